This design comes from an exercise in tuning for small area on the open sky130 flow, not from production work.
In this exercise RTL edits were held to simulation tests only and were not proved equivalent to the original.
The runs stand in the order in which they began. Some may have run side by side, so a run need not build on the results above it, and the first need not be the original design.
The series may have gaps, and a smaller design here may also do less where the tests do not look.
Power is estimated from default activity; no workload was simulated. No driver is modelled on the clock port, so clocking that relies on it looks cheaper here than on a real chip.

File: flow/constraint.sdc
create_clock -name core_clock -period 27.7 [get_ports {clk_36MHz}]
set_input_delay 5.5400 -clock core_clock [delete_from_list [all_inputs] [get_ports {clk_36MHz}]]
set_output_delay 5.5400 -clock core_clock [all_outputs]
set_load 0.01 [all_outputs]
File: flow/design.v
`default_nettype none
package video_timing_pkg;
   localparam int ACTIVE_H = 640;    
   localparam int ACTIVE_V = 480;    
   localparam int H_FP     = 32;     
   localparam int H_PULSE  = 48;     
   localparam int H_BP     = 112;    
   localparam int V_FP     = 1;      
   localparam int V_PULSE  = 3;      
   localparam int V_BP     = 25;     
   typedef logic [9:0] coord_t;
   typedef struct packed
   {
      logic red;
      logic green;
      logic blue;
   } rgb_t;
   typedef struct packed
   {
      logic   hsync;     
      logic   vsync;     
      rgb_t   colour;    
      coord_t x;         
      coord_t y;         
   } vga_out_t;
endpackage
`default_nettype wire
`default_nettype none
package tile_cmd_pkg;
   localparam int TILE_SHIFT = 5;                       
   localparam int GRID_COLS  = 20;                      
   localparam int GRID_ROWS  = 15;                      
   localparam int TILE_COUNT = GRID_COLS * GRID_ROWS;   
   typedef logic [8:0] tile_addr_t;    
   typedef enum logic
   {
      OP_TILE = 1'b0,    
      OP_BG   = 1'b1     
   } cmd_op_e;
   typedef struct packed
   {
      cmd_op_e              op;
      logic [4:0]           col;       
      logic [3:0]           row;       
      logic [2:0]           colour;    
      logic [2:0]           spare;
   } tile_write_t;
   typedef struct packed
   {
      cmd_op_e              op;
      logic [11:0]          spare;
      logic [2:0]           colour;    
   } bg_set_t;
   typedef union packed
   {
      tile_write_t tile;
      bg_set_t     bg;
   } cmd_u;
   typedef struct packed
   {
      logic                 valid;
      logic                 is_bg;     
      tile_addr_t           addr;
      logic [2:0]           colour;    
   } store_req_t;
endpackage
`default_nettype wire
`timescale 1ns/10ps
`default_nettype none
module cmd_decoder
(
   input  wire                      clk_36MHz,
   input  wire                      arst_n,
   input  wire                      req,
   input  tile_cmd_pkg::cmd_u  cmd,
   output logic                     ack,
   output tile_cmd_pkg::store_req_t store
);
   typedef enum logic [1:0]
   {
      S_IDLE,     
      S_ISSUE,    
      S_ACKD      
   } state_e;
   state_e     state;
   tile_cmd_pkg::cmd_u       cmd_q;       
   logic       in_range;    
   tile_cmd_pkg::store_req_t next_req;
   always_ff @(posedge clk_36MHz)
   begin
      if (state == S_IDLE && req && !ack)
         cmd_q <= cmd;
   end
   always_comb
   begin
      in_range = (cmd_q.tile.col < tile_cmd_pkg::GRID_COLS) && (cmd_q.tile.row < tile_cmd_pkg::GRID_ROWS);
      next_req = '0;
      if (cmd_q.tile.op == tile_cmd_pkg::OP_BG)
      begin
         next_req.valid  = 1'b1;
         next_req.is_bg  = 1'b1;
         next_req.colour = cmd_q.bg.colour;
      end
      else
      begin
         next_req.valid  = in_range;      
         next_req.addr   = tile_cmd_pkg::tile_addr_t'(cmd_q.tile.row) * tile_cmd_pkg::tile_addr_t'(tile_cmd_pkg::GRID_COLS)
                           + tile_cmd_pkg::tile_addr_t'(cmd_q.tile.col);
         next_req.colour = cmd_q.tile.colour;
      end
   end
   always_ff @(posedge clk_36MHz or negedge arst_n)
   begin
      if (!arst_n)
      begin
         state <= S_IDLE;
         ack   <= 1'b0;
         store <= '0;
      end
      else
      begin
         store.valid <= 1'b0;               
         ack         <= (state == S_ACKD);  
         case (state)
            S_IDLE:  if (req && !ack) state <= S_ISSUE;
            S_ISSUE:
            begin
               store <= next_req;
               state <= S_ACKD;
            end
            S_ACKD:  if (ack && !req) state <= S_IDLE;
            default: state <= S_IDLE;
         endcase
      end
   end
endmodule
`default_nettype wire
`timescale 1ns/10ps
`default_nettype none
module tile_store
(
   input  wire                          clk_36MHz,
   input  wire                          arst_n,
   input  tile_cmd_pkg::store_req_t store,
   input  tile_cmd_pkg::tile_addr_t rd_addr,
   output video_timing_pkg::rgb_t       tile_colour,
   output video_timing_pkg::rgb_t       bg_colour
);
   logic [2:0] mem [0:tile_cmd_pkg::TILE_COUNT-1];    
   always_ff @(posedge clk_36MHz or negedge arst_n)
   begin
      if (!arst_n)
      begin
         for (int i = 0; i < tile_cmd_pkg::TILE_COUNT; i++)
            mem[i] <= '0;
         bg_colour <= '0;
      end
      else if (store.valid)
      begin
         if (store.is_bg)
            bg_colour <= store.colour;        
         else
            mem[store.addr] <= store.colour;  
      end
   end
   always_ff @(posedge clk_36MHz or negedge arst_n)
   begin
      if (!arst_n)
         tile_colour <= '0;
      else if (rd_addr < tile_cmd_pkg::TILE_COUNT)
         tile_colour <= mem[rd_addr];
      else
         tile_colour <= '0;    
   end
endmodule
`default_nettype wire
`timescale 1ns/10ps
`default_nettype none
module vga_controller
#(
   parameter int ACTIVE_H = video_timing_pkg::ACTIVE_H,
   parameter int ACTIVE_V = video_timing_pkg::ACTIVE_V,
   parameter int H_FP     = video_timing_pkg::H_FP,
   parameter int H_PULSE  = video_timing_pkg::H_PULSE,
   parameter int H_BP     = video_timing_pkg::H_BP,
   parameter int V_FP     = video_timing_pkg::V_FP,
   parameter int V_PULSE  = video_timing_pkg::V_PULSE,
   parameter int V_BP     = video_timing_pkg::V_BP
)
(
   input  wire                           clk_36MHz,
   input  wire                           arst_n,
   output tile_cmd_pkg::tile_addr_t      rd_addr,
   input  video_timing_pkg::rgb_t   tile_colour,
   input  video_timing_pkg::rgb_t   bg_colour,
   output video_timing_pkg::vga_out_t    vga
);
   localparam int H_BLANK = H_FP + H_PULSE + H_BP;    
   localparam int V_BLANK = V_FP + V_PULSE + V_BP;    
   localparam int H_TOTAL = H_BLANK + ACTIVE_H;       
   localparam int V_TOTAL = V_BLANK + ACTIVE_V;       
   video_timing_pkg::coord_t h_cnt;
   video_timing_pkg::coord_t v_cnt;
   logic   hsync_c;
   logic   vsync_c;
   logic   active_c;
   video_timing_pkg::coord_t x_c;
   video_timing_pkg::coord_t y_c;
   logic   hsync_s1;
   logic   vsync_s1;
   logic   active_s1;
   video_timing_pkg::coord_t x_s1;
   video_timing_pkg::coord_t y_s1;
   video_timing_pkg::rgb_t   pix_colour;
   always_ff @(posedge clk_36MHz or negedge arst_n)
   begin
      if (!arst_n)
      begin
         h_cnt <= '0;
         v_cnt <= '0;
      end
      else if (h_cnt < video_timing_pkg::coord_t'(H_TOTAL - 1))
         h_cnt <= h_cnt + 1'b1;
      else
      begin
         h_cnt <= '0;                                  
         if (v_cnt < video_timing_pkg::coord_t'(V_TOTAL - 1))
            v_cnt <= v_cnt + 1'b1;
         else
            v_cnt <= '0;                               
      end
   end
   assign hsync_c  = !((h_cnt >= video_timing_pkg::coord_t'(H_FP)) && (h_cnt < video_timing_pkg::coord_t'(H_FP + H_PULSE)));
   assign vsync_c  = !((v_cnt >= video_timing_pkg::coord_t'(V_FP)) && (v_cnt < video_timing_pkg::coord_t'(V_FP + V_PULSE)));
   assign active_c = (h_cnt >= video_timing_pkg::coord_t'(H_BLANK)) && (v_cnt >= video_timing_pkg::coord_t'(V_BLANK));
   assign x_c = active_c ? h_cnt - video_timing_pkg::coord_t'(H_BLANK) : '0;
   assign y_c = active_c ? v_cnt - video_timing_pkg::coord_t'(V_BLANK) : '0;
   assign rd_addr = tile_cmd_pkg::tile_addr_t'(y_c >> tile_cmd_pkg::TILE_SHIFT) * tile_cmd_pkg::tile_addr_t'(tile_cmd_pkg::GRID_COLS)
                    + tile_cmd_pkg::tile_addr_t'(x_c >> tile_cmd_pkg::TILE_SHIFT);
   always_ff @(posedge clk_36MHz or negedge arst_n)
   begin
      if (!arst_n)
      begin
         hsync_s1  <= 1'b1;
         vsync_s1  <= 1'b1;
         active_s1 <= 1'b0;
         x_s1      <= '0;
         y_s1      <= '0;
      end
      else
      begin
         hsync_s1  <= hsync_c;
         vsync_s1  <= vsync_c;
         active_s1 <= active_c;
         x_s1      <= x_c;
         y_s1      <= y_c;
      end
   end
   assign pix_colour = !active_s1           ? '0 :
                       (tile_colour != '0) ? tile_colour : bg_colour;
   always_ff @(posedge clk_36MHz or negedge arst_n)
   begin
      if (!arst_n)
      begin
         vga.hsync  <= 1'b1;
         vga.vsync  <= 1'b1;
         vga.colour <= '0;
         vga.x      <= '0;
         vga.y      <= '0;
      end
      else
      begin
         vga.hsync  <= hsync_s1;
         vga.vsync  <= vsync_s1;
         vga.colour <= pix_colour;
         vga.x      <= x_s1;     
         vga.y      <= y_s1;
      end
   end
endmodule
`default_nettype wire
`timescale 1ns/10ps
`default_nettype none
module tile_display_top
#(
   parameter int ACTIVE_H = video_timing_pkg::ACTIVE_H,
   parameter int ACTIVE_V = video_timing_pkg::ACTIVE_V,
   parameter int H_FP     = video_timing_pkg::H_FP,
   parameter int H_PULSE  = video_timing_pkg::H_PULSE,
   parameter int H_BP     = video_timing_pkg::H_BP,
   parameter int V_FP     = video_timing_pkg::V_FP,
   parameter int V_PULSE  = video_timing_pkg::V_PULSE,
   parameter int V_BP     = video_timing_pkg::V_BP
)
(
   input  wire                             clk_36MHz,
   input  wire                             arst_n,
   input  wire                             req,
   input  wire [15:0]                      cmd,    
   output wire                             ack,
   output wire [24:0]                      vga     
);
   tile_cmd_pkg::store_req_t   store;          
   tile_cmd_pkg::tile_addr_t   rd_addr;        
   video_timing_pkg::rgb_t     tile_colour;
   video_timing_pkg::rgb_t     bg_colour;
   tile_cmd_pkg::cmd_u         cmd_w;
   video_timing_pkg::vga_out_t vga_w;
   assign cmd_w = cmd;
   assign vga   = vga_w;
   cmd_decoder u_decoder
   (
      .clk_36MHz (clk_36MHz),
      .arst_n    (arst_n),
      .req       (req),
      .cmd       (cmd_w),
      .ack       (ack),
      .store     (store)
   );
   tile_store u_store
   (
      .clk_36MHz   (clk_36MHz),
      .arst_n      (arst_n),
      .store       (store),
      .rd_addr     (rd_addr),
      .tile_colour (tile_colour),
      .bg_colour   (bg_colour)
   );
   vga_controller
   #(
      .ACTIVE_H (ACTIVE_H),
      .ACTIVE_V (ACTIVE_V),
      .H_FP     (H_FP),
      .H_PULSE  (H_PULSE),
      .H_BP     (H_BP),
      .V_FP     (V_FP),
      .V_PULSE  (V_PULSE),
      .V_BP     (V_BP)
   )
   u_vga
   (
      .clk_36MHz   (clk_36MHz),
      .arst_n      (arst_n),
      .rd_addr     (rd_addr),
      .tile_colour (tile_colour),
      .bg_colour   (bg_colour),
      .vga         (vga_w)
   );
endmodule
`default_nettype wire
File: flow/config.mk
export PLATFORM = sky130hd
export DESIGN_NAME = tile_display_top
export DESIGN_NICKNAME = tile_display_top
export VERILOG_FILES = /design/flow/design.v
export SDC_FILE = /design/flow/constraint.sdc
export NUM_CORES = 4
export LEC_CHECK = 0
export CAP_MARGIN = 20
export CORE_MARGIN = 2
export CORE_UTILIZATION = 30
export PLACE_DENSITY = 0.5
export SLEW_MARGIN = 20
File: flow/run.sh
#!/bin/bash
# synth_recipe.tcl (not shown) runs the flow's synth.tcl, then flattens the netlist and writes it again
# the make line also repeats each setting of config.mk as NAME=value (left out here)
make -C /OpenROAD-flow-scripts/flow DESIGN_CONFIG=/design/flow/config.mk WORK_HOME=/design/flow/orfs CLKGATE_MAP_FILE= SYNTH_SCRIPT=/design/flow/synth_recipe.tcl finish
==> results of run 1 <==
## state kept, by name (all words and copies together) (netlist names), 2 cells and up
name                 count
u_decoder.cmd_q         16
u_decoder.state          2
u_decoder.store         14
u_store.bg_colour        3
u_store.mem            900
u_store.tile_colour      3
u_vga.h_cnt             10
u_vga.v_cnt             10
u_vga.vga               25
u_vga.x_s1              10
u_vga.y_s1              10
## final cells by class
type | instances | area share (%)
flip-flops and latches | 1007 | 43.6
multi-input cells | 2980 | 40.5
clock buffers | 159 | 5.73
well taps | 2189 | 4.72
repair buffers | 273 | 3.85
clock inverters | 56 | 1.35
inverters | 20 | 0.129
diodes | 20 | 0.0863
## final timing paths
path | startpoint | to | slack, ns | cells past startpoint
min | u_vga.y_s1[4] | u_vga.vga[4] | 0.34 | 0
max reg2reg | u_vga.h_cnt[6] | u_store.tile_colour[2] | 17.69 | 20
max | u_vga.h_cnt[6] | u_store.tile_colour[2] | 17.69 | 20
min in group asynchronous | arst_n | u_store.mem[217][0] | 4.69 | 1
max in group asynchronous | arst_n | u_store.mem[280][2] | 18.86 | 5
min reg2reg | u_vga.y_s1[4] | u_vga.vga[4] | 0.34 | 0
## per-stage QoR
| stage | util (%) | hold slack [ns] | total power [mW] | instances |
|---|---|---|---|---|
| floorplan | - | 0.331 | 1.86 | 4350 |
| global placement | 32.6 | 0.332 | 2.16 | 6467 |
| detailed placement | 32.7 | 0.335 | 2.17 | 6468 |
| CTS | 35.2 | 0.348 | 3.84 | 6683 |
| global route | 35.2 | 0.356 | 3.94 | 6685 |
| finish | 35.2 | 0.343 | 3.84 | 6704 |
## placed cells by master (no fill, tap or decap), types with 44 or more instances in the layout
master / synthesis / layout
a21oi_1: 100 / 94
a22o_1: 55 / 55
a22oi_1: 159 / 157
a32oi_1: 44 / 44
and3_1: 48 / 48
buf_4: 4 / 224
clkbuf_16: 0 / 118
dfrtp_1: 987 / 984
mux2_2: 903 / 903
nand2_1: 345 / 345
nand3_1: 135 / 135
nand4_1: 83 / 83
nor2_1: 270 / 257
nor3_1: 90 / 63
o21ai_0: 86 / 83
o22ai_1: 44 / 44
## power breakdown
group	internal, mW	switching (mW)	total (mW)
Combinational	0.100	0.399	0.500
Sequential	1.53	0.125	1.66
Clock	0.990	0.691	1.68
## cell families (layout without fill, tap and decap cells)
group           count (synthesis)  in the layout
simple gates                 1141           1141
mux                           921            921
other cells                     0             20
xor+xnor                       30             30
flops                        1007           1007
fa+ha+maj                      28             28
compound gates                860            860
buf+inv                       363            508
## routing by layer
| layer | up-vias | GRT usage [%] | routed length (µm) | share of wire, % |
|---|---|---|---|---|
| met2 | 2794 | 53.8 | 134000 | 42 |
| met5 | - | 0 | 258 | 0.080 |
| met4 | 24 | 26.3 | 26900 | 8.3 |
| met3 | 779 | 9.51 | 29400 | 9.1 |
| li1 | 16500 | - | - | - |
| met1 | 23200 | 49.4 | 132000 | 41 |
==> flow_metrics.env, run 1 <==
export IMPL_status="timing/DRC/antenna clean"
export IMPL_synth_top_area_share_pct=49.7
export IMPL_path_cells="nand2_1 > o41ai_4 > o21ai_4 > nor2_1 > ha_1 > ha_1 > fa_1 > nand2_1 > or3_1 > o21ai_1 > o211ai_1 > buf_4 > buf_4 > nand3_1 > o22ai_1 > a311oi_1 > nand4_1 > nor4_1 > o2111ai_1 > o211a_1"
export IMPL_drv_slew=0
export IMPL_synth_top_cell_by_area="dfrtp_1"
export IMPL_io_buffers=44
export IMPL_design_area_um2=58000
export IMPL_synth_comb_area_leader="multiplexers"
export IMPL_wl_per_cell_um=48.1
export IMPL_ctsHoldBuffers=0
export IMPL_drc_errors=0
export IMPL_required_ns=28.38
export IMPL_post_route_min_period_ns=10.01
export IMPL_synth_compound_area_share_pct=13.0
export IMPL_clock_fmax_mhz=99.9
export IMPL_cpPeakStageDelay_ns=1.12
export IMPL_crit_buf_inv=2
export IMPL_area_growth_pct=16.8
export IMPL_post_place_ws_ns=17.88
export IMPL_grt_max_degree=171
export IMPL_die_w_um=411
export IMPL_grt_pass1_wl_um=418000
export IMPL_clk_pin_slew_ns=0.08
export IMPL_power_density_nw_per_um2=66.2
export IMPL_synth_avg_cell_area_um2=11.4
export IMPL_fp_dieH_um=411
export IMPL_fin_ws_ns=17.69
export IMPL_async_flop_share_pct=98.4
export IMPL_cp_data_arrival_time_ns=10.69
export IMPL_dpl_hpwl_um=236000
export IMPL_cts_buffer_depth=3
export IMPL_hold_viol=0
export IMPL_multi_input_area_um2=23500
export IMPL_synth_seq_cells=1007
export IMPL_ys_seq_area_share_pct=50.9
export IMPL_initial_core_util_pct=30.1
export IMPL_skew_ns=0.0530
export IMPL_first_pass_iters=6
export IMPL_tritoncts="done"
export IMPL_setup_worst_path_start_class="flop"
export IMPL_grt_usage_pct=37.6
export IMPL_synth_edff_count=16
export IMPL_nets=4445
export IMPL_finalSetupViolations=0
export IMPL_critical_path_peak_fanout=36
export IMPL_ant_nets=0
export IMPL_fin_crit_sh_pct=36.1
export IMPL_drtIter0Drc=6883
export IMPL_cp_slowest_cell="nor4_1"
export IMPL_yosysMostFrequentCell="dfrtp_1"
export IMPL_netlist_cell_type_count=103
export IMPL_yosys_most_used_dff="dfrtp_1"
export IMPL_num_fill_cells=16500
export IMPL_synth_simple_area_share_pct=11.0
export IMPL_core_um2=165000
export IMPL_antenna_found_initial=50
export IMPL_leakage_nw=25.6
export IMPL_ctsHtreeMaxLevel=3
export IMPL_fin_tns_setup_ns=0
export IMPL_cts_resized_gates=0
export IMPL_critPathKind="reg2reg"
export IMPL_synth_area_top_cells="dfrtp_1, mux2_2, nand2_1"
export IMPL_clockRootBuffer="clkbuf_16"
export IMPL_slew_headroom_pct=9.06
export IMPL_viasPerCell=6.47
export IMPL_die_area_um2=169000
export IMPL_cts_sinks=1007
export IMPL_syn_nets=4397
export IMPL_rsz0062_at_grt="no"
export IMPL_place_area_um2=53800
export IMPL_gp_congestion=1.08
export IMPL_drv_cap=0
export IMPL_synthXorXnorAreaFrac_pct=0.587
export IMPL_worst_hold_path_type="reg2reg"
export IMPL_insertion_delay_ns=0.84
export IMPL_ys_top_cells_by_count="dfrtp_1, mux2_2, nand2_1"
export IMPL_cp_top_family="simple AND/OR/NAND/NOR gates"
export IMPL_num_vias=43400
export IMPL_numCtsBuffers=116
export IMPL_syn_area_um2=49700
export IMPL_routed_wl_um=323000
export IMPL_ioPinCount=45
export IMPL_peakVddDrop_mv=0.0596
export IMPL_muxShareOfSynthArea_pct=20.9
export IMPL_drive_gt1_share_pct=32.4
export IMPL_cts_setup_buffers=0
export IMPL_register_area_um2=25300
export IMPL_end_kind="flop"
export IMPL_yosys_warnings=4
export IMPL_rows=149
export IMPL_grt_pass1_vias=41200
export IMPL_synthCells=4350
export IMPL_grt_overflow=0
export IMPL_synth_fa_ha_area_share_pct=0.766
export IMPL_worstMarginPinSlew_ns=1.36
==> run 2, diff against run 1 <==
==> flow/design.v (replaced) <==
`default_nettype none
package video_timing_pkg;
   localparam int ACTIVE_H = 640;    
   localparam int ACTIVE_V = 480;    
   localparam int H_FP     = 32;     
   localparam int H_PULSE  = 48;     
   localparam int H_BP     = 112;    
   localparam int V_FP     = 1;      
   localparam int V_PULSE  = 3;      
   localparam int V_BP     = 25;     
   localparam int H_BLANK = H_FP + H_PULSE + H_BP;    
   localparam int V_BLANK = V_FP + V_PULSE + V_BP;    
   localparam int H_TOTAL = H_BLANK + ACTIVE_H;       
   localparam int V_TOTAL = V_BLANK + ACTIVE_V;       
endpackage
`default_nettype wire
`default_nettype none
package tile_cmd_pkg;
   localparam int GRID_COLS = 20;    
   localparam int GRID_ROWS = 15;    
endpackage
`default_nettype wire
`timescale 1ns/10ps
`default_nettype none
module cmd_decoder
(
   input  wire        clk_36MHz,
   input  wire        arst_n,
   input  wire        req,
   input  wire [15:0] cmd,
   output logic       ack,
   input  wire        commit,       
   output logic       wr_pend,
   output logic [3:0] wr_row,
   output logic [4:0] wr_col,
   output logic [2:0] wr_colour,
   output logic [2:0] bg_colour
);
   typedef enum logic [1:0]
   {
      S_IDLE,     
      S_ISSUE,    
      S_ACKD      
   } state_e;
   state_e state;
   logic   exec;        
   logic   in_range;
   assign exec     = (state == S_ACKD) && !ack;
   assign in_range = (cmd[14:10] < 5'(tile_cmd_pkg::GRID_COLS)) && (cmd[9:6] < 4'(tile_cmd_pkg::GRID_ROWS));
   always_ff @(posedge clk_36MHz)
   begin
      if (exec && !cmd[15])
      begin
         wr_row    <= cmd[9:6];
         wr_col    <= cmd[14:10];
         wr_colour <= cmd[5:3];
      end
   end
   always_ff @(posedge clk_36MHz or negedge arst_n)
   begin
      if (!arst_n)
      begin
         state     <= S_IDLE;
         ack       <= 1'b0;
         wr_pend   <= 1'b0;
         bg_colour <= '0;
      end
      else
      begin
         ack <= (state == S_ACKD);
         case (state)
            S_IDLE:  if (req && !ack) state <= S_ISSUE;
            S_ISSUE: state <= S_ACKD;
            S_ACKD:  if (ack && !req) state <= S_IDLE;
            default: state <= S_IDLE;
         endcase
         if (exec && cmd[15])
            bg_colour <= cmd[2:0];
         if (exec && !cmd[15] && in_range)
            wr_pend <= 1'b1;
         else if (commit)
            wr_pend <= 1'b0;
      end
   end
endmodule
`default_nettype wire
`timescale 1ns/10ps
`default_nettype none
module tile_store
(
   input  wire        clk_36MHz,
   input  wire        arst_n,
   input  wire        wr_pend,
   input  wire [3:0]  wr_row,
   input  wire [4:0]  wr_col,
   input  wire [2:0]  wr_colour,
   output logic       commit,
   input  wire [3:0]  lb_row,        
   input  wire [4:0]  rd_col,        
   output logic [2:0] tile_colour    
);
   localparam int NW = tile_cmd_pkg::GRID_ROWS;    
   localparam int WB = 3 * tile_cmd_pkg::GRID_COLS;  
   logic [NW-1:0][WB-1:0] ring;
   logic [WB-1:0]         lbuf;
   logic [3:0]            psi;         
   logic                  clr;         
   logic [3:0]            row0, row5, row10;
   logic                  hit0, hit5, hit10;
   logic [WB-1:0]         nxt0, nxt5, nxt10;
   logic [WB-1:0]         wmask;       
   logic [WB-1:0]         wdata;
   assign row0  = psi;
   assign row5  = (psi < 4'd10) ? psi + 4'd5  : psi - 4'd10;
   assign row10 = (psi < 4'd5)  ? psi + 4'd10 : psi - 4'd5;
   assign hit0  = wr_pend && (wr_row == row0);
   assign hit5  = wr_pend && (wr_row == row5);
   assign hit10 = wr_pend && (wr_row == row10);
   assign commit = hit0 || hit5 || hit10;
   always_comb
   begin
      for (int c = 0; c < tile_cmd_pkg::GRID_COLS; c++)
      begin
         wmask[3*c +: 3] = {3{wr_col == 5'(c)}};
         wdata[3*c +: 3] = wr_colour;
      end
   end
   logic [WB-1:0] m0, m5, m10;
   logic [WB-1:0] keep;
   assign m0    = hit0  ? wmask : '0;
   assign m5    = hit5  ? wmask : '0;
   assign m10   = hit10 ? wmask : '0;
   assign keep  = {WB{!clr}};
   assign nxt0  = (wdata & m0)  | (ring[NW-1] & ~m0  & keep);
   assign nxt5  = (wdata & m5)  | (ring[4]    & ~m5  & keep);
   assign nxt10 = (wdata & m10) | (ring[9]    & ~m10 & keep);
   always_ff @(posedge clk_36MHz)
   begin
      for (int i = 0; i < NW; i++)
      begin
         if (i == 0)
            ring[i] <= nxt0;
         else if (i == 5)
            ring[i] <= nxt5;
         else if (i == 10)
            ring[i] <= nxt10;
         else
            ring[i] <= ring[i-1];
      end
   end
   always_ff @(posedge clk_36MHz or negedge arst_n)
   begin
      if (!arst_n)
      begin
         psi <= '0;
         clr <= 1'b1;
      end
      else
      begin
         psi <= (psi == 4'd0) ? 4'd14 : psi - 4'd1;
         if (psi == 4'd11)
            clr <= 1'b0;
      end
   end
   logic lb_load;
   logic lb_wr;
   assign lb_load = (psi == lb_row);
   assign lb_wr   = wr_pend && (wr_row == lb_row);
   always_ff @(posedge clk_36MHz)
   begin
      for (int c = 0; c < tile_cmd_pkg::GRID_COLS; c++)
      begin
         if (lb_wr && wr_col == 5'(c))
            lbuf[3*c +: 3] <= wr_colour;
         else if (lb_load)
            lbuf[3*c +: 3] <= ring[NW-1][3*c +: 3];
      end
   end
   always_comb
   begin
      tile_colour = '0;
      for (int c = 0; c < tile_cmd_pkg::GRID_COLS; c++)
         if (rd_col == 5'(c))
            tile_colour = lbuf[3*c +: 3];
   end
endmodule
`default_nettype wire
`timescale 1ns/10ps
`default_nettype none
module vga_controller
(
   input  wire        clk_36MHz,
   input  wire        arst_n,
   input  wire [2:0]  tile_colour,    
   input  wire [2:0]  bg_colour,
   output logic [3:0] lb_row,
   output logic [4:0] rd_col,
   output logic [24:0] vga
);
   localparam int HT = video_timing_pkg::H_TOTAL;
   localparam int VT = video_timing_pkg::V_TOTAL;
   localparam int AH = video_timing_pkg::ACTIVE_H;
   localparam int AV = video_timing_pkg::ACTIVE_V;
   localparam int HS = AH + video_timing_pkg::H_FP;      
   localparam int HE = HS + video_timing_pkg::H_PULSE;   
   localparam int VS = AV + video_timing_pkg::V_FP;
   localparam int VE = VS + video_timing_pkg::V_PULSE;
   logic [9:0] h, h_n;
   logic [8:0] v, v_n;
   logic [1:0] run;       
   logic [2:0] colour;
   logic       act, act_n;
   always_comb
   begin
      h_n = h;
      v_n = v;
      if (run[1])
      begin
         h_n = (h == 10'(HT - 1)) ? '0 : h + 1'b1;
         if (h == 10'(AH - 1))
            v_n = (v == 9'(VT - 1)) ? '0 : v + 1'b1;
      end
   end
   assign act    = (h < 10'(AH)) && (v < 9'(AV));
   assign act_n  = (h_n < 10'(AH)) && (v_n < 9'(AV));
   assign rd_col = h_n[9:5];
   assign lb_row = v[8:5];
   always_ff @(posedge clk_36MHz or negedge arst_n)
   begin
      if (!arst_n)
      begin
         h      <= 10'(AH);
         v      <= 9'(AV);
         run    <= '0;
         colour <= '0;
      end
      else
      begin
         h      <= h_n;
         v      <= v_n;
         run    <= {run[0], 1'b1};
         colour <= !act_n ? 3'd0 : (tile_colour != 3'd0) ? tile_colour : bg_colour;
      end
   end
   assign vga[24]    = !((h >= 10'(HS)) && (h < 10'(HE)));
   assign vga[23]    = !((v >= 9'(VS)) && (v < 9'(VE)));
   assign vga[22:20] = colour;
   assign vga[19:10] = act ? h : '0;
   assign vga[9:0]   = act ? {1'b0, v} : '0;
endmodule
`default_nettype wire
`timescale 1ns/10ps
`default_nettype none
module tile_display_top
(
   input  wire        clk_36MHz,
   input  wire        arst_n,
   input  wire        req,
   input  wire [15:0] cmd,    
   output wire        ack,
   output wire [24:0] vga     
);
   logic       commit;
   logic       wr_pend;
   logic [3:0] wr_row;
   logic [4:0] wr_col;
   logic [2:0] wr_colour;
   logic [2:0] bg_colour;
   logic [3:0] lb_row;
   logic [4:0] rd_col;
   logic [2:0] tile_colour;
   cmd_decoder u_decoder
   (
      .clk_36MHz (clk_36MHz),
      .arst_n    (arst_n),
      .req       (req),
      .cmd       (cmd),
      .ack       (ack),
      .commit    (commit),
      .wr_pend   (wr_pend),
      .wr_row    (wr_row),
      .wr_col    (wr_col),
      .wr_colour (wr_colour),
      .bg_colour (bg_colour)
   );
   tile_store u_store
   (
      .clk_36MHz   (clk_36MHz),
      .arst_n      (arst_n),
      .wr_pend     (wr_pend),
      .wr_row      (wr_row),
      .wr_col      (wr_col),
      .wr_colour   (wr_colour),
      .commit      (commit),
      .lb_row      (lb_row),
      .rd_col      (rd_col),
      .tile_colour (tile_colour)
   );
   vga_controller u_vga
   (
      .clk_36MHz   (clk_36MHz),
      .arst_n      (arst_n),
      .tile_colour (tile_colour),
      .bg_colour   (bg_colour),
      .lb_row      (lb_row),
      .rd_col      (rd_col),
      .vga         (vga)
   );
endmodule
`default_nettype wire
==> run 2 against run 1 <==
Still clean on timing, DRC and antenna. Die area fell by 43%. Core utilization rose by 0.32 points. Clock skew fell by 0.029 ns. Synthesized cell count fell by 51%. Global-route usage fell by 25 points. Routed wire length fell by 82%. Critical path type is now reg2out. Critical endpoint is now vga[14].
==> flow_metrics.env, run 2 <==
export IMPL_rows=112
export IMPL_post_route_min_period_ns=8.42
export IMPL_syn_area_um2=28200
export IMPL_fin_crit_sh_pct=30.4
export IMPL_grt_usage_pct=12.1
export IMPL_synth_top_cell_by_area="dfxtp_1"
export IMPL_post_place_ws_ns=19.93
export IMPL_cts_buffer_depth=3
export IMPL_slew_headroom_pct=35.3
export IMPL_die_w_um=310
export IMPL_ioPinCount=45
export IMPL_critPathKind="reg2out"
export IMPL_finalSetupViolations=0
export IMPL_syn_nets=2141
export IMPL_gp_congestion=0.823
export IMPL_clockRootBuffer="clkbuf_16"
export IMPL_drv_slew=0
export IMPL_drive_gt1_share_pct=16.9
export IMPL_cts_resized_gates=0
export IMPL_skew_ns=0.0241
export IMPL_cp_top_family="compound AO/OA/AOI/OAI gates"
export IMPL_wl_per_cell_um=16.5
export IMPL_yosys_warnings=3
export IMPL_insertion_delay_ns=0.63
export IMPL_area_growth_pct=17.5
export IMPL_power_density_nw_per_um2=90.9
export IMPL_drc_errors=0
export IMPL_place_inst=3335
export IMPL_worstMarginPinSlew_ns=0.970
export IMPL_critical_path_peak_fanout=17
export IMPL_cp_data_arrival_time_ns=2.88
export IMPL_status="timing/DRC/antenna clean"
export IMPL_cp_slowest_cell="a21oi_1"
export IMPL_grt_pass1_vias=15500
export IMPL_use_met3_pct=2.95
export IMPL_synthCells=2111
export IMPL_initial_core_util_pct=30.2
export IMPL_ant_nets=0
export IMPL_yosysMostFrequentCell="dfxtp_1"
export IMPL_finalNonFillerCells=3504
export IMPL_synth_area_top_cells="dfxtp_1, edfxtp_1, mux2_2"
export IMPL_netlist_cell_type_count=84
export IMPL_tritoncts="done"
export IMPL_leakage_nw=13.1
export IMPL_num_vias=15000
export IMPL_antennaDiodeCount=0
export IMPL_grt_busiest_layer="met2"
export IMPL_required_ns=22.16
export IMPL_drv_cap=0
export IMPL_die_area_um2=96300
export IMPL_grt_overflow=0
export IMPL_routed_wl_um=57800
export IMPL_grtUsageMet1_pct=16.8
export IMPL_drtIter0Drc=986
export IMPL_numCtsBuffers=94
export IMPL_grt_max_degree=66
export IMPL_nets=2207
export IMPL_use_met2_pct=18.8
export IMPL_fin_ws_ns=19.28
export IMPL_cts_setup_buffers=0
export IMPL_dpl_hpwl_um=35600
export IMPL_cpPeakStageDelay_ns=0.69
export IMPL_peakVddDrop_mv=0.0474
export IMPL_reg_top3="u_store.ring: 900 flops, u_store.lbuf: 60 flops, u_vga.h: 10 flops"
export IMPL_grt_pass1_wl_um=89800
export IMPL_synth_avg_cell_area_um2=13.3
export IMPL_ctsHtreeMaxLevel=3
export IMPL_synth_top_area_share_pct=64.0
export IMPL_setup_worst_path_start_class="flop"
export IMPL_synth_edff_count=72
export IMPL_synth_seq_cells=1008
export IMPL_end_kind="output port"
export IMPL_final_cell_mix="dfxtp_1, mux2_2, nand2_1, nand3_1, nor2b_1"
export IMPL_ys_seq_area_share_pct=74.9
export IMPL_top_register="u_store.ring"
export IMPL_clk_pin_slew_ns=0.07
export IMPL_fp_dieH_um=310
export IMPL_fin_tns_setup_ns=0
export IMPL_viasPerCell=4.28
export IMPL_yosys_most_used_dff="dfxtp_1"
export IMPL_antenna_found_initial=0
export IMPL_first_pass_iters=6
export IMPL_worst_hold_path_type="reg2reg"
export IMPL_ys_top_cells_by_count="dfxtp_1, mux2_2, nand2_1"
export IMPL_clock_fmax_mhz=119
export IMPL_crit_buf_inv=1
export IMPL_async_flop_share_pct=3.57
export IMPL_p_total_mw=3.01
export IMPL_hold_viol=0
export IMPL_cts_sinks=1008
export IMPL_core_um2=93200
export IMPL_rsz0062_at_grt="no"
export IMPL_largest_register_ff_count=900
export IMPL_final_common_cell="dfxtp_1"
export IMPL_ctsHoldBuffers=0
export IMPL_io_buffers=43
export IMPL_path_cells="or2_1 > a21oi_1 > and2_1 > clkdlybuf4s50_1"
## run 2: changes by cell type after synthesis, moves of 65 or more
cell / change
clkbuf_1: -199
a21oi_1: -77
dfxtp_1: +900
nand4_1: -73
a22oi_1: -153
nor2_1: -176
nand2_1: -202
mux2_2: -720
nor3_1: -65
dfrtp_1: -958
nor2b_1: +105
## run 2: final timing paths
kind                                           to  slack [ns]  cells after the start              start
worst max-delay path                      vga[14]       19.28                      4         u_vga.h[7]
min in group asynchronous              u_vga.h[0]        5.06                      1             arst_n
worst min-delay path            u_store.ring[284]        0.31                      0  u_store.ring[224]
worst min register to register  u_store.ring[284]        0.31                      0  u_store.ring[224]
max in group asynchronous              u_vga.h[8]       22.07                      1             arst_n
worst max register to register    u_vga.colour[2]       23.43                      8         u_vga.h[5]
## run 2: per-stage QoR
stage	hold slack, ns	utilization, %	area [µm²]
2_1_floorplan	0.310	-	28200
3_3_place_gp	0.310	32.1	29900
3_5_place_dp	0.312	32.1	29900
4_1_cts	0.311	35.5	33100
5_1_grt	0.320	35.5	33100
6_report	0.311	35.5	33100
## run 2: kinds of logic (layout without fill, tap and decap cells)
group,after synthesis,after routing,share of synthesized area [%]
muxes,187,187,7.46
DFF,1008,1008,74.9
AOI/OAI and AO/OA,149,149,3.63
and+or+nand+nor,606,606,10.9
buffers and inverters,118,257,1.71
other,2,2,0.0267
xor gates and xnor gates,30,30,0.933
adders and majority gates,11,11,0.489
## run 2: where the power goes
group | total, mW | internal (mW) | leakage (nW) | switching (mW)
clock | 1.28 | 0.756 | 1.56 | 0.520
sequential | 1.53 | 1.50 | 8.20 | 0.0292
combinational | 0.201 | 0.0740 | 3.32 | 0.126
## run 2: per-layer routing
metal | wire [µm] | part of all wire (%)
met4 | 1290 | 2.2
met2 | 25100 | 44
met5 | 0 | 0
met3 | 3110 | 5.4
met1 | 28200 | 49
## run 2: area by class of cell
class | instances | area, µm²
sequential | 1008 | 21100
clock inverter | 26 | 277
inverter | 25 | 98.8
fill | 8979 | 60100
clock buffer | 143 | 2880
timing repair buffer | 63 | 576
multi-input combinational | 985 | 6610
tap | 1254 | 1570
==> run 3, diff against run 2 <==
--- a/flow/config.mk
+++ b/flow/config.mk
@@ -7,6 +7,10 @@
 export LEC_CHECK = 0
+export ABC_AREA = 1
 export CAP_MARGIN = 20
 export CORE_MARGIN = 2
-export CORE_UTILIZATION = 30
-export PLACE_DENSITY = 0.5
+export CORE_UTILIZATION = 55
+export CTS_BUF_LIST = sky130_fd_sc_hd__clkbuf_16
+export CTS_CLUSTER_DIAMETER = 80
+export CTS_CLUSTER_SIZE = 32
+export PLACE_DENSITY = 0.7
 export SLEW_MARGIN = 20
==> run 3 against run 2 <==
Global-route usage grew 6.4 points. Synthesized cell count decreased by 0.76%. Register-to-register slack gained 0.30 ns. Sequential cell count did not move. Die area decreased by 49%. Combinational power decreased by 22%. Via count fell by 6.6%. First-iteration DRC count up 21%. Worst setup slack improved by 0.25 ns. Cell count is 21% lower. Critical path type unchanged. Critical endpoint is now vga[12].
==> flow_metrics.env, run 3 <==
export IMPL_critPathKind="reg2out"
export IMPL_num_fill_cells=3751
export IMPL_grt_overflow=0
export IMPL_clockPowerShare_pct=29.3
export IMPL_syn_area_um2=26200
export IMPL_grt_pass1_vias=13400
export IMPL_synth_edff_count=72
export IMPL_ys_seq_area_share_pct=80.4
export IMPL_drive_gt1_share_pct=5.11
export IMPL_die_area_um2=49400
export IMPL_peakVddDrop_mv=0.0364
export IMPL_fin_tns_setup_ns=0
export IMPL_first_pass_iters=5
export IMPL_rows=80
export IMPL_wl_per_cell_um=16.5
export IMPL_cp_data_arrival_time_ns=2.63
export IMPL_cpPeakStageDelay_ns=0.59
export IMPL_gp_congestion=0.894
export IMPL_insertion_delay_ns=0.60
export IMPL_p_total_mw=2.37
export IMPL_finalNonFillerCells=2767
export IMPL_cts_buffer_depth=3
export IMPL_critical_path_peak_fanout=19
export IMPL_p_comb_share_pct=6.6
export IMPL_swShare_pct=22.6
export IMPL_cts_sinks=1008
export IMPL_post_route_min_period_ns=8.17
export IMPL_place_area_um2=27300
export IMPL_yosysMostFrequentCell="dfxtp_1"
export IMPL_numCtsBuffers=38
export IMPL_syn_nets=2125
export IMPL_clockRootBuffer="clkbuf_16"
export IMPL_setup_worst_path_start_class="flop"
export IMPL_clock_fmax_mhz=122
export IMPL_yosys_most_used_dff="dfxtp_1"
export IMPL_antenna_found_initial=0
export IMPL_synth_seq_cells=1008
export IMPL_slew_headroom_pct=29.2
export IMPL_ioPinCount=45
export IMPL_cts_resized_gates=0
export IMPL_final_common_cell="dfxtp_1"
export IMPL_io_buffers=43
export IMPL_design_area_um2=28500
export IMPL_end_kind="output port"
export IMPL_rsz0062_at_grt="no"
export IMPL_ys_top_cells_by_count="dfxtp_1, nand2_1, o21ai_0"
export IMPL_finalSetupViolations=0
export IMPL_fp_dieH_um=222
export IMPL_leakage_nw=10.9
export IMPL_synth_top_cell_by_area="dfxtp_1"
export IMPL_synth_area_top_cells="dfxtp_1, edfxtp_1, o21ai_0"
export IMPL_viasPerCell=5.06
export IMPL_area_growth_pct=8.64
export IMPL_path_cells="inv_1 > nor3_1 > or2_2 > nor2_1 > clkdlybuf4s50_1"
export IMPL_core_um2=47300
export IMPL_yosys_warnings=3
export IMPL_status="timing/DRC/antenna clean"
export IMPL_place_inst=2704
export IMPL_synth_avg_cell_area_um2=12.5
export IMPL_p_sw_mw=0.537
export IMPL_final_cell_mix="dfxtp_1, nand2_1, o21ai_0, nand3_1, nor2_1"
export IMPL_fin_crit_sh_pct=29.5
export IMPL_async_flop_share_pct=3.57
export IMPL_pwr_share_seq_pct=64.1
export IMPL_clk_pin_slew_ns=0.11
export IMPL_power_density_nw_per_um2=83.2
export IMPL_synth_top_area_share_pct=68.7
export IMPL_top_register="u_store.ring"
export IMPL_nets=2159
export IMPL_grt_usage_pct=18.6
export IMPL_reg_top3="u_store.ring: 900 flops, u_store.lbuf: 60 flops, u_vga.h: 10 flops"
export IMPL_ant_nets=0
export IMPL_cts_setup_buffers=0
export IMPL_worst_hold_path_type="reg2reg"
export IMPL_die_w_um=222
export IMPL_hold_viol=0
export IMPL_routed_wl_um=45700
export IMPL_ctsHtreeMaxLevel=2
export IMPL_skew_ns=0.0258
export IMPL_antennaDiodeCount=0
export IMPL_p_int_mw=1.83
export IMPL_num_vias=14000
export IMPL_dpl_hpwl_um=27200
export IMPL_netlist_cell_type_count=44
export IMPL_ctsHoldBuffers=0
export IMPL_initial_core_util_pct=55.4
export IMPL_cp_top_family="simple AND/OR/NAND/NOR gates"
export IMPL_tritoncts="done"
export IMPL_drv_slew=0
export IMPL_cp_slowest_cell="dfstp_2"
export IMPL_crit_buf_inv=2
export IMPL_synthCells=2095
export IMPL_worstMarginPinSlew_ns=1.06
export IMPL_fin_util_pct=60.2
export IMPL_grt_max_degree=81
export IMPL_drtIter0Drc=1192
export IMPL_drc_errors=0
export IMPL_required_ns=22.16
export IMPL_grt_pass1_wl_um=72100
export IMPL_largest_register_ff_count=900
export IMPL_drv_cap=0
## run 3: cell families (layout without fill, tap and decap cells)
group | after synthesis | in the layout | synth area share [%]
AND/OR/NAND/NOR | 622 | 622 | 10.6
XOR/XNOR | 13 | 13 | 0.434
other | 2 | 2 | 0.0286
adder cells (fa/ha/maj) | 11 | 11 | 0.525
multiplexers | 3 | 3 | 0.129
AO/OA/AOI/OAI | 301 | 301 | 5.93
buffers and inverters | 135 | 192 | 1.96
flip-flops | 1008 | 1008 | 80.4
## run 3: path summary, 6_finish.rpt
check	from	end	slack [ns]	cells past startpoint
setup reg to reg	u_store.psi[1]	u_store.ring[608]	23.73	13
min in group asynchronous	arst_n	u_store.psi[1]	5.03	1
hold reg to reg	u_store.ring[327]	u_store.ring[387]	0.32	0
setup / recovery	u_vga.v[5]	vga[12]	19.53	5
max in group asynchronous	arst_n	u_vga.colour[0]	22.15	1
hold / removal	u_store.ring[327]	u_store.ring[387]	0.32	0
## run 3: per-layer routing
layer	GRT usage, %	part of all wire (%)	up-vias
met4	6.86	2.6	0
li1	-	-	6969
met2	28.6	44	351
met5	0	0	-
met1	27.1	49	6617
met3	2.47	5.0	72
## run 3: cell type report
class	instances	area, µm²	share of cell area [%]
flip-flops and latches	1008	21100	74.0
multi-input cells	952	4660	16.4
clock buffers	41	1030	3.60
well taps	615	769	2.70
repair buffers	54	508	1.78
inverters	75	284	0.997
clock inverters	22	144	0.505
## run 3: per-stage QoR
stage	setup WS, ns	hold WS (ns)
2_1_floorplan	20.48	0.310
3_3_place_gp	20.36	0.310
3_5_place_dp	20.21	0.312
4_1_cts	19.55	0.327
5_1_grt	19.40	0.329
6_report	19.53	0.322
## run 3: worst register-to-register path: stages, from the launching register on
cell	delay, ns
dfrtp_1	0.59
inv_1	0.22
ha_1	0.31
nor2_1	0.13
nor2_1	0.09
inv_1	0.11
nand2_1	0.06
a221oi_1	0.28
o21ai_0	0.21
nor4b_4	0.90
buf_4	0.45
nand2_1	0.21
nand3_1	0.12
o21ai_0	0.10
## run 3: power groups by stage
stage / Combinational (mW) / Clock, mW / Sequential [mW]
2_1_floorplan: 0.0873 / 0 / 1.55
3_5_place_dp: 0.155 / 0 / 1.55
5_1_grt: 0.171 / 0.760 / 1.52
3_3_place_gp: 0.153 / 0 / 1.55
4_1_cts: 0.156 / 0.711 / 1.52
6_report: 0.156 / 0.695 / 1.52
==> run 4, diff against run 3 <==
--- a/flow/config.mk
+++ b/flow/config.mk
@@ -11,5 +11,5 @@
 export CORE_UTILIZATION = 55
-export CTS_BUF_LIST = sky130_fd_sc_hd__clkbuf_16
-export CTS_CLUSTER_DIAMETER = 80
-export CTS_CLUSTER_SIZE = 32
+export CTS_BUF_LIST = sky130_fd_sc_hd__clkbuf_8
+export CTS_CLUSTER_DIAMETER = 60
+export CTS_CLUSTER_SIZE = 16
 export PLACE_DENSITY = 0.7
==> run 4 against run 3 <==
Cell count increased by 1.6%. Still clean on timing, DRC and antenna. Power is essentially flat. Sequential cell count stayed put.
==> flow_metrics.env, run 4 <==
export IMPL_status="timing/DRC/antenna clean"
export IMPL_syn_nets=2125
export IMPL_crit_buf_inv=2
export IMPL_antenna_found_initial=0
export IMPL_yosys_warnings=3
export IMPL_post_route_min_period_ns=8.20
export IMPL_critPathKind="reg2out"
export IMPL_netlist_cell_type_count=44
export IMPL_drc_errors=0
export IMPL_top_register="u_store.ring"
export IMPL_initial_core_util_pct=55.4
export IMPL_drtIter0Drc=1147
export IMPL_syn_area_um2=26200
export IMPL_clockRootBuffer="clkbuf_8"
export IMPL_final_cell_mix="dfxtp_1, nand2_1, o21ai_0, nand3_1, nor2_1"
export IMPL_fin_tns_setup_ns=0
export IMPL_synth_avg_cell_area_um2=12.5
export IMPL_grt_usage_pct=18.9
export IMPL_hold_depth=0
export IMPL_regToRegEndpoint="u_store.ring[608]"
export IMPL_area_growth_pct=8.92
export IMPL_end_kind="output port"
export IMPL_yosysMostFrequentCell="dfxtp_1"
export IMPL_wl_per_cell_um=16.4
export IMPL_rsz0062_at_grt="no"
export IMPL_synthCells=2095
export IMPL_rows=80
export IMPL_ys_seq_area_share_pct=80.4
export IMPL_grt_pass1_wl_um=73200
export IMPL_grt_overflow=0
export IMPL_cpPeakStageDelay_ns=0.58
export IMPL_cts_setup_buffers=0
export IMPL_peakVddDrop_mv=0.0312
export IMPL_clock_fmax_mhz=122
export IMPL_ys_top_cells_by_count="dfxtp_1, nand2_1, o21ai_0"
export IMPL_cts_sinks=1008
export IMPL_fin_crit_sh_pct=29.6
export IMPL_viasPerCell=5.06
export IMPL_required_ns=22.16
export IMPL_cp_top_family="simple AND/OR/NAND/NOR gates"
export IMPL_yosys_most_used_dff="dfxtp_1"
export IMPL_fp_dieH_um=222
export IMPL_reg2reg_from="u_store.psi[1]"
export IMPL_ctsHoldBuffers=0
export IMPL_drv_cap=0
export IMPL_dpl_hpwl_um=27200
export IMPL_worst_hold_path_type="reg2reg"
export IMPL_async_flop_share_pct=3.57
export IMPL_routed_wl_um=46100
export IMPL_setup_worst_path_start_class="flop"
export IMPL_cts_resized_gates=0
export IMPL_reg_top3="u_store.ring: 900 flops, u_store.lbuf: 60 flops, u_vga.h: 10 flops"
export IMPL_synth_top_area_share_pct=68.7
export IMPL_cp_slowest_cell="dfstp_2"
export IMPL_path_cells="inv_1 > nor3_1 > or2_2 > nor2_1 > clkdlybuf4s50_1"
export IMPL_hold_ws_ns=0.315
export IMPL_largest_register_ff_count=900
export IMPL_ctsHtreeMaxLevel=3
export IMPL_finalSetupViolations=0
export IMPL_grt_max_degree=81
export IMPL_power_density_nw_per_um2=83.1
export IMPL_nets=2195
export IMPL_gp_congestion=0.894
export IMPL_synth_edff_count=72
export IMPL_r2r_worst_path_cells=13
export IMPL_drv_slew=0
export IMPL_cts_buffer_depth=3
export IMPL_leakage_nw=10.9
export IMPL_whs_endpoint="u_store.ring[750]"
export IMPL_final_common_cell="dfxtp_1"
export IMPL_clk_pin_slew_ns=0.10
export IMPL_die_area_um2=49400
export IMPL_antennaDiodeCount=0
export IMPL_synth_top_cell_by_area="dfxtp_1"
export IMPL_ioPinCount=45
export IMPL_critical_path_peak_fanout=19
export IMPL_die_w_um=222
export IMPL_worstHoldStart="u_store.ring[690]"
export IMPL_ant_nets=0
export IMPL_io_buffers=43
export IMPL_grt_pass1_vias=13700
export IMPL_r2r_slack_ns=23.79
export IMPL_worstMarginPinSlew_ns=1.06
export IMPL_numCtsBuffers=74
export IMPL_synth_seq_cells=1008
export IMPL_hold_viol=0
export IMPL_first_pass_iters=5
export IMPL_insertion_delay_ns=0.68
export IMPL_tritoncts="done"
export IMPL_cp_data_arrival_time_ns=2.66
export IMPL_num_vias=14200
export IMPL_skew_ns=0.0355
export IMPL_drive_gt1_share_pct=6.74
export IMPL_core_um2=47300
export IMPL_synth_area_top_cells="dfxtp_1, edfxtp_1, o21ai_0"
export IMPL_slew_headroom_pct=29.2
[run 4: cell types whose count changed in the layout (fill, tap and decap cells not counted), moves of 2 or more]
cell / previous run / this run
inv_1: 79 / 86
inv_6: 0 / 2
inv_4: 3 / 1
clkbuf_16: 41 / 0
clkbuf_8: 0 / 79
[run 4: cell type report]
class / count / area, µm²
multi-input cells: 952 / 4660
well taps: 615 / 769
clock buffers: 79 / 1090
fillers: 3746 / 18800
clock inverters: 29 / 158
repair buffers: 54 / 508
flip-flops and latches: 1008 / 21100
inverters: 75 / 284
[run 4: per-stage QoR]
step	setup slack (ns)	area [µm²]	power, mW	instances	util (%)
3_5_place_dp	20.21	27300	1.71	2704	57.7
2_1_floorplan	20.48	26200	1.63	2095	-
4_1_cts	19.44	28500	2.39	2812	60.3
6_report	19.50	28600	2.37	2812	60.3
5_1_grt	19.28	28600	2.46	2812	60.3
3_3_place_gp	20.36	27300	1.70	2704	57.7
[run 4: how the worst max path moves through the flow]
stage               cells after the start        from                  end  slack, ns
floorplan                               1     cmd[15]  u_decoder.wr_col[0]      20.48
CTS                                     5  u_vga.v[5]               vga[8]      19.44
finish                                  5  u_vga.v[5]              vga[12]      19.50
detailed placement                      5  u_vga.v[5]               vga[8]      20.21
global route                            5  u_vga.v[5]              vga[12]      19.28
global placement                        5  u_vga.v[5]              vga[12]      20.36
[run 4: cell families (layout without fill, tap and decap cells)]
kind of cell,count (synthesis),in the layout,synth area share (%)
buf+inv,135,237,1.96
mux,3,3,0.129
other cells,2,2,0.0286
compound gates,301,301,5.93
fa+ha+maj,11,11,0.525
xor+xnor,13,13,0.434
simple gates,622,622,10.6
flops,1008,1008,80.4
[run 4: power breakdown]
part	leakage [nW]	total, mW	internal [mW]	switching (mW)
logic	2.02	0.157	0.0495	0.107
clock network	0.724	0.697	0.273	0.425
registers	8.21	1.52	1.50	0.0196
[run 4: worst register-to-register path: stages, from the launching register on]
cell and delay, ns:
dfrtp_1 0.58, inv_1 0.22, ha_1 0.31, nor2_1 0.13
nor2_1 0.09, inv_1 0.12, nand2_1 0.06, a221oi_1 0.29
o21ai_0 0.21, nor4b_4 0.87, buf_4 0.44, nand2_1 0.22
nand3_1 0.12, o21ai_0 0.10
[run 4: per-layer routing]
metal	track usage [%]	wire [µm]	vias up
li1	-	-	7032
met1	27.1	22400	6731
met2	28.3	19800	388
met3	3.33	2510	90
met4	8.68	1430	0
met5	0	0	-
==> run 5, diff against run 4 <==
--- a/flow/design.v
+++ b/flow/design.v
@@ -97,4 +97,6 @@
    output logic       commit,
-   input  wire [3:0]  lb_row,        
-   input  wire [4:0]  rd_col,        
+   input  wire [3:0]  rd_row,        
+   input  wire [4:0]  cur_col,       
+   input  wire [4:0]  nxt_col,       
+   input  wire        advance,       
    output logic [2:0] tile_colour    
@@ -104,3 +106,2 @@
    logic [NW-1:0][WB-1:0] ring;
-   logic [WB-1:0]         lbuf;
    logic [3:0]            psi;         
@@ -164,22 +165,25 @@
    end
-   logic lb_load;
-   logic lb_wr;
-   assign lb_load = (psi == lb_row);
-   assign lb_wr   = wr_pend && (wr_row == lb_row);
-   always_ff @(posedge clk_36MHz)
+   logic       row_hit;
+   logic       nxt_load;
+   logic [2:0] nxt_fetch;
+   logic [2:0] nxt;
+   assign row_hit  = wr_pend && (wr_row == rd_row);
+   assign nxt_load = (psi == rd_row);
+   always_comb
    begin
+      nxt_fetch = 'x;
       for (int c = 0; c < tile_cmd_pkg::GRID_COLS; c++)
-      begin
-         if (lb_wr && wr_col == 5'(c))
-            lbuf[3*c +: 3] <= wr_colour;
-         else if (lb_load)
-            lbuf[3*c +: 3] <= ring[NW-1][3*c +: 3];
-      end
+         if (nxt_col == 5'(c))
+            nxt_fetch = ring[NW-1][3*c +: 3];
    end
-   always_comb
+   always_ff @(posedge clk_36MHz)
    begin
-      tile_colour = '0;
-      for (int c = 0; c < tile_cmd_pkg::GRID_COLS; c++)
-         if (rd_col == 5'(c))
-            tile_colour = lbuf[3*c +: 3];
+      if (row_hit && wr_col == cur_col)
+         tile_colour <= wr_colour;
+      else if (advance)
+         tile_colour <= nxt;
+      if (row_hit && wr_col == nxt_col)
+         nxt <= wr_colour;
+      else if (nxt_load)
+         nxt <= nxt_fetch;
    end
@@ -195,4 +199,6 @@
    input  wire [2:0]  bg_colour,
-   output logic [3:0] lb_row,
-   output logic [4:0] rd_col,
+   output logic [3:0] rd_row,
+   output logic [4:0] cur_col,    
+   output logic [4:0] nxt_col,    
+   output logic       advance,    
    output logic [24:0] vga
@@ -225,4 +231,8 @@
    assign act_n  = (h_n < 10'(AH)) && (v_n < 9'(AV));
-   assign rd_col = h_n[9:5];
-   assign lb_row = v[8:5];
+   logic [9:0] s;
+   assign s       = (h >= 10'(HT - 2)) ? h - 10'(HT - 2) : h + 10'd2;
+   assign cur_col = s[9:5];
+   assign nxt_col = (s[9:5] >= 5'(tile_cmd_pkg::GRID_COLS - 1)) ? 5'd0 : s[9:5] + 5'd1;
+   assign advance = (s[4:0] == 5'd0);
+   assign rd_row  = v[8:5];
    always_ff @(posedge clk_36MHz or negedge arst_n)
@@ -268,4 +278,6 @@
    logic [2:0] bg_colour;
-   logic [3:0] lb_row;
-   logic [4:0] rd_col;
+   logic [3:0] rd_row;
+   logic [4:0] cur_col;
+   logic [4:0] nxt_col;
+   logic       advance;
    logic [2:0] tile_colour;
@@ -294,4 +306,6 @@
       .commit      (commit),
-      .lb_row      (lb_row),
-      .rd_col      (rd_col),
+      .rd_row      (rd_row),
+      .cur_col     (cur_col),
+      .nxt_col     (nxt_col),
+      .advance     (advance),
       .tile_colour (tile_colour)
@@ -304,4 +318,6 @@
       .bg_colour   (bg_colour),
-      .lb_row      (lb_row),
-      .rd_col      (rd_col),
+      .rd_row      (rd_row),
+      .cur_col     (cur_col),
+      .nxt_col     (nxt_col),
+      .advance     (advance),
       .vga         (vga)
--- a/flow/config.mk
+++ b/flow/config.mk
@@ -11,5 +11,5 @@
 export CORE_UTILIZATION = 55
-export CTS_BUF_LIST = sky130_fd_sc_hd__clkbuf_8
-export CTS_CLUSTER_DIAMETER = 60
-export CTS_CLUSTER_SIZE = 16
+export CTS_BUF_LIST = sky130_fd_sc_hd__clkbuf_16
+export CTS_CLUSTER_DIAMETER = 80
+export CTS_CLUSTER_SIZE = 32
 export PLACE_DENSITY = 0.7
==> run 5 against run 4 <==
Still clean. Combinational power is 32% lower. Fmax is 2.8% lower. First-iteration DRC count is 1.5% higher. Routed wire length is 4.2% lower. Non-clock buffer count is 2 lower. Clock-buffer cell count is 41 lower.
==> flow_metrics.env, run 5 <==
export IMPL_setup_worst_path_start_class="flop"
export IMPL_drtIter0Drc=1164
export IMPL_core_um2=44400
export IMPL_peakVddDrop_mv=0.0595
export IMPL_cpPeakStageDelay_ns=0.57
export IMPL_hold_viol=0
export IMPL_synth_avg_cell_area_um2=12.1
export IMPL_drv_cap=0
export IMPL_yosys_most_used_dff="dfxtp_1"
export IMPL_p_int_mw=1.71
export IMPL_rsz0062_at_grt="no"
export IMPL_initial_core_util_pct=55.9
export IMPL_fp_dieH_um=217
export IMPL_power_density_nw_per_um2=81.3
export IMPL_hold_depth=0
export IMPL_regToRegEndpoint="u_store.nxt[1]"
export IMPL_tritoncts="done"
export IMPL_grt_pass1_wl_um=70000
export IMPL_ys_top_cells_by_count="dfxtp_1, nand2_1, nand3_1"
export IMPL_die_w_um=217
export IMPL_crit_buf_inv=3
export IMPL_leakage_nw=10.6
export IMPL_status="timing/DRC/antenna clean"
export IMPL_synth_top_area_share_pct=72.5
export IMPL_p_sw_mw=0.492
export IMPL_synth_top_cell_by_area="dfxtp_1"
export IMPL_post_route_min_period_ns=8.44
export IMPL_drv_slew=0
export IMPL_antenna_found_initial=1
export IMPL_grt_pass1_vias=12800
export IMPL_syn_area_um2=24800
export IMPL_ctsHtreeMaxLevel=2
export IMPL_required_ns=22.16
export IMPL_whs_endpoint="u_store.ring[503]"
export IMPL_dpl_hpwl_um=27300
export IMPL_end_kind="output port"
export IMPL_final_common_cell="dfxtp_1"
export IMPL_worst_hold_path_type="reg2reg"
export IMPL_area_growth_pct=8.77
export IMPL_ctsHoldBuffers=0
export IMPL_grt_max_degree=110
export IMPL_routed_wl_um=44200
export IMPL_die_area_um2=46900
export IMPL_largest_register_ff_count=900
export IMPL_ioPinCount=45
export IMPL_swShare_pct=22.4
export IMPL_synth_area_top_cells="dfxtp_1, nand3_1, o21ai_0"
export IMPL_cp_slowest_cell="clkdlybuf4s50_1"
export IMPL_register_area_um2=19500
export IMPL_drive_gt1_share_pct=6.29
export IMPL_top_register="u_store.ring"
export IMPL_fin_tns_setup_ns=0
export IMPL_antennaDiodeCount=0
export IMPL_num_fill_cells=3464
export IMPL_io_buffers=43
export IMPL_reg2reg_from="u_vga.h[1]"
export IMPL_worstHoldStart="u_store.ring[443]"
export IMPL_critPathKind="reg2out"
export IMPL_syn_nets=2081
export IMPL_cts_sinks=954
export IMPL_clockRootBuffer="clkbuf_16"
export IMPL_p_total_mw=2.20
export IMPL_synth_seq_cells=954
export IMPL_skew_ns=0.0322
export IMPL_wl_per_cell_um=16.4
export IMPL_cp_data_arrival_time_ns=2.90
export IMPL_nets=2122
export IMPL_drc_errors=0
export IMPL_fin_crit_sh_pct=30.5
export IMPL_slew_headroom_pct=29.9
export IMPL_final_cell_mix="dfxtp_1, nand2_1, nand3_1, o21ai_0, nor2_1"
export IMPL_clk_pin_slew_ns=0.10
export IMPL_clock_fmax_mhz=119
export IMPL_viasPerCell=5.04
export IMPL_yosysMostFrequentCell="dfxtp_1"
export IMPL_cp_top_family="buffers and inverters"
export IMPL_rows=77
export IMPL_num_vias=13600
export IMPL_first_pass_iters=5
export IMPL_yosys_warnings=3
export IMPL_r2r_worst_path_cells=38
export IMPL_gp_congestion=0.864
export IMPL_async_flop_share_pct=3.77
export IMPL_synth_edff_count=18
export IMPL_r2r_slack_ns=23.23
export IMPL_clockPowerShare_pct=30.2
export IMPL_finalSetupViolations=0
export IMPL_p_comb_share_pct=4.8
export IMPL_pwr_share_seq_pct=65.0
export IMPL_cts_buffer_depth=3
export IMPL_ys_seq_area_share_pct=78.4
export IMPL_grt_overflow=0
export IMPL_cts_setup_buffers=0
export IMPL_path_cells="nand2_1 > inv_1 > nor3_1 > clkinv_1 > nor2_1 > clkdlybuf4s50_1"
export IMPL_insertion_delay_ns=0.60
export IMPL_reg_top3="u_store.ring: 900 flops, u_vga.h: 10 flops, u_vga.v: 9 flops"
export IMPL_critical_path_peak_fanout=18
export IMPL_grt_usage_pct=19.0
export IMPL_netlist_cell_type_count=52
export IMPL_multi_input_area_um2=4800
export IMPL_ant_nets=0
export IMPL_numCtsBuffers=38
export IMPL_worstMarginPinSlew_ns=1.04
export IMPL_cts_resized_gates=0
export IMPL_synthCells=2047
-- run 5: cell types whose count changed after synthesis, moves of 8 or more --
cell | before | now
inv_1 | 66 | 92
nand2_4 | 0 | 8
edfxtp_1 | 72 | 18
clkbuf_1 | 38 | 30
nand3_1 | 205 | 216
o21ai_0 | 258 | 200
a21oi_1 | 23 | 44
nor2_1 | 92 | 107
nand4_1 | 16 | 6
xor2_1 | 8 | 20
nand2_1 | 263 | 224
-- run 5: per-layer routing --
metal  up-vias  part of all wire [%]  GRT usage [%]
li1       6730                     -              -
met1      6437                    49           27.6
met2       308                    44           29.6
met3        77                   4.2           2.72
met4         2                   2.5           6.07
met5         -                 0.041              0
-- run 5: final cells by class --
type                    count  area share (%)
clock buffers              38            3.52
clock inverters            11           0.616
inverters                 105            1.48
well taps                 592            2.74
repair buffers             52            1.82
flip-flops and latches    954            72.1
multi-input cells         937            17.8
-- run 5: through the flow --
| step | hold WS, ns | setup slack [ns] | util [%] | instance area (µm²) | cells |
|---|---|---|---|---|---|
| finish | 0.318 | 19.26 | 60.8 | 27000 | 2689 |
| global route | 0.320 | 19.03 | 60.8 | 27000 | 2689 |
| CTS | 0.315 | 19.27 | 60.8 | 27000 | 2689 |
| detailed placement | 0.312 | 19.91 | 58.3 | 25900 | 2640 |
| global placement | 0.310 | 19.99 | 58.3 | 25900 | 2640 |
| floorplan | 0.310 | 20.48 | - | 24800 | 2047 |
-- run 5: kinds of logic (layout without fill, tap and decap cells) --
kind of cell	after synthesis	count (layout)	share of synthesized area (%)
mux	3	3	0.136
simple gates	619	619	11.6
buf+inv	156	206	2.40
fa+ha+maj	15	15	0.756
compound gates	278	278	6.02
flops	954	954	78.4
xor+xnor	20	20	0.705
other cells	2	2	0.0302
-- run 5: worst reg2reg max path: cells and delay by family, from the launching register on --
kind / cells / cell delay [ns]
simple gates: 36 / 3.24
flops: 1 / 0.51
fa+ha+maj: 2 / 0.52
-- run 5: how the worst max path moves through the flow --
stage	cells after the start	end	slack, ns	startpoint
6_report	6	vga[10]	19.26	u_vga.h[8]
5_1_grt	6	vga[10]	19.03	u_vga.h[8]
4_1_cts	6	vga[18]	19.27	u_vga.h[8]
3_5_place_dp	6	vga[18]	19.91	u_vga.h[8]
3_3_place_gp	6	vga[8]	19.99	u_vga.h[8]
2_1_floorplan	1	u_decoder.wr_col[0]	20.48	cmd[15]
-- run 5: power by group through the flow --
stage               registers, mW  logic, mW  clock network (mW)
finish                       1.43      0.106               0.664
global route                 1.43      0.116               0.732
CTS                          1.43      0.106               0.681
detailed placement           1.46      0.105                   0
global placement             1.46      0.103                   0
floorplan                    1.45     0.0624                   0
==> run 6, diff against run 5 <==
--- a/flow/design.v
+++ b/flow/design.v
@@ -216,17 +216,11 @@
    logic [1:0] run;       
-   logic [2:0] colour;
-   logic       act, act_n;
+   logic [2:0] colour;    
+   logic       act;
    always_comb
    begin
-      h_n = h;
+      h_n = (h == 10'(HT - 1)) ? '0 : h + 10'(run[1]);
       v_n = v;
-      if (run[1])
-      begin
-         h_n = (h == 10'(HT - 1)) ? '0 : h + 1'b1;
-         if (h == 10'(AH - 1))
-            v_n = (v == 9'(VT - 1)) ? '0 : v + 1'b1;
-      end
+      if (h == 10'(AH - 1))
+         v_n = (v == 9'(VT - 1)) ? '0 : v + 1'b1;
    end
-   assign act    = (h < 10'(AH)) && (v < 9'(AV));
-   assign act_n  = (h_n < 10'(AH)) && (v_n < 9'(AV));
    logic [9:0] s;
@@ -235,3 +229,3 @@
    assign nxt_col = (s[9:5] >= 5'(tile_cmd_pkg::GRID_COLS - 1)) ? 5'd0 : s[9:5] + 5'd1;
-   assign advance = (s[4:0] == 5'd0);
+   assign advance = (h[4:0] == 5'd30);
    assign rd_row  = v[8:5];
@@ -251,8 +245,9 @@
          run    <= {run[0], 1'b1};
-         colour <= !act_n ? 3'd0 : (tile_colour != 3'd0) ? tile_colour : bg_colour;
+         colour <= (tile_colour != 3'd0) ? tile_colour : bg_colour;
       end
    end
+   assign act        = (h < 10'(AH)) && (v < 9'(AV));
    assign vga[24]    = !((h >= 10'(HS)) && (h < 10'(HE)));
    assign vga[23]    = !((v >= 9'(VS)) && (v < 9'(VE)));
-   assign vga[22:20] = colour;
+   assign vga[22:20] = act ? colour : '0;
    assign vga[19:10] = act ? h : '0;
==> run 6 against run 5 <==
Still clean on timing, DRC and antenna. Fmax grew 1.4%. Worst setup slack gained 0.12 ns. Sequential cell count is the same. Sequential power is essentially flat. Routed wire length shrank 1.7%. Core utilization shrank 0.25 points. Synthesized area shrank 1.1%.
==> flow_metrics.env, run 6 <==
export IMPL_status="timing/DRC/antenna clean"
export IMPL_first_pass_iters=5
export IMPL_initial_core_util_pct=55.7
export IMPL_design_area_um2=26700
export IMPL_insertion_delay_ns=0.58
export IMPL_clock_fmax_mhz=120
export IMPL_power_density_nw_per_um2=88.4
export IMPL_fin_crit_sh_pct=30.0
export IMPL_grt_pass1_wl_um=68300
export IMPL_nets=2099
export IMPL_setup_worst_path_start_class="flop"
export IMPL_routed_wl_um=43500
export IMPL_synth_top_cell_by_area="dfxtp_1"
export IMPL_cp_top_family="simple AND/OR/NAND/NOR gates"
export IMPL_synth_edff_count=18
export IMPL_synth_avg_cell_area_um2=12.1
export IMPL_wl_per_cell_um=16.3
export IMPL_grt_overflow=0
export IMPL_rows=77
export IMPL_required_ns=22.16
export IMPL_synth_seq_cells=954
export IMPL_yosysMostFrequentCell="dfxtp_1"
export IMPL_die_area_um2=46400
export IMPL_clockRootBuffer="clkbuf_16"
export IMPL_final_common_cell="dfxtp_1"
export IMPL_synth_top_area_share_pct=73.4
export IMPL_reg_top3="u_store.ring: 900 flops, u_vga.h: 10 flops, u_vga.v: 9 flops"
export IMPL_antenna_found_initial=0
export IMPL_drive_gt1_share_pct=5.16
export IMPL_top_register="u_store.ring"
export IMPL_cts_resized_gates=0
export IMPL_syn_nets=2057
export IMPL_num_vias=13400
export IMPL_core_um2=44100
export IMPL_critPathKind="reg2out"
export IMPL_yosys_most_used_dff="dfxtp_1"
export IMPL_place_inst=2620
export IMPL_antennaDiodeCount=0
export IMPL_cpPeakStageDelay_ns=0.60
export IMPL_leakage_nw=10.5
export IMPL_worst_hold_path_type="reg2reg"
export IMPL_ys_seq_area_share_pct=79.3
export IMPL_ctsHoldBuffers=0
export IMPL_final_cell_mix="dfxtp_1, nand3_1, nand2_1, o21ai_0, nor2_1"
export IMPL_cts_buffer_depth=3
export IMPL_hold_viol=0
export IMPL_finalNonFillerCells=2667
export IMPL_slew_headroom_pct=30.8
export IMPL_clk_pin_slew_ns=0.11
export IMPL_grt_max_degree=100
export IMPL_crit_buf_inv=3
export IMPL_async_flop_share_pct=3.77
export IMPL_drc_errors=0
export IMPL_ioPinCount=45
export IMPL_viasPerCell=5.01
export IMPL_grt_pass1_vias=12700
export IMPL_ys_top_cells_by_count="dfxtp_1, nand3_1, nand2_1"
export IMPL_critical_path_peak_fanout=21
export IMPL_area_growth_pct=8.85
export IMPL_finalSetupViolations=0
export IMPL_drv_cap=0
export IMPL_end_kind="output port"
export IMPL_drv_slew=0
export IMPL_cp_slowest_cell="clkdlybuf4s50_1"
export IMPL_synth_area_top_cells="dfxtp_1, nand3_1, o21ai_0"
export IMPL_numCtsBuffers=37
export IMPL_worstMarginPinSlew_ns=1.04
export IMPL_die_w_um=215
export IMPL_ant_nets=0
export IMPL_io_buffers=43
export IMPL_path_cells="inv_1 > nor2_1 > inv_1 > nand3_1 > nor2_1 > clkdlybuf4s50_1"
export IMPL_grt_usage_pct=18.6
export IMPL_skew_ns=0.0264
export IMPL_netlist_cell_type_count=45
export IMPL_syn_area_um2=24600
export IMPL_dpl_hpwl_um=26600
export IMPL_place_area_um2=25700
export IMPL_fin_tns_setup_ns=0
export IMPL_largest_register_ff_count=900
export IMPL_ctsHtreeMaxLevel=2
export IMPL_synthCells=2025
export IMPL_cts_sinks=954
export IMPL_post_route_min_period_ns=8.32
export IMPL_tritoncts="done"
export IMPL_gp_congestion=0.862
export IMPL_rsz0062_at_grt="no"
export IMPL_hold_ws_ns=0.327
export IMPL_peakVddDrop_mv=0.0763
export IMPL_drtIter0Drc=1067
export IMPL_cp_data_arrival_time_ns=2.78
export IMPL_yosys_warnings=3
export IMPL_fp_dieH_um=215
export IMPL_cts_setup_buffers=0
-- run 6: area by class of cell --
class | count | area, µm²
clock buffers | 39 | 976
clock inverters | 8 | 104
fillers | 3554 | 17400
inverters | 107 | 404
multi-input cells | 913 | 4530
flip-flops and latches | 954 | 19500
well taps | 592 | 741
repair buffers | 54 | 513
-- run 6: cell families after synthesis --
| logic type | after synthesis | share of synthesized area [%] |
|---|---|---|
| DFF | 954 | 79.3 |
| and+or+nand+nor | 617 | 11.3 |
| buffers and inverters | 158 | 2.43 |
| xor gates and xnor gates | 18 | 0.642 |
| other | 2 | 0.0306 |
| AOI/OAI and AO/OA | 262 | 5.60 |
| adders and majority gates | 13 | 0.662 |
| muxes | 1 | 0.0458 |
-- run 6: where the power goes --
group	total, mW	internal [mW]	switching [mW]
logic	0.278	0.0866	0.192
clock network	0.653	0.263	0.390
registers	1.43	1.41	0.0196
-- run 6: layer usage --
metal,routed length (µm),GRT usage (%),vias to the layer above
li1,-,-,6637
met1,21500,27.6,6391
met2,19200,28.9,264
met3,2010,2.75,71
met4,822,4.78,0
met5,0,0,-
-- run 6: final timing paths --
path,startpoint,end,slack [ns],cells after the start
hold / removal,u_store.ring[654],u_store.ring[714],0.33,0
setup / recovery,u_vga.h[7],vga[2],19.38,6
min in group asynchronous,arst_n,u_vga.colour[2],5.39,2
setup reg to reg,u_vga.h[2],u_store.nxt[2],23.36,36
max in group asynchronous,arst_n,u_store.clr,21.94,2
hold reg to reg,u_store.ring[654],u_store.ring[714],0.33,0
-- run 6: per-stage QoR --
stage               utilization (%)  setup WS [ns]  power, mW
floorplan                         -          20.48       1.63
global placement               58.1          20.10       1.73
detailed placement             58.1          20.03       1.74
CTS                            60.6          19.39       2.38
global route                   60.6          19.19       2.46
finish                         60.6          19.38       2.36
==> run 7, diff against run 6 <==
==> flow/flow/run.sh (new file) <==
#!/bin/bash
# The standard layout (standard.sh, unchanged synthesis), with two changes:
# port buffers use buf_1, and CTS inserts no dummy loads.
# Each tool's output goes to its own log under orfs/logs; make's to flow.log.
set -euo pipefail
export BUFFER_PORTS_ARGS="-buffer_cell sky130_fd_sc_hd__buf_1"
export CTS_ARGS="-sink_clustering_enable -repair_clock_nets -dont_use_dummy_load -buf_list sky130_fd_sc_hd__clkbuf_16 -sink_clustering_size 32 -sink_clustering_max_diameter 80"
bash standard.sh > flow.log 2>&1
==> flow/standard.sh (new file) <==
#!/bin/bash
# synth_recipe.tcl (not shown) runs the flow's synth.tcl, then flattens the netlist and writes it again
# the make line also repeats each setting of config.mk as NAME=value (left out here)
make -C /OpenROAD-flow-scripts/flow DESIGN_CONFIG=/design/flow/config.mk WORK_HOME=/design/flow/orfs CLKGATE_MAP_FILE= SYNTH_SCRIPT=/design/flow/synth_recipe.tcl "${@:-finish}"
removed: flow/run.sh
==> run 7 against run 6 <==
Clock power is 4.6% lower. Synthesized area stayed put. Register-to-register slack about the same. Still clean on timing, DRC and antenna. Via count shrank 0.31%. Non-clock buffer count did not move. Worst setup slack better by 0.34 ns. Largest cell class unchanged. Power shrank 1.8%. Hold slack got worse by 0.072 ns. Critical path type unchanged. Sequential cell count did not move. Synthesized cell count unchanged.
==> flow_metrics.env, run 7 <==
export IMPL_rsz0062_at_grt="no"
export IMPL_drtIter0Drc=1038
export IMPL_power_density_nw_per_um2=88.2
export IMPL_ctsHtreeMaxLevel=2
export IMPL_fin_tns_setup_ns=0
export IMPL_drv_cap=0
export IMPL_gp_congestion=0.839
export IMPL_yosysMostFrequentCell="dfxtp_1"
export IMPL_required_ns=22.16
export IMPL_wl_per_cell_um=16.1
export IMPL_yosys_most_used_dff="dfxtp_1"
export IMPL_fp_dieH_um=215
export IMPL_cpPeakStageDelay_ns=0.60
export IMPL_insertion_delay_ns=0.61
export IMPL_grt_max_degree=100
export IMPL_yosys_warnings=3
export IMPL_final_common_cell="dfxtp_1"
export IMPL_netlist_cell_type_count=45
export IMPL_grt_busiest_layer="met2"
export IMPL_die_w_um=215
export IMPL_largest_register_ff_count=900
export IMPL_synth_top_cell_by_area="dfxtp_1"
export IMPL_core_um2=44100
export IMPL_viasPerCell=5.01
export IMPL_critPathKind="reg2out"
export IMPL_synthCells=2025
export IMPL_final_cell_mix="dfxtp_1, nand3_1, nand2_1, o21ai_0, nor2_1"
export IMPL_cp_slowest_cell="dfstp_2"
export IMPL_initial_core_util_pct=55.7
export IMPL_cts_buffer_depth=3
export IMPL_antennaDiodeCount=0
export IMPL_antenna_found_initial=0
export IMPL_crit_buf_inv=1
export IMPL_leakage_nw=10.3
export IMPL_nets=2100
export IMPL_cts_setup_buffers=0
export IMPL_syn_nets=2057
export IMPL_cp_data_arrival_time_ns=2.44
export IMPL_finalSetupViolations=0
export IMPL_post_route_min_period_ns=7.98
export IMPL_cts_sinks=954
export IMPL_routed_wl_um=42700
export IMPL_top_register="u_store.ring"
export IMPL_clk_pin_slew_ns=0.11
export IMPL_grt_pass1_vias=12600
export IMPL_num_vias=13300
export IMPL_synth_edff_count=18
export IMPL_slew_headroom_pct=29.0
export IMPL_setup_worst_path_start_class="flop"
export IMPL_grt_overflow=0
export IMPL_path_cells="nand2_1 > nor2_1 > nand2_1 > nand3_1 > nor2_1 > buf_1"
export IMPL_synth_top_area_share_pct=73.4
export IMPL_clockRootBuffer="clkbuf_16"
export IMPL_cp_top_family="simple AND/OR/NAND/NOR gates"
export IMPL_numCtsBuffers=38
export IMPL_end_kind="output port"
export IMPL_io_buffers=43
export IMPL_synth_seq_cells=954
export IMPL_grtUsageMet1_pct=26.8
export IMPL_skew_ns=0.0919
export IMPL_register_area_um2=19500
export IMPL_clock_fmax_mhz=125
export IMPL_p_total_mw=2.32
export IMPL_first_pass_iters=7
export IMPL_critical_path_peak_fanout=21
export IMPL_fin_crit_sh_pct=28.8
export IMPL_worstMarginPinSlew_ns=1.06
export IMPL_die_area_um2=46400
export IMPL_use_met2_pct=28.1
export IMPL_synth_area_top_cells="dfxtp_1, nand3_1, o21ai_0"
export IMPL_drv_slew=0
export IMPL_cts_resized_gates=0
export IMPL_ys_seq_area_share_pct=79.3
export IMPL_syn_area_um2=24600
export IMPL_area_growth_pct=7.20
export IMPL_async_flop_share_pct=3.77
export IMPL_synth_avg_cell_area_um2=12.1
export IMPL_reg_top3="u_store.ring: 900 flops, u_vga.h: 10 flops, u_vga.v: 9 flops"
export IMPL_drc_errors=0
export IMPL_ctsHoldBuffers=0
export IMPL_peakVddDrop_mv=0.0543
export IMPL_fin_util_pct=59.7
export IMPL_ant_nets=0
export IMPL_grt_pass1_wl_um=67100
export IMPL_multi_input_area_um2=4520
export IMPL_ys_top_cells_by_count="dfxtp_1, nand3_1, nand2_1"
export IMPL_worst_hold_path_type="reg2reg"
export IMPL_ioPinCount=45
export IMPL_dpl_hpwl_um=26600
export IMPL_drive_gt1_share_pct=4.89
export IMPL_tritoncts="done"
export IMPL_status="timing/DRC/antenna clean"
export IMPL_use_met3_pct=3.34
export IMPL_hold_viol=0
export IMPL_num_fill_cells=3581
export IMPL_rows=77
export IMPL_grt_usage_pct=18.4
==> run 7: cell counts after synthesis <==
Identical to the previous run, type by type.
==> run 7: per-layer routing <==
layer / part of all wire [%] / wire length [µm]
met1: 50 / 21200
met3: 4.2 / 1810
met5: 0 / 0
met2: 43 / 18500
met4: 2.7 / 1160
==> run 7: logic make-up after synthesis <==
logic type               after synthesis  share of synthesized area, %
flip-flops                           954                          79.3
AND/OR/NAND/NOR                      617                          11.3
AO/OA/AOI/OAI                        262                          5.60
buffers and inverters                158                          2.43
XOR/XNOR                              18                         0.642
adder cells (fa/ha/maj)               13                         0.662
other                                  2                        0.0306
multiplexers                           1                        0.0458
==> run 7: metrics by stage <==
stage / instances / worst slack, ns / area [µm²] / hold slack [ns]
finish: 2658 / 19.72 / 26300 / 0.255
global route: 2658 / 19.59 / 26300 / 0.253
floorplan: 2025 / 20.48 / 24600 / 0.310
CTS: 2658 / 19.76 / 26300 / 0.263
detailed placement: 2620 / 20.37 / 25400 / 0.312
global placement: 2619 / 20.46 / 25400 / 0.310
==> run 7: final timing paths <==
path,cells after the start,startpoint,endpoint,slack [ns]
worst min register to register,0,u_store.ring[654],u_store.ring[714],0.26
min in group asynchronous,1,arst_n,u_decoder.ack,5.06
max in group asynchronous,1,arst_n,u_vga.v[2],21.96
worst max-delay path,6,u_vga.v[7],vga[13],19.72
worst max register to register,36,u_vga.h[2],u_store.nxt[2],23.37
worst min-delay path,0,u_store.ring[654],u_store.ring[714],0.26
==> run 7: power breakdown <==
part	internal [mW]	switching [mW]
registers	1.41	0.0191
logic	0.0770	0.190
clock network	0.248	0.374
total	1.74	0.584
==> run 7: area by class of cell <==
type	instances	area share, %
sequential	954	73.9
timing repair buffer	54	0.931
inverter	107	1.54
multi-input combinational	913	17.2
clock buffer	38	3.61
tap	592	2.81
==> run 8, diff against run 7 <==
--- a/flow/design.v
+++ b/flow/design.v
@@ -98,4 +98,2 @@
    input  wire [3:0]  rd_row,        
-   input  wire [4:0]  cur_col,       
-   input  wire [4:0]  nxt_col,       
    input  wire        advance,       
@@ -169,10 +167,31 @@
    logic [2:0] nxt;
-   assign row_hit  = wr_pend && (wr_row == rd_row);
-   assign nxt_load = (psi == rd_row);
+   logic [4:0] nxt_col;      
+   logic [4:0] wr_col_p1;    
+   logic       hit_nxt;
+   logic       hit_cur;
+   assign row_hit   = wr_pend && (wr_row == rd_row);
+   assign nxt_load  = (psi == rd_row);
+   assign wr_col_p1 = (wr_col == 5'(tile_cmd_pkg::GRID_COLS - 1)) ? 5'd0 : wr_col + 5'd1;
+   assign hit_nxt   = row_hit && (wr_col == nxt_col);
+   assign hit_cur   = row_hit && (advance ? (wr_col == nxt_col) : (wr_col_p1 == nxt_col));
+   always_ff @(posedge clk_36MHz or negedge arst_n)
+   begin
+      if (!arst_n)
+         nxt_col <= '0;
+      else if (advance)
+         nxt_col <= (nxt_col == 5'(tile_cmd_pkg::GRID_COLS - 1)) ? 5'd0 : nxt_col + 5'd1;
+   end
+   logic [2:0] l1 [0:9];
+   logic [2:0] l2 [0:4];
+   logic [2:0] l3 [0:2];
    always_comb
    begin
-      nxt_fetch = 'x;
-      for (int c = 0; c < tile_cmd_pkg::GRID_COLS; c++)
-         if (nxt_col == 5'(c))
-            nxt_fetch = ring[NW-1][3*c +: 3];
+      for (int i = 0; i < 10; i++)
+         l1[i] = nxt_col[0] ? ring[NW-1][3*(2*i+1) +: 3] : ring[NW-1][3*(2*i) +: 3];
+      for (int i = 0; i < 5; i++)
+         l2[i] = nxt_col[1] ? l1[2*i+1] : l1[2*i];
+      l3[0] = nxt_col[2] ? l2[1] : l2[0];
+      l3[1] = nxt_col[2] ? l2[3] : l2[2];
+      l3[2] = l2[4];
+      nxt_fetch = nxt_col[4] ? l3[2] : (nxt_col[3] ? l3[1] : l3[0]);
    end
@@ -180,3 +199,3 @@
    begin
-      if (row_hit && wr_col == cur_col)
+      if (hit_cur)
          tile_colour <= wr_colour;
@@ -184,3 +203,3 @@
          tile_colour <= nxt;
-      if (row_hit && wr_col == nxt_col)
+      if (hit_nxt)
          nxt <= wr_colour;
@@ -200,4 +219,2 @@
    output logic [3:0] rd_row,
-   output logic [4:0] cur_col,    
-   output logic [4:0] nxt_col,    
    output logic       advance,    
@@ -225,7 +242,3 @@
    end
-   logic [9:0] s;
-   assign s       = (h >= 10'(HT - 2)) ? h - 10'(HT - 2) : h + 10'd2;
-   assign cur_col = s[9:5];
-   assign nxt_col = (s[9:5] >= 5'(tile_cmd_pkg::GRID_COLS - 1)) ? 5'd0 : s[9:5] + 5'd1;
-   assign advance = (h[4:0] == 5'd30);
+   assign advance = (h[4:0] == 5'd30) && ((h < 10'(AH - 2)) || (h >= 10'(HT - 2)));
    assign rd_row  = v[8:5];
@@ -274,4 +287,2 @@
    logic [3:0] rd_row;
-   logic [4:0] cur_col;
-   logic [4:0] nxt_col;
    logic       advance;
@@ -302,4 +313,2 @@
       .rd_row      (rd_row),
-      .cur_col     (cur_col),
-      .nxt_col     (nxt_col),
       .advance     (advance),
@@ -314,4 +323,2 @@
       .rd_row      (rd_row),
-      .cur_col     (cur_col),
-      .nxt_col     (nxt_col),
       .advance     (advance),
==> flow/flow/run.sh (replaced) <==
#!/bin/bash
# The standard layout (standard.sh), with three changes:
#  - synthesis maps the logic with an area-only ABC script (strash; dch;
#    map -a) instead of ORFS's abc_area.script; registers are mapped
#    before ABC runs, so they are the standard synthesis's;
#  - port buffers use buf_1;
#  - CTS inserts no dummy loads.
# Each tool's output goes to its own log under orfs/logs; make's output
# goes to synth.log and flow.log here.
set -euo pipefail
W=$PWD
rm -rf "$W/synth_scripts"
cp -r "$FLOW_HOME/scripts" "$W/synth_scripts"
printf 'strash\ndch\nmap -a\ntopo\nstime -c\n' > "$W/synth_scripts/abc_area.script"
SCRIPTS_DIR="$W/synth_scripts" bash standard.sh synth > synth.log 2>&1
export BUFFER_PORTS_ARGS="-buffer_cell sky130_fd_sc_hd__buf_1"
export CTS_ARGS="-sink_clustering_enable -repair_clock_nets -dont_use_dummy_load -buf_list sky130_fd_sc_hd__clkbuf_16 -sink_clustering_size 32 -sink_clustering_max_diameter 80"
bash standard.sh > flow.log 2>&1
==> run 8 against run 7 <==
Global-route usage rose by 0.30 points. First-iteration DRC count rose by 3.9%. Cell count shrank 5.6%. Synthesized area is 2.5% lower. Worst setup slack got worse by 0.13 ns. Non-clock buffer count is 1 higher. Clock-buffer cell count down 2. Combinational power shrank 51%. Sequential share of layout area increased by 1.8 points. Fmax down 1.6%. Critical path type unchanged. Highest routed layer unchanged.
==> flow_metrics.env, run 8 <==
export IMPL_wl_per_cell_um=16.7
export IMPL_die_w_um=213
export IMPL_fp_dieH_um=213
export IMPL_antenna_found_initial=0
export IMPL_critical_path_peak_fanout=22
export IMPL_final_cell_mix="dfxtp_1, o21ai_0, nand3_1, nor2_1, nand2_1"
export IMPL_clockPowerShare_pct=28.0
export IMPL_ys_seq_area_share_pct=81.8
export IMPL_largest_register_ff_count=900
export IMPL_nets=1963
export IMPL_clk_pin_slew_ns=0.11
export IMPL_status="timing/DRC/antenna clean"
export IMPL_synth_area_top_cells="dfxtp_1, o21ai_0, nand3_1"
export IMPL_synth_edff_count=18
export IMPL_r2r_worst_path_cells=12
export IMPL_cts_setup_buffers=0
export IMPL_grt_overflow=0
export IMPL_multi_input_area_um2=4090
export IMPL_power_density_nw_per_um2=84.1
export IMPL_fin_ws_ns=19.59
export IMPL_crit_top_cell="nor2_1"
export IMPL_clock_fmax_mhz=123
export IMPL_cp_slowest_cell="dfstp_2"
export IMPL_viasPerCell=5.05
export IMPL_post_route_min_period_ns=8.11
export IMPL_cts_resized_gates=0
export IMPL_cts_sinks=959
export IMPL_insertion_delay_ns=0.59
export IMPL_routed_wl_um=41800
export IMPL_drtIter0Drc=1079
export IMPL_synth_seq_cells=959
export IMPL_drv_cap=0
export IMPL_cp_data_arrival_time_ns=2.57
export IMPL_design_area_um2=25900
export IMPL_synth_top_cell_by_area="dfxtp_1"
export IMPL_finalSetupViolations=0
export IMPL_initial_core_util_pct=55.7
export IMPL_yosys_warnings=6
export IMPL_crit_start="u_vga.v[6]"
export IMPL_die_area_um2=45200
export IMPL_fin_crit_sh_pct=29.3
export IMPL_path_cells="clkinv_1 > nor2_1 > clkinv_1 > nor3_1 > nor2_1 > nand2_1 > nor2_1 > buf_1"
export IMPL_crit_cells=8
export IMPL_regToRegEndpoint="u_store.ring[301]"
export IMPL_synth_top_area_share_pct=75.2
export IMPL_crit_buf_inv=3
export IMPL_core_um2=43000
export IMPL_synthCells=1834
export IMPL_syn_nets=1871
export IMPL_fin_util_pct=60.2
export IMPL_cpPeakStageDelay_ns=0.57
export IMPL_required_ns=22.16
export IMPL_end_kind="output port"
export IMPL_worstMarginPinSlew_ns=0.972
export IMPL_antennaDiodeCount=0
export IMPL_swShare_pct=22.3
export IMPL_ioPinCount=45
export IMPL_ys_top_cells_by_count="dfxtp_1, o21ai_0, nand3_1"
export IMPL_p_int_mw=1.69
export IMPL_slew_headroom_pct=34.7
export IMPL_yosysMostFrequentCell="dfxtp_1"
export IMPL_syn_area_um2=23900
export IMPL_netlist_cell_type_count=32
export IMPL_worst_hold_path_type="reg2reg"
export IMPL_dpl_hpwl_um=25200
export IMPL_worstSetupEndpoint="vga[8]"
export IMPL_drive_gt1_share_pct=3.53
export IMPL_first_pass_iters=8
export IMPL_pwr_share_seq_pct=66.0
export IMPL_io_buffers=43
export IMPL_drv_slew=0
export IMPL_hold_ws_ns=0.301
export IMPL_final_common_cell="dfxtp_1"
export IMPL_grt_pass1_wl_um=65200
export IMPL_tritoncts="done"
export IMPL_setup_worst_path_start_class="flop"
export IMPL_cp_top_family="simple AND/OR/NAND/NOR gates"
export IMPL_synth_avg_cell_area_um2=13.1
export IMPL_grt_usage_pct=18.7
export IMPL_critPathKind="reg2out"
export IMPL_r2r_slack_ns=23.97
export IMPL_grt_pass1_vias=12000
export IMPL_gp_congestion=0.844
export IMPL_leakage_nw=9.77
export IMPL_rsz0062_at_grt="no"
export IMPL_async_flop_share_pct=4.28
export IMPL_numCtsBuffers=36
export IMPL_area_growth_pct=7.98
export IMPL_ant_nets=0
export IMPL_register_area_um2=19600
export IMPL_skew_ns=0.0451
export IMPL_hold_viol=0
export IMPL_rows=76
export IMPL_post_place_ws_ns=20.19
export IMPL_grt_max_degree=99
export IMPL_p_comb_share_pct=6.0
export IMPL_place_area_um2=25000
export IMPL_reg2reg_from="u_store.psi[1]"
export IMPL_cts_buffer_depth=3
export IMPL_top_register="u_store.ring"
export IMPL_num_fill_cells=3383
export IMPL_drc_errors=0
export IMPL_num_vias=12700
export IMPL_reg_top3="u_store.ring: 900 flops, u_vga.h: 10 flops, u_vga.v: 9 flops"
export IMPL_clockRootBuffer="clkbuf_16"
export IMPL_peakVddDrop_mv=0.0491
export IMPL_p_sw_mw=0.484
export IMPL_ctsHoldBuffers=0
export IMPL_yosys_most_used_dff="dfxtp_1"
export IMPL_ctsHtreeMaxLevel=2
export IMPL_fin_tns_setup_ns=0
-- run 8: how the worst min path moves through the flow --
| stage | slack (ns) | startpoint | cells past startpoint | end |
|---|---|---|---|---|
| after global routing | 0.30 | u_store.ring[486] | 0 | u_store.ring[546] |
| after global placement | 0.31 | u_store.ring[334] | 0 | u_store.ring[394] |
| after floorplan | 0.31 | u_store.ring[40] | 0 | u_store.ring[100] |
| after detailed placement | 0.31 | u_store.ring[779] | 0 | u_store.ring[839] |
| after CTS | 0.30 | u_store.ring[7] | 0 | u_store.ring[67] |
| final | 0.30 | u_store.ring[486] | 0 | u_store.ring[546] |
-- run 8: routing by layer --
layer | wire length [µm] | GRT usage [%] | vias to the layer above
met3 | 2200 | 3.47 | 74
li1 | - | - | 6285
met5 | 0 | 0 | -
met1 | 20900 | 27.7 | 6034
met2 | 17500 | 28.0 | 289
met4 | 1230 | 6.03 | 0
-- run 8: cell families after synthesis --
logic type | share of synthesized area, %
AO/OA/AOI/OAI | 6.65
other | 0.0314
multiplexers | 0.0470
flip-flops | 81.8
AND/OR/NAND/NOR | 8.41
buffers and inverters | 1.22
adder cells (fa/ha/maj) | 0.941
XOR/XNOR | 0.878
-- run 8: final cells by class --
type                            instances  area share, %
Inverter                               76           1.13
Tap cell                              585           2.83
Timing Repair Buffer                   55          0.977
Clock buffer                           36           3.48
Sequential cell                       959           75.8
Multi-Input combinational cell        798           15.8
-- run 8: power by group through the flow --
stage	Sequential [mW]	Combinational [mW]	Clock [mW]
after detailed placement	1.47	0.130	0
after CTS	1.43	0.130	0.623
after global placement	1.47	0.127	0
after global routing	1.44	0.145	0.673
after floorplan	1.46	0.0726	0
final	1.43	0.131	0.608
-- run 8: metrics by stage --
stage / std cells / power [mW]
global placement: 2473 / 1.59
floorplan: 1834 / 1.54
CTS: 2509 / 2.19
detailed placement: 2473 / 1.60
finish: 2509 / 2.17
global route: 2509 / 2.26
==> run 9, diff against run 8 <==
--- a/flow/flow/run.sh
+++ b/flow/flow/run.sh
@@ -16,3 +16,3 @@
 export BUFFER_PORTS_ARGS="-buffer_cell sky130_fd_sc_hd__buf_1"
-export CTS_ARGS="-sink_clustering_enable -repair_clock_nets -dont_use_dummy_load -buf_list sky130_fd_sc_hd__clkbuf_16 -sink_clustering_size 32 -sink_clustering_max_diameter 80"
+export CTS_ARGS="-sink_clustering_enable -repair_clock_nets -dont_use_dummy_load -buf_list sky130_fd_sc_hd__clkbuf_8 -sink_clustering_size 18 -sink_clustering_max_diameter 60"
 bash standard.sh > flow.log 2>&1
==> run 9 against run 8 <==
Global-route usage is 0.13 points higher. Cell area is 0.28% lower. Synthesized area stayed put. Core utilization is 0.17 points lower. Critical path type unchanged. Hold slack worse by 0.024 ns. Die area stayed put. First-iteration DRC count is 1.1% lower. Clock-buffer cell count is 24 higher. Via count is 0.65% higher. Highest routed layer unchanged. Routed wire length is 0.22% lower. Largest cell class unchanged.
==> flow_metrics.env, run 9 <==
export IMPL_synth_area_top_cells="dfxtp_1, o21ai_0, nand3_1"
export IMPL_worst_hold_path_type="reg2reg"
export IMPL_clockRootBuffer="clkbuf_8"
export IMPL_initial_core_util_pct=55.7
export IMPL_ctsHoldBuffers=0
export IMPL_cts_buffer_depth=3
export IMPL_cts_resized_gates=0
export IMPL_syn_nets=1871
export IMPL_crit_start="u_vga.v[6]"
export IMPL_post_route_min_period_ns=8.20
export IMPL_swShare_pct=22.8
export IMPL_reg_top3="u_store.ring: 900 flops, u_vga.h: 10 flops, u_vga.v: 9 flops"
export IMPL_multi_input_area_um2=4090
export IMPL_cpPeakStageDelay_ns=0.56
export IMPL_antenna_found_initial=0
export IMPL_critical_path_peak_fanout=22
export IMPL_ctsHtreeMaxLevel=2
export IMPL_io_buffers=43
export IMPL_synth_edff_count=18
export IMPL_hold_viol=0
export IMPL_fp_dieH_um=213
export IMPL_grt_max_degree=99
export IMPL_netlist_cell_type_count=32
export IMPL_first_pass_iters=6
export IMPL_yosys_most_used_dff="dfxtp_1"
export IMPL_end_kind="output port"
export IMPL_p_comb_share_pct=6.1
export IMPL_place_inst=2473
export IMPL_p_sw_mw=0.485
export IMPL_slew_headroom_pct=35.7
export IMPL_clockPowerShare_pct=26.6
export IMPL_grt_usage_pct=18.9
export IMPL_pwr_share_seq_pct=67.3
export IMPL_required_ns=22.16
export IMPL_dpl_hpwl_um=25200
export IMPL_synth_top_area_share_pct=75.2
export IMPL_p_int_mw=1.65
export IMPL_nets=1987
export IMPL_skew_ns=0.0970
export IMPL_fin_tns_setup_ns=0
export IMPL_synth_top_cell_by_area="dfxtp_1"
export IMPL_critPathKind="reg2out"
export IMPL_insertion_delay_ns=0.70
export IMPL_leakage_nw=9.76
export IMPL_top_register="u_store.ring"
export IMPL_ioPinCount=45
export IMPL_grt_overflow=0
export IMPL_gp_congestion=0.844
export IMPL_wl_per_cell_um=16.5
export IMPL_synthCells=1834
export IMPL_finalNonFillerCells=2534
export IMPL_power_density_nw_per_um2=82.7
export IMPL_synth_seq_cells=959
export IMPL_tritoncts="done"
export IMPL_path_cells="clkinv_1 > nor2_1 > clkinv_1 > nor3_1 > nor2_1 > nand2_1 > nor2_1 > buf_1"
export IMPL_worstMarginPinSlew_ns=0.958
export IMPL_grt_pass1_wl_um=65700
export IMPL_final_common_cell="dfxtp_1"
export IMPL_num_fill_cells=3426
export IMPL_final_cell_mix="dfxtp_1, o21ai_0, nand3_1, nor2_1, nand2_1"
export IMPL_register_area_um2=19600
export IMPL_async_flop_share_pct=4.28
export IMPL_setup_worst_path_start_class="flop"
export IMPL_cp_slowest_cell="dfstp_2"
export IMPL_cp_data_arrival_time_ns=2.66
export IMPL_crit_top_cell="nor2_1"
export IMPL_routed_wl_um=41700
export IMPL_drtIter0Drc=1067
export IMPL_die_w_um=213
export IMPL_clock_fmax_mhz=122
export IMPL_core_um2=43000
export IMPL_synth_avg_cell_area_um2=13.1
export IMPL_rsz0062_at_grt="no"
export IMPL_rows=76
export IMPL_ys_top_cells_by_count="dfxtp_1, o21ai_0, nand3_1"
export IMPL_reg2reg_from="u_store.psi[1]"
export IMPL_p_total_mw=2.13
export IMPL_viasPerCell=5.04
export IMPL_drv_slew=0
export IMPL_yosysMostFrequentCell="dfxtp_1"
export IMPL_status="timing/DRC/antenna clean"
export IMPL_worstHoldStart="u_store.ring[7]"
export IMPL_yosys_warnings=6
export IMPL_ant_nets=0
export IMPL_cts_sinks=959
export IMPL_ys_seq_area_share_pct=81.8
export IMPL_largest_register_ff_count=900
export IMPL_die_area_um2=45200
export IMPL_area_growth_pct=7.68
export IMPL_num_vias=12800
export IMPL_drv_cap=0
export IMPL_clk_pin_slew_ns=0.10
export IMPL_peakVddDrop_mv=0.0439
export IMPL_syn_area_um2=23900
export IMPL_fin_crit_sh_pct=29.6
export IMPL_numCtsBuffers=60
export IMPL_finalSetupViolations=0
export IMPL_drive_gt1_share_pct=4.72
export IMPL_grt_pass1_vias=12200
export IMPL_cts_setup_buffers=0
export IMPL_drc_errors=0
run 9: worst paths after layout:
check	to	slack, ns	cells past startpoint
hold reg to reg	u_store.ring[67]	0.28	0
max in group asynchronous	u_vga.h[5]	22.12	1
hold / removal	u_store.ring[67]	0.28	0
min in group asynchronous	u_store.psi[2]	4.97	1
setup reg to reg	u_store.ring[301]	23.98	12
setup / recovery	vga[8]	19.50	8
run 9: per-layer routing:
layer | global-route usage (%) | routed length, µm
met5 | 0 | 0
met4 | 5.67 | 987
met1 | 27.9 | 21000
met3 | 3.65 | 2170
met2 | 28.2 | 17600
run 9: cell families (layout without fill, tap and decap cells):
group	Yosys count	in the layout	share of synthesized area, %
multiplexers	1	1	0.0470
other	2	3	0.0314
buffers and inverters	77	191	1.22
flip-flops	959	959	81.8
AO/OA/AOI/OAI	299	299	6.65
adder cells (fa/ha/maj)	18	18	0.941
XOR/XNOR	24	24	0.878
AND/OR/NAND/NOR	454	454	8.41
run 9: layout make-up:
| cell class | instances | share of cell area (%) |
|---|---|---|
| Sequential cell | 959 | 76.0 |
| Antenna cell | 1 | 0.00971 |
| Multi-Input combinational cell | 798 | 15.8 |
| Timing Repair Buffer | 55 | 0.980 |
| Inverter | 76 | 1.14 |
| Tap cell | 585 | 2.84 |
| Clock buffer | 60 | 3.20 |
run 9: critical path: cells and delay by family, from the launching register on:
kind                   cells  cell delay (ns)
buffers and inverters      3             0.40
flip-flops                 1             0.56
AND/OR/NAND/NOR            5             1.02
run 9: through the flow:
stage / worst slack, ns / hold WS, ns / util, % / instance area (µm²)
after detailed placement: 20.19 / 0.312 / 58.1 / 25000
final: 19.50 / 0.277 / 60.0 / 25800
after global routing: 19.19 / 0.277 / 60.0 / 25800
after floorplan: 20.43 / 0.310 / - / 23900
after CTS: 19.43 / 0.283 / 60.0 / 25800
after global placement: 20.22 / 0.310 / 58.1 / 25000
run 9: power groups by stage:
stage / clock, mW / sequential (mW) / combinational (mW)
after CTS: 0.584 / 1.43 / 0.130
after global placement: 0 / 1.47 / 0.127
after floorplan: 0 / 1.46 / 0.0726
final: 0.567 / 1.43 / 0.130
after detailed placement: 0 / 1.47 / 0.130
after global routing: 0.638 / 1.44 / 0.145
==> run 10, diff against run 9 <==
--- a/flow/flow/run.sh
+++ b/flow/flow/run.sh
@@ -16,3 +16,3 @@
 export BUFFER_PORTS_ARGS="-buffer_cell sky130_fd_sc_hd__buf_1"
-export CTS_ARGS="-sink_clustering_enable -repair_clock_nets -dont_use_dummy_load -buf_list sky130_fd_sc_hd__clkbuf_8 -sink_clustering_size 18 -sink_clustering_max_diameter 60"
+export CTS_ARGS="-sink_clustering_enable -repair_clock_nets -dont_use_dummy_load -buf_list sky130_fd_sc_hd__clkbuf_8 -sink_clustering_size 22 -sink_clustering_max_diameter 60"
 bash standard.sh > flow.log 2>&1
==> run 10 against run 9 <==
Clock-buffer cell count is 9 lower. Combinational power hardly changed. Synthesized area stayed put. Highest routed layer unchanged.
==> flow_metrics.env, run 10 <==
export IMPL_status="timing/DRC/antenna clean"
export IMPL_finalSetupViolations=0
export IMPL_largest_register_ff_count=900
export IMPL_ys_seq_area_share_pct=81.8
export IMPL_ant_nets=0
export IMPL_hold_depth=0
export IMPL_die_w_um=213
export IMPL_place_inst=2473
export IMPL_drv_slew=0
export IMPL_core_um2=43000
export IMPL_regToRegEndpoint="u_store.ring[300]"
export IMPL_synthCells=1834
export IMPL_syn_area_um2=23900
export IMPL_num_fill_cells=3429
export IMPL_reg_top3="u_store.ring: 900 flops, u_vga.h: 10 flops, u_vga.v: 9 flops"
export IMPL_drc_errors=0
export IMPL_register_area_um2=19600
export IMPL_area_growth_pct=7.15
export IMPL_grt_pass1_wl_um=65300
export IMPL_ioPinCount=45
export IMPL_synth_avg_cell_area_um2=13.1
export IMPL_skew_ns=0.0942
export IMPL_numCtsBuffers=51
export IMPL_power_density_nw_per_um2=81.9
export IMPL_num_vias=12700
export IMPL_antennaDiodeCount=0
export IMPL_peakVddDrop_mv=0.0384
export IMPL_worstHoldStart="u_store.ring[229]"
export IMPL_cts_sinks=959
export IMPL_ctsHtreeMaxLevel=2
export IMPL_viasPerCell=5.03
export IMPL_grt_usage_pct=18.8
export IMPL_setup_worst_path_start_class="flop"
export IMPL_yosys_most_used_dff="dfxtp_1"
export IMPL_drive_gt1_share_pct=4.28
export IMPL_place_area_um2=25000
export IMPL_yosys_warnings=6
export IMPL_die_area_um2=45200
export IMPL_cts_buffer_depth=3
export IMPL_fin_util_pct=59.7
export IMPL_final_common_cell="dfxtp_1"
export IMPL_crit_top_cell="nor2_1"
export IMPL_synth_edff_count=18
export IMPL_routed_wl_um=41800
export IMPL_slew_headroom_pct=35.9
export IMPL_end_kind="output port"
export IMPL_antenna_found_initial=0
export IMPL_r2r_worst_path_cells=12
export IMPL_post_route_min_period_ns=8.19
export IMPL_insertion_delay_ns=0.69
export IMPL_multi_input_area_um2=4090
export IMPL_clockRootBuffer="clkbuf_8"
export IMPL_synth_top_cell_by_area="dfxtp_1"
export IMPL_drv_cap=0
export IMPL_dpl_hpwl_um=25200
export IMPL_finalNonFillerCells=2524
export IMPL_drtIter0Drc=1014
export IMPL_fin_crit_sh_pct=29.6
export IMPL_clock_fmax_mhz=122
export IMPL_fin_tns_setup_ns=0
export IMPL_syn_nets=1871
export IMPL_clk_pin_slew_ns=0.11
export IMPL_critical_path_peak_fanout=22
export IMPL_wl_per_cell_um=16.5
export IMPL_io_buffers=43
export IMPL_grt_max_degree=99
export IMPL_yosysMostFrequentCell="dfxtp_1"
export IMPL_whs_endpoint="u_store.ring[289]"
export IMPL_design_area_um2=25700
export IMPL_tritoncts="done"
export IMPL_critPathKind="reg2out"
export IMPL_worst_hold_path_type="reg2reg"
export IMPL_top_register="u_store.ring"
export IMPL_first_pass_iters=5
export IMPL_ys_top_cells_by_count="dfxtp_1, o21ai_0, nand3_1"
export IMPL_gp_congestion=0.844
export IMPL_path_cells="clkinv_1 > nor2_1 > clkinv_1 > nor3_1 > nor2_1 > nand2_1 > nor2_1 > buf_1"
export IMPL_cp_data_arrival_time_ns=2.65
export IMPL_grt_overflow=0
export IMPL_synth_area_top_cells="dfxtp_1, o21ai_0, nand3_1"
export IMPL_leakage_nw=9.70
export IMPL_reg2reg_from="u_store.psi[1]"
export IMPL_grt_pass1_vias=12100
export IMPL_cp_slowest_cell="dfstp_2"
export IMPL_rsz0062_at_grt="no"
export IMPL_cts_resized_gates=0
export IMPL_final_cell_mix="dfxtp_1, o21ai_0, nand3_1, nor2_1, nand2_1"
export IMPL_synth_seq_cells=959
export IMPL_fp_dieH_um=213
export IMPL_initial_core_util_pct=55.7
export IMPL_synth_top_area_share_pct=75.2
export IMPL_ctsHoldBuffers=0
export IMPL_async_flop_share_pct=4.28
export IMPL_cts_setup_buffers=0
export IMPL_rows=76
export IMPL_cpPeakStageDelay_ns=0.57
export IMPL_required_ns=22.16
export IMPL_r2r_slack_ns=24.04
export IMPL_nets=1978
export IMPL_hold_viol=0
export IMPL_netlist_cell_type_count=32
export IMPL_worstMarginPinSlew_ns=0.954
export IMPL_hold_ws_ns=0.243
run 10: cell type report:
class / instances / area share [%]
sequential: 959 / 76.4
inverter: 76 / 1.14
tap: 585 / 2.85
timing repair buffer: 55 / 0.985
clock buffer: 51 / 2.74
multi-input combinational: 798 / 15.9
run 10: worst max path at each step:
stage / endpoint / startpoint / slack (ns) / cells after the start
global route: vga[4] / u_vga.v[6] / 19.20 / 8
CTS: vga[8] / u_vga.v[6] / 19.43 / 8
detailed placement: vga[8] / u_vga.v[6] / 20.19 / 8
global placement: vga[6] / u_vga.v[6] / 20.22 / 8
finish: vga[8] / u_vga.v[6] / 19.51 / 8
floorplan: u_decoder.wr_col[0] / cmd[15] / 20.43 / 1
run 10: cells by family (layout without fill, tap and decap cells):
family	after synthesis	after routing	share of synthesized area (%)
and+or+nand+nor	454	454	8.41
AOI/OAI and AO/OA	299	299	6.65
DFF	959	959	81.8
buffers and inverters	77	182	1.22
adders and majority gates	18	18	0.941
muxes	1	1	0.0470
other	2	2	0.0314
xor gates and xnor gates	24	24	0.878
run 10: report_power, final:
| part | switching [mW] | internal [mW] | total (mW) |
|---|---|---|---|
| combinational | 0.0948 | 0.0357 | 0.131 |
| clock | 0.369 | 0.167 | 0.536 |
| sequential | 0.0174 | 1.42 | 1.43 |
| total | 0.481 | 1.62 | 2.10 |
run 10: metrics by stage:
step | total power, mW | worst slack (ns)
after CTS | 2.12 | 19.43
after global routing | 2.18 | 19.20
after floorplan | 1.54 | 20.43
after global placement | 1.59 | 20.22
after detailed placement | 1.60 | 20.19
final | 2.10 | 19.51
run 10: critical path, delay by kind of cell (launching register included):
kind	cells	cell delay (ns)
flops	1	0.57
buf+inv	3	0.40
simple gates	5	1.01
run 10: metal layers:
metal,GRT usage [%],share of wire (%),vias up
li1,-,-,6298
met1,27.4,50,6004
met2,27.9,41,293
met3,3.69,5.4,90
met4,6.94,3.3,0
met5,0,0,-
==> run 11, diff against run 10 <==
--- a/flow/flow/run.sh
+++ b/flow/flow/run.sh
@@ -16,3 +16,3 @@
 export BUFFER_PORTS_ARGS="-buffer_cell sky130_fd_sc_hd__buf_1"
-export CTS_ARGS="-sink_clustering_enable -repair_clock_nets -dont_use_dummy_load -buf_list sky130_fd_sc_hd__clkbuf_8 -sink_clustering_size 22 -sink_clustering_max_diameter 60"
+export CTS_ARGS="-sink_clustering_enable -repair_clock_nets -dont_use_dummy_load -buf_list sky130_fd_sc_hd__clkbuf_8 -sink_clustering_size 20 -sink_clustering_max_diameter 50"
 bash standard.sh > flow.log 2>&1
--- a/flow/config.mk
+++ b/flow/config.mk
@@ -10,3 +10,3 @@
 export CORE_MARGIN = 2
-export CORE_UTILIZATION = 55
+export CORE_UTILIZATION = 70
 export CTS_BUF_LIST = sky130_fd_sc_hd__clkbuf_16
@@ -14,3 +14,3 @@
 export CTS_CLUSTER_SIZE = 32
-export PLACE_DENSITY = 0.7
+export PLACE_DENSITY = 0.85
 export SLEW_MARGIN = 20
==> run 11 against run 10 <==
Still clean on timing, DRC and antenna. Critical path depth is the same. Sequential cell count is the same. Cell count shrank 5.3%. Non-clock buffer count shrank 2. Critical path type unchanged.
==> flow_metrics.env, run 11 <==
export IMPL_syn_area_um2=23900
export IMPL_numCtsBuffers=57
export IMPL_worstMarginPinSlew_ns=1.04
export IMPL_synth_edff_count=18
export IMPL_ys_top_cells_by_count="dfxtp_1, o21ai_0, nand3_1"
export IMPL_final_common_cell="dfxtp_1"
export IMPL_p_comb_share_pct=6.0
export IMPL_drc_errors=0
export IMPL_fin_crit_sh_pct=29.4
export IMPL_top_register="u_store.ring"
export IMPL_antenna_found_initial=0
export IMPL_insertion_delay_ns=0.64
export IMPL_cts_setup_buffers=0
export IMPL_nets=1982
export IMPL_reg_top3="u_store.ring: 900 flops, u_vga.h: 10 flops, u_vga.v: 9 flops"
export IMPL_leakage_nw=9.73
export IMPL_largest_register_ff_count=900
export IMPL_grt_overflow=0
export IMPL_final_cell_mix="dfxtp_1, o21ai_0, nand3_1, nor2_1, nand2_1"
export IMPL_finalSetupViolations=0
export IMPL_cts_buffer_depth=3
export IMPL_critical_path_peak_fanout=22
export IMPL_ys_seq_area_share_pct=81.8
export IMPL_ant_nets=0
export IMPL_worstHoldStart="u_store.ring[656]"
export IMPL_grt_max_degree=98
export IMPL_synth_avg_cell_area_um2=13.1
export IMPL_hold_viol=0
export IMPL_rsz0062_at_grt="no"
export IMPL_skew_ns=0.0522
export IMPL_synth_top_area_share_pct=75.2
export IMPL_fin_tns_setup_ns=0
export IMPL_drv_slew=0
export IMPL_drv_cap=0
export IMPL_grt_pass1_wl_um=69000
export IMPL_async_flop_share_pct=4.28
export IMPL_core_um2=33600
export IMPL_setup_worst_path_start_class="flop"
export IMPL_status="timing/DRC/antenna clean"
export IMPL_fin_ws_ns=19.56
export IMPL_rows=67
export IMPL_yosysMostFrequentCell="dfxtp_1"
export IMPL_netlist_cell_type_count=32
export IMPL_cp_data_arrival_time_ns=2.60
export IMPL_die_area_um2=35700
export IMPL_p_total_mw=2.12
export IMPL_reg2reg_from="u_store.psi[1]"
export IMPL_viasPerCell=5.56
export IMPL_slew_headroom_pct=30.7
export IMPL_synth_top_cell_by_area="dfxtp_1"
export IMPL_cp_top_family="simple AND/OR/NAND/NOR gates"
export IMPL_register_area_um2=19600
export IMPL_grt_pass1_vias=13100
export IMPL_tritoncts="done"
export IMPL_io_buffers=43
export IMPL_cts_sinks=959
export IMPL_ctsHtreeMaxLevel=2
export IMPL_peakVddDrop_mv=0.0442
export IMPL_wl_per_cell_um=18.4
export IMPL_crit_top_cell="nor2_1"
export IMPL_dpl_hpwl_um=26300
export IMPL_swShare_pct=22.7
export IMPL_num_vias=13300
export IMPL_gp_congestion=0.903
export IMPL_synth_seq_cells=959
export IMPL_die_w_um=189
export IMPL_crit_start="u_vga.v[6]"
export IMPL_initial_core_util_pct=71.2
export IMPL_power_density_nw_per_um2=83.0
export IMPL_cpPeakStageDelay_ns=0.57
export IMPL_fp_dieH_um=189
export IMPL_hold_ws_ns=0.308
export IMPL_yosys_most_used_dff="dfxtp_1"
export IMPL_area_growth_pct=6.69
export IMPL_p_int_mw=1.64
export IMPL_num_fill_cells=1967
export IMPL_end_kind="output port"
export IMPL_synth_area_top_cells="dfxtp_1, o21ai_0, nand3_1"
export IMPL_first_pass_iters=5
export IMPL_routed_wl_um=43900
export IMPL_post_route_min_period_ns=8.14
export IMPL_clk_pin_slew_ns=0.11
export IMPL_cts_resized_gates=0
export IMPL_p_sw_mw=0.481
export IMPL_worst_hold_path_type="reg2reg"
export IMPL_required_ns=22.16
export IMPL_grt_usage_pct=24.7
export IMPL_ctsHoldBuffers=0
export IMPL_clockRootBuffer="clkbuf_8"
export IMPL_drive_gt1_share_pct=4.48
export IMPL_fin_util_pct=76.0
export IMPL_path_cells="clkinv_1 > nor2_1 > clkinv_1 > nor3_1 > nor2_1 > nand2_1 > nor2_1 > buf_1"
export IMPL_pwr_share_seq_pct=67.8
export IMPL_crit_buf_inv=3
export IMPL_cp_slowest_cell="dfstp_2"
export IMPL_critPathKind="reg2out"
export IMPL_drtIter0Drc=1085
export IMPL_antennaDiodeCount=0
export IMPL_clock_fmax_mhz=123
export IMPL_syn_nets=1871
export IMPL_clockPowerShare_pct=26.2
export IMPL_ioPinCount=45
export IMPL_yosys_warnings=6
export IMPL_multi_input_area_um2=4080
export IMPL_post_place_ws_ns=20.20
export IMPL_synthCells=1834
## run 11: cell types whose count changed in the layout (fill, tap and decap cells not counted)
cell,change
clkinv_2,-2
inv_2,+2
a2111oi_1,-1
inv_6,-1
clkbuf_8,+6
a2111oi_0,+1
buf_4,-2
inv_4,+1
## run 11: final timing paths
kind                                          end  depth (start not counted)  slack (ns)
max in group asynchronous          u_store.psi[3]                          1       22.07
min in group asynchronous              u_vga.h[0]                          1        5.03
worst min-delay path            u_store.ring[716]                          0        0.31
worst min register to register  u_store.ring[716]                          0        0.31
worst max register to register  u_store.ring[652]                         10       24.04
worst max-delay path                       vga[7]                          8       19.56
## run 11: kinds of logic (layout without fill, tap and decap cells)
group | after synthesis | count (layout) | synth area share, %
other | 2 | 2 | 0.0314
and+or+nand+nor | 454 | 454 | 8.41
AOI/OAI and AO/OA | 299 | 299 | 6.65
xor gates and xnor gates | 24 | 24 | 0.878
muxes | 1 | 1 | 0.0470
buffers and inverters | 77 | 186 | 1.22
adders and majority gates | 18 | 18 | 0.941
DFF | 959 | 959 | 81.8
## run 11: layer usage
metal | vias to the layer above | share of wire [%] | global-route usage, %
met4 | 0 | 3.5 | 9.28
li1 | 6303 | - | -
met3 | 122 | 6.8 | 4.37
met5 | - | 0 | 0
met2 | 519 | 45 | 38.6
met1 | 6358 | 44 | 35.0
## run 11: worst register-to-register path, stage by stage, from the launching register on
cell and delay, ns:
dfrtp_1 0.52, clkinv_1 0.29, ha_1 0.29, o21ai_0 0.39
o21ai_0 0.18, xnor2_1 0.17, a2111oi_2 0.66, buf_4 0.50
nand2_1 0.27, nand3_1 0.13, o21ai_0 0.12
## run 11: cell type report
class | count | area share (%)
multi-input cells | 798 | 16.0
repair buffers | 53 | 0.931
flip-flops and latches | 959 | 76.7
clock buffers | 57 | 3.07
well taps | 448 | 2.19
inverters | 76 | 1.13
## run 11: power by group through the flow
stage          logic [mW]  clock network [mW]  registers [mW]
5_1_grt             0.141               0.612            1.44
4_1_cts             0.126               0.566            1.44
3_3_place_gp        0.120                   0            1.47
2_1_floorplan      0.0726                   0            1.46
3_5_place_dp        0.124                   0            1.47
6_report            0.127               0.555            1.44
## run 11: stage by stage
| step | std cells | instance area [µm²] |
|---|---|---|
| after floorplan | 1834 | 23900 |
| after global placement | 2334 | 24800 |
| after detailed placement | 2334 | 24800 |
| after CTS | 2391 | 25500 |
| after global routing | 2391 | 25500 |
| final | 2391 | 25500 |
==> run 12, diff against run 11 <==
--- a/flow/design.v
+++ b/flow/design.v
@@ -251,3 +251,2 @@
          run    <= '0;
-         colour <= '0;
       end
@@ -258,5 +257,6 @@
          run    <= {run[0], 1'b1};
-         colour <= (tile_colour != 3'd0) ? tile_colour : bg_colour;
       end
    end
+   always_ff @(posedge clk_36MHz)
+      colour <= (tile_colour != 3'd0) ? tile_colour : bg_colour;
    assign act        = (h < 10'(AH)) && (v < 9'(AV));
==> run 12 against run 11 <==
Still clean on timing, DRC and antenna. Clock power hardly changed. Clock-buffer cell count decreased by 1. Combinational power increased by 29%. Synthesized cell count about the same. Die area barely moved. Global-route usage is 0.68 points higher. Register-to-register slack lost 0.29 ns. First-iteration DRC count increased by 5.3%. Worst setup slack better by 0.034 ns. Largest power group unchanged. Highest routed layer unchanged.
==> flow_metrics.env, run 12 <==
export IMPL_status="timing/DRC/antenna clean"
export IMPL_clockRootBuffer="clkbuf_8"
export IMPL_drv_cap=0
export IMPL_drive_gt1_share_pct=4.48
export IMPL_synth_edff_count=18
export IMPL_gp_congestion=0.887
export IMPL_swShare_pct=23.8
export IMPL_top_register="u_store.ring"
export IMPL_regToRegEndpoint="u_store.ring[357]"
export IMPL_power_density_nw_per_um2=84.6
export IMPL_leakage_nw=9.72
export IMPL_synth_seq_cells=959
export IMPL_clk_pin_slew_ns=0.11
export IMPL_area_growth_pct=6.67
export IMPL_grt_max_degree=101
export IMPL_synthCells=1835
export IMPL_worstMarginPinSlew_ns=1.16
export IMPL_critical_path_peak_fanout=22
export IMPL_rows=67
export IMPL_peakVddDrop_mv=0.0573
export IMPL_grt_pass1_vias=13400
export IMPL_hold_depth=0
export IMPL_r2r_slack_ns=23.75
export IMPL_ctsHoldBuffers=0
export IMPL_syn_area_um2=23900
export IMPL_p_sw_mw=0.514
export IMPL_cts_setup_buffers=0
export IMPL_antenna_found_initial=0
export IMPL_synth_top_area_share_pct=75.5
export IMPL_critPathKind="reg2out"
export IMPL_worst_hold_path_type="reg2reg"
export IMPL_cts_buffer_depth=3
export IMPL_yosys_warnings=6
export IMPL_yosys_most_used_dff="dfxtp_1"
export IMPL_largest_register_ff_count=900
export IMPL_cpPeakStageDelay_ns=0.57
export IMPL_pwr_share_seq_pct=66.7
export IMPL_netlist_cell_type_count=35
export IMPL_cp_data_arrival_time_ns=2.57
export IMPL_antennaDiodeCount=0
export IMPL_num_fill_cells=2011
export IMPL_grt_overflow=0
export IMPL_drv_slew=0
export IMPL_yosysMostFrequentCell="dfxtp_1"
export IMPL_p_comb_share_pct=7.6
export IMPL_hold_viol=0
export IMPL_crit_top_cell="nor2_1"
export IMPL_io_buffers=43
export IMPL_synth_top_cell_by_area="dfxtp_1"
export IMPL_reg2reg_from="u_store.psi[1]"
export IMPL_synth_area_top_cells="dfxtp_1, o21ai_0, nand3_1"
export IMPL_p_total_mw=2.16
export IMPL_ant_nets=0
export IMPL_die_w_um=189
export IMPL_grt_usage_pct=25.4
export IMPL_dpl_hpwl_um=26800
export IMPL_drc_errors=0
export IMPL_ctsHtreeMaxLevel=2
export IMPL_end_kind="output port"
export IMPL_final_common_cell="dfxtp_1"
export IMPL_insertion_delay_ns=0.65
export IMPL_drtIter0Drc=1143
export IMPL_wl_per_cell_um=18.9
export IMPL_first_pass_iters=6
export IMPL_skew_ns=0.0426
export IMPL_reg_top3="u_store.ring: 900 flops, u_vga.h: 10 flops, u_vga.v: 9 flops"
export IMPL_rsz0062_at_grt="no"
export IMPL_fin_crit_sh_pct=29.3
export IMPL_ys_seq_area_share_pct=81.8
export IMPL_path_cells="clkinv_1 > nor2_1 > clkinv_1 > nor2_1 > clkinv_1 > nor2_1 > or3_2 > nor2_1 > buf_1"
export IMPL_required_ns=22.16
export IMPL_syn_nets=1872
export IMPL_tritoncts="done"
export IMPL_clockPowerShare_pct=25.7
export IMPL_die_area_um2=35700
export IMPL_async_flop_share_pct=3.96
export IMPL_viasPerCell=5.62
export IMPL_r2r_worst_path_cells=10
export IMPL_ioPinCount=45
export IMPL_cp_slowest_cell="dfstp_2"
export IMPL_worstHoldStart="u_store.ring[31]"
export IMPL_final_cell_mix="dfxtp_1, o21ai_0, nand3_1, nor2_1, nand2_1"
export IMPL_whs_endpoint="u_store.ring[91]"
export IMPL_routed_wl_um=45200
export IMPL_synth_avg_cell_area_um2=13.0
export IMPL_initial_core_util_pct=71.2
export IMPL_grt_pass1_wl_um=70400
export IMPL_num_vias=13400
export IMPL_fp_dieH_um=189
export IMPL_fin_tns_setup_ns=0
export IMPL_core_um2=33600
export IMPL_ys_top_cells_by_count="dfxtp_1, o21ai_0, nand3_1"
export IMPL_post_route_min_period_ns=8.11
export IMPL_cts_sinks=959
export IMPL_p_int_mw=1.64
export IMPL_clock_fmax_mhz=123
export IMPL_numCtsBuffers=56
export IMPL_slew_headroom_pct=22.5
export IMPL_finalSetupViolations=0
export IMPL_setup_worst_path_start_class="flop"
export IMPL_cts_resized_gates=0
export IMPL_nets=1983
## run 12: cell types whose count changed in the layout (fill, tap and decap cells not counted), sizes merged, moves of 2 or more
| cell | before | now |
|---|---|---|
| o22ai | 15 | 13 |
| nor2 | 117 | 112 |
| clkinv | 72 | 69 |
| a221oi | 0 | 4 |
| dfxtp | 900 | 903 |
| dfrtp | 34 | 31 |
| nor3 | 26 | 19 |
| xnor2 | 4 | 2 |
| nand2 | 101 | 111 |
| a31oi | 2 | 5 |
| o21ai | 235 | 233 |
| a21oi | 24 | 31 |
## run 12: kinds of logic (layout without fill, tap and decap cells)
family	after synthesis	count (layout)	share of synthesized area, %
simple gates	454	454	8.40
buf+inv	74	183	1.18
flops	959	959	81.8
mux	2	2	0.0889
xor+xnor	21	21	0.769
fa+ha+maj	18	18	0.941
compound gates	305	305	6.79
other cells	2	2	0.0314
## run 12: stage by stage
stage / setup slack (ns) / instances / hold WS [ns] / utilization [%] / instance area, µm²
after floorplan: 20.43 / 1835 / 0.310 / - / 23900
after global placement: 20.33 / 2336 / 0.310 / 73.6 / 24800
after detailed placement: 20.28 / 2336 / 0.312 / 73.6 / 24800
after CTS: 19.60 / 2392 / 0.291 / 75.9 / 25500
after global routing: 19.42 / 2392 / 0.294 / 75.9 / 25500
final: 19.59 / 2392 / 0.286 / 75.9 / 25500
## run 12: final cells by class
cell class | instances | area, µm² | area share [%]
sequential | 959 | 19600 | 76.7
multi-input combinational | 802 | 4100 | 16.0
clock buffer | 56 | 771 | 3.02
tap | 448 | 561 | 2.20
inverter | 73 | 277 | 1.08
timing repair buffer | 54 | 245 | 0.961
## run 12: worst max path at each step
stage,depth (start not counted),startpoint,endpoint
2_1_floorplan,1,cmd[15],u_decoder.wr_col[0]
3_3_place_gp,9,u_vga.v[6],vga[7]
3_5_place_dp,9,u_vga.v[6],vga[2]
4_1_cts,9,u_vga.v[6],vga[2]
5_1_grt,9,u_vga.v[6],vga[21]
6_report,9,u_vga.v[6],vga[2]
## run 12: metal layers
metal  share of wire (%)  up-vias  GRT usage (%)  wire, µm
met5                   0        -              0         0
met3                 6.7      121           4.15      3010
met2                  46      514           40.9     20600
met1                  44     6500           34.9     20000
li1                    -     6308              -         -
met4                 3.4        0           9.89      1520
## run 12: critical path, delay by kind of cell (launching register included)
kind | cells | cell delay, ns
and+or+nand+nor | 5 | 0.89
buffers and inverters | 4 | 0.49
DFF | 1 | 0.57
## run 12: power by group through the flow
stage               Combinational (mW)  Clock [mW]  Sequential, mW
global route                     0.176       0.607            1.44
finish                           0.164       0.555            1.44
detailed placement               0.158           0            1.47
floorplan                       0.0864           0            1.47
CTS                              0.159       0.561            1.44
global placement                 0.151           0            1.47
==> run 13, diff against run 12 <==
--- a/flow/flow/run.sh
+++ b/flow/flow/run.sh
@@ -16,3 +16,3 @@
 export BUFFER_PORTS_ARGS="-buffer_cell sky130_fd_sc_hd__buf_1"
-export CTS_ARGS="-sink_clustering_enable -repair_clock_nets -dont_use_dummy_load -buf_list sky130_fd_sc_hd__clkbuf_8 -sink_clustering_size 20 -sink_clustering_max_diameter 50"
+export CTS_ARGS="-sink_clustering_enable -repair_clock_nets -dont_use_dummy_load -buf_list sky130_fd_sc_hd__clkbuf_8 -sink_clustering_size 20 -sink_clustering_max_diameter 40"
 bash standard.sh > flow.log 2>&1
--- a/flow/config.mk
+++ b/flow/config.mk
@@ -10,3 +10,3 @@
 export CORE_MARGIN = 2
-export CORE_UTILIZATION = 70
+export CORE_UTILIZATION = 65
 export CTS_BUF_LIST = sky130_fd_sc_hd__clkbuf_16
@@ -14,3 +14,3 @@
 export CTS_CLUSTER_SIZE = 32
-export PLACE_DENSITY = 0.85
+export PLACE_DENSITY = 0.8
 export SLEW_MARGIN = 20
==> run 13 against run 12 <==
Still clean on timing, DRC and antenna. Sequential power is essentially flat. Clock-buffer cell count grew 21. Critical path depth is the same. Cell count grew 1.7%. Combinational power shrank 8%. Critical path type unchanged. Critical endpoint is now vga[1]. Largest cell class unchanged. Highest routed layer unchanged.
==> flow_metrics.env, run 13 <==
export IMPL_p_comb_share_pct=6.8
export IMPL_drive_gt1_share_pct=5.50
export IMPL_whs_endpoint="u_store.ring[273]"
export IMPL_die_area_um2=38400
export IMPL_critical_path_peak_fanout=22
export IMPL_synth_comb_area_leader="simple AND/OR/NAND/NOR gates"
export IMPL_die_w_um=196
export IMPL_cts_sinks=959
export IMPL_ys_top_cells_by_count="dfxtp_1, o21ai_0, nand3_1"
export IMPL_ctsHoldBuffers=0
export IMPL_grt_overflow=0
export IMPL_reg_top3="u_store.ring: 900 flops, u_vga.h: 10 flops, u_vga.v: 9 flops"
export IMPL_hold_viol=0
export IMPL_finalNonFillerCells=2433
export IMPL_ant_nets=0
export IMPL_slew_headroom_pct=25.9
export IMPL_synth_avg_cell_area_um2=13.0
export IMPL_cpPeakStageDelay_ns=0.56
export IMPL_synth_seq_cells=959
export IMPL_regToRegEndpoint="u_store.ring[625]"
export IMPL_dpl_hpwl_um=25800
export IMPL_fin_tns_setup_ns=0
export IMPL_numCtsBuffers=77
export IMPL_critPathKind="reg2out"
export IMPL_synth_edff_count=18
export IMPL_initial_core_util_pct=65.7
export IMPL_muxShareOfSynthArea_pct=0.0889
export IMPL_drtIter0Drc=919
export IMPL_hold_depth=0
export IMPL_setup_worst_path_start_class="flop"
export IMPL_cp_data_arrival_time_ns=2.57
export IMPL_path_cells="clkinv_1 > nor2_1 > clkinv_1 > nor2_1 > clkinv_1 > nor2_1 > or3_2 > nor2_1 > buf_1"
export IMPL_wl_per_cell_um=17.7
export IMPL_ctsHtreeMaxLevel=3
export IMPL_grt_max_degree=103
export IMPL_first_pass_iters=5
export IMPL_final_cell_mix="dfxtp_1, o21ai_0, nand3_1, nor2_1, nand2_1"
export IMPL_synth_compound_area_share_pct=6.79
export IMPL_ys_seq_area_share_pct=81.8
export IMPL_clockRootBuffer="clkbuf_8"
export IMPL_yosys_most_used_dff="dfxtp_1"
export IMPL_nets=2004
export IMPL_place_inst=2356
export IMPL_tritoncts="done"
export IMPL_finalSetupViolations=0
export IMPL_end_kind="output port"
export IMPL_post_route_min_period_ns=8.11
export IMPL_power_density_nw_per_um2=86.1
export IMPL_r2r_slack_ns=23.56
export IMPL_worstMarginPinSlew_ns=1.11
export IMPL_worstHoldStart="u_store.ring[213]"
export IMPL_io_buffers=43
export IMPL_synth_top_area_share_pct=75.5
export IMPL_reg2reg_from="u_store.psi[1]"
export IMPL_clock_fmax_mhz=123
export IMPL_grt_usage_pct=22.8
export IMPL_swShare_pct=23.1
export IMPL_area_growth_pct=8.01
export IMPL_fp_dieH_um=196
export IMPL_antennaDiodeCount=0
export IMPL_drv_cap=0
export IMPL_worst_hold_path_type="reg2reg"
export IMPL_cts_buffer_depth=3
export IMPL_rows=70
export IMPL_synth_top_cell_by_area="dfxtp_1"
export IMPL_grt_pass1_wl_um=68000
export IMPL_async_flop_share_pct=3.96
export IMPL_synth_simple_area_share_pct=8.40
export IMPL_netlist_cell_type_count=35
export IMPL_clk_pin_slew_ns=0.09
export IMPL_required_ns=22.16
export IMPL_synth_fa_ha_area_share_pct=0.941
export IMPL_final_common_cell="dfxtp_1"
export IMPL_grt_pass1_vias=13200
export IMPL_p_int_mw=1.71
export IMPL_p_total_mw=2.23
export IMPL_drv_slew=0
export IMPL_insertion_delay_ns=0.64
export IMPL_leakage_nw=9.87
export IMPL_largest_register_ff_count=900
export IMPL_pwr_share_seq_pct=64.9
export IMPL_cp_slowest_cell="dfstp_2"
export IMPL_gp_congestion=0.917
export IMPL_syn_nets=1872
export IMPL_fin_crit_sh_pct=29.3
export IMPL_skew_ns=0.0862
export IMPL_drc_errors=0
export IMPL_status="timing/DRC/antenna clean"
export IMPL_routed_wl_um=42900
export IMPL_p_sw_mw=0.515
export IMPL_core_um2=36400
export IMPL_cts_setup_buffers=0
export IMPL_clockPowerShare_pct=28.4
export IMPL_num_vias=13200
export IMPL_yosysMostFrequentCell="dfxtp_1"
export IMPL_yosys_warnings=6
export IMPL_rsz0062_at_grt="no"
export IMPL_syn_area_um2=23900
export IMPL_top_register="u_store.ring"
export IMPL_peakVddDrop_mv=0.0370
export IMPL_ioPinCount=45
export IMPL_crit_top_cell="nor2_1"
export IMPL_cts_resized_gates=0
export IMPL_synthCells=1835
export IMPL_synth_area_top_cells="dfxtp_1, o21ai_0, nand3_1"
export IMPL_fin_util_pct=70.9
export IMPL_antenna_found_initial=0
export IMPL_viasPerCell=5.41
export IMPL_r2r_worst_path_cells=13
export IMPL_synthXorXnorAreaFrac_pct=0.769
## run 13: cells by family (layout without fill, tap and decap cells)
family                     after synthesis  after routing
buffers and inverters                   74            204
and+or+nand+nor                        454            454
other                                    2              2
xor gates and xnor gates                21             21
muxes                                    2              2
adders and majority gates               18             18
AOI/OAI and AO/OA                      305            305
DFF                                    959            959
## run 13: through the flow
| stage | worst slack [ns] | hold WS [ns] | cell area, µm² |
|---|---|---|---|
| after floorplan | 20.43 | 0.310 | 23900 |
| after global placement | 20.30 | 0.310 | 24800 |
| after detailed placement | 20.25 | 0.312 | 24800 |
| after CTS | 19.60 | 0.269 | 25800 |
| after global routing | 19.43 | 0.267 | 25800 |
| final | 19.59 | 0.268 | 25800 |
## run 13: power by group through the flow
| stage | combinational [mW] | clock (mW) | sequential, mW |
|---|---|---|---|
| floorplan | 0.0864 | 0 | 1.47 |
| global placement | 0.142 | 0 | 1.47 |
| detailed placement | 0.147 | 0 | 1.47 |
| CTS | 0.149 | 0.647 | 1.44 |
| global route | 0.166 | 0.699 | 1.45 |
| finish | 0.151 | 0.631 | 1.44 |
## run 13: how the worst max path moves through the flow
stage                from                   to  slack (ns)  depth (start not counted)
2_1_floorplan     cmd[15]  u_decoder.wr_col[0]       20.43                          1
3_3_place_gp   u_vga.v[6]               vga[6]       20.30                          9
3_5_place_dp   u_vga.v[6]               vga[1]       20.25                          9
4_1_cts        u_vga.v[7]              vga[21]       19.60                          9
5_1_grt        u_vga.v[7]              vga[21]       19.43                          9
6_report       u_vga.v[6]               vga[1]       19.59                          9
## run 13: per-layer routing
metal,track usage (%),up-vias,share of wire (%)
li1,-,6350,-
met1,31.3,6266,46
met2,35.9,449,45
met3,4.16,104,5.9
met4,10.1,0,3.1
met5,0,-,0
## run 13: area by class of cell
| cell class | count | area (µm²) |
|---|---|---|
| clock buffer | 77 | 1060 |
| fill | 2350 | 10600 |
| inverter | 73 | 277 |
| multi-input combinational | 802 | 4110 |
| sequential | 959 | 19600 |
| tap | 468 | 586 |
| timing repair buffer | 54 | 245 |
## run 13: worst max-delay path: cells and delay by family, from the launching register on
kind                   cells  cell delay [ns]
buffers and inverters      4             0.50
DFF                        1             0.56
and+or+nand+nor            5             0.93
==> run 14, diff against run 13 <==
--- a/flow/flow/run.sh
+++ b/flow/flow/run.sh
@@ -16,3 +16,3 @@
 export BUFFER_PORTS_ARGS="-buffer_cell sky130_fd_sc_hd__buf_1"
-export CTS_ARGS="-sink_clustering_enable -repair_clock_nets -dont_use_dummy_load -buf_list sky130_fd_sc_hd__clkbuf_8 -sink_clustering_size 20 -sink_clustering_max_diameter 40"
+export CTS_ARGS="-sink_clustering_enable -repair_clock_nets -dont_use_dummy_load -buf_list sky130_fd_sc_hd__clkbuf_8 -sink_clustering_size 19 -sink_clustering_max_diameter 50"
 bash standard.sh > flow.log 2>&1
--- a/flow/config.mk
+++ b/flow/config.mk
@@ -10,3 +10,3 @@
 export CORE_MARGIN = 2
-export CORE_UTILIZATION = 65
+export CORE_UTILIZATION = 70
 export CTS_BUF_LIST = sky130_fd_sc_hd__clkbuf_16
@@ -14,3 +14,3 @@
 export CTS_CLUSTER_SIZE = 32
-export PLACE_DENSITY = 0.8
+export PLACE_DENSITY = 0.85
 export SLEW_MARGIN = 20
==> run 14 against run 13 <==
Synthesized cell count stayed put. Sequential cell count did not move. Hold slack improved by 0.034 ns. Worst setup slack got worse by 0.011 ns. Cell count decreased by 1.6%. Still clean on timing, DRC and antenna. Register-to-register slack better by 0.11 ns. Synthesized area is the same. Clock power decreased by 11%.
==> flow_metrics.env, run 14 <==
export IMPL_required_ns=22.16
export IMPL_place_inst=2336
export IMPL_antennaDiodeCount=0
export IMPL_area_growth_pct=6.86
export IMPL_post_route_min_period_ns=8.12
export IMPL_p_sw_mw=0.513
export IMPL_critPathKind="reg2out"
export IMPL_worstMarginPinSlew_ns=1.13
export IMPL_num_vias=13400
export IMPL_power_density_nw_per_um2=84.6
export IMPL_first_pass_iters=8
export IMPL_p_total_mw=2.16
export IMPL_hold_viol=0
export IMPL_skew_ns=0.0612
export IMPL_slew_headroom_pct=24.3
export IMPL_synth_top_area_share_pct=75.5
export IMPL_drtIter0Drc=1198
export IMPL_synth_seq_cells=959
export IMPL_rsz0062_at_grt="no"
export IMPL_clock_fmax_mhz=123
export IMPL_grt_overflow=0
export IMPL_dpl_hpwl_um=26800
export IMPL_pwr_share_seq_pct=66.5
export IMPL_final_common_cell="dfxtp_1"
export IMPL_cts_resized_gates=0
export IMPL_ant_nets=0
export IMPL_synth_area_top_cells="dfxtp_1, o21ai_0, nand3_1"
export IMPL_cts_setup_buffers=0
export IMPL_rows=67
export IMPL_largest_register_ff_count=900
export IMPL_ctsHtreeMaxLevel=2
export IMPL_yosysMostFrequentCell="dfxtp_1"
export IMPL_clk_pin_slew_ns=0.10
export IMPL_cts_buffer_depth=3
export IMPL_drv_cap=0
export IMPL_grt_pass1_wl_um=69400
export IMPL_top_register="u_store.ring"
export IMPL_cp_data_arrival_time_ns=2.58
export IMPL_netlist_cell_type_count=35
export IMPL_die_w_um=189
export IMPL_clockRootBuffer="clkbuf_8"
export IMPL_grt_pass1_vias=13300
export IMPL_syn_area_um2=23900
export IMPL_p_int_mw=1.65
export IMPL_cts_sinks=959
export IMPL_fin_tns_setup_ns=0
export IMPL_gp_congestion=0.887
export IMPL_ioPinCount=45
export IMPL_worst_hold_path_type="reg2reg"
export IMPL_async_flop_share_pct=3.96
export IMPL_grt_usage_pct=25.0
export IMPL_yosys_most_used_dff="dfxtp_1"
export IMPL_synth_top_cell_by_area="dfxtp_1"
export IMPL_swShare_pct=23.7
export IMPL_core_um2=33600
export IMPL_synthCells=1835
export IMPL_insertion_delay_ns=0.67
export IMPL_syn_nets=1872
export IMPL_fin_crit_sh_pct=29.3
export IMPL_numCtsBuffers=58
export IMPL_synth_avg_cell_area_um2=13.0
export IMPL_ys_seq_area_share_pct=81.8
export IMPL_leakage_nw=9.74
export IMPL_end_kind="output port"
export IMPL_reg_top3="u_store.ring: 900 flops, u_vga.h: 10 flops, u_vga.v: 9 flops"
export IMPL_viasPerCell=5.59
export IMPL_die_area_um2=35700
export IMPL_ys_top_cells_by_count="dfxtp_1, o21ai_0, nand3_1"
export IMPL_clockPowerShare_pct=25.9
export IMPL_p_comb_share_pct=7.5
export IMPL_finalSetupViolations=0
export IMPL_drv_slew=0
export IMPL_io_buffers=43
export IMPL_fp_dieH_um=189
export IMPL_routed_wl_um=44500
export IMPL_setup_worst_path_start_class="flop"
export IMPL_nets=1986
export IMPL_drc_errors=0
export IMPL_status="timing/DRC/antenna clean"
export IMPL_synth_edff_count=18
export IMPL_ctsHoldBuffers=0
export IMPL_antenna_found_initial=0
export IMPL_final_cell_mix="dfxtp_1, o21ai_0, nand3_1, nor2_1, nand2_1"
export IMPL_tritoncts="done"
export IMPL_peakVddDrop_mv=0.0622
export IMPL_finalNonFillerCells=2395
export IMPL_drive_gt1_share_pct=4.62
export IMPL_yosys_warnings=6
export IMPL_wl_per_cell_um=18.6
export IMPL_critical_path_peak_fanout=22
export IMPL_initial_core_util_pct=71.2
export IMPL_grt_max_degree=101
[run 14: critical path: stages (launching register included)]
cell and delay [ns]:
dfstp_2 0.57, clkinv_1 0.16, nor2_1 0.13, clkinv_1 0.09
nor2_1 0.15, clkinv_1 0.10, nor2_1 0.14, or3_2 0.36
nor2_1 0.09, buf_1 0.14
[run 14: power by group through the flow]
stage	logic, mW	registers (mW)	clock network (mW)
after global placement	0.151	1.47	0
after CTS	0.159	1.44	0.570
final	0.163	1.44	0.561
after global routing	0.177	1.44	0.616
after detailed placement	0.158	1.47	0
after floorplan	0.0864	1.47	0
[run 14: cells by family (layout without fill, tap and decap cells)]
group | Yosys count | in the layout | share of synthesized area (%)
buffers and inverters | 74 | 186 | 1.18
flip-flops | 959 | 959 | 81.8
AO/OA/AOI/OAI | 305 | 305 | 6.79
AND/OR/NAND/NOR | 454 | 454 | 8.40
XOR/XNOR | 21 | 21 | 0.769
other | 2 | 2 | 0.0314
adder cells (fa/ha/maj) | 18 | 18 | 0.941
multiplexers | 2 | 2 | 0.0889
[run 14: layout make-up]
class,instances,area (µm²)
Sequential cell,959,19600
Fill cell,2031,8040
Multi-Input combinational cell,802,4100
Clock buffer,58,798
Tap cell,448,561
Inverter,73,277
Timing Repair Buffer,55,265
[run 14: stage by stage]
stage	cell area, µm²	setup slack, ns	util (%)	hold WS, ns
6_report	25600	19.58	76.1	0.302
5_1_grt	25600	19.40	76.1	0.307
4_1_cts	25600	19.57	76.0	0.303
3_5_place_dp	24800	20.28	73.6	0.312
3_3_place_gp	24800	20.33	73.6	0.310
2_1_floorplan	23900	20.43	-	0.310
[run 14: final timing paths]
check,slack [ns],startpoint,to,cells after the start
max,19.58,u_vga.v[6],vga[2],9
min,0.30,u_store.ring[475],u_store.ring[535],0
max reg2reg,23.67,u_store.psi[1],u_store.ring[312],10
min reg2reg,0.30,u_store.ring[475],u_store.ring[535],0
max in group asynchronous,22.38,arst_n,u_vga.h[7],2
min in group asynchronous,4.78,arst_n,u_decoder.wr_pend,1
[run 14: layer usage]
metal  global-route usage [%]  wire length, µm  up-vias
li1                         -                -     6315
met3                     4.32             3120      127
met2                     38.7            19900      508
met4                     11.8             1760        0
met1                     34.8            19700     6441
met5                        0                0        -
==> run 15, diff against run 14 <==
--- a/flow/config.mk
+++ b/flow/config.mk
@@ -8,3 +8,3 @@
 export ABC_AREA = 1
-export CAP_MARGIN = 20
+export CAP_MARGIN = 0
 export CORE_MARGIN = 2
@@ -15,2 +15,2 @@
 export PLACE_DENSITY = 0.85
-export SLEW_MARGIN = 20
+export SLEW_MARGIN = 0
==> run 15 against run 14 <==
Synthesized area is the same. Combinational power hardly changed. Sequential cell count is the same. Synthesized cell count is the same. Cell area about the same. Core utilization decreased by 0.060 points. Via count grew 0.37%. Clock power about the same. Worst setup slack worse by 0.0042 ns. Power is essentially flat. Routed wire length is 0.10% higher. Die area is the same. Critical endpoint unchanged. Largest cell class unchanged.
==> flow_metrics.env, run 15 <==
export IMPL_status="timing/DRC/antenna clean"
export IMPL_rsz0062_at_grt="no"
export IMPL_ctsHtreeMaxLevel=2
export IMPL_first_pass_iters=5
export IMPL_clockRootBuffer="clkbuf_8"
export IMPL_worst_hold_path_type="reg2reg"
export IMPL_reg2reg_from="u_store.psi[1]"
export IMPL_core_um2=33600
export IMPL_drive_gt1_share_pct=4.57
export IMPL_fin_crit_sh_pct=29.3
export IMPL_insertion_delay_ns=0.67
export IMPL_p_total_mw=2.16
export IMPL_numCtsBuffers=58
export IMPL_grt_usage_pct=25.0
export IMPL_critical_path_peak_fanout=22
export IMPL_final_cell_mix="dfxtp_1, o21ai_0, nand3_1, nor2_1, nand2_1"
export IMPL_reg_top3="u_store.ring: 900 flops, u_vga.h: 10 flops, u_vga.v: 9 flops"
export IMPL_netlist_cell_type_count=35
export IMPL_fp_dieH_um=189
export IMPL_grt_overflow=0
export IMPL_cts_sinks=959
export IMPL_antenna_found_initial=0
export IMPL_r2r_worst_path_cells=10
export IMPL_synth_avg_cell_area_um2=13.0
export IMPL_slew_headroom_pct=23.9
export IMPL_post_place_ws_ns=20.28
export IMPL_top_register="u_store.ring"
export IMPL_largest_register_ff_count=900
export IMPL_ant_nets=0
export IMPL_end_kind="output port"
export IMPL_final_common_cell="dfxtp_1"
export IMPL_cts_buffer_depth=3
export IMPL_drc_errors=0
export IMPL_fin_ws_ns=19.58
export IMPL_synth_edff_count=18
export IMPL_drv_slew=0
export IMPL_power_density_nw_per_um2=84.7
export IMPL_num_vias=13400
export IMPL_regToRegEndpoint="u_store.ring[354]"
export IMPL_fin_tns_setup_ns=0
export IMPL_nets=1985
export IMPL_leakage_nw=9.73
export IMPL_setup_worst_path_start_class="flop"
export IMPL_synth_area_top_cells="dfxtp_1, o21ai_0, nand3_1"
export IMPL_clk_pin_slew_ns=0.10
export IMPL_die_w_um=189
export IMPL_initial_core_util_pct=71.2
export IMPL_wl_per_cell_um=18.6
export IMPL_dpl_hpwl_um=26800
export IMPL_synth_top_cell_by_area="dfxtp_1"
export IMPL_die_area_um2=35700
export IMPL_fin_util_pct=76.0
export IMPL_ctsHoldBuffers=0
export IMPL_clock_fmax_mhz=123
export IMPL_rows=67
export IMPL_r2r_slack_ns=23.70
export IMPL_finalSetupViolations=0
export IMPL_viasPerCell=5.61
export IMPL_hold_viol=0
export IMPL_post_route_min_period_ns=8.12
export IMPL_worstMarginPinSlew_ns=1.14
export IMPL_synth_seq_cells=959
export IMPL_grt_pass1_vias=13300
export IMPL_grt_pass1_wl_um=69400
export IMPL_syn_nets=1872
export IMPL_ys_top_cells_by_count="dfxtp_1, o21ai_0, nand3_1"
export IMPL_antennaDiodeCount=0
export IMPL_synth_top_area_share_pct=75.5
export IMPL_synthCells=1835
export IMPL_critPathKind="reg2out"
export IMPL_yosys_warnings=6
export IMPL_place_inst=2336
export IMPL_required_ns=22.16
export IMPL_yosys_most_used_dff="dfxtp_1"
export IMPL_syn_area_um2=23900
export IMPL_cts_resized_gates=0
export IMPL_cts_setup_buffers=0
export IMPL_async_flop_share_pct=3.96
export IMPL_tritoncts="done"
export IMPL_area_growth_pct=6.78
export IMPL_worstSetupEndpoint="vga[2]"
export IMPL_crit_start="u_vga.v[6]"
export IMPL_drv_cap=0
export IMPL_routed_wl_um=44600
export IMPL_hold_ws_ns=0.302
export IMPL_ys_seq_area_share_pct=81.8
export IMPL_skew_ns=0.0610
export IMPL_ioPinCount=45
export IMPL_drtIter0Drc=1204
export IMPL_io_buffers=43
export IMPL_yosysMostFrequentCell="dfxtp_1"
export IMPL_cp_data_arrival_time_ns=2.58
export IMPL_gp_congestion=0.887
export IMPL_place_area_um2=24800
export IMPL_grt_max_degree=101
export IMPL_peakVddDrop_mv=0.0622
export IMPL_design_area_um2=25600
export IMPL_finalNonFillerCells=2394
## run 15: cells by family (layout without fill, tap and decap cells)
kind of cell             count (synthesis)  after routing  synth area share, %
adder cells (fa/ha/maj)                 18             18                0.941
flip-flops                             959            959                 81.8
other                                    2              2               0.0314
AND/OR/NAND/NOR                        454            454                 8.40
multiplexers                             2              2               0.0889
XOR/XNOR                                21             21                0.769
AO/OA/AOI/OAI                          305            305                 6.79
buffers and inverters                   74            185                 1.18
## run 15: worst min path at each step
stage | start | end | depth (start not counted)
4_1_cts | u_store.ring[475] | u_store.ring[535] | 0
3_3_place_gp | u_store.ring[181] | u_store.ring[241] | 0
3_5_place_dp | u_store.ring[824] | u_store.ring[884] | 0
2_1_floorplan | u_store.ring[40] | u_store.ring[100] | 0
6_report | u_store.ring[475] | u_store.ring[535] | 0
5_1_grt | u_store.ring[734] | u_store.ring[794] | 0
## run 15: final cells by class
class                      instances  area (µm²)
tap                              448         561
sequential                       959       19600
multi-input combinational        802        4100
inverter                          73         277
fill                            2033        8060
clock buffer                      58         798
timing repair buffer              54         245
## run 15: where the power goes
part	switching (mW)	internal [mW]	leakage, nW	total, mW
Sequential	0.0210	1.42	7.90	1.44
Clock	0.374	0.188	0.417	0.562
Combinational	0.119	0.0434	1.42	0.163
Total	0.514	1.65	9.73	2.16
## run 15: routing by layer
| layer | GRT usage, % | part of all wire [%] | routed length, µm | vias up |
|---|---|---|---|---|
| met2 | 38.7 | 45 | 20000 | 538 |
| met1 | 34.8 | 45 | 19900 | 6462 |
| li1 | - | - | - | 6317 |
| met4 | 11.8 | 3.6 | 1620 | 0 |
| met3 | 4.32 | 7.0 | 3140 | 123 |
| met5 | 0 | 0 | 0 | - |
## run 15: critical path, cell delays in order, from the launching register on
cell,delay [ns]
dfstp_2,0.58
clkinv_1,0.16
nor2_1,0.13
clkinv_1,0.09
nor2_1,0.15
clkinv_1,0.10
nor2_1,0.14
or3_2,0.35
nor2_1,0.09
buf_1,0.14

==> re-timing with driven ports <==
The flow's constraints put no driver on any port. The routed layouts listed below were extracted and timed again, unchanged, in two steps. Step 1 (the two cells are an assumption about what drives the block):
set clk [get_ports {clk_36MHz}]
set_driving_cell -lib_cell sky130_fd_sc_hd__clkbuf_16 $clk
set_driving_cell -lib_cell sky130_fd_sc_hd__buf_2 [delete_from_list [all_inputs] $clk]
Step 2 times the ports against the registers' clock, not the clock port: input delays grow and output delays shrink by t, the midpoint of the rising clock arrivals with the driver on. Three values: ideal ports, drivers, drivers and shift; two values: the first two.
| run | shift t [ns] | slack for setup (ns) | worst setup path after step 2 | worst register clock-pin slew, ns | worst data-port slew with drivers (ns) |
|---|---|---|---|---|---|
| run 1 | 0.905 | 17.688 / 17.688 / 17.688 | register to register | 0.08 / 0.08 | 0.05 |
| run 2 | 0.682 | 19.278 / 19.216 / 19.899 | register to output | 0.07 / 0.07 | 0.04 |
| run 3 | 0.647 | 19.527 / 19.470 / 20.116 | register to output | 0.11 / 0.11 | 0.04 |
| run 4 | 0.716 | 19.504 / 19.454 / 20.170 | register to output | 0.11 / 0.11 | 0.04 |
| run 5 | 0.637 | 19.264 / 19.208 / 19.845 | register to output | 0.11 / 0.11 | 0.06 |
| run 6 | 0.617 | 19.384 / 19.328 / 19.946 | register to output | 0.11 / 0.11 | 0.04 |
| run 7 | 0.623 | 19.724 / 19.666 / 20.289 | register to output | 0.12 / 0.12 | 0.03 |
| run 8 | 0.620 | 19.594 / 19.542 / 20.162 | register to output | 0.11 / 0.11 | 0.03 |
| run 9 | 0.699 | 19.501 / 19.451 / 20.150 | register to output | 0.11 / 0.11 | 0.03 |
| run 10 | 0.681 | 19.508 / 19.457 / 20.138 | register to output | 0.13 / 0.13 | 0.03 |
| run 11 | 0.665 | 19.558 / 19.508 / 20.174 | register to output | 0.12 / 0.12 | 0.04 |
| run 12 | 0.674 | 19.592 / 19.544 / 20.219 | register to output | 0.12 / 0.12 | 0.03 |
| run 13 | 0.655 | 19.591 / 19.542 / 20.197 | register to output | 0.11 / 0.11 | 0.04 |
| run 14 | 0.684 | 19.580 / 19.532 / 20.216 | register to output | 0.11 / 0.11 | 0.03 |
| run 15 | 0.683 | 19.575 / 19.527 / 20.210 | register to output | 0.11 / 0.11 | 0.03 |
After both steps every run listed still meets setup and hold.
